This is an optimization exercise on Yosys and OpenROAD, whose aim is small area, a short achievable clock period and few clock cycles per item, not a production implementation. RTL that was checked went through simulation tests only; none was proved equivalent to the original. The runs stand in the order in which they began. Some may have run side by side, so a run need not build on the results above it, and the first need not be the original design. Not every run is shown, and edits may drop behaviour that the tests do not exercise. Function not checked in runs 2 to 6, 10 to 13 and 17: the RTL went through the layout flow alone. Power is estimated from default activity; no workload was simulated.

$ cat design/flow/design.v
package aup_pkg;
    localparam int CHAN_W             = 8;
    localparam int NUM_CHAN           = 3;
    localparam int DIV_BITS_PER_STAGE = 2;
    localparam int DIV_STAGES         = CHAN_W / DIV_BITS_PER_STAGE;
    localparam int LANE_LAT           = DIV_STAGES + 1;
    localparam logic [CHAN_W-1:0] CHAN_MAX = 8'd255;
    localparam int LANE_RED   = 0;
    localparam int LANE_GREEN = 1;
    localparam int LANE_BLUE  = 2;
    typedef struct packed {
        logic [CHAN_W-1:0] rem;
        logic [CHAN_W-1:0] low;
        logic [CHAN_W-1:0] div;
        logic [CHAN_W-1:0] quot;
        logic              zero;
        logic              over;
    } t_lane_stage;
    localparam int STAGE_W = 4*CHAN_W + 2;
    typedef struct packed {
        logic [CHAN_W-1:0] chan;
        logic              bad;
    } t_lane_res;
    localparam int RES_W = CHAN_W + 1;
endpackage
import aup_pkg::*;
module aup_lane (
    input  logic                             i_clk,
    input  logic [aup_pkg::CHAN_W-1:0]       i_chan,
    input  logic [aup_pkg::CHAN_W-1:0]       i_alpha,
    output aup_pkg::t_lane_res               o_res
);
    logic [LANE_LAT-1:0][aup_pkg::STAGE_W-1:0] r_stage;
    aup_pkg::t_lane_stage                w_last;
    aup_pkg::t_lane_stage                n_stage0;
    logic [2*CHAN_W-1:0]        w_prod;
    function automatic aup_pkg::t_lane_stage div_stage(input aup_pkg::t_lane_stage s_in);
        aup_pkg::t_lane_stage s;
        logic [CHAN_W:0] rem_ext;
        s = s_in;
        for (int j = 0; j < DIV_BITS_PER_STAGE; j++) begin
            rem_ext = {s.rem, s.low[CHAN_W-1]};
            s.low   = {s.low[CHAN_W-2:0], 1'b0};
            if (rem_ext >= {1'b0, s.div}) begin
                rem_ext = rem_ext - {1'b0, s.div};
                s.quot  = {s.quot[CHAN_W-2:0], 1'b1};
            end else begin
                s.quot  = {s.quot[CHAN_W-2:0], 1'b0};
            end
            s.rem = rem_ext[CHAN_W-1:0];
        end
        div_stage = s;
    endfunction
    assign w_prod = {i_chan, {CHAN_W{1'b0}}} - {{CHAN_W{1'b0}}, i_chan};
    always_comb begin
        n_stage0.rem  = w_prod[2*CHAN_W-1:CHAN_W];
        n_stage0.low  = w_prod[CHAN_W-1:0];
        n_stage0.div  = i_alpha;
        n_stage0.quot = '0;
        n_stage0.zero = (i_alpha == '0);
        n_stage0.over = (i_chan > i_alpha);
    end
    always_ff @(posedge i_clk) begin
        r_stage[0] <= n_stage0;
        for (int k = 1; k < LANE_LAT; k++) begin
            r_stage[k] <= div_stage(r_stage[k-1]);
        end
    end
    assign w_last = r_stage[LANE_LAT-1];
    always_comb begin
        if (w_last.zero) begin
            o_res.chan = '0;
            o_res.bad  = 1'b0;
        end else if (w_last.over) begin
            o_res.chan = CHAN_MAX;
            o_res.bad  = 1'b1;
        end else begin
            o_res.chan = w_last.quot;
            o_res.bad  = 1'b0;
        end
    end
endmodule
import aup_pkg::*;
module aup_merge (
    input  logic                             i_clk,
    input  logic                             i_rst_n,
    input  logic                             i_vld,
    input  logic [aup_pkg::NUM_CHAN-1:0][aup_pkg::RES_W-1:0] i_res,
    input  logic [aup_pkg::CHAN_W-1:0]       i_alpha,
    output logic                             o_strobe,
    output logic [aup_pkg::CHAN_W-1:0]       o_red,
    output logic [aup_pkg::CHAN_W-1:0]       o_green,
    output logic [aup_pkg::CHAN_W-1:0]       o_blue,
    output logic [aup_pkg::CHAN_W-1:0]       o_alpha,
    output logic                             o_bad
);
    aup_pkg::t_lane_res w_red, w_green, w_blue;
    logic r_strobe;
    logic n_bad;
    assign w_red   = i_res[LANE_RED];
    assign w_green = i_res[LANE_GREEN];
    assign w_blue  = i_res[LANE_BLUE];
    assign n_bad = w_red.bad | w_green.bad | w_blue.bad;
    always_ff @(posedge i_clk) begin
        if (!i_rst_n) begin
            r_strobe <= 1'b0;
        end else begin
            r_strobe <= i_vld;
        end
    end
    always_ff @(posedge i_clk) begin
        o_red   <= w_red.chan;
        o_green <= w_green.chan;
        o_blue  <= w_blue.chan;
        o_alpha <= i_alpha;
        o_bad   <= n_bad;
    end
    assign o_strobe = r_strobe;
endmodule
import aup_pkg::*;
module argb_unpremultiply (
    input  logic                             i_clk,
    input  logic                             i_rst_n,
    input  logic                             start,
    output logic                             busy,
    input  logic [aup_pkg::CHAN_W-1:0]       i_in_blue,
    input  logic [aup_pkg::CHAN_W-1:0]       i_in_green,
    input  logic [aup_pkg::CHAN_W-1:0]       i_in_red,
    input  logic [aup_pkg::CHAN_W-1:0]       i_in_alpha,
    output logic                             o_strobe,
    output logic [aup_pkg::CHAN_W-1:0]       o_out_red,
    output logic [aup_pkg::CHAN_W-1:0]       o_out_green,
    output logic [aup_pkg::CHAN_W-1:0]       o_out_blue,
    output logic [aup_pkg::CHAN_W-1:0]       o_out_alpha,
    output logic                             o_bad_premul
);
    logic [NUM_CHAN-1:0][CHAN_W-1:0] w_chan;
    logic [NUM_CHAN-1:0][aup_pkg::RES_W-1:0] w_res;
    logic [LANE_LAT-1:0] r_vld;
    logic [LANE_LAT-1:0][CHAN_W-1:0] r_alpha;
    assign busy = 1'b0;
    assign w_chan[LANE_RED]   = i_in_red;
    assign w_chan[LANE_GREEN] = i_in_green;
    assign w_chan[LANE_BLUE]  = i_in_blue;
    for (genvar g = 0; g < NUM_CHAN; g++) begin : g_lane
        aup_lane u_lane (
            .i_clk   (i_clk),
            .i_chan  (w_chan[g]),
            .i_alpha (i_in_alpha),
            .o_res   (w_res[g])
        );
    end
    always_ff @(posedge i_clk) begin
        if (!i_rst_n) begin
            for (int k = 0; k < LANE_LAT; k++) begin
                r_vld[k] <= 1'b0;
            end
        end else begin
            r_vld[0] <= start & ~busy;
            for (int k = 1; k < LANE_LAT; k++) begin
                r_vld[k] <= r_vld[k-1];
            end
        end
    end
    always_ff @(posedge i_clk) begin
        r_alpha[0] <= i_in_alpha;
        for (int k = 1; k < LANE_LAT; k++) begin
            r_alpha[k] <= r_alpha[k-1];
        end
    end
    aup_merge u_merge (
        .i_clk    (i_clk),
        .i_rst_n  (i_rst_n),
        .i_vld    (r_vld[LANE_LAT-1]),
        .i_res    (w_res),
        .i_alpha  (r_alpha[LANE_LAT-1]),
        .o_strobe (o_strobe),
        .o_red    (o_out_red),
        .o_green  (o_out_green),
        .o_blue   (o_out_blue),
        .o_alpha  (o_out_alpha),
        .o_bad    (o_bad_premul)
    );
endmodule
$ cat design/flow/run.sh
#!/bin/bash
# synth_recipe.tcl (not shown) runs the flow's synth.tcl, then flattens the netlist and writes it again
# the make line also repeats each setting of config.mk as NAME=value (left out here)
make -C /OpenROAD-flow-scripts/flow DESIGN_CONFIG=/design/flow/config.mk WORK_HOME=/design/flow/orfs CLKGATE_MAP_FILE= SYNTH_SCRIPT=/design/flow/synth_recipe.tcl finish
$ cat design/flow/config.mk
export PLATFORM = sky130hd
export DESIGN_NAME = argb_unpremultiply
export DESIGN_NICKNAME = argb_unpremultiply
export VERILOG_FILES = /design/flow/design.v
export SDC_FILE = /design/flow/constraint.sdc
export NUM_CORES = 4
export LEC_CHECK = 0
export CAP_MARGIN = 20
export CORE_MARGIN = 2
export CORE_UTILIZATION = 40
export SLEW_MARGIN = 20
$ cat design/flow/constraint.sdc
create_clock -name core_clock -period 4.5 [get_ports {i_clk}]
set_input_delay 0.9000 -clock core_clock [delete_from_list [all_inputs] [get_ports {i_clk}]]
set_output_delay 0.9000 -clock core_clock [all_outputs]
set_load 0.01 [all_outputs]
==> flow_summary.toml, run 1 <==
[die]
die_h_um = 212
die_w_um = 212
io_pins = 70
die_area_mm2 = 0.0449
core-area_mm2 = 0.0429
initial_core_util_pct = 40.3
rows = 76

[run_status]
outcome = "complete, no violations"

[clock_network]
clkSlewWorstSetupHoldPaths_ps = 60
clockBufferDepth = 3
cts_tree = "built"
cts_hold_buf = 0
cts_buffers = 36
clockRootBuffer = "clkbuf_16"
clock_latency_ps = 550
htreeDepth = 2
cts_num_sinks = 315

[layout]
num-fill-cells = 4098
syn_to_final_growth_pct = 16.4
final_cell_mix = "315 x dfxtp_1, 219 x ha_1, 154 x nor2_1"
nNetsFinal = 2229
layout_commonest_cell = "dfxtp_1"
drive_gt1_share_pct = 9.35
n_antenna_cell = 0

[synth]
synth_top_area_cell = "dfxtp_1"
yosysSeqAreaShare_pct = 36.5
yosys_most_used_dff = "dfxtp_1"
yosysWarnings = 3
synth-seq-cells = 315
ys_types = 87
yosysTopAreaCellShare_pct = 36.5
postSynth.asyncResetShare_pct = 0
syn_inst = 1835
synth_area_leaders = "dfxtp_1 36%, ha_1 16%, xnor2_1 3.6%"
synth_edf_count = 0
syn_area_mm2 = 0.0173
synth_nets = 2110
syn_area_per_cell_um2 = 9.42

[global_routing]
overflow = 0
grt_usage_pct = 18.6
grt_max_degree = 26
antenna_found_initial = 0
grt_pass1_vias = 13200
grt_pass1_wl_mm = 66.3

[critical_path]
r2r_start = "r_alpha[20]$_DFF_P_"
cpPeakStageDelay_ps = 410
crit_fanout = 12
cp_top_family = "compound AO/OA/AOI/OAI gates"
required_ps = 4920
critPathKind = "reg2reg"
crit_chain = "inv_1 > ha_1 > and3_1 > a221o_1 > o2bb2ai_1 > buf_4 > mux2_2 > ha_1 > nand4_1 > nor2_1 > nor2_1 > o21ai_0 > a2111oi_4 > and2b_2 > mux2_1"
cp-start-kind = "flop"
startpoint = "r_alpha[20]$_DFF_P_"
crit_buf_inv = 2
cp-end-kind = "flop"
crit_arrival_ps = 4700
critPathSlowestCell = "a2111oi_4"

[sta]
final-hold-violation-count = 0
fin_crit_ps = 4280
worstMarginPinSlew_ps = 839
finalSetupViolCount = 0
maxSlewViolCount = 0
grt_setup_unrepaired = "false"
setup_tns_ps = 0
fmax_mhz = 234
post-route-period-util_pct = 95.1
holdWs_ps = 323
fin_skew_ps = 17.6
maxSlewHeadroom_pct = 43.9

[route]
ant_nets = 0
drt-total-wl_mm = 41.0
avgViaCountPerCell = 5.13
vias = 13200
firstDrtPassIters = 5
drc = 0
avgRoutedWirePerCell_um = 16.0
drt_iter0_markers = 671

[pwr]
vdd_drop_max_mv = 0.343
p_leak_uw = 0.00888
power_density_mw_per_mm2 = 786

[placed_design]
io_buffers = 68
dpl.hpwl_mm = 32.5
gp_congestion = 0.895

[min_path]
hold_class = "reg2reg"
holdCritStartpoint = "g_lane[1].u_lane.r_stage[71]$_DFF_P_"

[run]
drv_cap = 0
==> per-layer routing <==
layer / up-vias / global-route usage (%) / routed length (um)
met5: - / 0 / 0
met4: 0 / 8.14 / 1710
met2: 255 / 31.3 / 18800
li1: 6728 / - / -
met1: 6070 / 23.3 / 18900
met3: 104 / 3.13 / 1630
==> logic make-up after synthesis <==
logic type	share of synthesized area (%)
AND/OR/NAND/NOR	13.4
AO/OA/AOI/OAI	16.1
flip-flops	36.5
adder cells (fa/ha/maj)	18.3
buffers and inverters	3.99
multiplexers	6.60
XOR/XNOR	5.07
other	0.0217
==> worst register-to-register path: stages (launching register included) <==
cell	delay, ps
dfxtp_1	400
inv_1	180
ha_1	400
and3_1	190
a221o_1	400
o2bb2ai_1	170
buf_4	200
mux2_2	380
ha_1	340
nand4_1	120
nor2_1	40
nor2_1	90
o21ai_0	140
a2111oi_4	410
and2b_2	330
mux2_1	350
==> worst paths after layout <==
kind / endpoint / slack (ps) / cells after the start
setup / recovery: g_lane[1].u_lane.r_stage[129]$_DFF_P_ / 220 / 15
hold / removal: g_lane[1].u_lane.r_stage[107]$_DFF_P_ / 320 / 0
setup reg to reg: g_lane[1].u_lane.r_stage[129]$_DFF_P_ / 220 / 15
hold reg to reg: g_lane[1].u_lane.r_stage[107]$_DFF_P_ / 320 / 0
==> flip-flops by register name, indices dropped and copies added, names as in the netlist, 5 cells and up <==
name                   cells
u_merge.o_red              8
g_lane.u_lane.r_stage    236
r_alpha                   40
u_merge.o_green            8
u_merge.o_alpha            8
r_vld                      5
u_merge.o_blue             8
==> final cells by class <==
type / count / area, um^2 / area share (%)
Multi-Input combinational cell: 1341 / 10300 / 51.3
Inverter: 150 / 567 / 2.82
Clock inverter: 13 / 140 / 0.697
Clock buffer: 50 / 1030 / 5.14
Timing Repair Buffer: 110 / 1010 / 5.01
Tap cell: 585 / 732 / 3.64
Sequential cell: 315 / 6310 / 31.4
==> power by group <==
group / total, uW / switching [uW] / internal [uW] / leakage, uW
Sequential: 3970 / 381 / 3590 / 0.00265
Combinational: 9000 / 4670 / 4330 / 0.00566
Clock: 2840 / 1160 / 1680 / 0.000572
==> cell usage after synthesis, types with 27 or more instances <==
cell type,n
mux2_1,39
nand3_1,27
nor3_1,32
nor2_1,154
o21ai_0,94
xnor2_1,71
a21oi_1,104
nand4_1,33
nand2_1,109
xor2_1,29
mux2_2,45
ha_1,219
inv_1,149
nor2b_1,33
dfxtp_1,315
o21a_1,38
a21o_1,44
==> per-stage QoR <==
stage | setup slack [ps] | total power [uW] | std cells | cell area (um^2) | util, %
2_1_floorplan | 247 | 11000 | 1835 | 17300 | -
3_3_place_gp | 172 | 12700 | 2497 | 18900 | 44.0
3_5_place_dp | 82.1 | 12900 | 2497 | 18900 | 44.0
4_1_cts | 37.6 | 15800 | 2560 | 20000 | 46.7
5_1_grt | 20.6 | 17200 | 2564 | 20100 | 46.9
6_report | 222 | 15800 | 2564 | 20100 | 46.9
==> timing repair <==
item,in CTS,in global routing
resized for setup,0,17
endpoints found under the hold margin,0,0
endpoints found under the setup margin,0,47
setup buffers,0,4
Testbench counts, summed over its fixed seeds: cycles 18,030, items 18,000.
==> inputs of run 2 (changes only) <==
==> design/flow/design.v (replaced) <==
package aup_pkg;
    localparam int CHAN_W   = 8;
    localparam int N_STAGE  = 8;
endpackage
module aup_lane (
    input  logic       i_clk,
    input  logic [7:0] i_chan,
    input  logic [7:0] i_alpha_s0,    
    input  logic [7:0] i_alpha_s1,    
    input  logic [7:0] i_alpha_s2,    
    input  logic [7:0] i_alpha_s3,    
    input  logic [7:0] i_alpha_s4,    
    input  logic [7:0] i_alpha_s5,    
    input  logic [7:0] i_alpha_s6,    
    input  logic [7:0] i_alpha_s7,    
    output logic       o_over,         
    output logic [7:0] o_q             
);
    function automatic logic [8:0] div_step(input logic [7:0] rem, input logic dbit,
                                            input logic [7:0] dvs);
        logic [8:0] ext;
        logic [8:0] dif;
        ext = {rem, dbit};
        dif = ext - {1'b0, dvs};
        div_step = dif[8] ? {1'b0, ext[7:0]} : {1'b1, dif[7:0]};
    endfunction
    logic [7:0] r_hi;
    logic       r_cz;
    always_ff @(posedge i_clk) begin
        r_hi <= i_chan - {7'd0, (i_chan != 8'd0)};
        r_cz <= (i_chan == 8'd0);
    end
    logic [7:0] r_rem1, r_sh1;
    logic       r_ov1;
    logic [7:0] r_rem2, r_sh2;
    logic       r_ov2;
    logic [7:0] r_rem3, r_sh3;
    logic       r_ov3;
    logic [7:0] r_rem4, r_sh4;
    logic       r_ov4;
    logic [7:0] r_rem5, r_sh5;
    logic       r_ov5;
    logic [7:0] r_rem6, r_sh6;
    logic       r_ov6;
    logic [7:0] r_rem7, r_sh7;
    logic       r_ov7;
    logic [7:0] w_rem1, w_sh1;
    logic       w_ov1;
    always_comb begin
        logic [8:0] st;
        w_rem1 = r_hi;
        w_sh1  = (~r_hi & {8{~r_cz}});
        st = div_step(w_rem1, w_sh1[7], i_alpha_s0);
        w_rem1 = st[7:0];
        w_sh1  = {w_sh1[6:0], st[8]};
    end
    assign w_ov1 = (r_hi >= i_alpha_s0);
    always_ff @(posedge i_clk) begin
        r_rem1 <= w_rem1;
        r_sh1  <= w_sh1;
        r_ov1  <= w_ov1;
    end
    logic [7:0] w_rem2, w_sh2;
    logic       w_ov2;
    always_comb begin
        logic [8:0] st;
        w_rem2 = r_rem1;
        w_sh2  = r_sh1;
        st = div_step(w_rem2, w_sh2[7], i_alpha_s1);
        w_rem2 = st[7:0];
        w_sh2  = {w_sh2[6:0], st[8]};
    end
    assign w_ov2 = r_ov1;
    always_ff @(posedge i_clk) begin
        r_rem2 <= w_rem2;
        r_sh2  <= w_sh2;
        r_ov2  <= w_ov2;
    end
    logic [7:0] w_rem3, w_sh3;
    logic       w_ov3;
    always_comb begin
        logic [8:0] st;
        w_rem3 = r_rem2;
        w_sh3  = r_sh2;
        st = div_step(w_rem3, w_sh3[7], i_alpha_s2);
        w_rem3 = st[7:0];
        w_sh3  = {w_sh3[6:0], st[8]};
    end
    assign w_ov3 = r_ov2;
    always_ff @(posedge i_clk) begin
        r_rem3 <= w_rem3;
        r_sh3  <= w_sh3;
        r_ov3  <= w_ov3;
    end
    logic [7:0] w_rem4, w_sh4;
    logic       w_ov4;
    always_comb begin
        logic [8:0] st;
        w_rem4 = r_rem3;
        w_sh4  = r_sh3;
        st = div_step(w_rem4, w_sh4[7], i_alpha_s3);
        w_rem4 = st[7:0];
        w_sh4  = {w_sh4[6:0], st[8]};
    end
    assign w_ov4 = r_ov3;
    always_ff @(posedge i_clk) begin
        r_rem4 <= w_rem4;
        r_sh4  <= w_sh4;
        r_ov4  <= w_ov4;
    end
    logic [7:0] w_rem5, w_sh5;
    logic       w_ov5;
    always_comb begin
        logic [8:0] st;
        w_rem5 = r_rem4;
        w_sh5  = r_sh4;
        st = div_step(w_rem5, w_sh5[7], i_alpha_s4);
        w_rem5 = st[7:0];
        w_sh5  = {w_sh5[6:0], st[8]};
    end
    assign w_ov5 = r_ov4;
    always_ff @(posedge i_clk) begin
        r_rem5 <= w_rem5;
        r_sh5  <= w_sh5;
        r_ov5  <= w_ov5;
    end
    logic [7:0] w_rem6, w_sh6;
    logic       w_ov6;
    always_comb begin
        logic [8:0] st;
        w_rem6 = r_rem5;
        w_sh6  = r_sh5;
        st = div_step(w_rem6, w_sh6[7], i_alpha_s5);
        w_rem6 = st[7:0];
        w_sh6  = {w_sh6[6:0], st[8]};
    end
    assign w_ov6 = r_ov5;
    always_ff @(posedge i_clk) begin
        r_rem6 <= w_rem6;
        r_sh6  <= w_sh6;
        r_ov6  <= w_ov6;
    end
    logic [7:0] w_rem7, w_sh7;
    logic       w_ov7;
    always_comb begin
        logic [8:0] st;
        w_rem7 = r_rem6;
        w_sh7  = r_sh6;
        st = div_step(w_rem7, w_sh7[7], i_alpha_s6);
        w_rem7 = st[7:0];
        w_sh7  = {w_sh7[6:0], st[8]};
    end
    assign w_ov7 = r_ov6;
    always_ff @(posedge i_clk) begin
        r_rem7 <= w_rem7;
        r_sh7  <= w_sh7;
        r_ov7  <= w_ov7;
    end
    logic [7:0] w_rem8, w_sh8;
    logic       w_ov8;
    always_comb begin
        logic [8:0] st;
        w_rem8 = r_rem7;
        w_sh8  = r_sh7;
        st = div_step(w_rem8, w_sh8[7], i_alpha_s7);
        w_rem8 = st[7:0];
        w_sh8  = {w_sh8[6:0], st[8]};
    end
    assign w_ov8 = r_ov7;
    assign o_q    = w_sh8;
    assign o_over = w_ov8;
endmodule
module aup_merge (
    input  logic [7:0] i_q,
    input  logic       i_zero,
    input  logic       i_over,
    output logic [7:0] o_chan
);
    assign o_chan = i_zero ? 8'd0 : (i_over ? 8'd255 : i_q);
endmodule
import aup_pkg::*;
module argb_unpremultiply (
    input  logic                             i_clk,
    input  logic                             i_rst_n,
    input  logic                             start,
    output logic                             busy,
    input  logic [aup_pkg::CHAN_W-1:0]       i_in_blue,
    input  logic [aup_pkg::CHAN_W-1:0]       i_in_green,
    input  logic [aup_pkg::CHAN_W-1:0]       i_in_red,
    input  logic [aup_pkg::CHAN_W-1:0]       i_in_alpha,
    output logic                             o_strobe,
    output logic [aup_pkg::CHAN_W-1:0]       o_out_red,
    output logic [aup_pkg::CHAN_W-1:0]       o_out_green,
    output logic [aup_pkg::CHAN_W-1:0]       o_out_blue,
    output logic [aup_pkg::CHAN_W-1:0]       o_out_alpha,
    output logic                             o_bad_premul
);
    logic [N_STAGE:0]                r_vld;
    logic [N_STAGE-1:0][CHAN_W-1:0]  r_alpha;
    logic [7:0] w_q_red, w_q_green, w_q_blue;
    logic [7:0] w_c_red, w_c_green, w_c_blue;
    logic       w_ov_red, w_ov_green, w_ov_blue;
    logic       w_zero;
    assign busy = 1'b0;
    always_ff @(posedge i_clk) begin
        if (!i_rst_n) begin
            r_vld <= '0;
        end else begin
            r_vld <= {r_vld[N_STAGE-1:0], start};
        end
    end
    always_ff @(posedge i_clk) begin
        r_alpha[0] <= i_in_alpha;
        for (int k = 1; k < N_STAGE; k++) begin
            r_alpha[k] <= r_alpha[k-1];
        end
    end
    aup_lane u_red (
        .i_clk   (i_clk),
        .i_chan  (i_in_red),
        .i_alpha_s0 (r_alpha[0]),
        .i_alpha_s1 (r_alpha[1]),
        .i_alpha_s2 (r_alpha[2]),
        .i_alpha_s3 (r_alpha[3]),
        .i_alpha_s4 (r_alpha[4]),
        .i_alpha_s5 (r_alpha[5]),
        .i_alpha_s6 (r_alpha[6]),
        .i_alpha_s7 (r_alpha[7]),
        .o_over  (w_ov_red),
        .o_q     (w_q_red)
    );
    aup_lane u_green (
        .i_clk   (i_clk),
        .i_chan  (i_in_green),
        .i_alpha_s0 (r_alpha[0]),
        .i_alpha_s1 (r_alpha[1]),
        .i_alpha_s2 (r_alpha[2]),
        .i_alpha_s3 (r_alpha[3]),
        .i_alpha_s4 (r_alpha[4]),
        .i_alpha_s5 (r_alpha[5]),
        .i_alpha_s6 (r_alpha[6]),
        .i_alpha_s7 (r_alpha[7]),
        .o_over  (w_ov_green),
        .o_q     (w_q_green)
    );
    aup_lane u_blue (
        .i_clk   (i_clk),
        .i_chan  (i_in_blue),
        .i_alpha_s0 (r_alpha[0]),
        .i_alpha_s1 (r_alpha[1]),
        .i_alpha_s2 (r_alpha[2]),
        .i_alpha_s3 (r_alpha[3]),
        .i_alpha_s4 (r_alpha[4]),
        .i_alpha_s5 (r_alpha[5]),
        .i_alpha_s6 (r_alpha[6]),
        .i_alpha_s7 (r_alpha[7]),
        .o_over  (w_ov_blue),
        .o_q     (w_q_blue)
    );
    assign w_zero = (r_alpha[N_STAGE-1] == '0);
    aup_merge u_m_red   (.i_q(w_q_red),   .i_zero(w_zero), .i_over(w_ov_red),   .o_chan(w_c_red));
    aup_merge u_m_green (.i_q(w_q_green), .i_zero(w_zero), .i_over(w_ov_green), .o_chan(w_c_green));
    aup_merge u_m_blue  (.i_q(w_q_blue),  .i_zero(w_zero), .i_over(w_ov_blue),  .o_chan(w_c_blue));
    always_ff @(posedge i_clk) begin
        o_out_red    <= w_c_red;
        o_out_green  <= w_c_green;
        o_out_blue   <= w_c_blue;
        o_out_alpha  <= r_alpha[N_STAGE-1];
        o_bad_premul <= ~w_zero & (w_ov_red | w_ov_green | w_ov_blue);
    end
    assign o_strobe = r_vld[N_STAGE];
endmodule
==> run 2 against run 1 <==
  * Sequential power increased by 62%
  * Design area increased by 25%
  * Critical path type unchanged
  * Highest routed layer unchanged
  * Register-to-register slack improved by 1500 ps
  * Clock skew increased by 1.3 ps
  * Critical path depth decreased by 6
  * Sequential share of layout area increased by 7.7 points
  * Via count increased by 11%
  * Combinational power decreased by 15%
  * Non-clock buffer count decreased by 41
==> flow_summary.toml, run 2 <==
[run_status]
outcome = "complete, no violations"

[pwr]
p_leak_uw = 0.0109
vdd_drop_max_mv = 0.310
power_density_mw_per_mm2 = 731

[clock_network]
cts_hold_buf = 0
post_cts_resized = 0
clkSlewWorstSetupHoldPaths_ps = 60
cts_setup_buffers = 0
cts_num_sinks = 490
clockRootBuffer = "clkbuf_16"
cts_tree = "built"
clockBufferDepth = 3
htreeDepth = 2
cts_buffers = 51
clock_latency_ps = 600

[layout]
final_cell_mix = "490 x dfxtp_1, 219 x ha_1, 140 x inv_1"
reg_top3 = "r_alpha: 64 flops, r_vld: 9 flops"
syn_to_final_growth_pct = 14.9
num-fill-cells = 4949
largest_register_ffs = 64
nNetsFinal = 2435
layout_commonest_cell = "dfxtp_1"
fin_area_mm2 = 0.0251
largest-register = "r_alpha"
n_antenna_cell = 0
drive_gt1_share_pct = 7.86

[die]
die_w_um = 238
io_pins = 70
die_h_um = 238
die_area_mm2 = 0.0565
core-area_mm2 = 0.0539
initial_core_util_pct = 40.5
rows = 85

[critical_path]
crit_arrival_ps = 3260
r2r_start = "u_blue.r_cz$_DFF_P_"
cp-end-kind = "flop"
crit_fanout = 8
r2r_slack_ps = 1720
r2r-end = "u_blue.r_rem1[3]$_DFF_P_"
required_ps = 4980
cp-start-kind = "flop"
critPathKind = "reg2reg"
rr_worst_depth = 9

[min_path]
holdCritStartpoint = "u_red.r_sh6[2]$_DFF_P_"
whs_path_depth = 0
hold_class = "reg2reg"
worstHoldEndpoint = "u_red.r_sh7[3]$_DFF_P_"

[placed_design]
io_buffers = 68
placed_area_mm2 = 0.0234
gp_congestion = 0.879
pre_cts_ws_ps = 1420
dpl.hpwl_mm = 35.4

[synth]
yosysSeqAreaShare_pct = 44.9
synth_edf_count = 0
syn_area_mm2 = 0.0218
ys_types = 56
synth_top_area_cell = "dfxtp_1"
yosysWarnings = 2
yosysTopAreaCellShare_pct = 44.9
synth_area_leaders = "dfxtp_1 45%, ha_1 13%, mux2_1 5.6%"
yosysMostFrequentCell = "dfxtp_1"
syn_inst = 2047
synth-seq-cells = 490
postSynth.asyncResetShare_pct = 0
syn_area_per_cell_um2 = 10.7
synth_nets = 2322
synth_commonest_cells = "490 x dfxtp_1, 219 x ha_1, 140 x inv_1"
yosys_most_used_dff = "dfxtp_1"

[sta]
grt_setup_unrepaired = "false"
setup_tns_ps = 0
fin_crit_ps = 2780
holdWs_ps = 319
finalSetupViolCount = 0
worstMarginPinSlew_ps = 566
post-route-period-util_pct = 61.8
maxSlewViolCount = 0
fin_skew_ps = 18.9
fmax_mhz = 360
maxSlewHeadroom_pct = 62.2
setup_ws_ps = 1720
final-hold-violation-count = 0

[global_routing]
grt_usage_pct = 16.2
grt_pass1_wl_mm = 73.6
antenna_found_initial = 1
grt_max_degree = 26
grt_pass1_vias = 14600
overflow = 0

[route]
avgRoutedWirePerCell_um = 15.7
vias = 14600
drt_iter0_markers = 695
ant_nets = 0
drc = 0
avgViaCountPerCell = 5.05
firstDrtPassIters = 5
drt-total-wl_mm = 45.4

[run]
drv_cap = 0
==> run 2: cell count changes after synthesis, sizes merged, moves of 18 or more <==
cell,previous run,this run
mux2i,18,52
nand3,27,60
nand2,110,88
o21ai,101,83
or4,2,37
mux2,85,144
nor2,154,104
nand4,33,0
dfxtp,315,490
nor3,34,72
==> run 2: final cells by class <==
class	instances	area (um^2)	share of cell area (%)
clock buffer	65	1400	5.57
clock inverter	28	335	1.34
inverter	143	539	2.15
multi-input combinational	1405	11500	45.6
sequential	490	9810	39.1
tap	696	871	3.47
timing repair buffer	69	688	2.74
==> run 2: worst max-delay path by stage <==
stage / startpoint / endpoint / slack, ps
after floorplan: u_blue.r_cz$_DFF_P_ / u_blue.r_rem1[2]$_DFF_P_ / 1810
after global placement: i_in_red[3] / u_red.r_hi[2]$_DFF_P_ / 1460
after detailed placement: i_in_red[3] / u_red.r_hi[4]$_DFF_P_ / 1420
after CTS: u_blue.r_cz$_DFF_P_ / u_blue.r_rem1[3]$_DFF_P_ / 1710
after global routing: u_blue.r_cz$_DFF_P_ / u_blue.r_rem1[3]$_DFF_P_ / 1560
final: u_blue.r_cz$_DFF_P_ / u_blue.r_rem1[3]$_DFF_P_ / 1720
==> run 2: cell families after synthesis <==
| family | count (synthesis) | synth area share (%) |
|---|---|---|
| simple gates | 475 | 11.8 |
| buf+inv | 152 | 2.64 |
| xor+xnor | 96 | 3.85 |
| compound gates | 397 | 12.1 |
| fa+ha+maj | 240 | 14.5 |
| other cells | 1 | 0.0172 |
| mux | 196 | 10.3 |
| flops | 490 | 44.9 |
==> run 2: power by group <==
| part | switching [uW] | internal, uW | total, uW |
|---|---|---|---|
| sequential | 670 | 5750 | 6420 |
| combinational | 3770 | 3850 | 7620 |
| clock | 1730 | 2550 | 4290 |
| total | 6180 | 12200 | 18300 |
==> run 2: metal layers <==
metal / wire length, um / GRT usage (%) / vias up
met5: 0 / 0 / -
met4: 1800 / 7.15 / 0
met3: 1440 / 2.81 / 112
met2: 22100 / 28.8 / 271
met1: 20000 / 19.0 / 6683
li1: - / - / 7557
==> run 2: worst max-delay path, stage by stage (launching register included) <==
cell and delay, ps:
dfxtp_1 380, or2_2 340, ha_1 220, fa_1 420, nand2b_1 210, a211oi_2 270, mux2i_1 330, nor2_4 90
inv_4 120, mux2_4 300
==> run 2: metrics by stage <==
| stage | util [%] | std cells | total power, uW |
|---|---|---|---|
| floorplan | - | 2047 | 12400 |
| global placement | 43.3 | 2803 | 13900 |
| detailed placement | 43.3 | 2803 | 14100 |
| CTS | 46.5 | 2896 | 18500 |
| global route | 46.5 | 2896 | 19700 |
| finish | 46.5 | 2896 | 18300 |
==> inputs of run 3 (changes only) <==
--- a/design/flow/config.mk
+++ b/design/flow/config.mk
@@ -7,2 +7,3 @@
 export LEC_CHECK = 0
+export ABC_CLOCK_PERIOD_IN_PS = 1700
 export CAP_MARGIN = 20
@@ -10,2 +11,3 @@
 export CORE_UTILIZATION = 40
+export SETUP_SLACK_MARGIN = 2.8
 export SLEW_MARGIN = 20
==> run 3 against run 2 <==
  * First-iteration DRC count is 6.9% lower
  * Sequential share of layout area fell by 4.8 points
  * Clock power grew 2%
  * Cell count grew 7.0%
  * Synthesized area unchanged
  * Fmax rose by 17%
  * Sequential power grew 2%
==> flow_summary.toml, run 3 <==
[run_status]
outcome = "complete, no violations"

[synth]
synth_top_area_cell = "dfxtp_1"
ys_types = 56
yosysWarnings = 2
syn_inst = 2047
synth_area_leaders = "dfxtp_1 45%, ha_1 13%, mux2_1 5.6%"
postSynth.asyncResetShare_pct = 0
yosysSeqAreaShare_pct = 44.9
yosysTopAreaCellShare_pct = 44.9
synth_commonest_cells = "490 x dfxtp_1, 219 x ha_1, 140 x inv_1"
synth_edf_count = 0
synth-seq-cells = 490
syn_area_mm2 = 0.0218
yosys_most_used_dff = "dfxtp_1"
yosysMostFrequentCell = "dfxtp_1"
synth_nets = 2322
syn_area_per_cell_um2 = 10.7

[sta]
grt_setup_unrepaired = "true"
fmax_mhz = 419
finalSetupViolCount = 0
maxSlewHeadroom_pct = 55.5
maxSlewViolCount = 0
worstMarginPinSlew_ps = 666
fin_skew_ps = 12.6
fin_crit_ps = 2380
post-route-period-util_pct = 53.0
holdWs_ps = 321
final-hold-violation-count = 0
setup_tns_ps = 0

[global_routing]
grt_pass1_wl_mm = 82.5
grt_usage_pct = 18.4
grt_pass1_vias = 16100
antenna_found_initial = 0
grt_max_degree = 23
overflow = 0

[layout]
layout.cells.non_filler = 3098
nNetsFinal = 2635
fin_area_mm2 = 0.0289
reg_top3 = "r_alpha: 64 flops, r_vld: 9 flops"
largest-register = "r_alpha"
final_cell_mix = "449 x dfxtp_1, 167 x ha_1, 137 x mux2_4"
n_antenna_cell = 0
final_util_pct = 53.5
syn_to_final_growth_pct = 32.1
layout_commonest_cell = "dfxtp_1"
drive_gt1_share_pct = 32.8
largest_register_ffs = 64

[clock_network]
cts_buffers = 54
htreeDepth = 2
clockRootBuffer = "clkbuf_16"
clkSlewWorstSetupHoldPaths_ps = 60
cts_hold_buf = 0
cts_num_sinks = 490
clockBufferDepth = 3
clock_latency_ps = 600
cts_tree = "built"

[pwr]
power_density_mw_per_mm2 = 757
p_leak_uw = 0.0126
vdd_drop_max_mv = 0.340

[placed_design]
place_inst = 2804
placed_area_mm2 = 0.0243
gp_congestion = 0.846
io_buffers = 68
dpl.hpwl_mm = 37.4

[critical_path]
r2r_slack_ps = 2120
cp-start-kind = "flop"
crit_arrival_ps = 2870
cpPeakStageDelay_ps = 350
critPathSlowestCell = "dfxtp_4"
cp-end-kind = "flop"
crit_chain = "or2_4 > ha_4 > fa_2 > nand2b_4 > a211oi_4 > mux2i_2 > nor2_4 > clkinv_4 > mux2_4"
critPathKind = "reg2reg"
crit_fanout = 7
required_ps = 4980

[route]
avgRoutedWirePerCell_um = 17.1
vias = 15900
avgViaCountPerCell = 5.12
drt_iter0_markers = 647
drc = 0
firstDrtPassIters = 5
drt-total-wl_mm = 52.9
ant_nets = 0

[die]
initial_core_util_pct = 40.5
io_pins = 70
core-area_mm2 = 0.0539
die_w_um = 238
die_area_mm2 = 0.0565
die_h_um = 238
rows = 85

[run]
drv_cap = 0

[min_path]
hold_class = "reg2reg"
run 3: worst max-delay path: cells and delay by family, from the launching register on:
family	cells	cell delay, ps
AND/OR/NAND/NOR	3	470
AO/OA/AOI/OAI	1	260
buffers and inverters	1	90
multiplexers	2	590
flip-flops	1	350
adder cells (fa/ha/maj)	2	510
run 3: logic make-up after synthesis:
| logic type | after synthesis | share of synthesized area (%) |
|---|---|---|
| mux | 196 | 10.3 |
| other cells | 1 | 0.0172 |
| compound gates | 397 | 12.1 |
| flops | 490 | 44.9 |
| simple gates | 475 | 11.8 |
| buf+inv | 152 | 2.64 |
| xor+xnor | 96 | 3.85 |
| fa+ha+maj | 240 | 14.5 |
run 3: worst paths after layout:
check / depth (start not counted) / end / startpoint
hold / removal: 0 / u_green.r_sh7[1]$_DFF_P_ / u_green.r_sh6[0]$_DFF_P_
setup / recovery: 9 / u_blue.r_rem1[2]$_DFF_P_ / u_blue.r_cz$_DFF_P_
setup reg to reg: 9 / u_blue.r_rem1[2]$_DFF_P_ / u_blue.r_cz$_DFF_P_
hold reg to reg: 0 / u_green.r_sh7[1]$_DFF_P_ / u_green.r_sh6[0]$_DFF_P_
run 3: repair_timing:
action                     CTS  global route
pin swaps                  100            56
setup endpoints to repair  254           247
resized for setup          405           115
setup buffers              155            33
gates cloned                 8             0
run 3: area by class of cell:
cell class	instances	area, um^2
Clock buffer	74	1500
Tap cell	696	871
Fill cell	4649	25100
Sequential cell	490	9900
Multi-Input combinational cell	1413	13300
Timing Repair Buffer	258	2360
Inverter	143	594
Clock inverter	24	288
run 3: where the power goes:
part | switching [uW] | internal, uW
logic | 4700 | 6210
registers | 794 | 5760
clock network | 1760 | 2620
total | 7260 | 14600
run 3: per-layer routing:
layer  global-route usage, %  share of wire, %  vias to the layer above
li1                        -                 -                     7963
met4                    9.89               5.0                        0
met2                    34.2                51                      339
met5                       0                 0                        -
met3                    2.49               3.3                      134
met1                    20.3                41                     7441
run 3: per-stage QoR:
| stage | setup slack (ps) | total power (uW) |
|---|---|---|
| after floorplan | 2050 | 13600 |
| after global placement | 1550 | 15100 |
| after detailed placement | 1510 | 15400 |
| after CTS | 2100 | 21400 |
| after global routing | 2040 | 23200 |
| final | 2120 | 21900 |
==> inputs of run 4 (changes only) <==
--- a/design/flow/design.v
+++ b/design/flow/design.v
@@ -2,3 +2,3 @@
     localparam int CHAN_W   = 8;
-    localparam int N_STAGE  = 8;
+    localparam int N_STAGE  = 4;
 endpackage
@@ -8,9 +8,9 @@
     input  logic [7:0] i_alpha_s0,    
+    input  logic [9:0] i_alpha3_s0,   
     input  logic [7:0] i_alpha_s1,    
+    input  logic [9:0] i_alpha3_s1,   
     input  logic [7:0] i_alpha_s2,    
+    input  logic [9:0] i_alpha3_s2,   
     input  logic [7:0] i_alpha_s3,    
-    input  logic [7:0] i_alpha_s4,    
-    input  logic [7:0] i_alpha_s5,    
-    input  logic [7:0] i_alpha_s6,    
-    input  logic [7:0] i_alpha_s7,    
+    input  logic [9:0] i_alpha3_s3,   
     output logic       o_over,         
@@ -26,2 +26,15 @@
     endfunction
+    function automatic logic [9:0] div_step4(input logic [7:0] rem, input logic [1:0] dbits,
+                                             input logic [7:0] dvs, input logic [9:0] dvs3);
+        logic [9:0]  ext;
+        logic [10:0] d1, d2, d3;
+        ext = {rem, dbits};
+        d1  = {1'b0, ext} - {3'b0, dvs};
+        d2  = {1'b0, ext} - {2'b0, dvs, 1'b0};
+        d3  = {1'b0, ext} - {1'b0, dvs3};
+        if (!d3[10])      div_step4 = {2'd3, d3[7:0]};
+        else if (!d2[10]) div_step4 = {2'd2, d2[7:0]};
+        else if (!d1[10]) div_step4 = {2'd1, d1[7:0]};
+        else              div_step4 = {2'd0, ext[7:0]};
+    endfunction
     logic [7:0] r_hi;
@@ -38,10 +51,2 @@
     logic       r_ov3;
-    logic [7:0] r_rem4, r_sh4;
-    logic       r_ov4;
-    logic [7:0] r_rem5, r_sh5;
-    logic       r_ov5;
-    logic [7:0] r_rem6, r_sh6;
-    logic       r_ov6;
-    logic [7:0] r_rem7, r_sh7;
-    logic       r_ov7;
     logic [7:0] w_rem1, w_sh1;
@@ -50,7 +55,8 @@
         logic [8:0] st;
+        logic [9:0] st4;
         w_rem1 = r_hi;
         w_sh1  = (~r_hi & {8{~r_cz}});
-        st = div_step(w_rem1, w_sh1[7], i_alpha_s0);
-        w_rem1 = st[7:0];
-        w_sh1  = {w_sh1[6:0], st[8]};
+        st4 = div_step4(w_rem1, w_sh1[7:6], i_alpha_s0, i_alpha3_s0);
+        w_rem1 = st4[7:0];
+        w_sh1  = {w_sh1[5:0], st4[9:8]};
     end
@@ -66,7 +72,8 @@
         logic [8:0] st;
+        logic [9:0] st4;
         w_rem2 = r_rem1;
         w_sh2  = r_sh1;
-        st = div_step(w_rem2, w_sh2[7], i_alpha_s1);
-        w_rem2 = st[7:0];
-        w_sh2  = {w_sh2[6:0], st[8]};
+        st4 = div_step4(w_rem2, w_sh2[7:6], i_alpha_s1, i_alpha3_s1);
+        w_rem2 = st4[7:0];
+        w_sh2  = {w_sh2[5:0], st4[9:8]};
     end
@@ -82,7 +89,8 @@
         logic [8:0] st;
+        logic [9:0] st4;
         w_rem3 = r_rem2;
         w_sh3  = r_sh2;
-        st = div_step(w_rem3, w_sh3[7], i_alpha_s2);
-        w_rem3 = st[7:0];
-        w_sh3  = {w_sh3[6:0], st[8]};
+        st4 = div_step4(w_rem3, w_sh3[7:6], i_alpha_s2, i_alpha3_s2);
+        w_rem3 = st4[7:0];
+        w_sh3  = {w_sh3[5:0], st4[9:8]};
     end
@@ -98,75 +106,12 @@
         logic [8:0] st;
+        logic [9:0] st4;
         w_rem4 = r_rem3;
         w_sh4  = r_sh3;
-        st = div_step(w_rem4, w_sh4[7], i_alpha_s3);
-        w_rem4 = st[7:0];
-        w_sh4  = {w_sh4[6:0], st[8]};
+        st4 = div_step4(w_rem4, w_sh4[7:6], i_alpha_s3, i_alpha3_s3);
+        w_rem4 = st4[7:0];
+        w_sh4  = {w_sh4[5:0], st4[9:8]};
     end
     assign w_ov4 = r_ov3;
-    always_ff @(posedge i_clk) begin
-        r_rem4 <= w_rem4;
-        r_sh4  <= w_sh4;
-        r_ov4  <= w_ov4;
-    end
-    logic [7:0] w_rem5, w_sh5;
-    logic       w_ov5;
-    always_comb begin
-        logic [8:0] st;
-        w_rem5 = r_rem4;
-        w_sh5  = r_sh4;
-        st = div_step(w_rem5, w_sh5[7], i_alpha_s4);
-        w_rem5 = st[7:0];
-        w_sh5  = {w_sh5[6:0], st[8]};
-    end
-    assign w_ov5 = r_ov4;
-    always_ff @(posedge i_clk) begin
-        r_rem5 <= w_rem5;
-        r_sh5  <= w_sh5;
-        r_ov5  <= w_ov5;
-    end
-    logic [7:0] w_rem6, w_sh6;
-    logic       w_ov6;
-    always_comb begin
-        logic [8:0] st;
-        w_rem6 = r_rem5;
-        w_sh6  = r_sh5;
-        st = div_step(w_rem6, w_sh6[7], i_alpha_s5);
-        w_rem6 = st[7:0];
-        w_sh6  = {w_sh6[6:0], st[8]};
-    end
-    assign w_ov6 = r_ov5;
-    always_ff @(posedge i_clk) begin
-        r_rem6 <= w_rem6;
-        r_sh6  <= w_sh6;
-        r_ov6  <= w_ov6;
-    end
-    logic [7:0] w_rem7, w_sh7;
-    logic       w_ov7;
-    always_comb begin
-        logic [8:0] st;
-        w_rem7 = r_rem6;
-        w_sh7  = r_sh6;
-        st = div_step(w_rem7, w_sh7[7], i_alpha_s6);
-        w_rem7 = st[7:0];
-        w_sh7  = {w_sh7[6:0], st[8]};
-    end
-    assign w_ov7 = r_ov6;
-    always_ff @(posedge i_clk) begin
-        r_rem7 <= w_rem7;
-        r_sh7  <= w_sh7;
-        r_ov7  <= w_ov7;
-    end
-    logic [7:0] w_rem8, w_sh8;
-    logic       w_ov8;
-    always_comb begin
-        logic [8:0] st;
-        w_rem8 = r_rem7;
-        w_sh8  = r_sh7;
-        st = div_step(w_rem8, w_sh8[7], i_alpha_s7);
-        w_rem8 = st[7:0];
-        w_sh8  = {w_sh8[6:0], st[8]};
-    end
-    assign w_ov8 = r_ov7;
-    assign o_q    = w_sh8;
-    assign o_over = w_ov8;
+    assign o_q    = w_sh4;
+    assign o_over = w_ov4;
 endmodule
@@ -199,2 +144,3 @@
     logic [N_STAGE-1:0][CHAN_W-1:0]  r_alpha;
+    logic [N_STAGE-1:0][CHAN_W+1:0]  r_alpha3;
     logic [7:0] w_q_red, w_q_green, w_q_blue;
@@ -217,2 +163,8 @@
     end
+    always_ff @(posedge i_clk) begin
+        r_alpha3[0] <= {2'b0, i_in_alpha} + {1'b0, i_in_alpha, 1'b0};
+        for (int k = 1; k < N_STAGE; k++) begin
+            r_alpha3[k] <= r_alpha3[k-1];
+        end
+    end
     aup_lane u_red (
@@ -221,9 +173,9 @@
         .i_alpha_s0 (r_alpha[0]),
+        .i_alpha3_s0 (r_alpha3[0]),
         .i_alpha_s1 (r_alpha[1]),
+        .i_alpha3_s1 (r_alpha3[1]),
         .i_alpha_s2 (r_alpha[2]),
+        .i_alpha3_s2 (r_alpha3[2]),
         .i_alpha_s3 (r_alpha[3]),
-        .i_alpha_s4 (r_alpha[4]),
-        .i_alpha_s5 (r_alpha[5]),
-        .i_alpha_s6 (r_alpha[6]),
-        .i_alpha_s7 (r_alpha[7]),
+        .i_alpha3_s3 (r_alpha3[3]),
         .o_over  (w_ov_red),
@@ -235,9 +187,9 @@
         .i_alpha_s0 (r_alpha[0]),
+        .i_alpha3_s0 (r_alpha3[0]),
         .i_alpha_s1 (r_alpha[1]),
+        .i_alpha3_s1 (r_alpha3[1]),
         .i_alpha_s2 (r_alpha[2]),
+        .i_alpha3_s2 (r_alpha3[2]),
         .i_alpha_s3 (r_alpha[3]),
-        .i_alpha_s4 (r_alpha[4]),
-        .i_alpha_s5 (r_alpha[5]),
-        .i_alpha_s6 (r_alpha[6]),
-        .i_alpha_s7 (r_alpha[7]),
+        .i_alpha3_s3 (r_alpha3[3]),
         .o_over  (w_ov_green),
@@ -249,9 +201,9 @@
         .i_alpha_s0 (r_alpha[0]),
+        .i_alpha3_s0 (r_alpha3[0]),
         .i_alpha_s1 (r_alpha[1]),
+        .i_alpha3_s1 (r_alpha3[1]),
         .i_alpha_s2 (r_alpha[2]),
+        .i_alpha3_s2 (r_alpha3[2]),
         .i_alpha_s3 (r_alpha[3]),
-        .i_alpha_s4 (r_alpha[4]),
-        .i_alpha_s5 (r_alpha[5]),
-        .i_alpha_s6 (r_alpha[6]),
-        .i_alpha_s7 (r_alpha[7]),
+        .i_alpha3_s3 (r_alpha3[3]),
         .o_over  (w_ov_blue),
--- a/design/flow/config.mk
+++ b/design/flow/config.mk
@@ -7,3 +7,2 @@
 export LEC_CHECK = 0
-export ABC_CLOCK_PERIOD_IN_PS = 1700
 export CAP_MARGIN = 20
@@ -11,3 +10,3 @@
 export CORE_UTILIZATION = 40
-export SETUP_SLACK_MARGIN = 2.8
+export SETUP_SLACK_MARGIN = 2.3
 export SLEW_MARGIN = 20
==> run 4 against run 3 <==
  * Via count is 7.8% higher
  * Setup slack worse by 180 ps
  * Die area decreased by 11%
  * Worst hold slack improved by 2.1 ps
  * Global-route usage is 5.1 points higher
  * First-iteration DRC count up 36%
  * Core utilization rose by 1.8 points
  * Clock power decreased by 28%
  * Power decreased by 23%
  * Combinational power decreased by about 10%
  * Critical endpoint is now u_blue.r_rem3[1]$_DFF_P_
  * Highest routed layer unchanged
==> flow_summary.toml, run 4 <==
[run]
drv_cap = 0

[pwr]
p_int_uw = 9900
vdd_drop_max_mv = 0.291
p_leak_uw = 0.0115
combPwrFrac_pct = 57.8
p_total_uw = 16900
clock_power_share_pct = 18.6
switching_power_uw = 6980
p_seq_share_pct = 23.6
sw_frac_of_total_pct = 41.4
power_density_mw_per_mm2 = 639

[layout]
final_util_pct = 55.3
largest-register = "r_alpha3"
n_antenna_cell = 0
final_cell_mix = "264 x ha_1, 240 x dfxtp_1, 165 x buf_4"
largest_register_ffs = 36
fin_area_mm2 = 0.0264
layout.cells.non_filler = 3097
syn_to_final_growth_pct = 36.3
layout_commonest_cell = "ha_1"
num-fill-cells = 4154
drive_gt1_share_pct = 28.3
reg_top3 = "r_alpha3: 36 flops, r_alpha: 32 flops"
nNetsFinal = 2846

[route]
avgRoutedWirePerCell_um = 19.6
drt-total-wl_mm = 60.7
routed.top_layer = "met4"
route.met3.wl_mm = 2.32
m1WireLength_mm = 25.9
ant_nets = 0
avgViaCountPerCell = 5.52
drt_iter0_markers = 877
firstDrtPassIters = 5
drc = 0
wl_met2_mm = 29.4
vias = 17100

[critical_path]
required_ps = 4940
cp-end-kind = "flop"
crit_chain = "clkinvlp_4 > buf_12 > fa_2 > a21o_1 > nand3_2 > a31oi_4 > or3_4 > o21a_4 > mux2i_1 > a222oi_1"
critPathSlowestCell = "or3_4"
critPathKind = "reg2reg"
crit_buf_inv = 2
cp_top_family = "compound AO/OA/AOI/OAI gates"
cpPeakStageDelay_ps = 420
crit_fanout = 7
crit_arrival_ps = 3000
cp-start-kind = "flop"

[sta]
grt_setup_unrepaired = "true"
fmax_mhz = 390
setup_tns_ps = 0
maxSlewHeadroom_pct = 50.3
worstMarginPinSlew_ps = 744
finalSetupViolCount = 0
maxSlewViolCount = 0
final-hold-violation-count = 0
post-route-period-util_pct = 56.9
fin_crit_ps = 2560
fin_skew_ps = 17.7

[clock_network]
cts_buffers = 35
clockRootBuffer = "clkbuf_16"
clockBufferDepth = 3
clkSlewWorstSetupHoldPaths_ps = 60
cts_num_sinks = 286
cts_tree = "built"
htreeDepth = 2
clock_latency_ps = 560
cts_hold_buf = 0

[placed_design]
dpl.hpwl_mm = 43.0
placed_area_mm2 = 0.0211
place_inst = 2811
io_buffers = 68
gp_congestion = 0.901

[synth]
yosysMostFrequentCell = "ha_1"
synth_top_area_cell = "dfxtp_1"
synth_area_leaders = "dfxtp_1 30%, ha_1 21%, a21oi_1 4.3%"
syn_area_per_cell_um2 = 8.96
syn_area_mm2 = 0.0194
syn_inst = 2164
yosysSeqAreaShare_pct = 29.5
synth_edf_count = 0
yosysWarnings = 2
yosys_most_used_dff = "dfxtp_1"
synth_nets = 2554
synth_commonest_cells = "333 x ha_1, 286 x dfxtp_1, 175 x inv_1"
ys_types = 83
synth-seq-cells = 286
postSynth.asyncResetShare_pct = 0
yosysTopAreaCellShare_pct = 29.5

[die]
initial_core_util_pct = 40.6
die_w_um = 224
io_pins = 70
rows = 80
die_area_mm2 = 0.0502
core-area_mm2 = 0.0477
die_h_um = 224

[global_routing]
grt_pass1_vias = 17300
antenna_found_initial = 0
grt_usage_pct = 23.5
grt_max_degree = 22
overflow = 0
grt_pass1_wl_mm = 92.6

[run_status]
outcome = "complete, no violations"

[min_path]
hold_class = "reg2reg"
## run 4: worst paths after layout
path,from,to,slack (ps),cells past startpoint
max,r_alpha[17]$_DFF_P_,u_blue.r_rem3[1]$_DFF_P_,1940,10
max reg2reg,r_alpha[17]$_DFF_P_,u_blue.r_rem3[1]$_DFF_P_,1940,10
min,u_blue.r_ov2$_DFF_P_,u_blue.r_ov3$_DFF_P_,320,0
min reg2reg,u_blue.r_ov2$_DFF_P_,u_blue.r_ov3$_DFF_P_,320,0
## run 4: kinds of logic after synthesis
kind of cell	Yosys count	synth area share (%)
AO/OA/AOI/OAI	612	20.7
AND/OR/NAND/NOR	509	12.9
adder cells (fa/ha/maj)	355	23.8
flip-flops	286	29.5
buffers and inverters	213	4.30
XOR/XNOR	138	6.23
multiplexers	50	2.61
other	1	0.0193
## run 4: routing by layer
metal | up-vias | global-route usage, %
met3 | 167 | 2.83
met2 | 432 | 41.3
met1 | 8079 | 28.4
met4 | 0 | 11.2
li1 | 8432 | -
met5 | - | 0
## run 4: cell type report
| cell class | instances | area [um^2] | area share, % |
|---|---|---|---|
| flip-flops and latches | 286 | 5850 | 22.1 |
| repair buffers | 286 | 2660 | 10.1 |
| well taps | 615 | 769 | 2.91 |
| clock inverters | 21 | 329 | 1.25 |
| inverters | 175 | 742 | 2.81 |
| multi-input cells | 1672 | 15100 | 57.2 |
| clock buffers | 42 | 963 | 3.65 |
## run 4: repair_timing
item                       in CTS  in global routing
setup buffers                 142                 72
cloned                          8                  1
setup endpoints to repair     139                 97
resized for setup             336                197
pin swaps                     110                125
## run 4: per-stage QoR
| step | hold WS [ps] | setup WS [ps] |
|---|---|---|
| 3_3_place_gp | 311 | 1390 |
| 4_1_cts | 321 | 1960 |
| 3_5_place_dp | 312 | 1330 |
| 2_1_floorplan | 310 | 2060 |
| 5_1_grt | 331 | 1860 |
| 6_report | 323 | 1940 |
## run 4: power groups by stage
stage          logic [uW]  registers, uW  clock network [uW]
6_report             9760           3990                3140
4_1_cts              8700           3950                3210
5_1_grt             10700           4050                3310
3_3_place_gp         7180           3980                   0
2_1_floorplan        5800           3650                   0
3_5_place_dp         7320           3990                   0
==> inputs of run 5 (changes only) <==
==> design/flow/design.v: back to that of run 2 <==
==> design/flow/flow/run.sh (new file) <==
#!/bin/bash
# Standard layout, with adders left to ABC instead of mapped to fa/ha cells.
set -euo pipefail
bash standard.sh ADDER_MAP_FILE= finish > standard_flow.log 2>&1
==> design/flow/standard.sh (new file) <==
#!/bin/bash
# synth_recipe.tcl (not shown) runs the flow's synth.tcl, then flattens the netlist and writes it again
# the make line also repeats each setting of config.mk as NAME=value (left out here)
make -C /OpenROAD-flow-scripts/flow DESIGN_CONFIG=/design/flow/config.mk WORK_HOME=/design/flow/orfs CLKGATE_MAP_FILE= SYNTH_SCRIPT=/design/flow/synth_recipe.tcl "${@:-finish}"
--- a/design/flow/config.mk
+++ b/design/flow/config.mk
@@ -10,3 +10,3 @@
 export CORE_UTILIZATION = 40
-export SETUP_SLACK_MARGIN = 2.3
+export SETUP_SLACK_MARGIN = 2.5
 export SLEW_MARGIN = 20
removed: design/flow/run.sh
==> run 5 against run 4 <==
  * Still clean on timing, DRC and antenna
  * Fmax increased by 8.1%
  * Via count fell by 19%
  * Setup slack better by 190 ps
  * Synthesized cell count decreased by 10%
  * Count of clock-buffer cells in the layout up 26
  * Clock power is 41% higher
  * Critical path depth is 1 lower
  * Largest cell class unchanged
==> flow_summary.toml, run 5 <==
[run_status]
outcome = "complete, no violations"

[placed_design]
dpl.hpwl_mm = 29.0
place_inst = 2558
io_buffers = 68
gp_congestion = 0.864

[global_routing]
grt_pass1_wl_mm = 67.4
grt_max_degree = 23
grt_pass1_vias = 13500
antenna_found_initial = 0
grt_usage_pct = 16.8
overflow = 0

[layout]
n_antenna_cell = 0
num-fill-cells = 3988
final_util_pct = 56.0
reg_top3 = "r_alpha: 64 flops, r_vld: 9 flops"
layout_commonest_cell = "dfxtp_1"
drive_gt1_share_pct = 38.3
ff_latch_area_mm2 = 0.0100
syn_to_final_growth_pct = 38.3
largest-register = "r_alpha"
multi_input_area_mm2 = 0.0112
largest_register_ffs = 64
nNetsFinal = 2254
layout.cells.non_filler = 2874
final_cell_mix = "403 x dfxtp_1, 191 x buf_4, 185 x xnor2_1"

[critical_path]
cp-end-kind = "flop"
crit_fanout = 7
cp-start-kind = "flop"
critPathSlowestCell = "a311o_1"
crit_arrival_ps = 2840
cpPeakStageDelay_ps = 400
required_ps = 4970
startpoint = "r_alpha[1]$_DFF_P_"
critPathKind = "reg2reg"
crit_chain = "nand2b_4 > a311o_1 > a31oi_4 > a41oi_2 > maj3_2 > xor2_4 > buf_12 > nor2_2 > xor2_1"
r2r_start = "r_alpha[1]$_DFF_P_"

[pwr]
vdd_drop_max_mv = 0.323
p_total_uw = 18800
p_leak_uw = 0.0108
power_density_mw_per_mm2 = 703

[clock_network]
clockRootBuffer = "clkbuf_16"
clockBufferDepth = 3
cts_num_sinks = 490
clkSlewWorstSetupHoldPaths_ps = 60
cts_hold_buf = 0
cts_buffers = 49
clock_latency_ps = 590
cts_tree = "built"
htreeDepth = 2

[die]
die_area_mm2 = 0.0501
die_w_um = 224
die_h_um = 224
io_pins = 70
rows = 80
initial_core_util_pct = 40.5
core-area_mm2 = 0.0477

[synth]
yosysSeqAreaShare_pct = 50.8
yosysWarnings = 2
syn_area_mm2 = 0.0193
ys_types = 61
synth_commonest_cells = "490 x dfxtp_1, 212 x xnor2_1, 201 x nor2_1"
synth_top_area_cell = "dfxtp_1"
syn_area_per_cell_um2 = 9.97
synth-seq-cells = 490
yosys_most_used_dff = "dfxtp_1"
syn_inst = 1938
synth_area_leaders = "dfxtp_1 51%, xnor2_1 9.6%, maj3_1 5.1%"
postSynth.asyncResetShare_pct = 0
yosysTopAreaCellShare_pct = 50.8
yosysMostFrequentCell = "dfxtp_1"
synth_nets = 1973
synth_edf_count = 0

[sta]
finalSetupViolCount = 0
fin_skew_ps = 17.2
post-route-period-util_pct = 52.7
maxSlewViolCount = 0
fin_crit_ps = 2370
maxSlewHeadroom_pct = 49.7
final-hold-violation-count = 0
setup_tns_ps = 0
grt_setup_unrepaired = "true"
fmax_mhz = 422
worstMarginPinSlew_ps = 754
holdWs_ps = 310

[route]
drc = 0
avgViaCountPerCell = 4.83
drt-total-wl_mm = 44.5
drt_iter0_markers = 569
ant_nets = 0
firstDrtPassIters = 4
vias = 13900
avgRoutedWirePerCell_um = 15.5

[min_path]
holdCritStartpoint = "u_green.r_sh3[0]$_DFF_P_"
hold_class = "reg2reg"

[run]
drv_cap = 0
## run 5: cell count changes after synthesis, sizes merged, moves of 82 or more
cell,previous run,this run
a21oi,169,49
dfxtp,286,490
ha,333,0
maj3,0,108
o21ai,128,46
xnor2,84,213
## run 5: path summary, 6_finish.rpt
kind / endpoint / slack [ps] / depth (start not counted)
worst min-delay path: u_green.r_sh4[1]$_DFF_P_ / 310 / 0
worst min register to register: u_green.r_sh4[1]$_DFF_P_ / 310 / 0
worst max register to register: u_green.r_rem1[1]$_DFF_P_ / 2130 / 9
worst max-delay path: u_green.r_rem1[1]$_DFF_P_ / 2130 / 9
## run 5: logic make-up (layout without fill, tap and decap cells)
family          after synthesis  count (layout)  synth area share, %
compound gates              270             270                 9.89
buf+inv                     198             519                 4.03
other cells                   1               1               0.0194
flops                       490             490                 50.8
simple gates                525             525                 13.7
xor+xnor                    326             326                 14.9
fa+ha+maj                   108             108                 5.65
mux                          20              20                 1.04
## run 5: what timing repair did
| action | 4_1_cts | 5_1_grt |
|---|---|---|
| endpoints found under the hold margin | 0 | 0 |
| pin swaps | 114 | 172 |
| resized for setup | 383 | 375 |
| endpoints found under the setup margin | 258 | 187 |
| setup buffers | 127 | 98 |
## run 5: layout make-up
cell class	instances	area share, %
multi-input combinational	1250	41.9
sequential	490	37.5
timing repair buffer	294	8.87
clock buffer	68	5.54
tap	615	2.88
inverter	134	2.06
clock inverter	23	1.25
## run 5: power breakdown
part	switching, uW	internal [uW]	total [uW]	leakage, uW
combinational	3860	3820	7690	0.00574
sequential	976	5710	6680	0.00415
clock	1680	2760	4440	0.000890
## run 5: per-layer routing
metal  wire [um]  vias up  GRT usage [%]
met5           0        -              0
met4        1800        0           7.94
met3        1490      104           3.17
met2       23400      245           31.6
met1       17800     6500           18.0
li1            -     7040              -
## run 5: critical path, delay by kind of cell (launching register included)
family	cells	cell delay, ps
compound gates	3	770
flops	1	390
xor+xnor	2	390
fa+ha+maj	1	380
simple gates	2	190
buf+inv	1	150
## run 5: per-stage QoR
step | instance area [um^2] | setup WS, ps
5_1_grt | 26700 | 2040
4_1_cts | 24300 | 2180
3_5_place_dp | 20900 | 1730
3_3_place_gp | 20900 | 1780
6_report | 26700 | 2130
2_1_floorplan | 19800 | 2210
==> inputs of run 6 (changes only) <==
--- a/design/flow/design.v
+++ b/design/flow/design.v
@@ -2,3 +2,3 @@
     localparam int CHAN_W   = 8;
-    localparam int N_STAGE  = 8;
+    localparam int N_STAGE  = 5;
 endpackage
@@ -8,9 +8,11 @@
     input  logic [7:0] i_alpha_s0,    
+    input  logic [9:0] i_alpha3_s0,   
     input  logic [7:0] i_alpha_s1,    
+    input  logic [9:0] i_alpha3_s1,   
     input  logic [7:0] i_alpha_s2,    
+    input  logic [9:0] i_alpha3_s2,   
     input  logic [7:0] i_alpha_s3,    
+    input  logic [9:0] i_alpha3_s3,   
     input  logic [7:0] i_alpha_s4,    
-    input  logic [7:0] i_alpha_s5,    
-    input  logic [7:0] i_alpha_s6,    
-    input  logic [7:0] i_alpha_s7,    
+    input  logic [9:0] i_alpha3_s4,   
     output logic       o_over,         
@@ -26,7 +28,26 @@
     endfunction
+    function automatic logic [9:0] div_step4(input logic [7:0] rem, input logic [1:0] dbits,
+                                             input logic [7:0] dvs, input logic [9:0] dvs3);
+        logic [9:0]  ext;
+        logic [10:0] d1, d2, d3;
+        ext = {rem, dbits};
+        d1  = {1'b0, ext} - {3'b0, dvs};
+        d2  = {1'b0, ext} - {2'b0, dvs, 1'b0};
+        d3  = {1'b0, ext} - {1'b0, dvs3};
+        if (!d3[10])      div_step4 = {2'd3, d3[7:0]};
+        else if (!d2[10]) div_step4 = {2'd2, d2[7:0]};
+        else if (!d1[10]) div_step4 = {2'd1, d1[7:0]};
+        else              div_step4 = {2'd0, ext[7:0]};
+    endfunction
+    logic [7:0] r_c;
+    always_ff @(posedge i_clk) begin
+        r_c <= i_chan;
+    end
     logic [7:0] r_hi;
     logic       r_cz;
-    always_ff @(posedge i_clk) begin
-        r_hi <= i_chan - {7'd0, (i_chan != 8'd0)};
-        r_cz <= (i_chan == 8'd0);
+    logic       r_ov0;
+    always_ff @(posedge i_clk) begin
+        r_hi  <= r_c - {7'd0, (r_c != 8'd0)};
+        r_cz  <= (r_c == 8'd0);
+        r_ov0 <= (r_c > i_alpha_s0);
     end
@@ -38,10 +59,2 @@
     logic       r_ov3;
-    logic [7:0] r_rem4, r_sh4;
-    logic       r_ov4;
-    logic [7:0] r_rem5, r_sh5;
-    logic       r_ov5;
-    logic [7:0] r_rem6, r_sh6;
-    logic       r_ov6;
-    logic [7:0] r_rem7, r_sh7;
-    logic       r_ov7;
     logic [7:0] w_rem1, w_sh1;
@@ -50,9 +63,10 @@
         logic [8:0] st;
+        logic [9:0] st4;
         w_rem1 = r_hi;
         w_sh1  = (~r_hi & {8{~r_cz}});
-        st = div_step(w_rem1, w_sh1[7], i_alpha_s0);
-        w_rem1 = st[7:0];
-        w_sh1  = {w_sh1[6:0], st[8]};
-    end
-    assign w_ov1 = (r_hi >= i_alpha_s0);
+        st4 = div_step4(w_rem1, w_sh1[7:6], i_alpha_s1, i_alpha3_s1);
+        w_rem1 = st4[7:0];
+        w_sh1  = {w_sh1[5:0], st4[9:8]};
+    end
+    assign w_ov1 = r_ov0;
     always_ff @(posedge i_clk) begin
@@ -66,7 +80,8 @@
         logic [8:0] st;
+        logic [9:0] st4;
         w_rem2 = r_rem1;
         w_sh2  = r_sh1;
-        st = div_step(w_rem2, w_sh2[7], i_alpha_s1);
-        w_rem2 = st[7:0];
-        w_sh2  = {w_sh2[6:0], st[8]};
+        st4 = div_step4(w_rem2, w_sh2[7:6], i_alpha_s2, i_alpha3_s2);
+        w_rem2 = st4[7:0];
+        w_sh2  = {w_sh2[5:0], st4[9:8]};
     end
@@ -82,7 +97,8 @@
         logic [8:0] st;
+        logic [9:0] st4;
         w_rem3 = r_rem2;
         w_sh3  = r_sh2;
-        st = div_step(w_rem3, w_sh3[7], i_alpha_s2);
-        w_rem3 = st[7:0];
-        w_sh3  = {w_sh3[6:0], st[8]};
+        st4 = div_step4(w_rem3, w_sh3[7:6], i_alpha_s3, i_alpha3_s3);
+        w_rem3 = st4[7:0];
+        w_sh3  = {w_sh3[5:0], st4[9:8]};
     end
@@ -98,75 +114,12 @@
         logic [8:0] st;
+        logic [9:0] st4;
         w_rem4 = r_rem3;
         w_sh4  = r_sh3;
-        st = div_step(w_rem4, w_sh4[7], i_alpha_s3);
-        w_rem4 = st[7:0];
-        w_sh4  = {w_sh4[6:0], st[8]};
+        st4 = div_step4(w_rem4, w_sh4[7:6], i_alpha_s4, i_alpha3_s4);
+        w_rem4 = st4[7:0];
+        w_sh4  = {w_sh4[5:0], st4[9:8]};
     end
     assign w_ov4 = r_ov3;
-    always_ff @(posedge i_clk) begin
-        r_rem4 <= w_rem4;
-        r_sh4  <= w_sh4;
-        r_ov4  <= w_ov4;
-    end
-    logic [7:0] w_rem5, w_sh5;
-    logic       w_ov5;
-    always_comb begin
-        logic [8:0] st;
-        w_rem5 = r_rem4;
-        w_sh5  = r_sh4;
-        st = div_step(w_rem5, w_sh5[7], i_alpha_s4);
-        w_rem5 = st[7:0];
-        w_sh5  = {w_sh5[6:0], st[8]};
-    end
-    assign w_ov5 = r_ov4;
-    always_ff @(posedge i_clk) begin
-        r_rem5 <= w_rem5;
-        r_sh5  <= w_sh5;
-        r_ov5  <= w_ov5;
-    end
-    logic [7:0] w_rem6, w_sh6;
-    logic       w_ov6;
-    always_comb begin
-        logic [8:0] st;
-        w_rem6 = r_rem5;
-        w_sh6  = r_sh5;
-        st = div_step(w_rem6, w_sh6[7], i_alpha_s5);
-        w_rem6 = st[7:0];
-        w_sh6  = {w_sh6[6:0], st[8]};
-    end
-    assign w_ov6 = r_ov5;
-    always_ff @(posedge i_clk) begin
-        r_rem6 <= w_rem6;
-        r_sh6  <= w_sh6;
-        r_ov6  <= w_ov6;
-    end
-    logic [7:0] w_rem7, w_sh7;
-    logic       w_ov7;
-    always_comb begin
-        logic [8:0] st;
-        w_rem7 = r_rem6;
-        w_sh7  = r_sh6;
-        st = div_step(w_rem7, w_sh7[7], i_alpha_s6);
-        w_rem7 = st[7:0];
-        w_sh7  = {w_sh7[6:0], st[8]};
-    end
-    assign w_ov7 = r_ov6;
-    always_ff @(posedge i_clk) begin
-        r_rem7 <= w_rem7;
-        r_sh7  <= w_sh7;
-        r_ov7  <= w_ov7;
-    end
-    logic [7:0] w_rem8, w_sh8;
-    logic       w_ov8;
-    always_comb begin
-        logic [8:0] st;
-        w_rem8 = r_rem7;
-        w_sh8  = r_sh7;
-        st = div_step(w_rem8, w_sh8[7], i_alpha_s7);
-        w_rem8 = st[7:0];
-        w_sh8  = {w_sh8[6:0], st[8]};
-    end
-    assign w_ov8 = r_ov7;
-    assign o_q    = w_sh8;
-    assign o_over = w_ov8;
+    assign o_q    = w_sh4;
+    assign o_over = w_ov4;
 endmodule
@@ -199,2 +152,3 @@
     logic [N_STAGE-1:0][CHAN_W-1:0]  r_alpha;
+    logic [N_STAGE-1:0][CHAN_W+1:0]  r_alpha3;
     logic [7:0] w_q_red, w_q_green, w_q_blue;
@@ -217,2 +171,8 @@
     end
+    always_ff @(posedge i_clk) begin
+        r_alpha3[0] <= {2'b0, i_in_alpha} + {1'b0, i_in_alpha, 1'b0};
+        for (int k = 1; k < N_STAGE; k++) begin
+            r_alpha3[k] <= r_alpha3[k-1];
+        end
+    end
     aup_lane u_red (
@@ -221,9 +181,11 @@
         .i_alpha_s0 (r_alpha[0]),
+        .i_alpha3_s0 (r_alpha3[0]),
         .i_alpha_s1 (r_alpha[1]),
+        .i_alpha3_s1 (r_alpha3[1]),
         .i_alpha_s2 (r_alpha[2]),
+        .i_alpha3_s2 (r_alpha3[2]),
         .i_alpha_s3 (r_alpha[3]),
+        .i_alpha3_s3 (r_alpha3[3]),
         .i_alpha_s4 (r_alpha[4]),
-        .i_alpha_s5 (r_alpha[5]),
-        .i_alpha_s6 (r_alpha[6]),
-        .i_alpha_s7 (r_alpha[7]),
+        .i_alpha3_s4 (r_alpha3[4]),
         .o_over  (w_ov_red),
@@ -235,9 +197,11 @@
         .i_alpha_s0 (r_alpha[0]),
+        .i_alpha3_s0 (r_alpha3[0]),
         .i_alpha_s1 (r_alpha[1]),
+        .i_alpha3_s1 (r_alpha3[1]),
         .i_alpha_s2 (r_alpha[2]),
+        .i_alpha3_s2 (r_alpha3[2]),
         .i_alpha_s3 (r_alpha[3]),
+        .i_alpha3_s3 (r_alpha3[3]),
         .i_alpha_s4 (r_alpha[4]),
-        .i_alpha_s5 (r_alpha[5]),
-        .i_alpha_s6 (r_alpha[6]),
-        .i_alpha_s7 (r_alpha[7]),
+        .i_alpha3_s4 (r_alpha3[4]),
         .o_over  (w_ov_green),
@@ -249,9 +213,11 @@
         .i_alpha_s0 (r_alpha[0]),
+        .i_alpha3_s0 (r_alpha3[0]),
         .i_alpha_s1 (r_alpha[1]),
+        .i_alpha3_s1 (r_alpha3[1]),
         .i_alpha_s2 (r_alpha[2]),
+        .i_alpha3_s2 (r_alpha3[2]),
         .i_alpha_s3 (r_alpha[3]),
+        .i_alpha3_s3 (r_alpha3[3]),
         .i_alpha_s4 (r_alpha[4]),
-        .i_alpha_s5 (r_alpha[5]),
-        .i_alpha_s6 (r_alpha[6]),
-        .i_alpha_s7 (r_alpha[7]),
+        .i_alpha3_s4 (r_alpha3[4]),
         .o_over  (w_ov_blue),
==> design/flow/flow/run.sh (replaced) <==
#!/bin/bash
# The standard layout, with two synthesis changes: adders are left to ABC
# (no fa/ha cell mapping), and ABC maps for delay with flow/abc.script.
set -euo pipefail
export MY_ABC_SCRIPT=$PWD/flow/abc.script
bash standard.sh ADDER_MAP_FILE= SYNTH_SCRIPT=$PWD/flow/my_synth.tcl finish > standard_flow.log 2>&1
==> design/flow/flow/abc.script (new file) <==
strash
dch
map -D 1200
topo
stime -c
buffer -c
upsize -c
dnsize -c
==> design/flow/flow/my_synth.tcl (new file) <==
# The standard flow's synthesis script (synth_recipe.tcl), with ABC run on flow/abc.script
proc synth {args} { yosys synth -nofsm -noshare {*}$args }
proc abc {args} {
  set i [lsearch -exact $args -script]
  if { $i >= 0 } { lset args [expr {$i + 1}] $::env(MY_ABC_SCRIPT) }
  yosys abc {*}$args
}
source $::env(SCRIPTS_DIR)/synth.tcl
# left out here: clear keep_hierarchy, flatten, clean up, hide names made inside functions, write 1_2_yosys.v
--- a/design/flow/config.mk
+++ b/design/flow/config.mk
@@ -10,3 +10,3 @@
 export CORE_UTILIZATION = 40
-export SETUP_SLACK_MARGIN = 2.5
+export SETUP_SLACK_MARGIN = 2.6
 export SLEW_MARGIN = 20
==> run 6 against run 5 <==
  * Design area up 8.1%
  * Largest cell class unchanged
  * Sequential power shrank 31%
  * Power shrank 9.3%
  * Die area is 0.51% higher
  * Register-to-register slack better by 250 ps
  * Combinational power rose by about 20%
  * Sequential share of layout area fell by 13 points
  * Highest routed layer is now met5
  * Global-route usage is 14 points higher
==> flow_summary.toml, run 6 <==
[sta]
grt_setup_unrepaired = "true"
setup_tns_ps = 0
maxSlewViolCount = 0
worstMarginPinSlew_ps = 957
finalSetupViolCount = 0
fin_crit_ps = 2120
fin_skew_ps = 11.4
maxSlewHeadroom_pct = 36.1
final-hold-violation-count = 0
post-route-period-util_pct = 47.2
fmax_mhz = 471

[min_path]
hold_class = "reg2reg"
holdCritStartpoint = "r_alpha3[4]$_DFF_P_"

[global_routing]
grt_util_met1_pct = 35.2
grt_pass1_wl_mm = 120
grt_busiest_layer = "met2"
grt_max_degree = 15
grt_use_met2_pct = 51.9
grt_usage_pct = 30.6
overflow = 0
grt_pass1_vias = 21700
antenna_found_initial = 2
met3_usage_pct = 4.77

[die]
die_w_um = 224
initial_core_util_pct = 40.6
die_area_mm2 = 0.0503
io_pins = 70
die_h_um = 224
rows = 80
core-area_mm2 = 0.0478

[synth]
yosys_most_used_dff = "dfxtp_1"
postSynth.asyncResetShare_pct = 0
synth-seq-cells = 331
syn_area_per_cell_um2 = 6.57
yosysWarnings = 2
synth_commonest_cells = "732 x nor2_1, 518 x nand2_1, 331 x dfxtp_1"
yosysTopAreaCellShare_pct = 34.1
yosysSeqAreaShare_pct = 34.1
yosysMostFrequentCell = "nor2_1"
synth_area_leaders = "dfxtp_1 34%, nor2_1 14%, nand2_1 10%"
synth_edf_count = 0
ys_types = 75
syn_inst = 2956
syn_area_mm2 = 0.0194
synth_top_area_cell = "dfxtp_1"
synth_nets = 2991

[layout]
nNetsFinal = 3456
layout_commonest_cell = "nor2_1"
syn_to_final_growth_pct = 48.8
layout.cells.non_filler = 4066
largest-register = "r_alpha3"
largest_register_ffs = 45
multi_input_area_mm2 = 0.0145
drive_gt1_share_pct = 39.2
final_cell_mix = "533 x nor2_1, 418 x nand2_1, 307 x buf_4"
num-fill-cells = 4186
reg_top3 = "r_alpha3: 45 flops, r_alpha: 40 flops"
ff_latch_area_mm2 = 0.00700

[placed_design]
place_inst = 3610
io_buffers = 68
gp_congestion = 1.01
dpl.hpwl_mm = 56.0

[clock_network]
cts_hold_buf = 0
cts_num_sinks = 331
htreeDepth = 2
cts_tree = "built"
clkSlewWorstSetupHoldPaths_ps = 60
cts_buffers = 38
clockBufferDepth = 3
clock_latency_ps = 570
clockRootBuffer = "clkbuf_16"

[pwr]
vdd_drop_max_mv = 0.297
power_density_mw_per_mm2 = 590
p_leak_uw = 0.0125

[route]
avgRoutedWirePerCell_um = 20.2
firstDrtPassIters = 8
vias = 23100
drc = 0
drt_iter0_markers = 1864
ant_nets = 0
drt-total-wl_mm = 82.2
avgViaCountPerCell = 5.68

[critical_path]
cp-start-kind = "flop"
crit_fanout = 7
required_ps = 4940
startpoint = "r_alpha[18]$_DFF_P_"
r2r_start = "r_alpha[18]$_DFF_P_"
cp-end-kind = "flop"
critPathKind = "reg2reg"
crit_arrival_ps = 2570

[run_status]
outcome = "complete, no violations"

[run]
drv_cap = 0
## run 6: metal layers
metal  routed length [um]  part of all wire [%]
met5                   25                 0.030
met4                 6920                   8.4
met3                 6160                   7.5
met2                38600                    47
met1                30500                    37
## run 6: metrics by stage
stage / instance area [um^2] / hold WS, ps / setup WS (ps) / power (uW) / util, %
after floorplan: 19400 / 310 / 2590 / 8610 / -
after global placement: 20700 / 310 / 1570 / 10400 / 43.3
after detailed placement: 20700 / 312 / 1580 / 10500 / 43.3
after CTS: 26500 / 324 / 2390 / 15600 / 55.4
after global routing: 28900 / 327 / 2260 / 18000 / 60.4
final: 28900 / 323 / 2380 / 17000 / 60.4
## run 6: final timing paths
path	slack, ps	cells after the start	end
setup / recovery	2380	12	u_green.r_rem2[7]$_DFF_P_
hold reg to reg	320	0	r_alpha3[14]$_DFF_P_
hold / removal	320	0	r_alpha3[14]$_DFF_P_
setup reg to reg	2380	12	u_green.r_rem2[7]$_DFF_P_
## run 6: area by class of cell
class	count	share of cell area [%]
Multi-Input combinational cell	2247	50.3
Sequential cell	331	24.2
Timing Repair Buffer	445	13.0
Inverter	356	5.28
Clock buffer	53	3.83
Tap cell	615	2.66
Clock inverter	16	0.649
Timing Repair inverter	2	0.0519
Antenna cell	1	0.00866
## run 6: critical path, stage by stage, from the launching register on
cell,delay [ps]
dfxtp_4,370
clkinvlp_4,230
nand2_2,160
nand2_2,70
nor2_1,120
nand2_1,70
o211ai_1,140
a31o_2,270
nand2_2,80
nand3_4,130
nand3b_1,130
a22oi_2,140
o21ai_1,90
## run 6: where the power goes
group          internal (uW)  total, uW  switching, uW
registers               3620       4630           1010
clock network           1910       3190           1290
logic                   3820       9220           5410
total                   9350      17000           7700
## run 6: kinds of logic (layout without fill, tap and decap cells)
family          after synthesis  after routing  synth area share [%]
flops                       331            331                  34.1
buf+inv                     388            872                  7.88
xor+xnor                    130            130                  5.86
other cells                   1              2                0.0193
compound gates              640            648                  21.4
simple gates               1466           1468                  30.7
## run 6: repair_timing
item,in CTS,in global routing
cloned,12,1
endpoints found under the hold margin,0,0
setup endpoints to repair,136,136
setup buffers,250,123
pin swaps,209,251
resized for setup,921,417
==> inputs of run 7 (changes only) <==
--- a/design/flow/design.v
+++ b/design/flow/design.v
@@ -2,3 +2,3 @@
     localparam int CHAN_W   = 8;
-    localparam int N_STAGE  = 5;
+    localparam int N_STAGE  = 9;
 endpackage
@@ -8,11 +8,10 @@
     input  logic [7:0] i_alpha_s0,    
-    input  logic [9:0] i_alpha3_s0,   
     input  logic [7:0] i_alpha_s1,    
-    input  logic [9:0] i_alpha3_s1,   
     input  logic [7:0] i_alpha_s2,    
-    input  logic [9:0] i_alpha3_s2,   
     input  logic [7:0] i_alpha_s3,    
-    input  logic [9:0] i_alpha3_s3,   
     input  logic [7:0] i_alpha_s4,    
-    input  logic [9:0] i_alpha3_s4,   
+    input  logic [7:0] i_alpha_s5,    
+    input  logic [7:0] i_alpha_s6,    
+    input  logic [7:0] i_alpha_s7,    
+    input  logic [7:0] i_alpha_s8,    
     output logic       o_over,         
@@ -59,2 +58,10 @@
     logic       r_ov3;
+    logic [7:0] r_rem4, r_sh4;
+    logic       r_ov4;
+    logic [7:0] r_rem5, r_sh5;
+    logic       r_ov5;
+    logic [7:0] r_rem6, r_sh6;
+    logic       r_ov6;
+    logic [7:0] r_rem7, r_sh7;
+    logic       r_ov7;
     logic [7:0] w_rem1, w_sh1;
@@ -66,5 +73,5 @@
         w_sh1  = (~r_hi & {8{~r_cz}});
-        st4 = div_step4(w_rem1, w_sh1[7:6], i_alpha_s1, i_alpha3_s1);
-        w_rem1 = st4[7:0];
-        w_sh1  = {w_sh1[5:0], st4[9:8]};
+        st = div_step(w_rem1, w_sh1[7], i_alpha_s1);
+        w_rem1 = st[7:0];
+        w_sh1  = {w_sh1[6:0], st[8]};
     end
@@ -83,5 +90,5 @@
         w_sh2  = r_sh1;
-        st4 = div_step4(w_rem2, w_sh2[7:6], i_alpha_s2, i_alpha3_s2);
-        w_rem2 = st4[7:0];
-        w_sh2  = {w_sh2[5:0], st4[9:8]};
+        st = div_step(w_rem2, w_sh2[7], i_alpha_s2);
+        w_rem2 = st[7:0];
+        w_sh2  = {w_sh2[6:0], st[8]};
     end
@@ -100,5 +107,5 @@
         w_sh3  = r_sh2;
-        st4 = div_step4(w_rem3, w_sh3[7:6], i_alpha_s3, i_alpha3_s3);
-        w_rem3 = st4[7:0];
-        w_sh3  = {w_sh3[5:0], st4[9:8]};
+        st = div_step(w_rem3, w_sh3[7], i_alpha_s3);
+        w_rem3 = st[7:0];
+        w_sh3  = {w_sh3[6:0], st[8]};
     end
@@ -117,9 +124,77 @@
         w_sh4  = r_sh3;
-        st4 = div_step4(w_rem4, w_sh4[7:6], i_alpha_s4, i_alpha3_s4);
-        w_rem4 = st4[7:0];
-        w_sh4  = {w_sh4[5:0], st4[9:8]};
+        st = div_step(w_rem4, w_sh4[7], i_alpha_s4);
+        w_rem4 = st[7:0];
+        w_sh4  = {w_sh4[6:0], st[8]};
     end
     assign w_ov4 = r_ov3;
-    assign o_q    = w_sh4;
-    assign o_over = w_ov4;
+    always_ff @(posedge i_clk) begin
+        r_rem4 <= w_rem4;
+        r_sh4  <= w_sh4;
+        r_ov4  <= w_ov4;
+    end
+    logic [7:0] w_rem5, w_sh5;
+    logic       w_ov5;
+    always_comb begin
+        logic [8:0] st;
+        logic [9:0] st4;
+        w_rem5 = r_rem4;
+        w_sh5  = r_sh4;
+        st = div_step(w_rem5, w_sh5[7], i_alpha_s5);
+        w_rem5 = st[7:0];
+        w_sh5  = {w_sh5[6:0], st[8]};
+    end
+    assign w_ov5 = r_ov4;
+    always_ff @(posedge i_clk) begin
+        r_rem5 <= w_rem5;
+        r_sh5  <= w_sh5;
+        r_ov5  <= w_ov5;
+    end
+    logic [7:0] w_rem6, w_sh6;
+    logic       w_ov6;
+    always_comb begin
+        logic [8:0] st;
+        logic [9:0] st4;
+        w_rem6 = r_rem5;
+        w_sh6  = r_sh5;
+        st = div_step(w_rem6, w_sh6[7], i_alpha_s6);
+        w_rem6 = st[7:0];
+        w_sh6  = {w_sh6[6:0], st[8]};
+    end
+    assign w_ov6 = r_ov5;
+    always_ff @(posedge i_clk) begin
+        r_rem6 <= w_rem6;
+        r_sh6  <= w_sh6;
+        r_ov6  <= w_ov6;
+    end
+    logic [7:0] w_rem7, w_sh7;
+    logic       w_ov7;
+    always_comb begin
+        logic [8:0] st;
+        logic [9:0] st4;
+        w_rem7 = r_rem6;
+        w_sh7  = r_sh6;
+        st = div_step(w_rem7, w_sh7[7], i_alpha_s7);
+        w_rem7 = st[7:0];
+        w_sh7  = {w_sh7[6:0], st[8]};
+    end
+    assign w_ov7 = r_ov6;
+    always_ff @(posedge i_clk) begin
+        r_rem7 <= w_rem7;
+        r_sh7  <= w_sh7;
+        r_ov7  <= w_ov7;
+    end
+    logic [7:0] w_rem8, w_sh8;
+    logic       w_ov8;
+    always_comb begin
+        logic [8:0] st;
+        logic [9:0] st4;
+        w_rem8 = r_rem7;
+        w_sh8  = r_sh7;
+        st = div_step(w_rem8, w_sh8[7], i_alpha_s8);
+        w_rem8 = st[7:0];
+        w_sh8  = {w_sh8[6:0], st[8]};
+    end
+    assign w_ov8 = r_ov7;
+    assign o_q    = w_sh8;
+    assign o_over = w_ov8;
 endmodule
@@ -152,3 +227,2 @@
     logic [N_STAGE-1:0][CHAN_W-1:0]  r_alpha;
-    logic [N_STAGE-1:0][CHAN_W+1:0]  r_alpha3;
     logic [7:0] w_q_red, w_q_green, w_q_blue;
@@ -171,8 +245,2 @@
     end
-    always_ff @(posedge i_clk) begin
-        r_alpha3[0] <= {2'b0, i_in_alpha} + {1'b0, i_in_alpha, 1'b0};
-        for (int k = 1; k < N_STAGE; k++) begin
-            r_alpha3[k] <= r_alpha3[k-1];
-        end
-    end
     aup_lane u_red (
@@ -181,11 +249,10 @@
         .i_alpha_s0 (r_alpha[0]),
-        .i_alpha3_s0 (r_alpha3[0]),
         .i_alpha_s1 (r_alpha[1]),
-        .i_alpha3_s1 (r_alpha3[1]),
         .i_alpha_s2 (r_alpha[2]),
-        .i_alpha3_s2 (r_alpha3[2]),
         .i_alpha_s3 (r_alpha[3]),
-        .i_alpha3_s3 (r_alpha3[3]),
         .i_alpha_s4 (r_alpha[4]),
-        .i_alpha3_s4 (r_alpha3[4]),
+        .i_alpha_s5 (r_alpha[5]),
+        .i_alpha_s6 (r_alpha[6]),
+        .i_alpha_s7 (r_alpha[7]),
+        .i_alpha_s8 (r_alpha[8]),
         .o_over  (w_ov_red),
@@ -197,11 +264,10 @@
         .i_alpha_s0 (r_alpha[0]),
-        .i_alpha3_s0 (r_alpha3[0]),
         .i_alpha_s1 (r_alpha[1]),
-        .i_alpha3_s1 (r_alpha3[1]),
         .i_alpha_s2 (r_alpha[2]),
-        .i_alpha3_s2 (r_alpha3[2]),
         .i_alpha_s3 (r_alpha[3]),
-        .i_alpha3_s3 (r_alpha3[3]),
         .i_alpha_s4 (r_alpha[4]),
-        .i_alpha3_s4 (r_alpha3[4]),
+        .i_alpha_s5 (r_alpha[5]),
+        .i_alpha_s6 (r_alpha[6]),
+        .i_alpha_s7 (r_alpha[7]),
+        .i_alpha_s8 (r_alpha[8]),
         .o_over  (w_ov_green),
@@ -213,11 +279,10 @@
         .i_alpha_s0 (r_alpha[0]),
-        .i_alpha3_s0 (r_alpha3[0]),
         .i_alpha_s1 (r_alpha[1]),
-        .i_alpha3_s1 (r_alpha3[1]),
         .i_alpha_s2 (r_alpha[2]),
-        .i_alpha3_s2 (r_alpha3[2]),
         .i_alpha_s3 (r_alpha[3]),
-        .i_alpha3_s3 (r_alpha3[3]),
         .i_alpha_s4 (r_alpha[4]),
-        .i_alpha3_s4 (r_alpha3[4]),
+        .i_alpha_s5 (r_alpha[5]),
+        .i_alpha_s6 (r_alpha[6]),
+        .i_alpha_s7 (r_alpha[7]),
+        .i_alpha_s8 (r_alpha[8]),
         .o_over  (w_ov_blue),
==> run 7 against run 6 <==
  * Power increased by 31%
  * Sequential share of layout area is 13 points higher
  * Flip-flop and latch count is 195 higher
  * Critical endpoint is now u_red.r_rem1[7]$_DFF_P_
  * Still clean on timing, DRC and antenna
  * Clock skew grew 23 ps
  * Synthesized cell count fell by 12%
  * Largest power group unchanged
==> flow_summary.toml, run 7 <==
[layout]
largest_register_ffs = 72
num-fill-cells = 4624
reg_top3 = "r_alpha: 72 flops, r_vld: 10 flops"
nNetsFinal = 2874
final_util_pct = 54.7
largest-register = "r_alpha"
layout.cells.non_filler = 3570
syn_to_final_growth_pct = 36.0
drive_gt1_share_pct = 34.4
n_antenna_cell = 0
final_cell_mix = "461 x nor2_1, 432 x dfxtp_1, 243 x inv_1"
layout_commonest_cell = "nor2_1"

[critical_path]
crit_fanout = 8
critPathKind = "reg2reg"
rr_worst_depth = 11
cp-end-kind = "flop"
crit_arrival_ps = 2510
required_ps = 5030
cp-start-kind = "flop"
r2r_slack_ps = 2520

[sta]
setup_tns_ps = 0
fin_skew_ps = 34.7
final-hold-violation-count = 0
fmax_mhz = 505
grt_setup_unrepaired = "true"
worstMarginPinSlew_ps = 1010
holdWs_ps = 311
maxSlewViolCount = 0
maxSlewHeadroom_pct = 32.9
finalSetupViolCount = 0
post-route-period-util_pct = 44.0
fin_crit_ps = 1980

[route]
firstDrtPassIters = 5
drt-total-wl_mm = 55.7
vias = 17300
ant_nets = 0
drc = 0
avgRoutedWirePerCell_um = 15.6
drt_iter0_markers = 825
avgViaCountPerCell = 4.84

[synth]
synth_commonest_cells = "711 x nor2_1, 526 x dfxtp_1, 300 x inv_1"
yosysMostFrequentCell = "nor2_1"
synth_area_leaders = "dfxtp_1 50%, nor2_1 13%, inv_1 5.4%"
synth_nets = 2633
yosys_most_used_dff = "dfxtp_1"
yosysSeqAreaShare_pct = 50.1
postSynth.asyncResetShare_pct = 0
yosysTopAreaCellShare_pct = 50.1
syn_area_per_cell_um2 = 8.09
synth_edf_count = 0
synth-seq-cells = 526
ys_types = 53
syn_area_mm2 = 0.0210
yosysWarnings = 2
synth_top_area_cell = "dfxtp_1"
syn_inst = 2598

[pwr]
p_total_uw = 22400
switching_power_uw = 8610
p_leak_uw = 0.0120
vdd_drop_max_mv = 0.350
combPwrFrac_pct = 48.9
p_seq_share_pct = 31.2
sw_frac_of_total_pct = 38.5
clock_power_share_pct = 19.9
p_int_uw = 13800
power_density_mw_per_mm2 = 783

[global_routing]
overflow = 0
antenna_found_initial = 0
grt_pass1_vias = 15900
grt_pass1_wl_mm = 81.4
grt_max_degree = 26
grt_usage_pct = 18.9

[run_status]
outcome = "complete, no violations"

[die]
io_pins = 70
core-area_mm2 = 0.0522
rows = 84
initial_core_util_pct = 40.2
die_w_um = 233
die_h_um = 233
die_area_mm2 = 0.0544

[clock_network]
cts_tree = "built"
clockBufferDepth = 3
cts_hold_buf = 0
clock_latency_ps = 640
htreeDepth = 2
cts_num_sinks = 526
clockRootBuffer = "clkbuf_16"
cts_buffers = 54
clkSlewWorstSetupHoldPaths_ps = 60

[placed_design]
dpl.hpwl_mm = 38.7
gp_congestion = 0.882
place_inst = 3324
io_buffers = 68

[min_path]
hold_class = "reg2reg"
whs_path_depth = 0

[run]
drv_cap = 0
-- run 7: cell count changes after synthesis, moves of 30 or more --
cell,delta
a21oi_1,-53
a31oi_1,-49
dfxtp_1,+195
nand2_1,-271
o211ai_1,-49
o21ai_0,-30
o21ai_1,+83
or2_2,-31
-- run 7: metrics by stage --
stage	setup slack, ps	cell area, um^2
floorplan	2680	21000
global placement	1990	22300
detailed placement	1890	22300
CTS	2480	25300
global route	2440	28600
finish	2520	28600
-- run 7: worst paths after layout --
kind                          startpoint                      end
hold reg to reg   u_red.r_sh6[0]$_DFF_P_   u_red.r_sh7[1]$_DFF_P_
setup reg to reg     r_alpha[11]$_DFF_P_  u_red.r_rem1[7]$_DFF_P_
setup / recovery     r_alpha[11]$_DFF_P_  u_red.r_rem1[7]$_DFF_P_
hold / removal    u_red.r_sh6[0]$_DFF_P_   u_red.r_sh7[1]$_DFF_P_
-- run 7: power groups by stage --
stage | Clock [uW] | Combinational, uW | Sequential [uW]
2_1_floorplan | 0 | 5650 | 6670
3_3_place_gp | 0 | 6830 | 6980
3_5_place_dp | 0 | 6940 | 6980
4_1_cts | 4570 | 8310 | 6880
5_1_grt | 4770 | 11900 | 7110
6_report | 4450 | 10900 | 6980
-- run 7: what timing repair did --
action | CTS | global route
setup buffers | 48 | 78
gates cloned | 3 | 18
pin swaps | 51 | 123
endpoints found under the setup margin | 223 | 213
gates resized for setup | 347 | 692
-- run 7: worst max-delay path: stages, from the launching register on --
cell and delay, ps:
dfxtp_4 390, inv_6 100, nor2_4 40, nor2_4 150, inv_2 70, o31ai_4 270
nand3_1 120, nand2_2 120, xor2_4 240, buf_12 190, nor2_4 40, a21oi_2 140
-- run 7: per-layer routing --
layer | up-vias | part of all wire, % | track usage [%]
met4 | 0 | 3.7 | 7.44
met3 | 117 | 3.9 | 2.83
li1 | 8795 | - | -
met5 | - | 0 | 0
met2 | 355 | 51 | 33.9
met1 | 8022 | 42 | 22.5
-- run 7: cell families after synthesis --
| family | count (synthesis) | share of synthesized area [%] |
|---|---|---|
| buffers and inverters | 337 | 6.58 |
| AND/OR/NAND/NOR | 1141 | 22.2 |
| other | 1 | 0.0178 |
| flip-flops | 526 | 50.1 |
| adder cells (fa/ha/maj) | 1 | 0.0476 |
| AO/OA/AOI/OAI | 420 | 12.1 |
| XOR/XNOR | 172 | 8.93 |
-- run 7: area by class of cell --
cell class / instances / area (um^2) / area share (%)
multi-input cells: 1735 / 11700 / 40.8
clock buffers: 75 / 1550 / 5.42
well taps: 688 / 861 / 3.01
clock inverters: 24 / 267 / 0.932
inverters: 306 / 1200 / 4.21
flip-flops and latches: 526 / 10700 / 37.6
repair buffers: 216 / 2290 / 8.02
Testbench counts for the RTL of run 7, summed over its fixed seeds: cycles 18,054, items 18,000.
==> inputs of run 8 (changes only) <==
--- a/design/flow/config.mk
+++ b/design/flow/config.mk
@@ -10,3 +10,3 @@
 export CORE_UTILIZATION = 40
-export SETUP_SLACK_MARGIN = 2.6
+export SETUP_SLACK_MARGIN = 1.8
 export SLEW_MARGIN = 20
==> run 8 against run 7 <==
  * Power shrank 19%
  * Core utilization shrank 8.4 points
  * Die area is the same
  * Non-clock buffer count shrank 147
  * Via count shrank 6.8%
  * Fmax shrank 19%
==> flow_summary.toml, run 8 <==
[run_status]
outcome = "complete, no violations"

[global_routing]
grt_usage_pct = 18.3
overflow = 0
grt_max_degree = 26
grt_pass1_wl_mm = 78.4
grt_pass1_vias = 15400
antenna_found_initial = 0

[die]
rows = 84
die_w_um = 233
die_h_um = 233
io_pins = 70
core-area_mm2 = 0.0522
initial_core_util_pct = 40.2
die_area_mm2 = 0.0544

[route]
ant_nets = 0
firstDrtPassIters = 5
vias = 16100
drt-total-wl_mm = 48.8
avgViaCountPerCell = 4.71
drc = 0
drt_iter0_markers = 910
avgRoutedWirePerCell_um = 14.3

[critical_path]
required_ps = 4980
cp-start-kind = "flop"
crit_arrival_ps = 2930
rr_worst_depth = 9
r2r_start = "r_alpha[11]$_DFF_P_"
crit_fanout = 17
critPathKind = "reg2reg"
cp-end-kind = "flop"
critPathSlowestCell = "dfxtp_1"
crit_chain = "nor2_1 > nor2_2 > inv_1 > o31ai_4 > nand3_1 > nand2_2 > xor2_4 > nand2_1 > o21ai_1"
r2r-end = "u_red.r_rem1[5]$_DFF_P_"
r2r_slack_ps = 2050
cpPeakStageDelay_ps = 520

[clock_network]
clock_latency_ps = 630
clockRootBuffer = "clkbuf_16"
clockBufferDepth = 3
htreeDepth = 2
cts_tree = "built"
clkSlewWorstSetupHoldPaths_ps = 60
cts_buffers = 54
cts_num_sinks = 526
cts_setup_buffers = 0

[placed_design]
placed_area_mm2 = 0.0223
place_inst = 3324
gp_congestion = 0.882
dpl.hpwl_mm = 38.7
io_buffers = 68
pre_cts_ws_ps = 1890

[synth]
yosys_most_used_dff = "dfxtp_1"
yosysMostFrequentCell = "nor2_1"
synth_area_leaders = "dfxtp_1 50%, nor2_1 13%, inv_1 5.4%"
synth_commonest_cells = "711 x nor2_1, 526 x dfxtp_1, 300 x inv_1"
syn_area_mm2 = 0.0210
synth_nets = 2633
yosysSeqAreaShare_pct = 50.1
synth_edf_count = 0
postSynth.asyncResetShare_pct = 0
synth_top_area_cell = "dfxtp_1"
ys_types = 53
synth-seq-cells = 526
syn_area_per_cell_um2 = 8.09
yosysWarnings = 2
syn_inst = 2598
yosysTopAreaCellShare_pct = 50.1

[layout]
ff_latch_area_mm2 = 0.0105
nNetsFinal = 2727
drive_gt1_share_pct = 6.44
n_antenna_cell = 0
reg_top3 = "r_alpha: 72 flops, r_vld: 10 flops"
syn_to_final_growth_pct = 15.0
num-fill-cells = 5029
layout_commonest_cell = "nor2_1"
largest_register_ffs = 72
multi_input_area_mm2 = 0.00914
final_cell_mix = "711 x nor2_1, 526 x dfxtp_1, 300 x inv_1"
layout.cells.non_filler = 3423
fin_area_mm2 = 0.0242
largest-register = "r_alpha"

[sta]
final-hold-violation-count = 0
setup_tns_ps = 0
fmax_mhz = 408
fin_crit_ps = 2450
finalSetupViolCount = 0
maxSlewHeadroom_pct = 31.5
grt_setup_unrepaired = "false"
post-route-period-util_pct = 54.4
worstMarginPinSlew_ps = 1030
maxSlewViolCount = 0
setup_ws_ps = 2050
fin_skew_ps = 33.4

[pwr]
p_leak_uw = 0.0107
p_total_uw = 18200
vdd_drop_max_mv = 0.348
power_density_mw_per_mm2 = 753

[min_path]
holdCritStartpoint = "u_red.r_sh6[0]$_DFF_P_"
whs_path_depth = 0
worstHoldEndpoint = "u_red.r_sh7[1]$_DFF_P_"
hold_class = "reg2reg"

[run]
drv_cap = 0
==> run 8: cell counts after synthesis <==
No cell type changed its count.
==> run 8: per-layer routing <==
| metal | wire length [um] | global-route usage, % |
|---|---|---|
| met5 | 0 | 0 |
| met4 | 1920 | 7.70 |
| met2 | 23600 | 32.2 |
| met3 | 1830 | 3.03 |
| met1 | 21500 | 21.9 |
==> run 8: cell families (layout without fill, tap and decap cells) <==
family          after synthesis  in the layout  share of synthesized area, %
buf+inv                     337            474                          6.58
xor+xnor                    172            172                          8.93
flops                       526            526                          50.1
fa+ha+maj                     1              1                        0.0476
other cells                   1              1                        0.0178
simple gates               1141           1141                          22.2
compound gates              420            420                          12.1
==> run 8: cell type report <==
class | instances | area share (%)
clock buffer | 75 | 6.41
clock inverter | 24 | 1.10
inverter | 306 | 4.75
multi-input combinational | 1735 | 37.8
sequential | 526 | 43.5
tap | 688 | 3.56
timing repair buffer | 69 | 2.85
==> run 8: through the flow <==
stage	utilization [%]	hold WS, ps
2_1_floorplan	-	310
3_3_place_gp	42.8	310
3_5_place_dp	42.8	312
4_1_cts	46.3	302
5_1_grt	46.3	315
6_report	46.3	308
==> run 8: report_power, final <==
part	total [uW]	switching, uW	internal (uW)
sequential	6850	775	6080
combinational	6920	4190	2730
clock	4430	1880	2550
==> run 8: worst max path at each step <==
stage	from	end	slack, ps	depth (start not counted)
CTS	r_alpha[11]$_DFF_P_	u_blue.r_rem1[3]$_DFF_P_	1890	9
global placement	r_alpha[11]$_DFF_P_	u_blue.r_rem1[0]$_DFF_P_	1990	9
global route	r_alpha[11]$_DFF_P_	u_blue.r_rem1[3]$_DFF_P_	1900	9
detailed placement	r_alpha[11]$_DFF_P_	u_blue.r_rem1[3]$_DFF_P_	1890	9
floorplan	r_alpha[10]$_DFF_P_	u_blue.r_rem1[3]$_DFF_P_	2680	8
finish	r_alpha[11]$_DFF_P_	u_red.r_rem1[5]$_DFF_P_	2050	9
==> run 8: worst max-delay path: cells and delay by family, from the launching register on <==
family	cells	cell delay (ps)
AO/OA/AOI/OAI	2	510
XOR/XNOR	1	430
buffers and inverters	1	110
flip-flops	1	520
AND/OR/NAND/NOR	5	720
==> run 8: timing repair <==
action,in CTS,in global routing
hold buffers,0,0
endpoints found under the setup margin,0,10
resized for setup,0,2
==> inputs of run 9 (changes only) <==
--- a/design/flow/config.mk
+++ b/design/flow/config.mk
@@ -10,3 +10,4 @@
 export CORE_UTILIZATION = 40
-export SETUP_SLACK_MARGIN = 1.8
+export CTS_BUF_LIST = sky130_fd_sc_hd__clkbuf_4 sky130_fd_sc_hd__clkbuf_8
+export SETUP_SLACK_MARGIN = 2.6
 export SLEW_MARGIN = 20
==> run 9 against run 8 <==
  * Core utilization is 9.6 points higher
  * Critical path depth is 8 lower
  * Fmax is 21% higher
  * Non-clock buffer count is 163 higher
  * First-iteration DRC count is 6.0% lower
  * Global-route usage is 0.93 points higher
  * Sequential share of layout area is 6.7 points lower
  * Cell count is 6.4% higher
  * Clock power is 5% higher
  * Combinational power is 71% higher
  * Design area is 21% higher
  * Largest power group unchanged
==> flow_summary.toml, run 9 <==
[route]
drt-total-wl_mm = 57.5
firstDrtPassIters = 7
vias = 17600
ant_nets = 0
drc = 0
drt_iter0_markers = 855
avgViaCountPerCell = 4.83
avgRoutedWirePerCell_um = 15.8

[placed_design]
dpl.hpwl_mm = 38.7
io_buffers = 68
gp_congestion = 0.882
place_inst = 3324
placed_area_mm2 = 0.0223

[global_routing]
grt_usage_pct = 19.2
grt_pass1_wl_mm = 82.6
antenna_found_initial = 0
grt_pass1_vias = 16200
grt_max_degree = 26
overflow = 0

[synth]
yosysTopAreaCellShare_pct = 50.1
synth_commonest_cells = "711 x nor2_1, 526 x dfxtp_1, 300 x inv_1"
yosysMostFrequentCell = "nor2_1"
syn_inst = 2598
synth_top_area_cell = "dfxtp_1"
ys_types = 53
synth-seq-cells = 526
postSynth.asyncResetShare_pct = 0
syn_area_mm2 = 0.0210
synth_area_leaders = "dfxtp_1 50%, nor2_1 13%, inv_1 5.4%"
yosys_most_used_dff = "dfxtp_1"
synth_edf_count = 0
yosysSeqAreaShare_pct = 50.1
yosysWarnings = 2
syn_area_per_cell_um2 = 8.09
synth_nets = 2633

[pwr]
p_leak_uw = 0.0123
power_density_mw_per_mm2 = 804
p_total_uw = 23500
vdd_drop_max_mv = 0.289

[die]
die_w_um = 233
die_h_um = 233
initial_core_util_pct = 40.2
io_pins = 70
core-area_mm2 = 0.0522
rows = 84
die_area_mm2 = 0.0544

[critical_path]
crit_arrival_ps = 1130
critPathKind = "reg2out"
required_ps = 3600
crit_buf_inv = 1
cp-start-kind = "flop"
critPathSlowestCell = "dfxtp_1"
cp-end-kind = "output port"
crit_chain = "buf_2"
cpPeakStageDelay_ps = 310
crit_fanout = 1
cp_top_family = "flip-flops"

[clock_network]
clockRootBuffer = "clkbuf_8"
cts_num_sinks = 526
cts_hold_buf = 0
htreeDepth = 3
clock_latency_ps = 690
cts_tree = "built"
clockBufferDepth = 3
cts_buffers = 86
clkSlewWorstSetupHoldPaths_ps = 60

[layout]
final_cell_mix = "456 x nor2_1, 431 x dfxtp_1, 236 x inv_1"
reg_top3 = "r_alpha: 72 flops, r_vld: 10 flops"
largest_register_ffs = 72
fin_area_mm2 = 0.0292
layout_commonest_cell = "nor2_1"
layout.cells.non_filler = 3643
nNetsFinal = 2922
n_antenna_cell = 0
syn_to_final_growth_pct = 38.8
drive_gt1_share_pct = 38.7
largest-register = "r_alpha"

[sta]
worstMarginPinSlew_ps = 968
fin_crit_ps = 2030
fin_skew_ps = 33.7
setup_tns_ps = 0
grt_setup_unrepaired = "true"
fmax_mhz = 493
final-hold-violation-count = 0
post-route-period-util_pct = 45.1
maxSlewViolCount = 0
maxSlewHeadroom_pct = 35.4
finalSetupViolCount = 0

[run]
drv_cap = 0

[run_status]
outcome = "complete, no violations"

[min_path]
hold_class = "reg2reg"
run 9: cell counts after synthesis:
Identical to the previous run, type by type.
run 9: power by group:
group | total [uW] | switching [uW] | internal [uW]
Sequential | 7000 | 914 | 6090
Combinational | 11800 | 6240 | 5600
Clock | 4630 | 1950 | 2680
run 9: repair_timing:
item                       CTS  global route
pin swaps                   49           152
setup buffers               50            89
setup endpoints to repair  223           213
gates cloned                 3            21
resized for setup          360           772
run 9: routing by layer:
| metal | track usage, % | part of all wire, % | vias to the layer above |
|---|---|---|---|
| met5 | 0 | 0 | - |
| met4 | 8.98 | 4.1 | 0 |
| met3 | 3.03 | 3.6 | 143 |
| met2 | 34.0 | 50 | 368 |
| met1 | 22.7 | 42 | 8186 |
| li1 | - | - | 8899 |
run 9: stage by stage:
step | hold slack, ps | util (%) | setup WS, ps
2_1_floorplan | 310 | - | 2680
3_3_place_gp | 310 | 42.8 | 1990
3_5_place_dp | 312 | 42.8 | 1890
4_1_cts | 307 | 48.7 | 2410
5_1_grt | 322 | 55.9 | 2420
6_report | 313 | 55.9 | 2470
run 9: final timing paths:
check / start / endpoint / depth (start not counted) / slack [ps]
setup / recovery: o_out_alpha[3]$_DFF_P_ / o_out_alpha[3] / 1 / 2470
hold / removal: u_red.r_sh3[5]$_DFF_P_ / u_red.r_sh4[6]$_DFF_P_ / 0 / 310
setup reg to reg: r_alpha[30]$_DFF_P_ / u_red.r_rem3[6]$_DFF_P_ / 10 / 2520
hold reg to reg: u_red.r_sh3[5]$_DFF_P_ / u_red.r_sh4[6]$_DFF_P_ / 0 / 310
run 9: cell families (layout without fill, tap and decap cells):
kind of cell / count (synthesis) / in the layout / synth area share (%)
AND/OR/NAND/NOR: 1141 / 1141 / 22.2
flip-flops: 526 / 526 / 50.1
AO/OA/AOI/OAI: 420 / 420 / 12.1
buffers and inverters: 337 / 694 / 6.58
XOR/XNOR: 172 / 172 / 8.93
adder cells (fa/ha/maj): 1 / 1 / 0.0476
other: 1 / 1 / 0.0178
run 9: layout make-up:
type	count	area, um^2
Multi-Input combinational cell	1735	11900
Clock inverter	22	285
Sequential cell	526	10700
Inverter	306	1210
Fill cell	4626	23000
Clock buffer	134	1680
Tap cell	688	861
Timing Repair Buffer	232	2480
==> inputs of run 10 (changes only) <==
==> design/flow/design.v: back to that of run 2 <==
--- a/design/flow/config.mk
+++ b/design/flow/config.mk
@@ -10,3 +10,2 @@
 export CORE_UTILIZATION = 40
-export CTS_BUF_LIST = sky130_fd_sc_hd__clkbuf_4 sky130_fd_sc_hd__clkbuf_8
 export SETUP_SLACK_MARGIN = 2.6
==> run 10 against run 9 <==
  * Combinational power down 4%
  * Global-route usage shrank 0.49 points
  * Power shrank 5.6%
  * Fmax up 1.9%
  * Worst hold slack improved by 8.8 ps
  * Non-clock buffer count down 15
  * Synthesized area down 4.3%
  * Setup slack better by 38 ps
  * Count of clock-buffer cells in the layout down 66
  * First-iteration DRC count fell by 9.2%
  * Via count down 5.0%
  * Critical path type is now reg2reg
  * Largest power group unchanged
==> flow_summary.toml, run 10 <==
[route]
avgRoutedWirePerCell_um = 15.3
drt-total-wl_mm = 52.8
firstDrtPassIters = 6
vias = 16700
ant_nets = 0
avgViaCountPerCell = 4.84
drt_iter0_markers = 776
drc = 0

[synth]
syn_area_per_cell_um2 = 8.04
syn_inst = 2504
yosysMostFrequentCell = "nor2_1"
synth_area_leaders = "dfxtp_1 49%, nor2_1 12%, inv_1 5.2%"
synth-seq-cells = 490
yosysWarnings = 2
yosysTopAreaCellShare_pct = 48.7
synth_edf_count = 0
postSynth.asyncResetShare_pct = 0
synth_commonest_cells = "665 x nor2_1, 490 x dfxtp_1, 278 x inv_1"
ys_types = 45
yosysSeqAreaShare_pct = 48.7
synth_top_area_cell = "dfxtp_1"
syn_area_mm2 = 0.0201
synth_nets = 2539
yosys_most_used_dff = "dfxtp_1"

[clock_network]
cts_tree = "built"
clock_latency_ps = 610
cts_hold_buf = 0
cts_num_sinks = 490
clockBufferDepth = 3
cts_buffers = 51
clockRootBuffer = "clkbuf_16"
clkSlewWorstSetupHoldPaths_ps = 60
htreeDepth = 2

[placed_design]
pre_cts_ws_ps = 1790
io_buffers = 68
gp_congestion = 0.850
dpl.hpwl_mm = 36.4

[run]
drv_cap = 0

[global_routing]
grt_usage_pct = 18.7
grt_max_degree = 26
grt_pass1_vias = 15700
grt_pass1_wl_mm = 78.9
antenna_found_initial = 1
overflow = 0

[layout]
largest-register = "r_alpha"
n_antenna_cell = 0
layout_commonest_cell = "nor2_1"
syn_to_final_growth_pct = 36.7
reg_top3 = "r_alpha: 64 flops, r_vld: 9 flops"
largest_register_ffs = 64
nNetsFinal = 2776
final_cell_mix = "455 x nor2_1, 394 x dfxtp_1, 228 x inv_1"
drive_gt1_share_pct = 35.3

[critical_path]
cp_top_family = "compound AO/OA/AOI/OAI gates"
cpPeakStageDelay_ps = 470
critPathSlowestCell = "dfxtp_4"
crit_fanout = 8
cpMostUsedCell = "nor2_4"
crit_arrival_ps = 2540
required_ps = 5050
cp-end-kind = "flop"
crit_buf_inv = 2
cp-start-kind = "flop"
startpoint = "r_alpha[1]$_DFF_P_"
crit_chain = "buf_6 > nor2_4 > nor2_4 > a21oi_4 > o31ai_4 > nand3_2 > nand2_4 > xor2_4 > buf_12 > o21ai_0 > o21ai_1"
r2r_start = "r_alpha[1]$_DFF_P_"
critPathKind = "reg2reg"

[sta]
worstMarginPinSlew_ps = 1010
grt_setup_unrepaired = "true"
post-route-period-util_pct = 44.2
setup_ws_ps = 2510
setup_tns_ps = 0
fin_skew_ps = 27.8
fin_crit_ps = 1990
maxSlewHeadroom_pct = 32.9
fmax_mhz = 503
finalSetupViolCount = 0
final-hold-violation-count = 0
maxSlewViolCount = 0

[die]
io_pins = 70
core-area_mm2 = 0.0499
die_area_mm2 = 0.0521
die_h_um = 228
die_w_um = 228
initial_core_util_pct = 40.4
rows = 82

[pwr]
p_leak_uw = 0.0116
power_density_mw_per_mm2 = 805
vdd_drop_max_mv = 0.363

[min_path]
holdCritStartpoint = "u_red.r_ov2$_DFF_P_"
hold_class = "reg2reg"

[run_status]
outcome = "complete, no violations"
run 10: cell count changes in the layout (fill, tap and decap cells not counted), moves of 16 or more:
cell,before,now
clkbuf_16,19,65
buf_4,105,89
nor2_4,109,62
clkbuf_4,27,0
o21ai_2,75,45
clkbuf_8,107,11
dfxtp_1,431,394
nand2_2,75,59
run 10: final cells by class:
class	instances	area, um^2
flip-flops and latches	490	10000
repair buffers	217	2370
inverters	288	1140
fillers	4532	22300
clock inverters	27	310
well taps	672	841
clock buffers	68	1450
multi-input cells	1693	11400
run 10: worst paths after layout:
check	endpoint	slack [ps]	depth (start not counted)
worst max-delay path	u_blue.r_rem1[3]$_DFF_P_	2510	11
worst max register to register	u_blue.r_rem1[3]$_DFF_P_	2510	11
worst min-delay path	u_red.r_ov3$_DFF_P_	320	0
worst min register to register	u_red.r_ov3$_DFF_P_	320	0
run 10: routing by layer:
layer	global-route usage, %	vias up	wire (um)
li1	-	8518	-
met1	21.9	7763	22200
met2	33.6	318	26700
met3	3.34	120	1880
met4	7.90	0	2090
met5	0	-	0
run 10: worst reg2reg max path: cells and delay by family (launching register included):
kind                   cells  cell delay [ps]
AND/OR/NAND/NOR            4              380
buffers and inverters      2              300
AO/OA/AOI/OAI              4              510
flip-flops                 1              470
XOR/XNOR                   1              260
run 10: per-stage QoR:
step | power, uW | instances | cell area, um^2 | hold WS, ps | util, %
2_1_floorplan | 11900 | 2504 | 20200 | 310 | -
3_3_place_gp | 13400 | 3212 | 21500 | 310 | 43.0
3_5_place_dp | 13500 | 3212 | 21500 | 312 | 43.0
4_1_cts | 19600 | 3373 | 24500 | 322 | 49.1
5_1_grt | 23600 | 3455 | 27500 | 323 | 55.2
6_report | 22200 | 3455 | 27500 | 321 | 55.2
run 10: logic make-up after synthesis:
kind of cell	synth area share (%)
AO/OA/AOI/OAI	12.8
XOR/XNOR	9.40
buffers and inverters	6.53
flip-flops	48.7
other	0.0186
AND/OR/NAND/NOR	22.6
run 10: timing repair:
action | CTS | global route
setup endpoints to repair | 229 | 221
cloned | 6 | 15
setup buffers | 60 | 67
gates resized for setup | 361 | 621
endpoints found under the hold margin | 0 | 0
pin swaps | 63 | 119
run 10: power breakdown:
part | internal, uW | leakage [uW] | switching (uW)
Sequential | 5740 | 0.00414 | 842
Clock | 2470 | 0.000846 | 1800
Combinational | 5330 | 0.00659 | 5970
==> inputs of run 11 (changes only) <==
==> design/flow/flow/abc.script (replaced) <==
strash
dch
map -D 900
topo
stime -c
buffer -c
upsize -c
dnsize -c
--- a/design/flow/config.mk
+++ b/design/flow/config.mk
@@ -10,3 +10,3 @@
 export CORE_UTILIZATION = 40
-export SETUP_SLACK_MARGIN = 2.6
+export SETUP_SLACK_MARGIN = 2.9
 export SLEW_MARGIN = 20
==> run 11 against run 10 <==
  * Worst hold slack got worse by 8.9 ps
  * Fmax increased by 1.9%
  * Critical path depth decreased by 10
  * Via count increased by 29%
  * Clock skew decreased by 0.81 ps
  * Cell count increased by 16%
  * Non-clock buffer count increased by 94
==> flow_summary.toml, run 11 <==
[die]
initial_core_util_pct = 40.3
rows = 85
die_w_um = 236
io_pins = 70
core-area_mm2 = 0.0535
die_h_um = 236
die_area_mm2 = 0.0557

[critical_path]
cp-end-kind = "output port"
crit_fanout = 1
cpPeakStageDelay_ps = 300
required_ps = 3600
cp_top_family = "flip-flops"
r2r_start = "r_alpha[12]$_DFF_P_"
r2r_slack_ps = 2680
startpoint = "o_out_blue[1]$_SDFF_PN0_"
critPathSlowestCell = "dfxtp_2"
crit_buf_inv = 1
critPathKind = "reg2out"
r2r-end = "u_green.r_rem2[5]$_DFF_P_"
crit_arrival_ps = 1050
crit_chain = "buf_2"
rr_worst_depth = 10
cp-start-kind = "flop"

[global_routing]
grt_pass1_wl_mm = 104
grt_pass1_vias = 20000
grt_usage_pct = 23.3
antenna_found_initial = 1
overflow = 0
grt_max_degree = 26

[synth]
yosys_most_used_dff = "dfxtp_1"
synth_nets = 2945
yosysTopAreaCellShare_pct = 45.5
syn_inst = 2910
yosysMostFrequentCell = "nor2_1"
synth_comb_area_leader = "simple AND/OR/NAND/NOR gates"
synthMuxAreaShare_pct = 0
yosysWarnings = 2
synth-seq-cells = 490
syn_area_per_cell_um2 = 7.41
synth_area_leaders = "dfxtp_1 46%, nor2_1 9.7%, nand2_1 8.7%"
postSynth.asyncResetShare_pct = 0
synth_compound_area_share_pct = 17.6
synth_edf_count = 0
synthAdderAreaFrac_pct = 0
syn_area_mm2 = 0.0215
synth_xor_area_share_pct = 3.78
synth_simple_gate_area_share_pct = 27.3
yosysSeqAreaShare_pct = 45.5
synth_top_area_cell = "dfxtp_1"
synth_commonest_cells = "556 x nor2_1, 497 x nand2_1, 490 x dfxtp_1"
ys_types = 54

[pwr]
p_int_uw = 13500
vdd_drop_max_mv = 0.330
p_total_uw = 23800
combPwrFrac_pct = 50.7
sw_frac_of_total_pct = 43.2
switching_power_uw = 10300
p_leak_uw = 0.0139
power_density_mw_per_mm2 = 726
p_seq_share_pct = 28.5
clock_power_share_pct = 20.9

[sta]
maxSlewHeadroom_pct = 39.3
worstMarginPinSlew_ps = 910
fin_skew_ps = 27.0
setup_ws_ps = 2550
grt_setup_unrepaired = "true"
final-hold-violation-count = 0
setup_tns_ps = 0
fmax_mhz = 512
maxSlewViolCount = 0
fin_crit_ps = 1950
finalSetupViolCount = 0
post-route-period-util_pct = 43.4

[min_path]
holdCritStartpoint = "u_blue.r_sh4[2]$_DFF_P_"
whs_path_depth = 0
worstHoldEndpoint = "u_blue.r_sh5[3]$_DFF_P_"
hold_class = "reg2reg"

[layout]
fin_area_mm2 = 0.0327
syn_to_final_growth_pct = 51.8
largest-register = "r_alpha"
num-fill-cells = 4466
layout_commonest_cell = "dfxtp_1"
reg_top3 = "r_alpha: 64 flops, r_vld: 9 flops"
n_antenna_cell = 0
largest_register_ffs = 64
drive_gt1_share_pct = 48.9
final_util_pct = 61.2
final_cell_mix = "350 x dfxtp_1, 317 x nand2_1, 267 x nor2_1"
nNetsFinal = 3310

[clock_network]
clkSlewWorstSetupHoldPaths_ps = 60
clockBufferDepth = 3
cts_tree = "built"
htreeDepth = 2
clock_latency_ps = 620
cts_buffers = 53
cts_hold_buf = 0
cts_num_sinks = 490
clockRootBuffer = "clkbuf_16"

[route]
vias = 21600
drt_iter0_markers = 1335
drc = 0
avgViaCountPerCell = 5.38
avgRoutedWirePerCell_um = 18.1
drt-total-wl_mm = 72.6
firstDrtPassIters = 6
ant_nets = 0

[placed_design]
placed_area_mm2 = 0.0231
pre_cts_ws_ps = 1990
gp_congestion = 0.920
dpl.hpwl_mm = 46.9
io_buffers = 68

[run]
drv_cap = 0

[run_status]
outcome = "complete, no violations"
## run 11: cell count changes after synthesis, moves of 22 or more
cell / change
o21ai_2: +33
o21ai_0: +36
o21ai_1: +30
nand3_1: +101
nor2_1: -109
nand2_1: +247
o21bai_1: +22
xnor2_1: -53
a31oi_1: +24
nand4_1: +38
## run 11: worst max-delay path by stage
stage,slack [ps],depth (start not counted),end
after floorplan,2680,6,u_blue.r_hi[6]$_DFF_P_
final,2550,1,o_out_blue[1]
after global routing,2490,1,o_out_alpha[3]
after global placement,2100,10,u_red.r_hi[5]$_DFF_P_
after detailed placement,1990,7,u_blue.r_hi[6]$_DFF_P_
after CTS,2490,1,o_out_red[6]
## run 11: cell type report
| class | count | area [um^2] | share of cell area [%] |
|---|---|---|---|
| inverter | 304 | 1290 | 3.93 |
| clock buffer | 64 | 1450 | 4.42 |
| clock inverter | 35 | 593 | 1.81 |
| multi-input combinational | 2115 | 15700 | 48.1 |
| timing repair buffer | 311 | 2650 | 8.10 |
| sequential | 490 | 10100 | 31.0 |
| tap | 696 | 871 | 2.66 |
## run 11: timing repair
action | in CTS | in global routing
pin swaps | 143 | 277
setup buffers | 105 | 136
cloned | 10 | 4
resized for setup | 884 | 931
endpoints found under the setup margin | 244 | 251
## run 11: logic make-up (layout without fill, tap and decap cells)
| kind of cell | count (synthesis) | in the layout |
|---|---|---|
| compound gates | 617 | 617 |
| other cells | 1 | 1 |
| buf+inv | 319 | 714 |
| simple gates | 1390 | 1404 |
| flops | 490 | 490 |
| xor+xnor | 93 | 93 |
## run 11: worst reg2reg max path, delay by kind of cell (launching register included)
family	cells	cell delay (ps)
and+or+nand+nor	5	590
buffers and inverters	2	260
DFF	1	440
AOI/OAI and AO/OA	3	400
## run 11: through the flow
stage,hold WS (ps),cells
floorplan,310,2910
global placement,310,3661
detailed placement,312,3661
CTS,305,3875
global route,312,4015
finish,313,4015
## run 11: power by group through the flow
stage                     sequential, uW  clock, uW  combinational (uW)
after global routing                6870       5240               13000
after global placement              6550          0                6810
after detailed placement            6570          0                6880
after CTS                           6540       5070                8870
after floorplan                     6220          0                5230
final                               6760       4960               12000
## run 11: routing by layer
layer	global-route usage, %	part of all wire [%]	vias up
li1	-	-	10400
met1	28.2	40	10300
met2	41.7	51	641
met3	2.98	4.2	214
met4	9.13	4.5	0
met5	0	0	-
==> inputs of run 12 (changes only) <==
--- a/design/flow/config.mk
+++ b/design/flow/config.mk
@@ -10,3 +10,3 @@
 export CORE_UTILIZATION = 40
-export SETUP_SLACK_MARGIN = 2.9
+export SETUP_SLACK_MARGIN = 2.6
 export SLEW_MARGIN = 20
==> run 12 against run 11 <==
  * Still clean
  * Critical path depth is the same
  * Design area shrank 21%
  * Non-clock buffer count shrank 227
  * Core utilization shrank 13 points
  * Flip-flop and latch count is the same
  * Sequential power shrank 3.4%
  * Sequential share of layout area grew 7.3 points
  * Count of clock-buffer cells in the layout shrank 4
  * Fmax shrank 0.24%
  * Clock skew grew 15 ps
  * Clock power shrank 3%
  * Synthesized cell count is the same
  * Critical endpoint is now o_out_red[6]
==> flow_summary.toml, run 12 <==
[critical_path]
critPathSlowestCell = "dfxtp_2"
critPathKind = "reg2out"
crit_chain = "buf_6"
cpPeakStageDelay_ps = 330
crit_arrival_ps = 1060
required_ps = 3600
cp-start-kind = "flop"
crit_buf_inv = 1
cp_top_family = "flip-flops"
crit_fanout = 1
cp-end-kind = "output port"

[route]
drt_iter0_markers = 1197
drt-total-wl_mm = 62.7
avgRoutedWirePerCell_um = 16.6
ant_nets = 0
firstDrtPassIters = 5
drc = 0
avgViaCountPerCell = 5.21
vias = 19700

[synth]
postSynth.asyncResetShare_pct = 0
syn_area_mm2 = 0.0215
synth_area_leaders = "dfxtp_1 46%, nor2_1 9.7%, nand2_1 8.7%"
synth_nets = 2945
ys_types = 54
synth-seq-cells = 490
yosys_most_used_dff = "dfxtp_1"
yosysSeqAreaShare_pct = 45.5
synth_commonest_cells = "556 x nor2_1, 497 x nand2_1, 490 x dfxtp_1"
syn_inst = 2910
yosysTopAreaCellShare_pct = 45.5
syn_area_per_cell_um2 = 7.41
yosysWarnings = 2
synth_top_area_cell = "dfxtp_1"
yosysMostFrequentCell = "nor2_1"
synth_edf_count = 0

[sta]
post-route-period-util_pct = 43.5
fin_skew_ps = 42.3
finalSetupViolCount = 0
worstMarginPinSlew_ps = 1120
setup_tns_ps = 0
maxSlewViolCount = 0
holdWs_ps = 319
maxSlewHeadroom_pct = 25.5
fin_crit_ps = 1960
fmax_mhz = 511
grt_setup_unrepaired = "true"
final-hold-violation-count = 0

[layout]
n_antenna_cell = 0
final_cell_mix = "508 x nor2_1, 486 x nand2_1, 422 x dfxtp_1"
ff_latch_area_mm2 = 0.00993
drive_gt1_share_pct = 16.8
layout_commonest_cell = "nor2_1"
multi_input_area_mm2 = 0.0113
reg_top3 = "r_alpha: 64 flops, r_vld: 9 flops"
nNetsFinal = 3069
largest_register_ffs = 64
syn_to_final_growth_pct = 20.4
largest-register = "r_alpha"
num-fill-cells = 5271

[run_status]
outcome = "complete, no violations"

[placed_design]
dpl.hpwl_mm = 47.5
io_buffers = 68
gp_congestion = 0.927

[clock_network]
htreeDepth = 2
clock_latency_ps = 630
cts_hold_buf = 0
cts_buffers = 52
clkSlewWorstSetupHoldPaths_ps = 60
clockRootBuffer = "clkbuf_16"
clockBufferDepth = 3
cts_tree = "built"
cts_num_sinks = 490

[run]
drv_cap = 0

[die]
die_area_mm2 = 0.0557
initial_core_util_pct = 40.3
die_h_um = 236
io_pins = 70
rows = 85
die_w_um = 236
core-area_mm2 = 0.0535

[pwr]
p_total_uw = 18900
vdd_drop_max_mv = 0.291
p_leak_uw = 0.0116
power_density_mw_per_mm2 = 728

[min_path]
hold_class = "reg2reg"

[global_routing]
grt_max_degree = 26
antenna_found_initial = 0
overflow = 0
grt_pass1_wl_mm = 95.5
grt_usage_pct = 21.6
grt_pass1_vias = 18400
run 12: cell type report:
class                      instances  share of cell area (%)
multi-input combinational       2102                    43.5
sequential                       490                    38.3
clock buffer                      60                    5.36
inverter                         304                    4.52
tap                              696                    3.36
timing repair buffer              84                    2.73
clock inverter                    36                    2.25
run 12: what timing repair did:
item / CTS / global route
setup endpoints to repair: 185 / 225
setup buffers: 2 / 13
gates cloned: 0 / 1
pin swaps: 0 / 21
resized for setup: 183 / 242
hold endpoints to repair: 0 / 0
run 12: final timing paths:
check / startpoint / endpoint / slack (ps) / cells past startpoint
hold / removal: u_red.r_ov5$_DFF_P_ / u_red.r_ov6$_DFF_P_ / 320 / 0
setup reg to reg: r_alpha[18]$_DFF_P_ / u_red.r_rem3[2]$_DFF_P_ / 2610 / 8
setup / recovery: o_out_red[6]$_SDFF_PN0_ / o_out_red[6] / 2540 / 1
hold reg to reg: u_red.r_ov5$_DFF_P_ / u_red.r_ov6$_DFF_P_ / 320 / 0
run 12: kinds of logic after synthesis:
logic type	count (synthesis)	synth area share [%]
and+or+nand+nor	1390	27.3
other	1	0.0174
buffers and inverters	319	5.79
DFF	490	45.5
AOI/OAI and AO/OA	617	17.6
xor gates and xnor gates	93	3.78
run 12: stage by stage:
| stage | setup slack (ps) | instances | area, um^2 | utilization (%) |
|---|---|---|---|---|
| after floorplan | 2640 | 2910 | 21600 | - |
| after global placement | 2040 | 3660 | 23000 | 43.0 |
| after detailed placement | 1910 | 3660 | 23000 | 43.0 |
| after CTS | 2500 | 3758 | 25000 | 46.6 |
| after global routing | 2490 | 3772 | 25900 | 48.5 |
| final | 2540 | 3772 | 25900 | 48.5 |
run 12: layer usage:
metal  up-vias  track usage, %  part of all wire (%)
li1       9947               -                     -
met1      9086            26.5                    43
met2       480            37.3                    48
met3       153            3.76                   4.8
met4         0            9.03                   4.1
met5         -               0                     0
run 12: power by group:
| group | switching (uW) | internal, uW |
|---|---|---|
| registers | 871 | 5650 |
| logic | 4890 | 2660 |
| clock network | 1870 | 2940 |
| total | 7630 | 11300 |
==> inputs of run 13 (changes only) <==
--- a/design/flow/config.mk
+++ b/design/flow/config.mk
@@ -10,3 +10,3 @@
 export CORE_UTILIZATION = 40
-export SETUP_SLACK_MARGIN = 2.6
+export SETUP_SLACK_MARGIN = 2.4
 export SLEW_MARGIN = 20
==> run 13 against run 12 <==
  * Worst hold slack got worse by 0.50 ps
  * Routed wire length decreased by 4.7%
  * Count of clock-buffer cells in the layout grew 5
  * Via count down 0.88%
  * Sequential share of layout area rose by 1.3 points
  * Clock power decreased by 6.9%
  * Setup slack worse by 100 ps
  * Fmax shrank 4.9%
  * Non-clock buffer count shrank 15
  * Synthesized cell count stayed put
  * Sequential power decreased by 0.6%
  * Critical endpoint is now o_out_green[5]
==> flow_summary.toml, run 13 <==
[run_status]
outcome = "complete, no violations"

[placed_design]
gp_congestion = 0.913
dpl.hpwl_mm = 46.4
io_buffers = 68

[route]
ant_nets = 0
drc = 0
vias = 19500
drt_iter0_markers = 1373
drt-total-wl_mm = 59.7
avgRoutedWirePerCell_um = 15.9
firstDrtPassIters = 7
avgViaCountPerCell = 5.19

[layout]
largest_register_ffs = 64
layout_commonest_cell = "nor2_1"
syn_to_final_growth_pct = 15.4
n_antenna_cell = 0
drive_gt1_share_pct = 9.58
num-fill-cells = 5250
reg_top3 = "r_alpha: 64 flops, r_vld: 9 flops"
final_util_pct = 46.5
ff_latch_area_mm2 = 0.00984
final_cell_mix = "553 x nor2_1, 497 x nand2_1, 466 x dfxtp_1"
multi_input_area_mm2 = 0.0106
nNetsFinal = 3054
largest-register = "r_alpha"

[synth]
synth-seq-cells = 490
yosys_most_used_dff = "dfxtp_1"
postSynth.asyncResetShare_pct = 0
yosysTopAreaCellShare_pct = 45.5
synth_commonest_cells = "556 x nor2_1, 497 x nand2_1, 490 x dfxtp_1"
ys_types = 54
synth_edf_count = 0
yosysWarnings = 2
yosysSeqAreaShare_pct = 45.5
synth_top_area_cell = "dfxtp_1"
syn_area_mm2 = 0.0215
synth_nets = 2945
syn_area_per_cell_um2 = 7.41
synth_area_leaders = "dfxtp_1 46%, nor2_1 9.7%, nand2_1 8.7%"
syn_inst = 2910
yosysMostFrequentCell = "nor2_1"

[die]
io_pins = 70
die_w_um = 236
initial_core_util_pct = 40.3
rows = 85
core-area_mm2 = 0.0535
die_h_um = 236
die_area_mm2 = 0.0557

[critical_path]
critical_path_cell_count = 1
crit_chain = "dlygate4sd2_1"
critPathKind = "reg2out"
r2r_start = "r_alpha[17]$_DFF_P_"
critPathSlowestCell = "dfxtp_1"
crit_fanout = 1
rr_worst_depth = 7
cp_top_family = "flip-flops"
cpPeakStageDelay_ps = 290
crit_buf_inv = 1
crit_arrival_ps = 1160
cp-start-kind = "flop"
required_ps = 3600
startpoint = "o_out_green[5]$_SDFF_PN0_"
cp-end-kind = "output port"

[global_routing]
grt_pass1_vias = 18300
antenna_found_initial = 0
grt_use_met2_pct = 36.3
grt_pass1_wl_mm = 93.6
grt_max_degree = 21
met3_usage_pct = 3.46
grt_busiest_layer = "met2"
overflow = 0
grt_usage_pct = 21.0
grt_util_met1_pct = 25.6

[run]
drv_cap = 0

[clock_network]
clockRootBuffer = "clkbuf_16"
htreeDepth = 2
clock_latency_ps = 620
clkSlewWorstSetupHoldPaths_ps = 60
cts_num_sinks = 490
cts_buffers = 53
clockBufferDepth = 3
cts_hold_buf = 0
cts_tree = "built"

[sta]
maxSlewViolCount = 0
grt_setup_unrepaired = "false"
worstMarginPinSlew_ps = 1050
maxSlewHeadroom_pct = 30.2
fin_crit_ps = 2060
fin_skew_ps = 20.3
final-hold-violation-count = 0
post-route-period-util_pct = 45.8
fmax_mhz = 486
finalSetupViolCount = 0
setup_tns_ps = 0

[min_path]
holdCritStartpoint = "u_red.r_ov1$_DFF_P_"
whs_path_depth = 0
hold_class = "reg2reg"

[pwr]
p_leak_uw = 0.0114
vdd_drop_max_mv = 0.283
power_density_mw_per_mm2 = 720
==> run 13: cell counts after synthesis <==
No cell type changed its count.
==> run 13: what timing repair did <==
action,CTS,global route
setup buffers,0,0
gates resized for setup,70,55
endpoints found under the setup margin,34,132
==> run 13: cells by family (layout without fill, tap and decap cells) <==
group	after synthesis	in the layout	share of synthesized area (%)
xor+xnor	93	93	3.78
simple gates	1390	1390	27.3
buf+inv	319	469	5.79
other cells	1	1	0.0174
flops	490	490	45.5
compound gates	617	617	17.6
==> run 13: worst paths after layout <==
| path | endpoint | slack [ps] |
|---|---|---|
| max | o_out_green[5] | 2440 |
| min | u_red.r_ov2$_DFF_P_ | 320 |
| min reg2reg | u_red.r_ov2$_DFF_P_ | 320 |
| max reg2reg | u_red.r_rem3[7]$_DFF_P_ | 2530 |
==> run 13: where the power goes <==
group	leakage (uW)	switching [uW]	internal (uW)
Combinational	0.00637	4520	2410
Clock	0.000913	1810	2670
Sequential	0.00413	838	5650
==> run 13: area by class of cell <==
cell class                 instances  share of cell area [%]
sequential                       490                    39.6
clock inverter                    31                    1.53
inverter                         304                    4.61
multi-input combinational       2101                    42.5
tap                              696                    3.50
clock buffer                      65                    5.88
timing repair buffer              69                    2.45
==> run 13: routing by layer <==
layer | vias up | part of all wire, %
li1 | 9906 | -
met1 | 8915 | 43
met2 | 533 | 47
met3 | 139 | 5.4
met4 | 0 | 4.3
met5 | - | 0
==> run 13: through the flow <==
step / hold slack (ps) / instance area (um^2) / worst slack, ps / power (uW) / instances
global placement: 309 / 23000 / 2020 / 13400 / 3660
global route: 324 / 24900 / 2400 / 19200 / 3756
finish: 319 / 24900 / 2440 / 17900 / 3756
CTS: 318 / 24900 / 2340 / 18000 / 3756
floorplan: 310 / 21500 / 2590 / 11500 / 2910
detailed placement: 312 / 23000 / 1880 / 13400 / 3660
==> inputs of run 14 (changes only) <==
--- a/design/flow/design.v
+++ b/design/flow/design.v
@@ -18,9 +18,45 @@
 );
+    function automatic logic [7:0] ge_pfx(input logic [7:0] x, input logic [7:0] y);
+        logic [7:0] g, p, gn, pn;
+        g = x & ~y;              
+        p = x | ~y;              
+        g[0] = p[0];
+        for (int k = 1; k < 8; k = k * 2) begin
+            gn = g;
+            pn = p;
+            for (int i = k; i < 8; i++) begin
+                gn[i] = g[i] | (p[i] & g[i-k]);
+                pn[i] = p[i] & p[i-k];
+            end
+            g = gn;
+            p = pn;
+        end
+        ge_pfx = g;
+    endfunction
     function automatic logic [8:0] div_step(input logic [7:0] rem, input logic dbit,
                                             input logic [7:0] dvs);
-        logic [8:0] ext;
-        logic [8:0] dif;
-        ext = {rem, dbit};
-        dif = ext - {1'b0, dvs};
-        div_step = dif[8] ? {1'b0, ext[7:0]} : {1'b1, dif[7:0]};
+        logic [7:0] e;
+        logic [7:0] g;
+        logic       ge;
+        logic [7:0] d;
+        e  = {rem[6:0], dbit};
+        g  = ge_pfx(e, dvs);
+        ge = rem[7] | g[7];
+        d[0] = e[0] ^ dvs[0];
+        for (int i = 1; i < 8; i++) d[i] = e[i] ^ dvs[i] ^ ~g[i-1];
+        div_step = ge ? {1'b1, d} : {1'b0, e};
+    endfunction
+    function automatic logic [7:0] dec_sat(input logic [7:0] c);
+        logic [7:0] o;           
+        logic       any;
+        o[0] = 1'b0;
+        o[1] = c[0];
+        o[2] = c[0] | c[1];
+        o[3] = o[2] | c[2];
+        o[4] = o[2] | (c[2] | c[3]);
+        o[5] = o[4] | c[4];
+        o[6] = o[4] | (c[4] | c[5]);
+        o[7] = o[4] | (c[4] | c[5] | c[6]);
+        any  = o[4] | (c[4] | c[5] | c[6] | c[7]);
+        dec_sat = c ^ (~o & {8{any}});
     endfunction
@@ -29,5 +65,7 @@
     always_ff @(posedge i_clk) begin
-        r_hi <= i_chan - {7'd0, (i_chan != 8'd0)};
+        r_hi <= dec_sat(i_chan);
         r_cz <= (i_chan == 8'd0);
     end
+    logic [7:0] w_ovp;
+    assign w_ovp = ge_pfx(r_hi, i_alpha_s0);
     logic [7:0] r_rem1, r_sh1;
@@ -56,3 +94,3 @@
     end
-    assign w_ov1 = (r_hi >= i_alpha_s0);
+    assign w_ov1 = w_ovp[7];
     always_ff @(posedge i_clk) begin
--- a/design/flow/config.mk
+++ b/design/flow/config.mk
@@ -10,3 +10,3 @@
 export CORE_UTILIZATION = 40
-export SETUP_SLACK_MARGIN = 2.4
+export SETUP_SLACK_MARGIN = 2.6
 export SLEW_MARGIN = 20
==> run 14 against run 13 <==
  * Still clean
  * Power fell by 11%
  * Count of clock-buffer cells in the layout did not move
  * Sequential power fell by 4.8%
  * Synthesized area fell by 6.8%
  * Routed wire length fell by 13%
  * Clock power barely moved
  * Core utilization rose by 1.1 points
  * Combinational power fell by 25%
  * Critical path type unchanged
  * Highest routed layer unchanged
==> flow_summary.toml, run 14 <==
[synth]
yosysWarnings = 2
postSynth.asyncResetShare_pct = 0
synth_commonest_cells = "536 x nand2_1, 490 x dfxtp_1, 350 x inv_1"
syn_inst = 2640
synth_edf_count = 0
yosysMostFrequentCell = "nand2_1"
syn_area_mm2 = 0.0201
yosysTopAreaCellShare_pct = 48.9
synth_nets = 2675
yosysSeqAreaShare_pct = 48.9
yosys_most_used_dff = "dfxtp_1"
syn_area_per_cell_um2 = 7.61
synth_top_area_cell = "dfxtp_1"
ys_types = 59
synth-seq-cells = 490
synth_area_leaders = "dfxtp_1 49%, nand2_1 10%, inv_1 6.5%"

[sta]
holdWs_ps = 323
final-hold-violation-count = 0
finalSetupViolCount = 0
fmax_mhz = 515
maxSlewViolCount = 0
worstMarginPinSlew_ps = 851
post-route-period-util_pct = 43.1
fin_skew_ps = 23.1
grt_setup_unrepaired = "true"
fin_crit_ps = 1940
maxSlewHeadroom_pct = 43.2
setup_tns_ps = 0

[route]
avgViaCountPerCell = 4.93
drt_iter0_markers = 1238
firstDrtPassIters = 5
vias = 17100
avgRoutedWirePerCell_um = 14.9
drc = 0
ant_nets = 0
drt-total-wl_mm = 51.7

[clock_network]
clkSlewWorstSetupHoldPaths_ps = 60
clock_latency_ps = 610
cts_num_sinks = 490
clockBufferDepth = 3
cts_tree = "built"
clockRootBuffer = "clkbuf_16"
cts_buffers = 50
htreeDepth = 2

[die]
core-area_mm2 = 0.0499
die_w_um = 228
initial_core_util_pct = 40.3
die_h_um = 228
io_pins = 70
die_area_mm2 = 0.0520
rows = 82

[placed_design]
dpl.hpwl_mm = 39.1
gp_congestion = 0.884
io_buffers = 68
place_inst = 3362

[layout]
reg_top3 = "r_alpha: 64 flops, r_vld: 9 flops"
nNetsFinal = 2787
largest-register = "r_alpha"
syn_to_final_growth_pct = 18.1
drive_gt1_share_pct = 11.4
final_cell_mix = "535 x nand2_1, 445 x dfxtp_1, 342 x inv_1"
layout.cells.non_filler = 3464
n_antenna_cell = 0
layout_commonest_cell = "nand2_1"
final_util_pct = 47.5
largest_register_ffs = 64

[critical_path]
crit_buf_inv = 1
rr_worst_depth = 9
required_ps = 3600
cp_top_family = "flip-flops"
r2r_start = "r_alpha[42]$_DFF_P_"
crit_arrival_ps = 1040
critPathSlowestCell = "dfxtp_2"
r2r_slack_ps = 2670
cp-start-kind = "flop"
cp-end-kind = "output port"
critPathKind = "reg2out"
r2r-end = "u_blue.r_rem6[1]$_DFF_P_"
crit_fanout = 1
cpPeakStageDelay_ps = 320
crit_chain = "buf_6"

[global_routing]
grt_use_met2_pct = 34.8
antenna_found_initial = 0
met3_usage_pct = 3.19
grt_max_degree = 26
grt_pass1_wl_mm = 81.6
grt_pass1_vias = 15900
overflow = 0
grt_usage_pct = 19.5
grt_util_met1_pct = 23.6
grt_busiest_layer = "met2"

[pwr]
p_leak_uw = 0.0110
vdd_drop_max_mv = 0.298
power_density_mw_per_mm2 = 671

[min_path]
worstHoldEndpoint = "u_blue.r_sh5[6]$_DFF_P_"
holdCritStartpoint = "u_blue.r_sh4[5]$_DFF_P_"
hold_class = "reg2reg"
whs_path_depth = 0

[run]
drv_cap = 0

[run_status]
outcome = "complete, no violations"
## run 14: cell types whose count changed after synthesis, moves of 26 or more
cell,previous run,this run
nor2_1,556,342
o21ai_1,187,10
o21ai_0,95,259
inv_1,296,350
nand3_1,150,107
nand2_1,497,536
xor2_1,88,49
nand3b_1,4,39
nand4_1,42,9
o21bai_1,40,9
a21oi_1,87,115
o21a_1,2,28
## run 14: per-stage QoR
step | area (um^2) | worst slack, ps | power (uW)
floorplan | 20100 | 2640 | 9680
global placement | 21500 | 2040 | 11000
detailed placement | 21500 | 2020 | 11100
CTS | 23300 | 2500 | 15700
global route | 23700 | 2520 | 17000
finish | 23700 | 2560 | 15900
## run 14: what timing repair did
action                                  CTS  global route
resized for setup                       204           145
hold buffers                              0             0
gates cloned                              0             2
pin swaps                                 1             6
endpoints found under the setup margin  183           207
setup buffers                             2             6
## run 14: power by group
part	total, uW	internal [uW]	switching (uW)
clock	4490	2750	1740
sequential	6180	5500	681
combinational	5230	1940	3290
total	15900	10200	5710
## run 14: worst max-delay path by stage
stage | to | slack [ps] | from | cells after the start
finish | o_out_green[7] | 2560 | o_out_green[7]$_SDFF_PN0_ | 1
global route | o_out_alpha[1] | 2520 | o_out_alpha[1]$_DFF_P_ | 1
CTS | o_out_green[7] | 2500 | o_out_green[7]$_SDFF_PN0_ | 1
detailed placement | u_red.r_hi[6]$_DFF_P_ | 2020 | i_in_red[0] | 6
global placement | u_red.r_hi[2]$_DFF_P_ | 2040 | i_in_red[0] | 8
floorplan | u_red.r_hi[6]$_DFF_P_ | 2640 | i_in_red[0] | 5
## run 14: metal layers
layer / routed length [um] / up-vias
met5: 0 / -
met2: 25400 / 347
li1: - / 8845
met4: 1610 / 0
met3: 2120 / 91
met1: 22600 / 7783
## run 14: cells by family (layout without fill, tap and decap cells)
kind of cell	count (synthesis)	count (layout)	share of synthesized area, %
AOI/OAI and AO/OA	596	597	17.9
xor gates and xnor gates	66	66	2.88
buffers and inverters	379	529	7.40
DFF	490	490	48.9
muxes	1	1	0.0499
other	1	1	0.0187
and+or+nand+nor	1107	1108	22.9
## run 14: layout make-up
type	count	area (um^2)
multi-input combinational	1773	9180
sequential	490	9870
tap	672	841
clock inverter	27	449
inverter	359	1360
clock buffer	65	1380
fill	4897	26200
timing repair buffer	78	629
Testbench counts for the RTL of run 14, summed over its fixed seeds: cycles 18,048, items 18,000.
==> inputs of run 15 (changes only) <==
==> design/flow/flow/abc.script (replaced) <==
strash
dch
map -D 1000
topo
stime -c
buffer -c
upsize -c
dnsize -c
--- a/design/flow/config.mk
+++ b/design/flow/config.mk
@@ -10,2 +10,4 @@
 export CORE_UTILIZATION = 40
+export CTS_CLUSTER_DIAMETER = 100
+export CTS_CLUSTER_SIZE = 25
 export SETUP_SLACK_MARGIN = 2.6
==> run 15 against run 14 <==
  * Power is 14% lower
  * Critical path depth stayed put
  * Fmax is 0.74% higher
  * Sequential power is 0.8% higher
  * Worst hold slack hardly changed
  * Sequential share of layout area is 2.9 points higher
  * Core utilization is 1.8 points lower
  * Via count is 3.7% lower
  * Die area is 2.3% lower
  * Design area is 6.1% lower
  * Global-route usage is 0.31 points lower
  * Critical path type unchanged
  * Critical endpoint is now o_out_blue[7]
  * Largest power group unchanged
==> flow_summary.toml, run 15 <==
[run_status]
outcome = "complete, no violations"

[synth]
yosysSeqAreaShare_pct = 50.0
syn_area_mm2 = 0.0196
postSynth.asyncResetShare_pct = 0
yosys_most_used_dff = "dfxtp_1"
yosysWarnings = 2
syn_inst = 2612
ys_types = 47
yosysTopAreaCellShare_pct = 50.0
yosysMostFrequentCell = "nand2_1"
synth_top_area_cell = "dfxtp_1"
syn_area_per_cell_um2 = 7.51
synth_commonest_cells = "638 x nand2_1, 490 x dfxtp_1, 384 x inv_1"
synth_nets = 2647
synth-seq-cells = 490
synth_area_leaders = "dfxtp_1 50%, nand2_1 12%, inv_1 7.3%"
synth_edf_count = 0

[route]
drt-total-wl_mm = 49.9
avgRoutedWirePerCell_um = 14.9
vias = 16400
drt_iter0_markers = 948
drc = 0
avgViaCountPerCell = 4.92
ant_nets = 0
firstDrtPassIters = 5

[critical_path]
r2r_slack_ps = 2620
crit_fanout = 1
cp-end-kind = "output port"
rr_worst_depth = 7
cp_top_family = "flip-flops"
cpPeakStageDelay_ps = 330
startpoint = "o_out_blue[7]$_SDFF_PN0_"
critPathSlowestCell = "dfxtp_2"
r2r_start = "r_alpha[30]$_DFF_P_"
r2r-end = "u_red.r_rem4[5]$_DFF_P_"
crit_end = "o_out_blue[7]"
crit_chain = "buf_6"
critical_path_cell_count = 1
cp-start-kind = "flop"
crit_arrival_ps = 1030
critPathKind = "reg2out"
crit_buf_inv = 1
required_ps = 3600

[placed_design]
io_buffers = 68
place_inst = 3274
dpl.hpwl_mm = 38.3
gp_congestion = 0.878

[pwr]
vdd_drop_max_mv = 0.286
power_density_mw_per_mm2 = 615
p_leak_uw = 0.0106

[clock_network]
clkSlewWorstSetupHoldPaths_ps = 100
clockRootBuffer = "clkbuf_16"
clockBufferDepth = 3
htreeDepth = 1
cts_num_sinks = 490
cts_tree = "built"
clock_latency_ps = 580
cts_hold_buf = 0
cts_buffers = 23

[sta]
setup_tns_ps = 0
final-hold-violation-count = 0
finalSetupViolCount = 0
maxSlewViolCount = 0
grt_setup_unrepaired = "true"
maxSlewHeadroom_pct = 48.4
worstMarginPinSlew_ps = 773
fmax_mhz = 519
post-route-period-util_pct = 42.8
fin_crit_ps = 1930
fin_skew_ps = 28.8

[layout]
reg_top3 = "r_alpha: 64 flops, r_vld: 9 flops"
nNetsFinal = 2757
largest_register_ffs = 64
layout.cells.non_filler = 3345
largest-register = "r_alpha"
final_cell_mix = "617 x nand2_1, 420 x dfxtp_1, 364 x inv_1"
n_antenna_cell = 0
layout_commonest_cell = "nand2_1"
syn_to_final_growth_pct = 13.5
drive_gt1_share_pct = 10.4

[global_routing]
grt_usage_pct = 19.1
grt_pass1_wl_mm = 77.6
antenna_found_initial = 0
overflow = 0
grt_max_degree = 26
grt_pass1_vias = 15200

[die]
io_pins = 70
initial_core_util_pct = 40.3
die_h_um = 225
die_w_um = 225
die_area_mm2 = 0.0508
core-area_mm2 = 0.0486
rows = 81

[run]
drv_cap = 0

[min_path]
hold_class = "reg2reg"
whs_path_depth = 0
==> run 15: changes by cell type in the layout (fill, tap and decap cells not counted), sizes merged, moves of 28 or more <==
| cell | previous run | this run |
|---|---|---|
| inv | 359 | 387 |
| nand3 | 108 | 66 |
| buf | 44 | 78 |
| xor2 | 49 | 88 |
| clkbuf | 65 | 24 |
| nor2 | 345 | 277 |
| nand2 | 541 | 641 |
==> run 15: logic make-up after synthesis <==
kind of cell	after synthesis	share of synthesized area, %
AO/OA/AOI/OAI	505	14.3
other	1	0.0191
XOR/XNOR	108	4.82
buffers and inverters	419	8.34
adder cells (fa/ha/maj)	3	0.153
flip-flops	490	50.0
AND/OR/NAND/NOR	1086	22.4
==> run 15: power breakdown <==
| group | switching [uW] | internal [uW] |
|---|---|---|
| Clock | 1330 | 933 |
| Combinational | 3250 | 1960 |
| Sequential | 692 | 5540 |
| Total | 5270 | 8430 |
==> run 15: how the worst min path moves through the flow <==
stage / from / slack, ps / to
final: u_blue.r_sh4[1]$_DFF_P_ / 320 / u_blue.r_sh5[2]$_DFF_P_
after global routing: u_blue.r_sh4[1]$_DFF_P_ / 320 / u_blue.r_sh5[2]$_DFF_P_
after CTS: u_blue.r_sh4[1]$_DFF_P_ / 320 / u_blue.r_sh5[2]$_DFF_P_
after detailed placement: u_green.r_sh1[4]$_DFF_P_ / 310 / u_green.r_sh2[5]$_DFF_P_
after global placement: u_red.r_sh5[0]$_DFF_P_ / 310 / u_red.r_sh6[1]$_DFF_P_
after floorplan: u_blue.r_ov1$_DFF_P_ / 310 / u_blue.r_ov2$_DFF_P_
==> run 15: worst reg2reg max path, stage by stage, from the launching register on <==
cell	delay (ps)
dfxtp_1	500
inv_1	200
nand2_1	150
a21oi_1	90
nor3_2	320
nand2_2	170
buf_4	160
a21oi_1	210
==> run 15: metal layers <==
layer	wire (um)	part of all wire (%)	vias up	GRT usage, %
li1	-	-	8513	-
met1	22000	44	7580	23.5
met2	25100	50	287	35.2
met3	1600	3.2	63	1.85
met4	1180	2.4	0	5.92
met5	0	0	-	0
==> run 15: area by class of cell <==
cell class | count | area, um^2
clock inverter | 3 | 35.0
timing repair buffer | 113 | 932
fill | 4800 | 26400
clock buffer | 23 | 576
multi-input combinational | 1705 | 8550
tap | 622 | 778
inverter | 389 | 1480
sequential | 490 | 9920
==> run 15: metrics by stage <==
step | instance area, um^2 | power, uW | setup WS, ps | utilization (%) | hold slack, ps
3_3_place_gp | 20900 | 10900 | 1980 | 43.0 | 310
4_1_cts | 21600 | 13300 | 2380 | 44.4 | 325
2_1_floorplan | 19600 | 9590 | 2600 | - | 310
3_5_place_dp | 20900 | 11000 | 1990 | 43.0 | 312
6_report | 22300 | 13700 | 2570 | 45.8 | 323
5_1_grt | 22300 | 14800 | 2520 | 45.8 | 324
==> run 15: repair_timing <==
action,CTS,global route
pin swaps,5,28
gates cloned,0,2
setup buffers,7,36
hold endpoints to repair,0,0
gates resized for setup,213,156
setup endpoints to repair,155,202
==> inputs of run 16 (changes only) <==
==> design/flow/flow/abc.script (replaced) <==
strash
dch
map -D 900
topo
stime -c
buffer -c
upsize -c
dnsize -c
==> run 16 against run 15 <==
  * Register-to-register slack improved by 50 ps
  * Design area increased by 0.67%
  * Sequential power down 1%
  * Cell count increased by 1.4%
  * Largest power group unchanged
  * Flip-flop and latch count unchanged
  * Count of clock-buffer cells in the layout unchanged
  * Worst hold slack worse by 1.3 ps
==> flow_summary.toml, run 16 <==
[route]
drt-total-wl_mm = 50.7
drc = 0
ant_nets = 0
vias = 16900
drt_iter0_markers = 1091
firstDrtPassIters = 5
avgRoutedWirePerCell_um = 14.9
avgViaCountPerCell = 4.97

[synth]
postSynth.asyncResetShare_pct = 0
synth_commonest_cells = "536 x nand2_1, 490 x dfxtp_1, 350 x inv_1"
synth_top_area_cell = "dfxtp_1"
syn_inst = 2640
syn_area_mm2 = 0.0201
synth_compound_area_share_pct = 17.9
synth_edf_count = 0
synth_area_leaders = "dfxtp_1 49%, nand2_1 10%, inv_1 6.5%"
ys_types = 59
yosysWarnings = 2
synth_nets = 2675
synth_comb_area_leader = "simple AND/OR/NAND/NOR gates"
yosysSeqAreaShare_pct = 48.9
synthAdderAreaFrac_pct = 0
yosys_most_used_dff = "dfxtp_1"
synth-seq-cells = 490
yosysTopAreaCellShare_pct = 48.9
synthMuxAreaShare_pct = 0.0499
syn_area_per_cell_um2 = 7.61
synth_simple_gate_area_share_pct = 22.9
synth_xor_area_share_pct = 2.88
yosysMostFrequentCell = "nand2_1"

[die]
initial_core_util_pct = 40.3
die_w_um = 228
die_h_um = 228
io_pins = 70
rows = 82
core-area_mm2 = 0.0499
die_area_mm2 = 0.0520

[run]
drv_cap = 0

[sta]
maxSlewViolCount = 0
fmax_mhz = 524
maxSlewHeadroom_pct = 43.9
post-route-period-util_pct = 42.4
fin_skew_ps = 22.4
worstMarginPinSlew_ps = 841
grt_setup_unrepaired = "true"
fin_crit_ps = 1910
final-hold-violation-count = 0
finalSetupViolCount = 0
setup_tns_ps = 0

[layout]
n_antenna_cell = 0
final_cell_mix = "536 x nand2_1, 440 x dfxtp_1, 344 x inv_1"
layout.cells.non_filler = 3392
largest-register = "r_alpha"
largest_register_ffs = 64
layout_commonest_cell = "nand2_1"
nNetsFinal = 2755
drive_gt1_share_pct = 9.45
num-fill-cells = 5020
syn_to_final_growth_pct = 11.7
reg_top3 = "r_alpha: 64 flops, r_vld: 9 flops"
fin_area_mm2 = 0.0224

[critical_path]
cp-end-kind = "output port"
critPathSlowestCell = "dfxtp_2"
crit_arrival_ps = 1010
crit_chain = "buf_6"
crit_fanout = 1
crit_buf_inv = 1
cpPeakStageDelay_ps = 330
cp-start-kind = "flop"
required_ps = 3600
critPathKind = "reg2out"
cp_top_family = "flip-flops"

[clock_network]
htreeDepth = 1
cts_tree = "built"
clkSlewWorstSetupHoldPaths_ps = 100
cts_num_sinks = 490
clockBufferDepth = 3
cts_hold_buf = 0
cts_buffers = 23
clock_latency_ps = 570
clockRootBuffer = "clkbuf_16"

[placed_design]
placed_area_mm2 = 0.0215
io_buffers = 68
place_inst = 3362
dpl.hpwl_mm = 39.1
gp_congestion = 0.884

[pwr]
combPwrFrac_pct = 38.1
clock_power_share_pct = 16.5
p_int_uw = 8320
p_seq_share_pct = 45.5
p_total_uw = 13600
vdd_drop_max_mv = 0.268
switching_power_uw = 5260
sw_frac_of_total_pct = 38.7
p_leak_uw = 0.0103
power_density_mw_per_mm2 = 606

[global_routing]
grt_max_degree = 26
grt_usage_pct = 18.9
overflow = 0
grt_pass1_vias = 15600
grt_pass1_wl_mm = 80.1
antenna_found_initial = 0

[min_path]
hold_class = "reg2reg"

[run_status]
outcome = "complete, no violations"
-- run 16: cell types whose count changed in the layout (fill, tap and decap cells not counted), moves of 16 or more --
cell | previous run | this run
nand2_1 | 617 | 536
nor2_1 | 261 | 325
nand3_1 | 65 | 107
o21ai_0 | 250 | 210
xor2_1 | 87 | 49
buf_4 | 40 | 5
o21ai_1 | 19 | 51
dfxtp_1 | 420 | 440
inv_1 | 364 | 344
nand3b_1 | 20 | 39
o31ai_1 | 3 | 22
a31oi_1 | 11 | 28
a21o_1 | 0 | 16
-- run 16: per-layer routing --
| layer | up-vias | wire length, um | GRT usage [%] |
|---|---|---|---|
| met5 | - | 0 | 0 |
| met4 | 0 | 1500 | 5.72 |
| met3 | 82 | 1870 | 1.86 |
| met2 | 335 | 24800 | 34.4 |
| met1 | 7705 | 22500 | 23.5 |
| li1 | 8740 | - | - |
-- run 16: area by class of cell --
| cell class | count | area [um^2] | share of cell area (%) |
|---|---|---|---|
| Inverter | 359 | 1350 | 6.04 |
| Clock buffer | 23 | 576 | 2.57 |
| Clock inverter | 2 | 20.0 | 0.0893 |
| Tap cell | 672 | 841 | 3.75 |
| Timing Repair Buffer | 73 | 592 | 2.64 |
| Multi-Input combinational cell | 1773 | 9160 | 40.9 |
| Sequential cell | 490 | 9880 | 44.1 |
-- run 16: power by group through the flow --
stage          sequential, uW  clock (uW)  combinational (uW)
2_1_floorplan            5950           0                3720
3_3_place_gp             6260           0                4780
3_5_place_dp             6260           0                4860
4_1_cts                  6170        2340                4930
5_1_grt                  6290        2500                5880
6_report                 6170        2240                5170
-- run 16: repair_timing --
| action | CTS | global route |
|---|---|---|
| endpoints found under the setup margin | 183 | 206 |
| cloned | 0 | 2 |
| gates resized for setup | 202 | 135 |
| pin swaps | 1 | 5 |
| setup buffers | 2 | 1 |
-- run 16: cell families (layout without fill, tap and decap cells) --
family          count (synthesis)  count (layout)
simple gates                 1107            1108
xor+xnor                       66              66
flops                         490             490
buf+inv                       379             457
other cells                     1               1
mux                             1               1
compound gates                596             597
-- run 16: path summary, 6_finish.rpt --
path | from | endpoint | slack [ps] | depth (start not counted)
min reg2reg | u_red.r_sh4[1]$_DFF_P_ | u_red.r_sh5[2]$_DFF_P_ | 320 | 0
min | u_red.r_sh4[1]$_DFF_P_ | u_red.r_sh5[2]$_DFF_P_ | 320 | 0
max reg2reg | r_alpha[5]$_DFF_P_ | u_blue.r_rem1[6]$_DFF_P_ | 2670 | 8
max | o_out_red[1]$_SDFF_PN0_ | o_out_red[1] | 2590 | 1
-- run 16: stage by stage --
step / setup WS [ps] / utilization [%] / hold slack (ps)
6_report: 2590 / 45.0 / 322
5_1_grt: 2540 / 45.0 / 332
4_1_cts: 2400 / 44.3 / 326
3_5_place_dp: 2020 / 43.1 / 312
3_3_place_gp: 2040 / 43.1 / 310
2_1_floorplan: 2640 / - / 310
==> inputs of run 17 (changes only) <==
--- a/design/flow/design.v
+++ b/design/flow/design.v
@@ -2,3 +2,3 @@
     localparam int CHAN_W   = 8;
-    localparam int N_STAGE  = 8;
+    localparam int N_STAGE  = 4;
 endpackage
@@ -8,9 +8,9 @@
     input  logic [7:0] i_alpha_s0,    
+    input  logic [9:0] i_alpha3_s0,   
     input  logic [7:0] i_alpha_s1,    
+    input  logic [9:0] i_alpha3_s1,   
     input  logic [7:0] i_alpha_s2,    
+    input  logic [9:0] i_alpha3_s2,   
     input  logic [7:0] i_alpha_s3,    
-    input  logic [7:0] i_alpha_s4,    
-    input  logic [7:0] i_alpha_s5,    
-    input  logic [7:0] i_alpha_s6,    
-    input  logic [7:0] i_alpha_s7,    
+    input  logic [9:0] i_alpha3_s3,   
     output logic       o_over,         
@@ -48,2 +48,15 @@
     endfunction
+    function automatic logic [9:0] div_step4(input logic [7:0] rem, input logic [1:0] dbits,
+                                             input logic [7:0] dvs, input logic [9:0] dvs3);
+        logic [9:0]  ext;
+        logic [10:0] d1, d2, d3;
+        ext = {rem, dbits};
+        d1  = {1'b0, ext} - {3'b0, dvs};
+        d2  = {1'b0, ext} - {2'b0, dvs, 1'b0};
+        d3  = {1'b0, ext} - {1'b0, dvs3};
+        if (!d3[10])      div_step4 = {2'd3, d3[7:0]};
+        else if (!d2[10]) div_step4 = {2'd2, d2[7:0]};
+        else if (!d1[10]) div_step4 = {2'd1, d1[7:0]};
+        else              div_step4 = {2'd0, ext[7:0]};
+    endfunction
     function automatic logic [7:0] dec_sat(input logic [7:0] c);
@@ -76,10 +89,2 @@
     logic       r_ov3;
-    logic [7:0] r_rem4, r_sh4;
-    logic       r_ov4;
-    logic [7:0] r_rem5, r_sh5;
-    logic       r_ov5;
-    logic [7:0] r_rem6, r_sh6;
-    logic       r_ov6;
-    logic [7:0] r_rem7, r_sh7;
-    logic       r_ov7;
     logic [7:0] w_rem1, w_sh1;
@@ -88,7 +93,8 @@
         logic [8:0] st;
+        logic [9:0] st4;
         w_rem1 = r_hi;
         w_sh1  = (~r_hi & {8{~r_cz}});
-        st = div_step(w_rem1, w_sh1[7], i_alpha_s0);
-        w_rem1 = st[7:0];
-        w_sh1  = {w_sh1[6:0], st[8]};
+        st4 = div_step4(w_rem1, w_sh1[7:6], i_alpha_s0, i_alpha3_s0);
+        w_rem1 = st4[7:0];
+        w_sh1  = {w_sh1[5:0], st4[9:8]};
     end
@@ -104,7 +110,8 @@
         logic [8:0] st;
+        logic [9:0] st4;
         w_rem2 = r_rem1;
         w_sh2  = r_sh1;
-        st = div_step(w_rem2, w_sh2[7], i_alpha_s1);
-        w_rem2 = st[7:0];
-        w_sh2  = {w_sh2[6:0], st[8]};
+        st4 = div_step4(w_rem2, w_sh2[7:6], i_alpha_s1, i_alpha3_s1);
+        w_rem2 = st4[7:0];
+        w_sh2  = {w_sh2[5:0], st4[9:8]};
     end
@@ -120,7 +127,8 @@
         logic [8:0] st;
+        logic [9:0] st4;
         w_rem3 = r_rem2;
         w_sh3  = r_sh2;
-        st = div_step(w_rem3, w_sh3[7], i_alpha_s2);
-        w_rem3 = st[7:0];
-        w_sh3  = {w_sh3[6:0], st[8]};
+        st4 = div_step4(w_rem3, w_sh3[7:6], i_alpha_s2, i_alpha3_s2);
+        w_rem3 = st4[7:0];
+        w_sh3  = {w_sh3[5:0], st4[9:8]};
     end
@@ -136,75 +144,12 @@
         logic [8:0] st;
+        logic [9:0] st4;
         w_rem4 = r_rem3;
         w_sh4  = r_sh3;
-        st = div_step(w_rem4, w_sh4[7], i_alpha_s3);
-        w_rem4 = st[7:0];
-        w_sh4  = {w_sh4[6:0], st[8]};
+        st4 = div_step4(w_rem4, w_sh4[7:6], i_alpha_s3, i_alpha3_s3);
+        w_rem4 = st4[7:0];
+        w_sh4  = {w_sh4[5:0], st4[9:8]};
     end
     assign w_ov4 = r_ov3;
-    always_ff @(posedge i_clk) begin
-        r_rem4 <= w_rem4;
-        r_sh4  <= w_sh4;
-        r_ov4  <= w_ov4;
-    end
-    logic [7:0] w_rem5, w_sh5;
-    logic       w_ov5;
-    always_comb begin
-        logic [8:0] st;
-        w_rem5 = r_rem4;
-        w_sh5  = r_sh4;
-        st = div_step(w_rem5, w_sh5[7], i_alpha_s4);
-        w_rem5 = st[7:0];
-        w_sh5  = {w_sh5[6:0], st[8]};
-    end
-    assign w_ov5 = r_ov4;
-    always_ff @(posedge i_clk) begin
-        r_rem5 <= w_rem5;
-        r_sh5  <= w_sh5;
-        r_ov5  <= w_ov5;
-    end
-    logic [7:0] w_rem6, w_sh6;
-    logic       w_ov6;
-    always_comb begin
-        logic [8:0] st;
-        w_rem6 = r_rem5;
-        w_sh6  = r_sh5;
-        st = div_step(w_rem6, w_sh6[7], i_alpha_s5);
-        w_rem6 = st[7:0];
-        w_sh6  = {w_sh6[6:0], st[8]};
-    end
-    assign w_ov6 = r_ov5;
-    always_ff @(posedge i_clk) begin
-        r_rem6 <= w_rem6;
-        r_sh6  <= w_sh6;
-        r_ov6  <= w_ov6;
-    end
-    logic [7:0] w_rem7, w_sh7;
-    logic       w_ov7;
-    always_comb begin
-        logic [8:0] st;
-        w_rem7 = r_rem6;
-        w_sh7  = r_sh6;
-        st = div_step(w_rem7, w_sh7[7], i_alpha_s6);
-        w_rem7 = st[7:0];
-        w_sh7  = {w_sh7[6:0], st[8]};
-    end
-    assign w_ov7 = r_ov6;
-    always_ff @(posedge i_clk) begin
-        r_rem7 <= w_rem7;
-        r_sh7  <= w_sh7;
-        r_ov7  <= w_ov7;
-    end
-    logic [7:0] w_rem8, w_sh8;
-    logic       w_ov8;
-    always_comb begin
-        logic [8:0] st;
-        w_rem8 = r_rem7;
-        w_sh8  = r_sh7;
-        st = div_step(w_rem8, w_sh8[7], i_alpha_s7);
-        w_rem8 = st[7:0];
-        w_sh8  = {w_sh8[6:0], st[8]};
-    end
-    assign w_ov8 = r_ov7;
-    assign o_q    = w_sh8;
-    assign o_over = w_ov8;
+    assign o_q    = w_sh4;
+    assign o_over = w_ov4;
 endmodule
@@ -237,2 +182,3 @@
     logic [N_STAGE-1:0][CHAN_W-1:0]  r_alpha;
+    logic [N_STAGE-1:0][CHAN_W+1:0]  r_alpha3;
     logic [7:0] w_q_red, w_q_green, w_q_blue;
@@ -255,2 +201,8 @@
     end
+    always_ff @(posedge i_clk) begin
+        r_alpha3[0] <= {2'b0, i_in_alpha} + {1'b0, i_in_alpha, 1'b0};
+        for (int k = 1; k < N_STAGE; k++) begin
+            r_alpha3[k] <= r_alpha3[k-1];
+        end
+    end
     aup_lane u_red (
@@ -259,9 +211,9 @@
         .i_alpha_s0 (r_alpha[0]),
+        .i_alpha3_s0 (r_alpha3[0]),
         .i_alpha_s1 (r_alpha[1]),
+        .i_alpha3_s1 (r_alpha3[1]),
         .i_alpha_s2 (r_alpha[2]),
+        .i_alpha3_s2 (r_alpha3[2]),
         .i_alpha_s3 (r_alpha[3]),
-        .i_alpha_s4 (r_alpha[4]),
-        .i_alpha_s5 (r_alpha[5]),
-        .i_alpha_s6 (r_alpha[6]),
-        .i_alpha_s7 (r_alpha[7]),
+        .i_alpha3_s3 (r_alpha3[3]),
         .o_over  (w_ov_red),
@@ -273,9 +225,9 @@
         .i_alpha_s0 (r_alpha[0]),
+        .i_alpha3_s0 (r_alpha3[0]),
         .i_alpha_s1 (r_alpha[1]),
+        .i_alpha3_s1 (r_alpha3[1]),
         .i_alpha_s2 (r_alpha[2]),
+        .i_alpha3_s2 (r_alpha3[2]),
         .i_alpha_s3 (r_alpha[3]),
-        .i_alpha_s4 (r_alpha[4]),
-        .i_alpha_s5 (r_alpha[5]),
-        .i_alpha_s6 (r_alpha[6]),
-        .i_alpha_s7 (r_alpha[7]),
+        .i_alpha3_s3 (r_alpha3[3]),
         .o_over  (w_ov_green),
@@ -287,9 +239,9 @@
         .i_alpha_s0 (r_alpha[0]),
+        .i_alpha3_s0 (r_alpha3[0]),
         .i_alpha_s1 (r_alpha[1]),
+        .i_alpha3_s1 (r_alpha3[1]),
         .i_alpha_s2 (r_alpha[2]),
+        .i_alpha3_s2 (r_alpha3[2]),
         .i_alpha_s3 (r_alpha[3]),
-        .i_alpha_s4 (r_alpha[4]),
-        .i_alpha_s5 (r_alpha[5]),
-        .i_alpha_s6 (r_alpha[6]),
-        .i_alpha_s7 (r_alpha[7]),
+        .i_alpha3_s3 (r_alpha3[3]),
         .o_over  (w_ov_blue),
==> design/flow/flow/abc.script (replaced) <==
strash
dch
map -D 1000
topo
stime -c
buffer -c
upsize -c
dnsize -c
--- a/design/flow/config.mk
+++ b/design/flow/config.mk
@@ -12,3 +12,3 @@
 export CTS_CLUSTER_SIZE = 25
-export SETUP_SLACK_MARGIN = 2.6
+export SETUP_SLACK_MARGIN = 2.55
 export SLEW_MARGIN = 20
==> run 17 against run 16 <==
  * Combinational power increased by 72%
  * Fmax shrank 6.7%
  * Clock skew down 4.7 ps
  * Clock power fell by 18%
  * Critical path type is now reg2reg
  * Critical path depth up 8
  * Die area is 1.6% higher
  * Flip-flop and latch count shrank 204
==> flow_summary.toml, run 17 <==
[sta]
maxSlewViolCount = 0
worstMarginPinSlew_ps = 556
grt_setup_unrepaired = "true"
fmax_mhz = 489
fin_crit_ps = 2040
fin_skew_ps = 17.7
finalSetupViolCount = 0
maxSlewHeadroom_pct = 62.9
setup_tns_ps = 0
post-route-period-util_pct = 45.4
final-hold-violation-count = 0
setup_ws_ps = 2460
holdWs_ps = 330

[placed_design]
io_buffers = 68
placed_area_mm2 = 0.0215
pre_cts_ws_ps = 1480
dpl.hpwl_mm = 65.4
gp_congestion = 0.999

[layout]
ff_latch_area_mm2 = 0.00609
reg_top3 = "r_alpha3: 36 flops, r_alpha: 32 flops"
syn_to_final_growth_pct = 30.7
final_util_pct = 53.1
fin_area_mm2 = 0.0267
largest_register_ffs = 36
layout_commonest_cell = "nand2_1"
drive_gt1_share_pct = 29.8
nNetsFinal = 3531
final_cell_mix = "675 x nand2_1, 443 x nor2_1, 218 x inv_1"
num-fill-cells = 5053
largest-register = "r_alpha3"
multi_input_area_mm2 = 0.0153

[die]
io_pins = 70
initial_core_util_pct = 40.6
die_area_mm2 = 0.0528
rows = 82
die_h_um = 230
die_w_um = 230
core-area_mm2 = 0.0503

[route]
firstDrtPassIters = 6
drt_iter0_markers = 2319
ant_nets = 0
drc = 0
vias = 24600
avgViaCountPerCell = 5.89
drt-total-wl_mm = 88.9
avgRoutedWirePerCell_um = 21.3

[synth]
yosysWarnings = 2
synth_top_area_cell = "dfxtp_1"
synth_edf_count = 0
yosysSeqAreaShare_pct = 28.1
syn_area_mm2 = 0.0204
synth-seq-cells = 286
synth_commonest_cells = "783 x nand2_1, 557 x nor2_1, 286 x dfxtp_1"
yosysMostFrequentCell = "nand2_1"
ys_types = 76
synth_area_leaders = "dfxtp_1 28%, nand2_1 14%, nor2_1 10%"
postSynth.asyncResetShare_pct = 0
yosysTopAreaCellShare_pct = 28.1
syn_inst = 3239
yosys_most_used_dff = "dfxtp_1"
syn_area_per_cell_um2 = 6.30
synth_nets = 3274

[pwr]
combPwrFrac_pct = 59.7
p_seq_share_pct = 28.0
sw_frac_of_total_pct = 50.7
vdd_drop_max_mv = 0.286
p_leak_uw = 0.0115
p_int_uw = 7360
switching_power_uw = 7570
power_density_mw_per_mm2 = 560
clock_power_share_pct = 12.3

[critical_path]
crit_fanout = 10
crit_chain = "clkinvlp_4 > nand2_1 > nand2_1 > nor3_2 > nand3_1 > nand3_4 > buf_4 > o211ai_1 > o2bb2ai_2"
cpMostUsedCell = "nand2_1"
crit_arrival_ps = 2480
cpPeakStageDelay_ps = 400
cp_top_family = "simple AND/OR/NAND/NOR gates"
required_ps = 4930
cp-end-kind = "flop"
critPathKind = "reg2reg"
crit_buf_inv = 2
cp-start-kind = "flop"
critPathSlowestCell = "dfxtp_4"

[clock_network]
clockRootBuffer = "clkbuf_16"
htreeDepth = 1
clock_latency_ps = 570
cts_hold_buf = 0
clockBufferDepth = 3
cts_tree = "built"
cts_num_sinks = 286
clkSlewWorstSetupHoldPaths_ps = 110
cts_buffers = 18

[global_routing]
overflow = 0
grt_max_degree = 26
grt_usage_pct = 31.2
grt_pass1_vias = 22300
antenna_found_initial = 0
grt_pass1_wl_mm = 129

[run_status]
outcome = "complete, no violations"

[run]
drv_cap = 0

[min_path]
hold_class = "reg2reg"
[run 17: cell types whose count changed after synthesis, moves of 36 or more]
cell,previous run,this run
a31oi_1,28,68
a21oi_1,115,191
o21ai_0,259,179
dfxtp_1,490,286
nor2_1,342,557
nand4_1,9,59
nand3_1,107,143
o211ai_1,17,59
nand2_1,536,783
inv_1,350,263
[run 17: metal layers]
layer / vias up / GRT usage (%) / part of all wire [%]
met3: 328 / 3.65 / 7.6
li1: 11500 / - / -
met4: 0 / 16.6 / 6.5
met1: 11500 / 38.2 / 39
met2: 1242 / 53.5 / 47
met5: - / 0 / 0
[run 17: stage by stage]
step           power (uW)  instances
2_1_floorplan        8790       3239
3_3_place_gp        11000       3918
3_5_place_dp        10900       3918
4_1_cts             13600       4068
5_1_grt             15800       4175
6_report            14900       4176
[run 17: power by group through the flow]
stage                     logic (uW)  registers (uW)  clock network (uW)
final                           8910            4180                1840
after global placement          6820            4140                   0
after detailed placement        6800            4130                   0
after floorplan                 5180            3610                   0
after CTS                       7640            4100                1870
after global routing            9650            4200                1980
[run 17: cell families (layout without fill, tap and decap cells)]
group	count (synthesis)	after routing	synth area share, %
xor gates and xnor gates	111	111	4.76
buffers and inverters	375	629	8.17
and+or+nand+nor	1719	1728	36.2
other	1	2	0.0184
AOI/OAI and AO/OA	747	748	22.8
DFF	286	286	28.1
[run 17: final cells by class]
class | count | share of cell area, %
antenna | 1 | 0.00938
clock buffer | 18 | 1.69
clock inverter | 9 | 0.483
inverter | 312 | 5.04
multi-input combinational | 2588 | 57.5
sequential | 286 | 22.8
tap | 672 | 3.15
timing repair buffer | 290 | 9.31
[run 17: what timing repair did]
item,CTS,global route
gates resized for setup,582,485
pin swaps,58,141
endpoints found under the setup margin,142,130
setup buffers,120,100
gates cloned,3,7
[run 17: path summary, 6_finish.rpt]
kind	start	to	depth (start not counted)	slack [ps]
worst max-delay path	r_alpha[15]$_DFF_P_	u_blue.r_rem2[6]$_DFF_P_	9	2460
worst min-delay path	u_red.r_sh1[1]$_SDFF_PN1_	u_red.r_sh2[3]$_DFF_P_	0	330
worst max register to register	r_alpha[15]$_DFF_P_	u_blue.r_rem2[6]$_DFF_P_	9	2460
worst min register to register	u_red.r_sh1[1]$_SDFF_PN1_	u_red.r_sh2[3]$_DFF_P_	0	330
==> inputs of run 18 (changes only) <==
==> design/flow/design.v: back to that of run 14 <==
==> design/flow/flow/abc.script (replaced) <==
strash
dch
map -D 900
topo
stime -c
buffer -c
upsize -c
dnsize -c
--- a/design/flow/config.mk
+++ b/design/flow/config.mk
@@ -9,6 +9,6 @@
 export CORE_MARGIN = 2
-export CORE_UTILIZATION = 40
+export CORE_UTILIZATION = 60
 export CTS_CLUSTER_DIAMETER = 100
 export CTS_CLUSTER_SIZE = 25
-export SETUP_SLACK_MARGIN = 2.55
+export SETUP_SLACK_MARGIN = 2.6
 export SLEW_MARGIN = 20
==> run 18 against run 17 <==
  * First-iteration DRC count decreased by 46%
  * Critical endpoint is now o_out_red[6]
  * Count of clock-buffer cells in the layout grew 5
  * Flip-flop and latch count increased by 204
  * Setup slack gained 140 ps
  * Cell count shrank 24%
  * Clock power is 19% higher
  * Sequential share of layout area rose by 22 points
  * Routed wire length fell by 45%
  * Combinational power fell by 42%
  * Global-route usage is 4.1 points lower
  * Largest cell class is now registers
  * Clock skew up 6.4 ps
==> flow_summary.toml, run 18 <==
[critical_path]
critPathSlowestCell = "dfxtp_2"
crit_arrival_ps = 1000
crit_chain = "buf_6"
r2r_slack_ps = 2640
crit_fanout = 1
rr_worst_depth = 7
cp-start-kind = "flop"
crit_buf_inv = 1
startpoint = "o_out_red[6]$_SDFF_PN0_"
critPathKind = "reg2out"
cp_top_family = "flip-flops"
required_ps = 3600
cpPeakStageDelay_ps = 330
r2r-end = "u_red.r_rem7[7]$_DFF_P_"
r2r_start = "r_alpha[50]$_DFF_P_"
cp-end-kind = "output port"

[min_path]
worstHoldEndpoint = "u_green.r_sh4[6]$_DFF_P_"
whs_path_depth = 0
hold_class = "reg2reg"
holdCritStartpoint = "u_green.r_sh3[5]$_DFF_P_"

[pwr]
p_total_uw = 13600
sw_frac_of_total_pct = 38.6
switching_power_uw = 5240
p_leak_uw = 0.0104
combPwrFrac_pct = 38.3
clock_power_share_pct = 16.1
vdd_drop_max_mv = 0.317
p_int_uw = 8340
p_seq_share_pct = 45.6
power_density_mw_per_mm2 = 610

[clock_network]
clockRootBuffer = "clkbuf_16"
clockBufferDepth = 3
clkSlewWorstSetupHoldPaths_ps = 90
cts_num_sinks = 490
htreeDepth = 1
cts_buffers = 23
clock_latency_ps = 560
cts_hold_buf = 0
cts_tree = "built"

[layout]
largest_register_ffs = 64
n_antenna_cell = 0
drive_gt1_share_pct = 10.2
largest-register = "r_alpha"
layout_commonest_cell = "nand2_1"
reg_top3 = "r_alpha: 64 flops, r_vld: 9 flops"
syn_to_final_growth_pct = 10.8
final_cell_mix = "531 x nand2_1, 433 x dfxtp_1, 344 x inv_1"
layout.cells.non_filler = 3167
num-fill-cells = 2794
nNetsFinal = 2760

[sta]
fin_crit_ps = 1900
maxSlewHeadroom_pct = 43.7
setup_tns_ps = 0
worstMarginPinSlew_ps = 844
setup_ws_ps = 2600
fin_skew_ps = 24.2
final-hold-violation-count = 0
finalSetupViolCount = 0
grt_setup_unrepaired = "true"
post-route-period-util_pct = 42.3
maxSlewViolCount = 0
fmax_mhz = 526

[die]
die_w_um = 187
die_area_mm2 = 0.0349
core-area_mm2 = 0.0328
initial_core_util_pct = 61.2
io_pins = 70
die_h_um = 187
rows = 66

[synth]
synth_nets = 2675
ys_types = 59
syn_area_per_cell_um2 = 7.61
syn_inst = 2640
synth_commonest_cells = "536 x nand2_1, 490 x dfxtp_1, 350 x inv_1"
postSynth.asyncResetShare_pct = 0
syn_area_mm2 = 0.0201
synth-seq-cells = 490
yosys_most_used_dff = "dfxtp_1"
yosysMostFrequentCell = "nand2_1"
yosysSeqAreaShare_pct = 48.9
yosysTopAreaCellShare_pct = 48.9
synth_edf_count = 0
yosysWarnings = 2
synth_area_leaders = "dfxtp_1 49%, nand2_1 10%, inv_1 6.5%"
synth_top_area_cell = "dfxtp_1"

[global_routing]
overflow = 0
grt_pass1_wl_mm = 77.6
grt_pass1_vias = 16100
grt_max_degree = 26
grt_usage_pct = 27.1
antenna_found_initial = 0

[route]
route.met3.wl_mm = 2.52
wl_met2_mm = 23.5
drt_iter0_markers = 1244
m1WireLength_mm = 20.9
drc = 0
avgRoutedWirePerCell_um = 15.4
vias = 17200
ant_nets = 0
routed.top_layer = "met4"
firstDrtPassIters = 6
avgViaCountPerCell = 5.44
drt-total-wl_mm = 48.8

[placed_design]
dpl.hpwl_mm = 37.3
pre_cts_ws_ps = 2000
io_buffers = 68
place_inst = 3131
gp_congestion = 0.937

[run]
drv_cap = 0

[run_status]
outcome = "complete, no violations"
## run 18: changes by cell type after synthesis, sizes merged, moves of 25 or more
cell / change
inv: +48
nand3: -47
nand3b: +26
xor2: -25
o21ai: +63
a31oi: -41
dfxtp: +204
nor2: -234
nand4: -51
nand2: -261
o211ai: -45
buf: -40
a21oi: -78
## run 18: power groups by stage
stage	sequential [uW]	clock (uW)	combinational, uW
after floorplan	5950	0	3720
after global placement	6240	0	4680
after detailed placement	6250	0	4830
after CTS	6160	2250	4890
after global routing	6280	2410	5860
final	6190	2190	5200
## run 18: cell families after synthesis
group	after synthesis	synth area share, %
other	1	0.0187
buffers and inverters	379	7.40
muxes	1	0.0499
xor gates and xnor gates	66	2.88
AOI/OAI and AO/OA	596	17.9
DFF	490	48.9
and+or+nand+nor	1107	22.9
## run 18: through the flow
step | area (um^2) | util (%) | hold WS [ps]
finish | 22300 | 67.9 | 323
global placement | 21200 | 64.6 | 310
detailed placement | 21200 | 64.6 | 312
global route | 22300 | 67.9 | 330
floorplan | 20100 | - | 310
CTS | 21800 | 66.4 | 328
## run 18: what timing repair did
action,4_1_cts,5_1_grt
cloned,0,1
pin swaps,1,8
endpoints found under the setup margin,154,211
resized for setup,186,179
setup buffers,2,8
## run 18: worst max-delay path by stage
stage / slack (ps) / cells after the start / to
floorplan: 2640 / 5 / u_red.r_hi[6]$_DFF_P_
global placement: 2060 / 8 / u_red.r_hi[2]$_DFF_P_
detailed placement: 2000 / 6 / u_red.r_hi[6]$_DFF_P_
CTS: 2510 / 7 / u_green.r_rem2[7]$_DFF_P_
global route: 2560 / 1 / o_out_red[2]
finish: 2600 / 1 / o_out_red[6]
## run 18: cell type report
type	instances	area (um^2)	share of cell area, %
Tap cell	442	553	2.48
Inverter	359	1360	6.10
Clock inverter	2	20.0	0.0900
Timing Repair Buffer	79	706	3.17
Clock buffer	23	576	2.59
Multi-Input combinational cell	1772	9150	41.1
Sequential cell	490	9900	44.5
## run 18: per-layer routing
metal  global-route usage, %  up-vias
li1                        -     8739
met1                    33.2     7813
met2                    48.7      569
met3                    2.57      115
met4                    11.3        0
met5                       0        -
Testbench counts for the RTL of run 18, summed over its fixed seeds: cycles 18,048, items 18,000.
==> inputs of run 19 (changes only) <==
--- a/design/flow/config.mk
+++ b/design/flow/config.mk
@@ -9,5 +9,5 @@
 export CORE_MARGIN = 2
-export CORE_UTILIZATION = 60
+export CORE_UTILIZATION = 40
 export CTS_CLUSTER_DIAMETER = 100
-export CTS_CLUSTER_SIZE = 25
+export CTS_CLUSTER_SIZE = 30
 export SETUP_SLACK_MARGIN = 2.6
==> run 19 against run 18 <==
  * Die area grew 49%
  * Cell count grew 7.3%
  * Largest power group unchanged
  * Worst hold slack gained 4.0 ps
  * Synthesized cell count is the same
  * Count of clock-buffer cells in the layout shrank 2
  * Clock skew grew 9.2 ps
  * Register-to-register slack gained 30 ps
  * Flip-flop and latch count is the same
  * Sequential share of layout area shrank 0.54 points
  * Routed wire length grew 3.6%
  * Still clean on timing, DRC and antenna
==> flow_summary.toml, run 19 <==
[synth]
synth_area_leaders = "dfxtp_1 49%, nand2_1 10%, inv_1 6.5%"
yosysTopAreaCellShare_pct = 48.9
ys_types = 59
yosysWarnings = 2
yosys_most_used_dff = "dfxtp_1"
synth_commonest_cells = "536 x nand2_1, 490 x dfxtp_1, 350 x inv_1"
syn_area_mm2 = 0.0201
synth_top_area_cell = "dfxtp_1"
synth_nets = 2675
syn_area_per_cell_um2 = 7.61
postSynth.asyncResetShare_pct = 0
yosysSeqAreaShare_pct = 48.9
synth_edf_count = 0
synth-seq-cells = 490
yosysMostFrequentCell = "nand2_1"
syn_inst = 2640

[clock_network]
cts_tree = "built"
clockRootBuffer = "clkbuf_16"
clockBufferDepth = 3
cts_buffers = 21
cts_num_sinks = 490
clock_latency_ps = 570
clkSlewWorstSetupHoldPaths_ps = 110
htreeDepth = 1

[sta]
fin_skew_ps = 33.4
maxSlewHeadroom_pct = 42.3
fin_crit_ps = 1910
holdWs_ps = 327
finalSetupViolCount = 0
worstMarginPinSlew_ps = 865
setup_ws_ps = 2590
grt_setup_unrepaired = "true"
setup_tns_ps = 0
post-route-period-util_pct = 42.4
maxSlewViolCount = 0
fmax_mhz = 524
final-hold-violation-count = 0

[critical_path]
crit_chain = "buf_2"
cp-start-kind = "flop"
critPathSlowestCell = "dfxtp_1"
cp-end-kind = "output port"
crit_fanout = 1
required_ps = 3600
critPathKind = "reg2out"
crit_arrival_ps = 1010
cpPeakStageDelay_ps = 330
crit_buf_inv = 1
cp_top_family = "flip-flops"

[pwr]
combPwrFrac_pct = 38.1
p_int_uw = 8350
vdd_drop_max_mv = 0.249
power_density_mw_per_mm2 = 606
p_seq_share_pct = 45.2
p_leak_uw = 0.0104
switching_power_uw = 5280
clock_power_share_pct = 16.7
sw_frac_of_total_pct = 38.8

[run]
drv_cap = 0

[layout]
drive_gt1_share_pct = 9.79
layout_commonest_cell = "nand2_1"
nNetsFinal = 2757
largest_register_ffs = 64
ff_latch_area_mm2 = 0.00989
final_cell_mix = "535 x nand2_1, 440 x dfxtp_1, 343 x inv_1"
n_antenna_cell = 0
reg_top3 = "r_alpha: 64 flops, r_vld: 9 flops"
multi_input_area_mm2 = 0.00918
largest-register = "r_alpha"
syn_to_final_growth_pct = 12.1
layout.cells.non_filler = 3399
num-fill-cells = 5032

[global_routing]
overflow = 0
grt_max_degree = 31
antenna_found_initial = 0
grt_busiest_layer = "met2"
grt_pass1_wl_mm = 79.6
grt_use_met2_pct = 33.9
grt_pass1_vias = 15500
met3_usage_pct = 1.98
grt_usage_pct = 18.9
grt_util_met1_pct = 23.4

[die]
core-area_mm2 = 0.0499
die_h_um = 228
die_area_mm2 = 0.0520
die_w_um = 228
rows = 82
initial_core_util_pct = 40.3
io_pins = 70

[min_path]
hold_class = "reg2reg"

[route]
avgRoutedWirePerCell_um = 14.9
drt_iter0_markers = 1200
firstDrtPassIters = 5
drt-total-wl_mm = 50.6
vias = 16800
drc = 0
avgViaCountPerCell = 4.94
ant_nets = 0

[placed_design]
pre_cts_ws_ps = 2020
gp_congestion = 0.884
place_inst = 3362
dpl.hpwl_mm = 39.1
io_buffers = 68

[run_status]
outcome = "complete, no violations"
## run 19: final cells by class
class	instances	share of cell area (%)
well taps	672	3.74
clock inverters	7	0.428
inverters	359	6.02
clock buffers	21	2.34
flip-flops and latches	490	43.9
repair buffers	77	2.76
multi-input cells	1773	40.8
## run 19: final timing paths
check,endpoint,slack [ps],cells after the start,from
max,o_out_alpha[2],2590,1,o_out_alpha[2]$_DFF_P_
min,u_green.r_sh4[4]$_DFF_P_,330,0,u_green.r_sh3[3]$_DFF_P_
max reg2reg,u_blue.r_rem2[3]$_DFF_P_,2670,7,u_blue.r_rem1[0]$_DFF_P_
min reg2reg,u_green.r_sh4[4]$_DFF_P_,330,0,u_green.r_sh3[3]$_DFF_P_
## run 19: through the flow
step / utilization [%] / cell area [um^2] / power, uW
after CTS: 44.4 / 22100 / 13500
after global placement: 43.1 / 21500 / 11000
after detailed placement: 43.1 / 21500 / 11100
after global routing: 45.1 / 22500 / 14700
final: 45.1 / 22500 / 13600
after floorplan: - / 20100 / 9680
## run 19: power by group through the flow
stage / sequential (uW) / combinational, uW / clock, uW
after global placement: 6260 / 4780 / 0
after detailed placement: 6260 / 4860 / 0
final: 6170 / 5190 / 2270
after global routing: 6290 / 5910 / 2520
after floorplan: 5950 / 3720 / 0
after CTS: 6170 / 4950 / 2370
## run 19: metal layers
metal	part of all wire, %	vias up
met5	0	-
met4	3.4	0
met3	3.5	87
met2	49	340
met1	44	7621
li1	-	8752
## run 19: kinds of logic (layout without fill, tap and decap cells)
family	count (synthesis)	count (layout)	share of synthesized area, %
other	1	1	0.0187
buffers and inverters	379	464	7.40
AO/OA/AOI/OAI	596	597	17.9
multiplexers	1	1	0.0499
flip-flops	490	490	48.9
AND/OR/NAND/NOR	1107	1108	22.9
XOR/XNOR	66	66	2.88
## run 19: repair_timing
item / 4_1_cts / 5_1_grt
hold buffers: 0 / 0
setup buffers: 2 / 5
pin swaps: 1 / 6
setup endpoints to repair: 185 / 200
gates cloned: 0 / 2
resized for setup: 211 / 138
==> inputs of run 20 (changes only) <==
==> design/flow/flow/run.sh (replaced) <==
#!/bin/bash
# The standard layout, with two synthesis changes: adders are left to ABC
# (no fa/ha cell mapping), and ABC maps for delay with flow/abc.script; and
# the clock tree built with one level of sink clusters.
set -euo pipefail
export MY_ABC_SCRIPT=$PWD/flow/abc.script
bash standard.sh ADDER_MAP_FILE= SYNTH_SCRIPT=$PWD/flow/my_synth.tcl \
  "CTS_ARGS=-sink_clustering_enable -repair_clock_nets -sink_clustering_size 25 -sink_clustering_max_diameter 100 -sink_clustering_levels 1" \
  finish > standard_flow.log 2>&1
--- a/design/flow/config.mk
+++ b/design/flow/config.mk
@@ -11,3 +11,3 @@
 export CTS_CLUSTER_DIAMETER = 100
-export CTS_CLUSTER_SIZE = 30
+export CTS_CLUSTER_SIZE = 25
 export SETUP_SLACK_MARGIN = 2.6
==> run 20 against run 19 <==
  * Core utilization shrank 0.17 points
  * Critical path depth did not move
  * Clock skew decreased by 11 ps
  * Highest routed layer unchanged
  * Still clean on timing, DRC and antenna
  * Register-to-register slack hardly changed
  * Routed wire length is 0.27% higher
==> flow_summary.toml, run 20 <==
[clock_network]
cts_tree = "built"
clock_latency_ps = 570
clockBufferDepth = 3
cts_hold_buf = 0
clkSlewWorstSetupHoldPaths_ps = 100
clockRootBuffer = "clkbuf_16"
cts_buffers = 23
cts_num_sinks = 490
htreeDepth = 1

[layout]
multi_input_area_mm2 = 0.00916
num-fill-cells = 5020
largest-register = "r_alpha"
largest_register_ffs = 64
syn_to_final_growth_pct = 11.7
final_cell_mix = "536 x nand2_1, 440 x dfxtp_1, 344 x inv_1"
layout_commonest_cell = "nand2_1"
reg_top3 = "r_alpha: 64 flops, r_vld: 9 flops"
nNetsFinal = 2755
ff_latch_area_mm2 = 0.00988
drive_gt1_share_pct = 9.45
n_antenna_cell = 0

[synth]
synth_top_area_cell = "dfxtp_1"
syn_area_per_cell_um2 = 7.61
yosysTopAreaCellShare_pct = 48.9
synth_commonest_cells = "536 x nand2_1, 490 x dfxtp_1, 350 x inv_1"
synth_edf_count = 0
yosysMostFrequentCell = "nand2_1"
syn_area_mm2 = 0.0201
yosysSeqAreaShare_pct = 48.9
synth_area_leaders = "dfxtp_1 49%, nand2_1 10%, inv_1 6.5%"
synth_nets = 2675
ys_types = 59
yosys_most_used_dff = "dfxtp_1"
synth-seq-cells = 490
syn_inst = 2640
yosysWarnings = 2
postSynth.asyncResetShare_pct = 0

[global_routing]
grt_usage_pct = 18.9
grt_pass1_vias = 15600
antenna_found_initial = 0
overflow = 0
grt_max_degree = 26
grt_pass1_wl_mm = 80.1

[sta]
fin_crit_ps = 1910
grt_setup_unrepaired = "true"
post-route-period-util_pct = 42.4
setup_tns_ps = 0
maxSlewViolCount = 0
fin_skew_ps = 22.4
holdWs_ps = 322
worstMarginPinSlew_ps = 841
final-hold-violation-count = 0
finalSetupViolCount = 0
maxSlewHeadroom_pct = 43.9
fmax_mhz = 524

[route]
m1WireLength_mm = 22.5
avgRoutedWirePerCell_um = 14.9
route.met3.wl_mm = 1.87
wl_met2_mm = 24.8
firstDrtPassIters = 5
routed.top_layer = "met4"
vias = 16900
drc = 0
drt_iter0_markers = 1091
ant_nets = 0
avgViaCountPerCell = 4.97
drt-total-wl_mm = 50.7

[critical_path]
cp-end-kind = "output port"
crit_fanout = 1
cp-start-kind = "flop"
crit_arrival_ps = 1010
crit_buf_inv = 1
required_ps = 3600
critPathSlowestCell = "dfxtp_2"
cpPeakStageDelay_ps = 330
crit_chain = "buf_6"
cp_top_family = "flip-flops"
critPathKind = "reg2out"

[pwr]
p_seq_share_pct = 45.5
sw_frac_of_total_pct = 38.7
power_density_mw_per_mm2 = 606
clock_power_share_pct = 16.5
p_leak_uw = 0.0103
vdd_drop_max_mv = 0.268
switching_power_uw = 5260
combPwrFrac_pct = 38.1
p_int_uw = 8320

[placed_design]
io_buffers = 68
gp_congestion = 0.884
dpl.hpwl_mm = 39.1

[die]
die_w_um = 228
core-area_mm2 = 0.0499
die_area_mm2 = 0.0520
rows = 82
initial_core_util_pct = 40.3
die_h_um = 228
io_pins = 70

[run_status]
outcome = "complete, no violations"

[run]
drv_cap = 0

[min_path]
hold_class = "reg2reg"
run 20: cell counts after synthesis:
Identical to the previous run, type by type.
run 20: cell families (layout without fill, tap and decap cells):
group | count (synthesis) | after routing | share of synthesized area, %
xor+xnor | 66 | 66 | 2.88
other cells | 1 | 1 | 0.0187
simple gates | 1107 | 1108 | 22.9
mux | 1 | 1 | 0.0499
compound gates | 596 | 597 | 17.9
buf+inv | 379 | 457 | 7.40
flops | 490 | 490 | 48.9
run 20: worst paths after layout:
path / cells past startpoint / start / endpoint / slack, ps
worst max-delay path: 1 / o_out_red[1]$_SDFF_PN0_ / o_out_red[1] / 2590
worst min-delay path: 0 / u_red.r_sh4[1]$_DFF_P_ / u_red.r_sh5[2]$_DFF_P_ / 320
worst max register to register: 8 / r_alpha[5]$_DFF_P_ / u_blue.r_rem1[6]$_DFF_P_ / 2670
worst min register to register: 0 / u_red.r_sh4[1]$_DFF_P_ / u_red.r_sh5[2]$_DFF_P_ / 320
run 20: power by group through the flow:
stage	registers (uW)	logic [uW]	clock network, uW
after floorplan	5950	3720	0
after global placement	6260	4780	0
after detailed placement	6260	4860	0
after CTS	6170	4930	2340
after global routing	6290	5880	2500
final	6170	5170	2240
run 20: timing repair:
| action | 4_1_cts | 5_1_grt |
|---|---|---|
| cloned | 0 | 2 |
| resized for setup | 202 | 135 |
| pin swaps | 1 | 5 |
| hold endpoints to repair | 0 | 0 |
| setup endpoints to repair | 183 | 206 |
| setup buffers | 2 | 1 |
run 20: through the flow:
step / instance area [um^2] / setup WS (ps) / std cells / total power [uW] / utilization (%)
after floorplan: 20100 / 2640 / 2640 / 9680 / -
after global placement: 21500 / 2040 / 3362 / 11000 / 43.1
after detailed placement: 21500 / 2020 / 3362 / 11100 / 43.1
after CTS: 22100 / 2400 / 3389 / 13400 / 44.3
after global routing: 22400 / 2540 / 3392 / 14700 / 45.0
final: 22400 / 2590 / 3392 / 13600 / 45.0
run 20: cell type report:
class | instances | area share (%)
clock buffers | 23 | 2.57
well taps | 672 | 3.75
clock inverters | 2 | 0.0893
repair buffers | 73 | 2.64
inverters | 359 | 6.04
flip-flops and latches | 490 | 44.1
multi-input cells | 1773 | 40.9
run 20: routing by layer:
metal / vias to the layer above / track usage, %
li1: 8740 / -
met1: 7705 / 23.5
met2: 335 / 34.4
met3: 82 / 1.86
met4: 0 / 5.72
met5: - / 0
==> inputs of run 21 (changes only) <==
--- a/design/flow/flow/run.sh
+++ b/design/flow/flow/run.sh
@@ -7,3 +7,3 @@
 bash standard.sh ADDER_MAP_FILE= SYNTH_SCRIPT=$PWD/flow/my_synth.tcl \
-  "CTS_ARGS=-sink_clustering_enable -repair_clock_nets -sink_clustering_size 25 -sink_clustering_max_diameter 100 -sink_clustering_levels 1" \
+  "CTS_ARGS=-sink_clustering_enable -repair_clock_nets -sink_clustering_size 25 -sink_clustering_max_diameter 100 -balance_levels -num_static_layers 0 -branching_point_buffers_distance 2000 -distance_between_buffers 2000" \
   finish > standard_flow.log 2>&1
==> run 21 against run 20 <==
  * Clock skew stayed put
  * Via count unchanged
  * Cell count unchanged
  * Core utilization did not move
  * Largest power group unchanged
  * Global-route usage is the same
  * Still clean on timing, DRC and antenna
  * Fmax stayed put
  * Flip-flop and latch count unchanged
  * Synthesized area unchanged
  * Critical endpoint unchanged
  * Critical path depth unchanged
  * Die area did not move
==> flow_summary.toml, run 21 <==
[run_status]
outcome = "complete, no violations"

[route]
vias = 16900
drc = 0
avgViaCountPerCell = 4.97
ant_nets = 0
firstDrtPassIters = 5
avgRoutedWirePerCell_um = 14.9
drt_iter0_markers = 1091
drt-total-wl_mm = 50.7

[layout]
reg_top3 = "r_alpha: 64 flops, r_vld: 9 flops"
largest_register_ffs = 64
drive_gt1_share_pct = 9.45
nNetsFinal = 2755
largest-register = "r_alpha"
syn_to_final_growth_pct = 11.7
n_antenna_cell = 0
final_util_pct = 45.0
num-fill-cells = 5020
final_cell_mix = "536 x nand2_1, 440 x dfxtp_1, 344 x inv_1"
layout_commonest_cell = "nand2_1"

[sta]
post-route-period-util_pct = 42.4
grt_setup_unrepaired = "true"
fmax_mhz = 524
setup_tns_ps = 0
setup_ws_ps = 2590
fin_skew_ps = 22.4
fin_crit_ps = 1910
maxSlewViolCount = 0
finalSetupViolCount = 0
worstMarginPinSlew_ps = 841
maxSlewHeadroom_pct = 43.9
holdWs_ps = 322
final-hold-violation-count = 0

[critical_path]
cp-start-kind = "flop"
cpPeakStageDelay_ps = 330
cp-end-kind = "output port"
cp_top_family = "flip-flops"
crit_fanout = 1
r2r_slack_ps = 2670
crit_arrival_ps = 1010
crit_buf_inv = 1
crit_chain = "buf_6"
critPathSlowestCell = "dfxtp_2"
critPathKind = "reg2out"
required_ps = 3600

[synth]
synth-seq-cells = 490
yosysTopAreaCellShare_pct = 48.9
yosysSeqAreaShare_pct = 48.9
postSynth.asyncResetShare_pct = 0
syn_area_mm2 = 0.0201
synth_top_area_cell = "dfxtp_1"
synth_area_leaders = "dfxtp_1 49%, nand2_1 10%, inv_1 6.5%"
ys_types = 59
yosysMostFrequentCell = "nand2_1"
synth_nets = 2675
synth_edf_count = 0
yosysWarnings = 2
synth_commonest_cells = "536 x nand2_1, 490 x dfxtp_1, 350 x inv_1"
yosys_most_used_dff = "dfxtp_1"
syn_area_per_cell_um2 = 7.61
syn_inst = 2640

[die]
die_w_um = 228
initial_core_util_pct = 40.3
io_pins = 70
core-area_mm2 = 0.0499
die_area_mm2 = 0.0520
rows = 82
die_h_um = 228

[global_routing]
overflow = 0
grt_busiest_layer = "met2"
grt_usage_pct = 18.9
grt_pass1_vias = 15600
met3_usage_pct = 1.86
grt_util_met1_pct = 23.5
grt_max_degree = 26
grt_pass1_wl_mm = 80.1
antenna_found_initial = 0
grt_use_met2_pct = 34.4

[pwr]
p_int_uw = 8320
p_total_uw = 13600
p_seq_share_pct = 45.5
p_leak_uw = 0.0103
power_density_mw_per_mm2 = 606
clock_power_share_pct = 16.5
sw_frac_of_total_pct = 38.7
combPwrFrac_pct = 38.1
vdd_drop_max_mv = 0.268
switching_power_uw = 5260

[placed_design]
dpl.hpwl_mm = 39.1
pre_cts_ws_ps = 2020
gp_congestion = 0.884
io_buffers = 68

[clock_network]
htreeDepth = 1
cts_buffers = 23
cts_tree = "built"
clkSlewWorstSetupHoldPaths_ps = 100
clockBufferDepth = 3
cts_num_sinks = 490
cts_hold_buf = 0
clockRootBuffer = "clkbuf_16"
clock_latency_ps = 570

[min_path]
hold_class = "reg2reg"

[run]
drv_cap = 0
-- run 21: cell counts in the layout (fill, tap and decap cells not counted) --
No cell type changed its count.
-- run 21: kinds of logic after synthesis --
group / count (synthesis) / synth area share, %
buffers and inverters: 379 / 7.40
DFF: 490 / 48.9
AOI/OAI and AO/OA: 596 / 17.9
and+or+nand+nor: 1107 / 22.9
xor gates and xnor gates: 66 / 2.88
other: 1 / 0.0187
muxes: 1 / 0.0499
-- run 21: layout make-up --
type                    count  area (um^2)  share of cell area, %
clock buffers              23          576                   2.57
clock inverters             2         20.0                 0.0893
inverters                 359         1350                   6.04
multi-input cells        1773         9160                   40.9
flip-flops and latches    490         9880                   44.1
well taps                 672          841                   3.75
repair buffers             73          592                   2.64
-- run 21: power groups by stage --
stage | Sequential, uW | Combinational, uW | Clock (uW)
floorplan | 5950 | 3720 | 0
global placement | 6260 | 4780 | 0
detailed placement | 6260 | 4860 | 0
CTS | 6170 | 4930 | 2340
global route | 6290 | 5880 | 2500
finish | 6170 | 5170 | 2240
-- run 21: routing by layer --
layer	wire length (um)	up-vias	part of all wire, %
met1	22500	7705	44
met3	1870	82	3.7
li1	-	8740	-
met5	0	-	0
met4	1500	0	3.0
met2	24800	335	49
-- run 21: repair_timing --
item                                    in CTS  in global routing
endpoints found under the setup margin     183                206
gates resized for setup                    202                135
pin swaps                                    1                  5
cloned                                       0                  2
setup buffers                                2                  1
-- run 21: per-stage QoR --
| step | cells | area, um^2 |
|---|---|---|
| 6_report | 3392 | 22400 |
| 5_1_grt | 3392 | 22400 |
| 3_3_place_gp | 3362 | 21500 |
| 4_1_cts | 3389 | 22100 |
| 3_5_place_dp | 3362 | 21500 |
| 2_1_floorplan | 2640 | 20100 |
-- run 21: path summary, 6_finish.rpt --
check	from	cells past startpoint	to
hold reg to reg	u_red.r_sh4[1]$_DFF_P_	0	u_red.r_sh5[2]$_DFF_P_
setup / recovery	o_out_red[1]$_SDFF_PN0_	1	o_out_red[1]
hold / removal	u_red.r_sh4[1]$_DFF_P_	0	u_red.r_sh5[2]$_DFF_P_
setup reg to reg	r_alpha[5]$_DFF_P_	8	u_blue.r_rem1[6]$_DFF_P_
-- run 21: worst register-to-register path, delay by kind of cell (launching register included) --
kind	cells	cell delay (ps)
compound gates	2	550
simple gates	4	420
flops	1	390
buf+inv	2	380
==> inputs of run 22 (changes only) <==
==> design/flow/flow/run.sh (replaced) <==
#!/bin/bash
# The standard layout, with two synthesis changes: adders are left to ABC
# (no fa/ha cell mapping), and ABC maps for delay with flow/abc.script.
set -euo pipefail
export MY_ABC_SCRIPT=$PWD/flow/abc.script
bash standard.sh ADDER_MAP_FILE= SYNTH_SCRIPT=$PWD/flow/my_synth.tcl finish > standard_flow.log 2>&1
--- a/design/flow/config.mk
+++ b/design/flow/config.mk
@@ -12,3 +12,3 @@
 export CTS_CLUSTER_SIZE = 25
-export SETUP_SLACK_MARGIN = 2.6
+export SETUP_SLACK_MARGIN = 2.5
 export SLEW_MARGIN = 20
==> run 22 against run 21 <==
  * Non-clock buffer count decreased by 1
  * First-iteration DRC count rose by 6.6%
  * Setup slack got worse by 13 ps
==> flow_summary.toml, run 22 <==
[run_status]
outcome = "complete, no violations"

[sta]
grt_setup_unrepaired = "true"
maxSlewViolCount = 0
setup_tns_ps = 0
post-route-period-util_pct = 42.7
fin_crit_ps = 1920
worstMarginPinSlew_ps = 865
finalSetupViolCount = 0
maxSlewHeadroom_pct = 42.3
fmax_mhz = 521
fin_skew_ps = 20.8
final-hold-violation-count = 0
setup_ws_ps = 2580

[synth]
syn_area_mm2 = 0.0201
syn_inst = 2640
synth_commonest_cells = "536 x nand2_1, 490 x dfxtp_1, 350 x inv_1"
postSynth.asyncResetShare_pct = 0
synth_area_leaders = "dfxtp_1 49%, nand2_1 10%, inv_1 6.5%"
yosysTopAreaCellShare_pct = 48.9
yosysSeqAreaShare_pct = 48.9
ys_types = 59
yosys_most_used_dff = "dfxtp_1"
yosysMostFrequentCell = "nand2_1"
synth_top_area_cell = "dfxtp_1"
synth-seq-cells = 490
yosysWarnings = 2
syn_area_per_cell_um2 = 7.61
synth_nets = 2675
synth_edf_count = 0

[die]
die_w_um = 228
rows = 82
die_area_mm2 = 0.0520
initial_core_util_pct = 40.3
io_pins = 70
die_h_um = 228
core-area_mm2 = 0.0499

[route]
firstDrtPassIters = 5
drc = 0
avgRoutedWirePerCell_um = 14.8
avgViaCountPerCell = 4.94
ant_nets = 0
vias = 16700
drt-total-wl_mm = 50.3
drt_iter0_markers = 1163

[placed_design]
gp_congestion = 0.884
dpl.hpwl_mm = 39.1
pre_cts_ws_ps = 2020
io_buffers = 68

[pwr]
p_leak_uw = 0.0103
vdd_drop_max_mv = 0.274
power_density_mw_per_mm2 = 604

[min_path]
hold_class = "reg2reg"
worstHoldEndpoint = "u_red.r_sh5[2]$_DFF_P_"
holdCritStartpoint = "u_red.r_sh4[1]$_DFF_P_"
whs_path_depth = 0

[critical_path]
cp-end-kind = "output port"
crit_chain = "clkbuf_2"
rr_worst_depth = 7
crit_arrival_ps = 1020
startpoint = "o_out_red[1]$_SDFF_PN0_"
r2r-end = "u_blue.r_rem4[4]$_DFF_P_"
required_ps = 3600
cpPeakStageDelay_ps = 330
critPathKind = "reg2out"
r2r_slack_ps = 2590
crit_fanout = 1
cp_top_family = "flip-flops"
r2r_start = "r_alpha[31]$_DFF_P_"
critPathSlowestCell = "dfxtp_1"
crit_buf_inv = 1
cp-start-kind = "flop"

[layout]
ff_latch_area_mm2 = 0.00985
layout_commonest_cell = "nand2_1"
syn_to_final_growth_pct = 10.4
final_util_pct = 44.5
largest_register_ffs = 64
multi_input_area_mm2 = 0.00899
drive_gt1_share_pct = 7.73
num-fill-cells = 5052
nNetsFinal = 2753
largest-register = "r_alpha"
reg_top3 = "r_alpha: 64 flops, r_vld: 9 flops"
final_cell_mix = "536 x nand2_1, 460 x dfxtp_1, 346 x inv_1"

[clock_network]
cts_num_sinks = 490
cts_hold_buf = 0
clkSlewWorstSetupHoldPaths_ps = 100
htreeDepth = 1
clock_latency_ps = 570
cts_tree = "built"
clockBufferDepth = 3
cts_buffers = 23
clockRootBuffer = "clkbuf_16"

[global_routing]
grt_usage_pct = 18.9
antenna_found_initial = 0
grt_max_degree = 26
overflow = 0
grt_pass1_wl_mm = 79.8
grt_pass1_vias = 15500

[run]
drv_cap = 0
run 22: power by group:
group / internal (uW) / total (uW) / switching [uW]
logic: 1830 / 5010 / 3180
clock network: 928 / 2230 / 1310
registers: 5490 / 6160 / 669
run 22: what timing repair did:
action | CTS | global route
cloned | 0 | 1
setup buffers | 0 | 2
gates resized for setup | 159 | 97
pin swaps | 0 | 2
setup endpoints to repair | 95 | 162
run 22: worst max-delay path by stage:
| stage | to | slack [ps] | cells past startpoint |
|---|---|---|---|
| final | o_out_red[1] | 2580 | 1 |
| after global routing | u_blue.r_rem6[2]$_DFF_P_ | 2420 | 8 |
| after CTS | o_out_red[1] | 2400 | 1 |
| after detailed placement | u_red.r_hi[6]$_DFF_P_ | 2020 | 6 |
| after global placement | u_red.r_hi[2]$_DFF_P_ | 2040 | 8 |
| after floorplan | u_red.r_hi[6]$_DFF_P_ | 2640 | 5 |
run 22: cell families (layout without fill, tap and decap cells):
group	Yosys count	in the layout	share of synthesized area, %
muxes	1	1	0.0499
buffers and inverters	379	456	7.40
AOI/OAI and AO/OA	596	596	17.9
xor gates and xnor gates	66	66	2.88
DFF	490	490	48.9
other	1	2	0.0187
and+or+nand+nor	1107	1108	22.9
run 22: per-layer routing:
layer	global-route usage, %	up-vias	part of all wire (%)	wire (um)
li1	-	8734	-	-
met1	23.5	7654	45	22500
met2	34.3	283	49	24700
met3	1.85	78	3.5	1760
met4	5.49	0	2.7	1380
met5	0	-	0	0
run 22: stage by stage:
stage / total power, uW / hold slack (ps) / std cells / instance area (um^2)
final: 13400 / 324 / 3391 / 22200
after global routing: 14500 / 333 / 3390 / 22200
after CTS: 13400 / 326 / 3387 / 22000
after detailed placement: 11100 / 312 / 3362 / 21500
after global placement: 11000 / 310 / 3362 / 21500
after floorplan: 9680 / 310 / 2640 / 20100
run 22: layout make-up:
class                      count  area share, %
clock buffer                  23           2.60
inverter                     359           6.08
antenna                        1         0.0113
tap                          672           3.79
multi-input combinational   1772           40.6
sequential                   490           44.4
clock inverter                 2         0.0903
timing repair buffer          72           2.44
==> inputs of run 23 (changes only) <==
==> design/flow/flow/abc.script (replaced) <==
strash
dch
map -D 950
topo
stime -c
buffer -c
upsize -c
dnsize -c
--- a/design/flow/config.mk
+++ b/design/flow/config.mk
@@ -12,3 +12,3 @@
 export CTS_CLUSTER_SIZE = 25
-export SETUP_SLACK_MARGIN = 2.5
+export SETUP_SLACK_MARGIN = 2.6
 export SLEW_MARGIN = 20
==> run 23 against run 22 <==
  * First-iteration DRC count shrank 20%
  * Largest cell class unchanged
  * Highest routed layer unchanged
  * Register-to-register slack about the same
  * Sequential power is 1% higher
  * Via count is 4.5% lower
==> flow_summary.toml, run 23 <==
[clock_network]
clockRootBuffer = "clkbuf_16"
clock_latency_ps = 570
cts_buffers = 23
cts_hold_buf = 0
clkSlewWorstSetupHoldPaths_ps = 100
htreeDepth = 1
clockBufferDepth = 3
cts_tree = "built"
cts_num_sinks = 490

[synth]
ys_types = 57
yosysWarnings = 2
synthMuxAreaShare_pct = 0
yosys_most_used_dff = "dfxtp_1"
synthAdderAreaFrac_pct = 0
synth_compound_area_share_pct = 16.9
syn_inst = 2509
synth-seq-cells = 490
synth_commonest_cells = "599 x nand2_1, 490 x dfxtp_1, 307 x inv_1"
synth_area_leaders = "dfxtp_1 50%, nand2_1 11%, o21ai_0 6.4%"
syn_area_per_cell_um2 = 7.87
synth_edf_count = 0
syn_area_mm2 = 0.0197
postSynth.asyncResetShare_pct = 0
synth_simple_gate_area_share_pct = 22.5
synth_xor_area_share_pct = 3.86
synth_top_area_cell = "dfxtp_1"
synth_nets = 2544
yosysTopAreaCellShare_pct = 49.7
synth_comb_area_leader = "simple AND/OR/NAND/NOR gates"
yosysSeqAreaShare_pct = 49.7
yosysMostFrequentCell = "nand2_1"

[route]
drc = 0
vias = 16000
drt_iter0_markers = 926
ant_nets = 0
drt-total-wl_mm = 49.1
firstDrtPassIters = 5
avgViaCountPerCell = 4.86
avgRoutedWirePerCell_um = 14.9

[layout]
largest_register_ffs = 64
largest-register = "r_alpha"
reg_top3 = "r_alpha: 64 flops, r_vld: 9 flops"
num-fill-cells = 4836
layout_commonest_cell = "nand2_1"
drive_gt1_share_pct = 13.2
syn_to_final_growth_pct = 13.9
n_antenna_cell = 0
final_util_pct = 46.0
nNetsFinal = 2660
final_cell_mix = "591 x nand2_1, 439 x dfxtp_1, 294 x inv_1"

[die]
die_h_um = 226
core-area_mm2 = 0.0488
io_pins = 70
rows = 81
initial_core_util_pct = 40.4
die_area_mm2 = 0.0511
die_w_um = 226

[critical_path]
crit_arrival_ps = 1010
cp-start-kind = "flop"
cp-end-kind = "output port"
required_ps = 3600
cpPeakStageDelay_ps = 320
critPathSlowestCell = "dfxtp_1"
critPathKind = "reg2out"
crit_fanout = 1
cp_top_family = "flip-flops"
crit_buf_inv = 1
crit_chain = "buf_2"

[placed_design]
gp_congestion = 0.881
dpl.hpwl_mm = 37.7
io_buffers = 68

[pwr]
vdd_drop_max_mv = 0.257
p_leak_uw = 0.0104
power_density_mw_per_mm2 = 623

[run_status]
outcome = "complete, no violations"

[sta]
final-hold-violation-count = 0
post-route-period-util_pct = 42.5
fin_crit_ps = 1910
worstMarginPinSlew_ps = 961
fmax_mhz = 523
setup_tns_ps = 0
grt_setup_unrepaired = "true"
fin_skew_ps = 20.1
maxSlewHeadroom_pct = 35.9
finalSetupViolCount = 0
maxSlewViolCount = 0

[min_path]
hold_class = "reg2reg"

[global_routing]
antenna_found_initial = 0
overflow = 0
grt_usage_pct = 18.9
grt_max_degree = 26
grt_pass1_vias = 15000
grt_pass1_wl_mm = 76.3

[run]
drv_cap = 0
-- run 23: cell types whose count changed after synthesis, moves of 15 or more --
cell | previous run | this run
nor2_1 | 342 | 241
nand2_1 | 536 | 599
nand3_1 | 107 | 54
inv_1 | 350 | 307
and3_1 | 0 | 30
o21a_1 | 28 | 5
xor2_1 | 49 | 68
a21oi_1 | 115 | 97
nor3_1 | 53 | 37
o211ai_1 | 17 | 1
a21o_1 | 16 | 1
inv_2 | 7 | 22
o21ai_2 | 21 | 36
o31ai_1 | 23 | 8
-- run 23: logic make-up after synthesis --
| family | after synthesis |
|---|---|
| DFF | 490 |
| and+or+nand+nor | 1051 |
| other | 1 |
| xor gates and xnor gates | 87 |
| buffers and inverters | 350 |
| AOI/OAI and AO/OA | 530 |
-- run 23: power by group --
part	switching [uW]	total, uW	internal [uW]
Sequential	709	6240	5530
Combinational	3320	5460	2140
Clock	1300	2310	1000
Total	5330	14000	8680
-- run 23: timing repair --
item,CTS,global route
endpoints found under the setup margin,127,179
cloned,0,2
gates resized for setup,186,127
setup buffers,14,26
pin swaps,8,27
-- run 23: per-stage QoR --
| stage | hold WS, ps | area (um^2) | power, uW | setup WS [ps] | cells |
|---|---|---|---|---|---|
| after floorplan | 310 | 19700 | 9750 | 2600 | 2509 |
| after global placement | 310 | 21100 | 11100 | 2020 | 3222 |
| after detailed placement | 312 | 21100 | 11200 | 1970 | 3222 |
| after CTS | 322 | 21900 | 13800 | 2450 | 3264 |
| after global routing | 324 | 22500 | 15100 | 2470 | 3292 |
| final | 325 | 22500 | 14000 | 2590 | 3292 |
-- run 23: area by class of cell --
cell class / instances / area [um^2] / area share (%)
clock buffers: 25 / 593 / 2.64
clock inverters: 3 / 43.8 / 0.195
multi-input cells: 1671 / 8950 / 39.8
well taps: 664 / 831 / 3.70
inverters: 330 / 1250 / 5.58
repair buffers: 109 / 918 / 4.09
flip-flops and latches: 490 / 9880 / 44.0
-- run 23: worst paths after layout --
path                                        startpoint                        to  slack [ps]  depth (start not counted)
worst min-delay path            u_red.r_sh6[3]$_DFF_P_    u_red.r_sh7[4]$_DFF_P_         320                          0
worst max-delay path            o_out_alpha[2]$_DFF_P_            o_out_alpha[2]        2590                          1
worst min register to register  u_red.r_sh6[3]$_DFF_P_    u_red.r_sh7[4]$_DFF_P_         320                          0
worst max register to register     r_alpha[46]$_DFF_P_  u_blue.r_rem6[1]$_DFF_P_        2590                          8
-- run 23: per-layer routing --
metal  vias to the layer above  routed length, um  global-route usage, %
met3                        77               1400                   1.90
met2                       271              24100                   34.2
met4                         0               1990                   7.96
met1                      7269              21600                   22.8
met5                         -                  0                      0
li1                       8385                  -                      -
==> inputs of run 24 (changes only) <==
==> design/flow/flow/abc.script (replaced) <==
strash
dch
map -D 900
strash
dch
map -D 900
topo
stime -c
buffer -c
upsize -c
dnsize -c
==> run 24 against run 23 <==
  * Sequential power is essentially flat
  * Power grew 3.4%
  * Worst hold slack lost 5.6 ps
  * Global-route usage shrank 0.34 points
  * Combinational power grew 6.8%
  * Fmax shrank 2.7%
  * Setup slack lost 52 ps
  * Register-to-register slack gained 50 ps
  * Routed wire length grew 4.1%
  * Critical endpoint is now o_out_alpha[0]
  * Largest cell class unchanged
==> flow_summary.toml, run 24 <==
[synth]
postSynth.asyncResetShare_pct = 0
synth-seq-cells = 490
synth_top_area_cell = "dfxtp_1"
synth_nets = 2659
synth_edf_count = 0
yosys_most_used_dff = "dfxtp_1"
ys_types = 69
synth_area_leaders = "dfxtp_1 48%, nand2_1 9.9%, nor2_1 6.6%"
syn_inst = 2624
syn_area_mm2 = 0.0205
yosysWarnings = 2
yosysSeqAreaShare_pct = 48.0
yosysTopAreaCellShare_pct = 48.0
synth_commonest_cells = "538 x nand2_1, 490 x dfxtp_1, 361 x nor2_1"
syn_area_per_cell_um2 = 7.80
yosysMostFrequentCell = "nand2_1"

[critical_path]
crit_buf_inv = 1
crit_fanout = 1
cp_top_family = "flip-flops"
cpPeakStageDelay_ps = 330
r2r_slack_ps = 2640
critPathSlowestCell = "dfxtp_1"
required_ps = 3600
crit_arrival_ps = 1060
critPathKind = "reg2out"
cp-end-kind = "output port"
crit_chain = "clkbuf_2"
cp-start-kind = "flop"

[run_status]
outcome = "complete, no violations"

[die]
core-area_mm2 = 0.0503
io_pins = 70
die_w_um = 230
initial_core_util_pct = 40.7
die_area_mm2 = 0.0530
die_h_um = 230
rows = 82

[sta]
post-route-period-util_pct = 43.7
fin_crit_ps = 1960
final-hold-violation-count = 0
setup_tns_ps = 0
finalSetupViolCount = 0
worstMarginPinSlew_ps = 882
fin_skew_ps = 43.6
fmax_mhz = 509
maxSlewHeadroom_pct = 41.1
maxSlewViolCount = 0
grt_setup_unrepaired = "true"

[layout]
largest-register = "r_alpha"
syn_to_final_growth_pct = 13.5
reg_top3 = "r_alpha: 64 flops, r_vld: 9 flops"
final_util_pct = 46.2
layout_commonest_cell = "nand2_1"
num-fill-cells = 4944
n_antenna_cell = 0
drive_gt1_share_pct = 12.5
nNetsFinal = 2764
largest_register_ffs = 64
final_cell_mix = "535 x nand2_1, 448 x dfxtp_1, 341 x inv_1"

[global_routing]
grt_max_degree = 26
grt_pass1_vias = 16300
grt_usage_pct = 18.6
antenna_found_initial = 0
grt_pass1_wl_mm = 80.5
overflow = 0

[route]
drt_iter0_markers = 921
drt-total-wl_mm = 51.1
vias = 17100
drc = 0
avgViaCountPerCell = 5.01
avgRoutedWirePerCell_um = 15.0
firstDrtPassIters = 6
ant_nets = 0

[clock_network]
cts_buffers = 24
clockRootBuffer = "clkbuf_16"
cts_tree = "built"
cts_num_sinks = 490
clockBufferDepth = 3
clock_latency_ps = 610
cts_hold_buf = 0
htreeDepth = 1
clkSlewWorstSetupHoldPaths_ps = 100

[placed_design]
dpl.hpwl_mm = 39.1
io_buffers = 68
gp_congestion = 0.947

[pwr]
vdd_drop_max_mv = 0.300
p_leak_uw = 0.0104
p_total_uw = 14500
power_density_mw_per_mm2 = 624

[min_path]
hold_class = "reg2reg"

[run]
drv_cap = 0
[run 24: final cells by class]
class | count | area (um^2) | share of cell area, %
timing repair inverter | 1 | 7.51 | 0.0323
timing repair buffer | 96 | 921 | 3.97
clock buffer | 24 | 601 | 2.59
multi-input combinational | 1753 | 9510 | 41.0
clock inverter | 5 | 101 | 0.437
tap | 672 | 841 | 3.62
sequential | 490 | 9860 | 42.5
inverter | 363 | 1370 | 5.91
[run 24: worst paths after layout]
check	from	to	cells after the start
max	o_out_alpha[0]$_DFF_P_	o_out_alpha[0]	1
max reg2reg	r_alpha[2]$_DFF_P_	u_green.r_rem1[5]$_DFF_P_	10
min	u_blue.r_sh6[6]$_DFF_P_	u_blue.r_sh7[7]$_DFF_P_	0
min reg2reg	u_blue.r_sh6[6]$_DFF_P_	u_blue.r_sh7[7]$_DFF_P_	0
[run 24: per-layer routing]
metal  up-vias  track usage (%)  wire, um
met5         -                0         0
met4         0             6.27      1520
met3        85             2.17      1920
met2       359             33.8     25100
met1      7874             22.6     22600
li1       8738                -         -
[run 24: what timing repair did]
item | CTS | global route
gates resized for setup | 152 | 121
pin swaps | 3 | 9
setup endpoints to repair | 99 | 194
setup buffers | 5 | 22
cloned | 0 | 6
[run 24: power breakdown]
part	internal (uW)	total (uW)	switching, uW
clock	1040	2430	1390
combinational	2240	5830	3590
sequential	5490	6240	746
total	8770	14500	5720
[run 24: cell families after synthesis]
| kind of cell | share of synthesized area [%] |
|---|---|
| flip-flops | 48.0 |
| AND/OR/NAND/NOR | 23.3 |
| other | 0.0183 |
| buffers and inverters | 7.51 |
| AO/OA/AOI/OAI | 17.8 |
| XOR/XNOR | 3.43 |
[run 24: metrics by stage]
stage | hold slack [ps] | instances | worst slack, ps | instance area, um^2
after floorplan | 310 | 2624 | 2640 | 20500
after global placement | 310 | 3342 | 2080 | 21800
after detailed placement | 312 | 3342 | 2080 | 21800
after CTS | 321 | 3376 | 2390 | 22500
after global routing | 324 | 3404 | 2490 | 23200
final | 319 | 3404 | 2540 | 23200

==> re-timing with driven ports <==
No port has a modelled driver above. Below, the same layouts with a new extraction and two added sets of constraints.
Step 1: set_driving_cell puts a clkbuf_16 on i_clk and a buf_2 on each other input, an assumption about the parent block.
Step 2 also shifts input and output timing later by t, the mid clock arrival at the registers, as if the neighbouring blocks saw the same clock.
Slacks: ideal / step 1 / step 2; pairs: ideal / step 1.
| run | t, ns | slack for setup (ns) | worst register clock-pin slew, ns |
|---|---|---|---|
| run 1 | 0.593 | 0.222 / 0.222 / 0.222 | 0.06 / 0.06 |
| run 2 | 0.641 | 1.719 / 1.719 / 1.428 | 0.06 / 0.06 |
| run 3 | 0.649 | 2.116 / 2.116 / 1.891 | 0.06 / 0.06 |
| run 4 | 0.605 | 1.938 / 1.938 / 1.839 | 0.07 / 0.07 |
| run 5 | 0.633 | 2.129 / 2.129 / 1.936 | 0.06 / 0.06 |
| run 6 | 0.621 | 2.377 / 2.377 / 2.095 | 0.07 / 0.07 |
| run 7 | 0.676 | 2.521 / 2.473 / 2.521 | 0.07 / 0.07 |
| run 8 | 0.667 | 2.051 / 2.051 / 2.051 | 0.06 / 0.06 |
| run 9 | 0.727 | 2.472 / 2.415 / 2.518 | 0.07 / 0.07 |
| run 10 | 0.653 | 2.510 / 2.505 / 2.007 | 0.07 / 0.07 |
| run 11 | 0.675 | 2.547 / 2.486 / 2.312 | 0.06 / 0.06 |
| run 12 | 0.668 | 2.542 / 2.482 / 1.994 | 0.07 / 0.07 |
| run 13 | 0.666 | 2.441 / 2.382 / 1.946 | 0.06 / 0.06 |
| run 14 | 0.661 | 2.559 / 2.500 / 2.108 | 0.07 / 0.07 |
| run 15 | 0.629 | 2.574 / 2.515 / 2.132 | 0.10 / 0.10 |
| run 16 | 0.613 | 2.593 / 2.539 / 2.106 | 0.10 / 0.10 |
| run 17 | 0.615 | 2.455 / 2.455 / 2.091 | 0.11 / 0.11 |
| run 18 | 0.605 | 2.598 / 2.543 / 2.088 | 0.10 / 0.10 |
| run 19 | 0.607 | 2.592 / 2.536 / 2.120 | 0.12 / 0.12 |
| run 20 | 0.613 | 2.593 / 2.539 / 2.106 | 0.10 / 0.10 |
| run 21 | 0.613 | 2.593 / 2.539 / 2.106 | 0.10 / 0.10 |
| run 22 | 0.611 | 2.580 / 2.528 / 2.045 | 0.10 / 0.10 |
| run 23 | 0.616 | 2.588 / 2.533 / 2.109 | 0.10 / 0.10 |
| run 24 | 0.645 | 2.535 / 2.481 / 2.076 | 0.10 / 0.10 |
After both steps setup and hold are still met in every run listed. The setup slack of run 12, which loses most, moves by -0.060 ns with the drivers and by -0.548 ns with both steps.
